What follows belongs to an exercise in optimizing a design on an open flow for small area and a short achievable clock period; a production flow would make more cautious choices.
Only simulation tests tie the RTL to the original design; equivalence was not proved.
Runs are listed by start time; runs that overlapped did not see each other's results, and the first one shown may already differ from the original design.
Not every run is shown, and edits may drop behaviour that the tests do not exercise.
Power is estimated from default activity; no workload was simulated.

### flow/constraint.sdc
create_clock -name core_clock -period 5.0 [get_ports {clock}]
set_input_delay 1.0000 -clock core_clock [delete_from_list [all_inputs] [get_ports {clock}]]
set_output_delay 1.0000 -clock core_clock [all_outputs]
set_load 0.01 [all_outputs]
### flow/config.mk
export PLATFORM = sky130hd
export DESIGN_NAME = stream_fifo
export DESIGN_NICKNAME = stream_fifo
export VERILOG_FILES = /design/flow/design.v
export SDC_FILE = /design/flow/constraint.sdc
export NUM_CORES = 4
export LEC_CHECK = 0
export CAP_MARGIN = 20
export CORE_MARGIN = 2
export CORE_UTILIZATION = 40
export SLEW_MARGIN = 20
### flow/run.sh
#!/bin/bash
# synth_recipe.tcl (not shown) runs the flow's synth.tcl, then flattens the netlist and writes it again
# the make line also repeats each setting of config.mk as NAME=value (left out here)
make -C /OpenROAD-flow-scripts/flow DESIGN_CONFIG=/design/flow/config.mk WORK_HOME=/design/flow/orfs CLKGATE_MAP_FILE= SYNTH_SCRIPT=/design/flow/synth_recipe.tcl finish
### flow/design.v
package stream_fifo_pkg;
  localparam int unsigned BUF_SLOTS = 2;
  typedef logic [1:0] slot_cnt_t;
  function automatic logic [2:0] slot_demand(
    input slot_cnt_t occ,
    input logic      pending,
    input logic      pop
  );
    slot_demand = {1'b0, occ} + {2'b0, pending} - {2'b0, pop};
  endfunction
endpackage
module dual_port_memory #(
  parameter int WIDTH = 16,
  parameter int DEPTH = 256,
  parameter int AW    = $clog2(DEPTH)
) (
  input  logic             write_clock,
  input  logic             write_clock_enable,
  input  logic             write_enable,
  input  logic [AW-1:0]    write_address,
  input  logic [WIDTH-1:0] write_data,
  input  logic             read_clock,
  input  logic             read_clock_enable,
  input  logic             read_enable,
  input  logic [AW-1:0]    read_address,
  output logic [WIDTH-1:0] read_data
);
  logic [WIDTH-1:0] mem [DEPTH];
  always_ff @(posedge write_clock) begin
    if (write_clock_enable && write_enable)
      mem[write_address] <= write_data;
  end
  always_ff @(posedge read_clock) begin
    if (read_clock_enable && read_enable)
      read_data <= mem[read_address];
  end
endmodule
module stream_fifo #(
  parameter int WIDTH = 16,
  parameter int DEPTH = 256
) (
  input  logic                       clock,
  input  logic                       reset,
  input  logic [WIDTH-1:0]           in_data,
  input  logic                       in_valid,
  output logic                       in_ready,
  output logic [WIDTH-1:0]           out_data,
  output logic                       out_valid,
  input  logic                       out_ready,
  output logic [$clog2(DEPTH):0]     count,
  output logic                       full,
  output logic                       empty
);
  localparam int AW = $clog2(DEPTH);
  localparam int CW = AW + 1;
  logic [AW-1:0]    wr_ptr;
  logic [AW-1:0]    rd_ptr;
  logic [CW-1:0]    mem_occ;
  stream_fifo_pkg::slot_cnt_t buf_occ;
  stream_fifo_pkg::slot_cnt_t occ_next;
  logic             rd_pending;
  logic [WIDTH-1:0] rd_data;
  logic [WIDTH-1:0] buf_head;
  logic [WIDTH-1:0] buf_tail;
  logic [WIDTH-1:0] head_next;
  logic [WIDTH-1:0] tail_next;
  logic             accept;
  logic             pop;
  logic             read_en;
  assign full      = (count == CW'(DEPTH));
  assign empty     = (count == '0);
  assign in_ready  = !full;
  assign out_valid = (buf_occ != '0);
  assign out_data  = buf_head;
  assign accept    = in_valid && in_ready;
  assign pop       = out_valid && out_ready;
  assign read_en = (mem_occ != '0) &&
    (stream_fifo_pkg::slot_demand(buf_occ, rd_pending, pop) <
     3'(stream_fifo_pkg::BUF_SLOTS));
  always_comb begin
    head_next = buf_head;
    tail_next = buf_tail;
    occ_next  = buf_occ - stream_fifo_pkg::slot_cnt_t'(pop);
    if (pop)
      head_next = buf_tail;
    if (rd_pending) begin
      if (occ_next == 2'd0)
        head_next = rd_data;
      else
        tail_next = rd_data;
      occ_next = occ_next + 2'd1;
    end
  end
  always_ff @(posedge clock) begin
    if (reset) begin
      wr_ptr     <= '0;
      rd_ptr     <= '0;
      mem_occ    <= '0;
      count      <= '0;
      buf_occ    <= '0;
      rd_pending <= 1'b0;
    end else begin
      if (accept)
        wr_ptr <= wr_ptr + AW'(1);
      if (read_en)
        rd_ptr <= rd_ptr + AW'(1);
      mem_occ    <= mem_occ + CW'(accept) - CW'(read_en);
      count      <= count + CW'(accept) - CW'(pop);
      buf_occ    <= occ_next;
      rd_pending <= read_en;
    end
  end
  always_ff @(posedge clock) begin
    buf_head <= head_next;
    buf_tail <= tail_next;
  end
  dual_port_memory #(
    .WIDTH (WIDTH),
    .DEPTH (DEPTH),
    .AW    (AW)
  ) u_mem (
    .write_clock        (clock),
    .write_clock_enable (1'b1),
    .write_enable       (accept),
    .write_address      (wr_ptr),
    .write_data         (in_data),
    .read_clock         (clock),
    .read_clock_enable  (1'b1),
    .read_enable        (read_en),
    .read_address       (rd_ptr),
    .read_data          (rd_data)
  );
endmodule
==> results of run 1 <==
[flip-flops by register name (all words and copies together), names as in the netlist]
signal,cells
u_mem.mem,4096
buf_head,16
buf_tail,16
u_mem.read_data,16
count,9
mem_occ,9
rd_ptr,8
wr_ptr,8
buf_occ,2
rd_pending,1
[kinds of logic after synthesis]
group,after synthesis
DFF,4181
muxes,1322
AOI/OAI and AO/OA,816
and+or+nand+nor,639
buffers and inverters,473
adders and majority gates,34
xor gates and xnor gates,29
[area by class of cell]
class	count	area (um2)	share of cell area, %
Sequential cell	4181	125000	67.4
Antenna cell	13	32.5	0.0175
Timing Repair Buffer	713	6570	3.54
Clock buffer	507	10800	5.85
Multi-Input combinational cell	2840	33800	18.2
Tap cell	5405	6760	3.64
Inverter	35	136	0.0735
Clock inverter	249	2400	1.30
[where the power goes]
part / total [uW] / internal [uW] / switching [uW]
logic: 14300 / 6330 / 7920
clock network: 30600 / 17300 / 13300
registers: 39300 / 38900 / 397
total: 84200 / 62500 / 21700
[layer usage]
metal	global-route usage [%]	up-vias	routed length (um)
met3	4.50	787	47800
met4	8.57	2	20500
met1	31.6	44432	184000
met5	0	-	10
met2	35.7	4744	221000
li1	-	32931	-
[cell usage after synthesis (19+ instances only)]
| cell | number |
|---|---|
| sky130_fd_sc_hd__xnor2_1 | 19 |
| sky130_fd_sc_hd__dfxtp_1 | 53 |
| sky130_fd_sc_hd__buf_2 | 129 |
| sky130_fd_sc_hd__clkbuf_1 | 147 |
| sky130_fd_sc_hd__o21ai_0 | 74 |
| sky130_fd_sc_hd__nor2b_1 | 24 |
| sky130_fd_sc_hd__a211oi_1 | 45 |
| sky130_fd_sc_hd__buf_12 | 23 |
| sky130_fd_sc_hd__nor2_1 | 335 |
| sky130_fd_sc_hd__buf_4 | 44 |
| sky130_fd_sc_hd__inv_1 | 33 |
| sky130_fd_sc_hd__a221oi_1 | 65 |
| sky130_fd_sc_hd__nand3_1 | 69 |
| sky130_fd_sc_hd__mux2i_1 | 422 |
| sky130_fd_sc_hd__o221ai_1 | 62 |
| sky130_fd_sc_hd__edfxtp_1 | 4128 |
| sky130_fd_sc_hd__ha_1 | 31 |
| sky130_fd_sc_hd__a22oi_1 | 137 |
| sky130_fd_sc_hd__buf_6 | 50 |
| sky130_fd_sc_hd__buf_8 | 27 |
| sky130_fd_sc_hd__o22ai_1 | 47 |
| sky130_fd_sc_hd__nand2_1 | 135 |
| sky130_fd_sc_hd__a21oi_1 | 231 |
| sky130_fd_sc_hd__mux4_2 | 876 |
[stage by stage]
| stage | hold slack (ps) | power (uW) |
|---|---|---|
| after floorplan | 426 | 49400 |
| after global placement | 444 | 54300 |
| after detailed placement | 453 | 54400 |
| after CTS | 400 | 84700 |
| after global routing | 437 | 86700 |
| final | 457 | 84200 |
[worst max-delay path: stages (launching register included)]
cell and delay, ps:
sky130_fd_sc_hd__dfxtp_4 760, sky130_fd_sc_hd__buf_12 330, sky130_fd_sc_hd__buf_4 400, sky130_fd_sc_hd__mux4_2 370
sky130_fd_sc_hd__nand2_1 90, sky130_fd_sc_hd__a21oi_1 90, sky130_fd_sc_hd__a2111oi_2 750, sky130_fd_sc_hd__a211oi_1 320
sky130_fd_sc_hd__o41ai_1 790, sky130_fd_sc_hd__o21ai_1 120
[final timing paths]
check | start | endpoint | slack [ps] | cells past startpoint
max | rd_ptr[1] | u_mem.read_data[7] | 610 | 9
min | in_data[9] | u_mem.mem[6][9] | 460 | 1
min reg2reg | u_mem.read_data[3] | buf_tail[3] | 460 | 0
max reg2reg | rd_ptr[1] | u_mem.read_data[7] | 610 | 9
==> results by group, run 1 <==
Critical path
  – Max FO, Critical Path: 25
  – Type of element capturing the critical path: flop
  – Type of the worst setup path: reg2reg
  – Worst EP required: 5710 ps
  – Endpoint arrival time on the critical path: 5100 ps
  – CP startpoint kind: flop

Logic synthesis
  – Number of enable-type register cells in the synthesized netlist: 4128
  – Number of synthesis warnings: 2
  – Async set-or-reset flop fraction in the synthesized netlist: 0%
  – Xor/xnor share of the synthesized area: 0.157%
  – Portion of synthesized cell area occupied by the leading cell type: 76.7%
  – Simple-gate portion of the synthesized area: 1.69%
  – Post-Syn Instances: 7494
  – Multiplexer fraction of the synthesized cell area: 15.1%
  – Compound-Gate Fraction of Synth Area: 3.47%
  – Cell accounting for the most synthesized area: sky130_fd_sc_hd__edfxtp_1
  – Prevailing post-synth register cell: sky130_fd_sc_hd__edfxtp_1
  – Share of synthesized cell area in full adder, half adder and majority cells: 0.277%
  – Count of different cell masters after synthesis: 85
  – Synthesized netlist net count: 7548
  – Post-synthesis instance area: 0.162 mm2
  – Largest family of logic cells by synthesized area: multiplexers
  – FF+latch count, synth: 4181
  – Mean instance size in the synthesized netlist: 21.6 um2
  – Leading cell types by total area after synthesis: sky130_fd_sc_hd__edfxtp_1 77%, sky130_fd_sc_hd__mux4_2 12%, sky130_fd_sc_hd__mux2i_1 2.6%
  – Sequential fraction of the synthesis area: 77.3%

Pwr
  – Leakage component of the power: 0.0572 uW
  – Total power divided by cell area: 454 mW/mm2
  – Largest vdd supply drop: 0.000365 V

Clock network
  – Clock tree from TritonCTS: done
  – Clock sink count: 4181
  – Number of hold buffers added after cts: 0
  – Root Buffer: sky130_fd_sc_hd__clkbuf_16
  – Cts repair resizes: 0
  – Number of buffers created by CTS: 408
  – Buffer levels on the longest clock path: 4
  – Clock-pin slew on the worst setup and hold paths: 70 ps
  – Max H-tree Level: 5
  – Later-pin clock latency in the skew report: 980 ps
  – Post-CTS Setup Inserts: 0

STA
  – Slew of the pin with the lowest slew margin: 1330 ps
  – Setup TNS: 0 ps
  – Relative slew slack: 11.3%
  – Clock period minus worst slack: 4390 ps
  – Setup repair after global routing missed its margin: false
  – Minimum setup slack in the final design: 612 ps
  – Post-route clock period utilization: 87.8%
  – Total count of max-transition violations in the final report: 0
  – Setup skew after layout: 55.3 ps
  – Timing-limited maximum frequency: 0.228 GHz
  – Final hold violation count: 0
  – Setup violators final: 0

Placement
  – Post-placement cell count: 13173
  – Post-detail-place hpwl: 294000 um
  – DP Worst Slack: 134 ps
  – Placed cell area: 0.172 mm2
  – GP Congestion: 0.884
  – Count of input and output buffers: 48

GRT
  – Largest net degree at the start of global routing: 121
  – Initial antenna violation count: 24
  – Global route overflow: 0
  – Vias in the first global route: 81228
  – Total routing usage reported by global routing: 22.8%
  – Global-route wire length before repair: 653000 um

Run
  – Number of max-cap violations: 0

Floorplanning
  – Number of primary I/O pins: 49
  – Die Wd: 640 um
  – Starting utilization of the core area: 40.2%
  – Area of the die: 0.409 mm2
  – Vertical die dimension: 640 um
  – Site Rows: 233
  – Core outline area: 0.403 mm2

Run status
  – Status: no timing/DRC/antenna violations

Layout
  – Share of layout cells above drive strength 1: 26.7%
  – Most frequent cells in the layout: 4128 x sky130_fd_sc_hd__edfxtp_1, 876 x sky130_fd_sc_hd__mux4_2, 583 x sky130_fd_sc_hd__buf_4, 422 x sky130_fd_sc_hd__mux2i_1, 414 x sky130_fd_sc_hd__clkbuf_16
  – Final instance count without filler cells: 13943
  – Most common library cell in the layout ignoring fill and taps: sky130_fd_sc_hd__edfxtp_1
  – # fillers: 33136
  – Post-layout util: 46.1%
  – Total number of nets in the final design: 8233
  – Finished Cell Area: 0.186 mm2
  – Layout overhead on the synthesized area: 14.8%

Drt
  – DRC violation count after routing: 0
  – Count of vias placed by the detailed router: 82896
  – ANT nets after route: 0
  – Number of vias per cell after detailed routing: 5.95
  – First-pass iteration count of the detailed router: 6
  – Detailed-route wire length per cell: 34.0 um
  – Total Routed Length: 474000 um
  – Detailed router's first-iteration violation count: 12942

Hold path
  – Path type of the worst min-delay path: in2reg
==> run 2, diff against run 1 <==
==> flow/design.v (replaced) <==
package stream_fifo_pkg;
  localparam int PHASE_BITS = 3;
endpackage
module stream_fifo #(
  parameter int WIDTH = 16,
  parameter int DEPTH = 256
) (
  input  logic                       clock,
  input  logic                       reset,
  input  logic [WIDTH-1:0]           in_data,
  input  logic                       in_valid,
  output logic                       in_ready,
  output logic [WIDTH-1:0]           out_data,
  output logic                       out_valid,
  input  logic                       out_ready,
  output logic [$clog2(DEPTH):0]     count,
  output logic                       full,
  output logic                       empty
);
  localparam int AW    = $clog2(DEPTH);
  localparam int CW    = AW + 1;
  localparam int PW    = stream_fifo_pkg::PHASE_BITS;
  localparam int NPH   = 1 << PW;
  localparam int LW    = AW - PW;
  localparam int NLOOP = 1 << LW;
  logic [PW-1:0]        phase;
  logic                 v1;
  logic [WIDTH-1:0]     p1d;
  logic [AW-1:0]        tw;         
  logic [AW-1:0]        rh;         
  logic [CW-1:0]        nst;        
  logic [NPH*WIDTH-1:0] wd;         
  logic [NPH-1:0]       wv;
  logic [NPH*WIDTH-1:0] rd;         
  logic [NPH-1:0]       rv;
  logic [WIDTH-1:0]     hq;
  logic                 hv;
  logic                 full_q, empty_q, rdy_q;
  logic [CW-1:0]        cnt_q;
  logic [NLOOP*WIDTH-1:0] taps;
  logic                   inj_en;
  logic [LW-1:0]          inj_loop;
  logic [WIDTH-1:0]       inj_data;
  genvar gb;
  generate
    for (gb = 0; gb < NLOOP; gb++) begin : g_loop
      logic [NPH*WIDTH-1:0] sh;
      always_ff @(posedge clock) begin
        if (inj_en && inj_loop == LW'(gb))
          sh <= {inj_data, sh[NPH*WIDTH-1:WIDTH]};
        else
          sh <= {sh[WIDTH-1:0], sh[NPH*WIDTH-1:WIDTH]};
      end
      assign taps[gb*WIDTH +: WIDTH] = sh[WIDTH-1:0];
    end
  endgenerate
  logic             accept, pop, need, avail, mv, byp, cap_ok, d0;
  logic [PW-1:0]    tw_s, rh_s, ofs;
  logic [LW-1:0]    cap_loop;
  logic [WIDTH-1:0] cap_data, mv_data;
  assign accept = in_valid && rdy_q;
  assign pop    = hv && out_ready;
  assign tw_s = tw[PW-1:0];
  assign rh_s = rh[PW-1:0];
  assign inj_en   = wv[phase];
  assign inj_data = wd[phase*WIDTH +: WIDTH];
  assign inj_loop = (phase < tw_s) ? tw[AW-1:PW] : tw[AW-1:PW] - LW'(1);
  assign ofs     = phase - rh_s;
  assign cap_loop = (phase >= rh_s) ? rh[AW-1:PW] : rh[AW-1:PW] + LW'(1);
  assign cap_ok   = CW'(ofs) < nst;
  assign cap_data = (inj_en && inj_loop == cap_loop) ? inj_data
                                                     : taps[cap_loop*WIDTH +: WIDTH];
  assign d0       = (ofs == '0);
  assign avail   = rv[rh_s] || (cap_ok && d0);
  assign mv_data = rv[rh_s] ? rd[rh_s*WIDTH +: WIDTH] : cap_data;
  assign need    = !hv || out_ready;
  assign mv      = avail && need;
  assign byp     = v1 && (nst < CW'(NPH));
  always_ff @(posedge clock) begin
    p1d <= in_data;
    if (mv)
      hq <= mv_data;
    for (int i = 0; i < NPH; i++) begin
      if (v1 && tw_s == PW'(i))
        wd[i*WIDTH +: WIDTH] <= p1d;
      if (byp && tw_s == PW'(i))
        rd[i*WIDTH +: WIDTH] <= p1d;
      else if (phase == PW'(i))
        rd[i*WIDTH +: WIDTH] <= cap_data;
    end
  end
  always_ff @(posedge clock) begin
    if (reset) begin
      phase   <= '0;
      v1      <= 1'b0;
      tw      <= '0;
      rh      <= '0;
      nst     <= '0;
      wv      <= '0;
      rv      <= '0;
      hv      <= 1'b0;
      cnt_q   <= '0;
      full_q  <= 1'b0;
      empty_q <= 1'b1;
      rdy_q   <= 1'b1;
    end else begin
      phase <= phase + PW'(1);
      v1    <= accept;
      if (v1)
        tw <= tw + AW'(1);
      if (mv)
        rh <= rh + AW'(1);
      nst <= nst + CW'(v1) - CW'(mv);
      for (int i = 0; i < NPH; i++) begin
        if (v1 && tw_s == PW'(i))
          wv[i] <= 1'b1;
        else if (phase == PW'(i))
          wv[i] <= 1'b0;
        if (byp && tw_s == PW'(i))
          rv[i] <= 1'b1;
        else if (mv && rh_s == PW'(i))
          rv[i] <= 1'b0;
        else if (phase == PW'(i) && cap_ok)
          rv[i] <= 1'b1;
      end
      hv      <= mv || (hv && !out_ready);
      cnt_q   <= cnt_q + CW'(accept) - CW'(pop);
      full_q  <= (cnt_q == CW'(DEPTH - 1) && accept && !pop) || (full_q && !pop);
      rdy_q   <= !((cnt_q == CW'(DEPTH - 1) && accept && !pop) || (full_q && !pop));
      empty_q <= (cnt_q == CW'(1) && pop && !accept) || (empty_q && !accept);
    end
  end
  assign in_ready  = rdy_q;
  assign full      = full_q;
  assign empty     = empty_q;
  assign count     = cnt_q;
  assign out_valid = hv;
  assign out_data  = hq;
endmodule
==> run 2 against run 1 <==
Still clean on timing, DRC and antenna. Synthesized cell count up 3.2%. Global-route usage down 7.0 points. Flip-flop and latch count up 261. Register-to-register slack worse by 160 ps. Via count down 33%. Routed wire length down 51%. First-iteration DRC count down 72%. Maximum frequency down 3.5%. Hold slack worse by 170 ps. Critical path type unchanged.
==> results by group, run 2 <==
Run status
  – Status: no timing/DRC/antenna violations

Layout
  – Most common library cell in the layout ignoring fill and taps: sky130_fd_sc_hd__dfxtp_1
  – Most frequent cells in the layout: 4164 x sky130_fd_sc_hd__dfxtp_1, 474 x sky130_fd_sc_hd__mux2i_1, 472 x sky130_fd_sc_hd__nand2_1, 469 x sky130_fd_sc_hd__nor2_1, 397 x sky130_fd_sc_hd__clkbuf_16
  – Largest registers: g_loop.sh: 4096 flops, rd: 128 flops, wd: 128 flops
  – # fillers: 24310 (-27%)
  – Layout overhead on the synthesized area: 16.7%
  – Largest register FFs: 4096 (unchanged)
  – Share of layout cells above drive strength 1: 13.7% (-13 points)
  – Post-layout util: 46.8% (+0.68 points)
  – Total number of nets in the final design: 8075 (-1.9%)
  – Largest Register: g_loop.sh

Logic synthesis
  – Mean instance size in the synthesized netlist: 14.8 um2 (-32%)
  – Prevailing post-synth register cell: sky130_fd_sc_hd__dfxtp_1
  – Number of synthesis warnings: 1 (-1)
  – FF+latch count, synth: 4442 (+6.2%)
  – Portion of synthesized cell area occupied by the leading cell type: 73.2% (-3.5 points)
  – Sequential fraction of the synthesis area: 80.3% (+3.0 points)
  – Post-Syn Instances: 7731 (+3.2%)
  – Cell accounting for the most synthesized area: sky130_fd_sc_hd__dfxtp_1
  – Synthesized netlist net count: 7812 (+3.5%)
  – Count of different cell masters after synthesis: 93 (+9.4%)
  – Leading cell types by total area after synthesis: sky130_fd_sc_hd__dfxtp_1 73%, sky130_fd_sc_hd__edfxtp_1 7.2%, sky130_fd_sc_hd__mux2i_1 4.3%
  – Most instantiated library cell after synthesis: sky130_fd_sc_hd__dfxtp_1
  – Post-synthesis instance area: 0.114 mm2 (-29%)
  – Number of enable-type register cells in the synthesized netlist: 272 (-93%)
  – Async set-or-reset flop fraction in the synthesized netlist: 0% (unchanged)
  – Leading post-synthesis cells by instance count: 4170 x sky130_fd_sc_hd__dfxtp_1, 490 x sky130_fd_sc_hd__mux2i_1, 481 x sky130_fd_sc_hd__nor2_1

STA
  – Slew of the pin with the lowest slew margin: 1180 ps (-148 ps)
  – Setup TNS: 0 ps (unchanged)
  – Total count of max-transition violations in the final report: 0 (unchanged)
  – Post-route clock period utilization: 91.0% (+3.2 points)
  – Setup repair after global routing missed its margin: false
  – Worst hold slack: 290 ps (-167 ps)
  – Final hold violation count: 0 (unchanged)
  – Clock period minus worst slack: 4550 ps (+160 ps)
  – Setup skew after layout: 59.0 ps (+3.64 ps)
  – Relative slew slack: 21.1% (+9.9 points)
  – Setup violators final: 0 (unchanged)
  – Timing-limited maximum frequency: 0.220 GHz (-3.5%)

Clock network
  – Number of hold buffers added after cts: 0 (unchanged)
  – Number of buffers created by CTS: 391 (-4.2%)
  – Max H-tree Level: 5 (unchanged)
  – Clock-pin slew on the worst setup and hold paths: 70 ps (about the same)
  – Root Buffer: sky130_fd_sc_hd__clkbuf_16
  – Buffer levels on the longest clock path: 4 (unchanged)
  – Clock tree from TritonCTS: done
  – Clock sink count: 4442 (+6.2%)
  – Later-pin clock latency in the skew report: 900 ps (-80 ps)

Drt
  – DRC violation count after routing: 0 (unchanged)
  – Detailed-route wire length per cell: 19.1 um (-44%)
  – ANT nets after route: 0 (unchanged)
  – Number of vias per cell after detailed routing: 4.59 (-23%)
  – First-pass iteration count of the detailed router: 6 (unchanged)
  – Count of vias placed by the detailed router: 55374 (-33%)
  – Detailed router's first-iteration violation count: 3600 (-72%)
  – Total Routed Length: 231000 um (-51%)

Placement
  – Count of input and output buffers: 48 (unchanged)
  – GP Congestion: 0.851 (-3.7%)
  – Post-detail-place hpwl: 139000 um (-53%)

Floorplanning
  – Number of primary I/O pins: 49 (unchanged)
  – Die Wd: 538 um (-16%)
  – Core outline area: 0.284 mm2 (-29%)
  – Vertical die dimension: 538 um (-16%)
  – Area of the die: 0.289 mm2 (-29%)
  – Site Rows: 196 (-16%)
  – Starting utilization of the core area: 40.1% (-0.052 points)

Critical path
  – Reg-to-Reg Start: phase[0]
  – Type of the worst setup path: reg2reg
  – Worst flop-to-flop path endpoint: nst[8]
  – Max FO, Critical Path: 3 (-88%)
  – Worst R2R Path Depth: 24 (+15)
  – Worst setup startpoint: phase[0]
  – Worst-case register-to-register setup slack: 450 ps (-160 ps)
  – Worst EP required: 5750 ps (+40 ps)
  – Type of element capturing the critical path: flop
  – Endpoint arrival time on the critical path: 5290 ps (+190 ps)
  – CP startpoint kind: flop

Hold path
  – Hold Crit Endpoint: g_loop[27].sh[100]
  – Hold Path Depth: 0 (-1)
  – Min-delay src: g_loop[27].sh[116]
  – Path type of the worst min-delay path: reg2reg

GRT
  – Vias in the first global route: 55338 (-32%)
  – Global route overflow: 0 (unchanged)
  – Total routing usage reported by global routing: 15.8% (-7.0 points)
  – Global-route wire length before repair: 347000 um (-47%)
  – Initial antenna violation count: 3 (-88%)
  – Largest net degree at the start of global routing: 93 (-23%)

Pwr
  – Largest vdd supply drop: 0.000352 V (-3.7%)
  – Total power divided by cell area: 554 mW/mm2 (+22%)
  – Leakage component of the power: 0.0500 uW (-13%)

Run
  – Number of max-cap violations: 0 (unchanged)
==> run 2: worst max-delay path by stage <==
stage / slack (ps) / to
6_report: 450 / nst[8]
2_1_floorplan: 20 / nst[8]
5_1_grt: 40 / nst[8]
4_1_cts: 250 / rd[84]
3_5_place_dp: 320 / rd[84]
3_3_place_gp: 190 / nst[8]
==> run 2: repair_timing <==
| action | 4_1_cts | 5_1_grt |
|---|---|---|
| setup buffers | 0 | 0 |
| gates resized for setup | 0 | 2 |
| setup endpoints to repair | 0 | 1 |
| endpoints found under the hold margin | 0 | 0 |
==> run 2: cell families after synthesis <==
kind of cell	after synthesis	share of synthesized area [%]
DFF	4442	80.3
and+or+nand+nor	1151	4.24
AOI/OAI and AO/OA	943	4.91
muxes	693	7.90
buffers and inverters	407	1.65
adders and majority gates	61	0.689
xor gates and xnor gates	34	0.273
==> run 2: final cells by class <==
type | instances | area (um2) | area share [%]
clock inverters | 156 | 2130 | 1.60
repair buffers | 228 | 2130 | 1.60
flip-flops and latches | 4442 | 91700 | 68.9
well taps | 3762 | 4710 | 3.54
diodes | 2 | 5.00 | 0.00376
clock buffers | 547 | 11400 | 8.57
inverters | 49 | 186 | 0.140
multi-input cells | 2882 | 20900 | 15.7
==> run 2: power breakdown <==
group / internal (uW) / switching [uW]
Sequential: 37100 / 512
Clock: 18000 / 12800
Combinational: 2000 / 3210
Total: 57200 / 16500
==> run 2: metal layers <==
layer / wire length, um / global-route usage [%] / part of all wire (%)
met1: 110000 / 21.8 / 48
met2: 103000 / 25.0 / 45
met3: 10300 / 2.52 / 4.4
met4: 7610 / 5.79 / 3.3
met5: 0 / 0 / 0
==> run 2: through the flow <==
stage          instances  setup WS (ps)  instance area [um2]  total power, uW
6_report           12068            452               133000            73700
5_1_grt            12067           38.1               133000            76300
4_1_cts            12064            254               133000            74400
3_5_place_dp       11361            318               120000            43600
3_3_place_gp       11359            194               119000            43600
2_1_floorplan       7731           19.8               114000            41700
==> run 2: critical path, cell delays in order, from the launching register on <==
cell                        delay, ps
sky130_fd_sc_hd__dfxtp_2          320
sky130_fd_sc_hd__inv_1            110
sky130_fd_sc_hd__ha_2             240
sky130_fd_sc_hd__inv_1             80
sky130_fd_sc_hd__fa_1             460
sky130_fd_sc_hd__ha_1             290
sky130_fd_sc_hd__a21boi_0         190
sky130_fd_sc_hd__o21a_1           150
sky130_fd_sc_hd__o2111ai_2        120
sky130_fd_sc_hd__a21oi_1          160
sky130_fd_sc_hd__buf_4            160
sky130_fd_sc_hd__nor2b_4           40
sky130_fd_sc_hd__ha_1             260
sky130_fd_sc_hd__inv_1             40
sky130_fd_sc_hd__ha_1             200
sky130_fd_sc_hd__inv_1             80
sky130_fd_sc_hd__fa_1             210
sky130_fd_sc_hd__inv_1             50
sky130_fd_sc_hd__a21o_1           170
sky130_fd_sc_hd__a21oi_1          220
sky130_fd_sc_hd__o21bai_1         110
sky130_fd_sc_hd__a21oi_2          180
sky130_fd_sc_hd__o21bai_1          80
sky130_fd_sc_hd__a21oi_1          170
sky130_fd_sc_hd__mux2_2           350
==> run 3, diff against run 2 <==
==> flow/design.v (replaced) <==
package stream_fifo_pkg;
  localparam int PHASE_BITS = 3;
endpackage
module stream_fifo #(
  parameter int WIDTH = 16,
  parameter int DEPTH = 256
) (
  input  logic                       clock,
  input  logic                       reset,
  input  logic [WIDTH-1:0]           in_data,
  input  logic                       in_valid,
  output logic                       in_ready,
  output logic [WIDTH-1:0]           out_data,
  output logic                       out_valid,
  input  logic                       out_ready,
  output logic [$clog2(DEPTH):0]     count,
  output logic                       full,
  output logic                       empty
);
  localparam int AW    = $clog2(DEPTH);
  localparam int CW    = AW + 1;
  localparam int PW    = stream_fifo_pkg::PHASE_BITS;
  localparam int NPH   = 1 << PW;
  localparam int LW    = AW - PW;
  localparam int NLOOP = 1 << LW;
  logic [PW-1:0]        ph_b;       
  logic [NPH-1:0]       ph_oh;
  logic                 v1;         
  logic [WIDTH-1:0]     p1d;
  logic [AW-1:0]        tw_b;       
  logic [NPH-1:0]       tw_oh;
  logic [AW-1:0]        rh_b;       
  logic [NPH-1:0]       rh_oh;
  logic [CW-1:0]        nst;        
  logic [NPH*WIDTH-1:0] wd;         
  logic [NPH-1:0]       wv;
  logic [NPH*WIDTH-1:0] rd;         
  logic [NPH-1:0]       rv;         
  logic [NPH-1:0]       sv;         
  logic [WIDTH-1:0]     inj_q;      
  logic [NLOOP-1:0]     inj_sel;    
  logic [NLOOP-1:0]     cap_sel;    
  logic                 fwd_q;      
  logic [WIDTH-1:0]     hq;
  logic                 hv;
  logic                 full_q, empty_q, rdy_q;
  logic [CW-1:0]        cnt_q;
  logic [NLOOP*WIDTH-1:0] tap1;
  genvar gb;
  generate
    for (gb = 0; gb < NLOOP; gb++) begin : g_loop
      logic [NPH*WIDTH-1:0] sh;
      always_ff @(posedge clock) begin
        if (inj_sel[gb])
          sh <= {inj_q, sh[NPH*WIDTH-1:WIDTH]};
        else
          sh <= {sh[WIDTH-1:0], sh[NPH*WIDTH-1:WIDTH]};
      end
      assign tap1[gb*WIDTH +: WIDTH] = sh[2*WIDTH-1:WIDTH];
    end
  endgenerate
  function automatic logic [NPH-1:0] rotl(input logic [NPH-1:0] x, input int k);
    logic [2*NPH-1:0] y;
    y = {x, x} << k;
    rotl = y[2*NPH-1:NPH];
  endfunction
  function automatic logic [WIDTH-1:0] pick_w(input logic [NPH*WIDTH-1:0] v,
                                              input logic [NPH-1:0] oh);
    logic [WIDTH-1:0] acc;
    acc = '0;
    for (int i = 0; i < NPH; i++)
      acc = acc | (v[i*WIDTH +: WIDTH] & {WIDTH{oh[i]}});
    pick_w = acc;
  endfunction
  function automatic logic [NLOOP-1:0] dec_loop(input logic [LW-1:0] l);
    dec_loop = NLOOP'(1) << l;
  endfunction
  function automatic logic [LW-1:0] pend_loop(input logic [PW-1:0] j,
                                              input logic [AW-1:0] t);
    pend_loop = (j >= t[PW-1:0]) ? t[AW-1:PW] - LW'(1) : t[AW-1:PW];
  endfunction
  logic             accept, pop, avail, mv, byp, spec, cap_we;
  logic             lt_n, eq_n, gt_n;
  logic [NPH-1:0]   c_oh;                
  logic [WIDTH-1:0] mv_data, cap_data, tap_data, stg_data;
  assign accept = in_valid && rdy_q;
  assign pop    = hv && out_ready;
  assign lt_n = nst < CW'(NPH);
  assign eq_n = nst == CW'(NPH);
  assign gt_n = nst > CW'(NPH);
  assign avail   = |(rh_oh & rv);
  assign mv      = avail && (!hv || out_ready);
  assign mv_data = pick_w(rd, rh_oh);
  assign byp     = v1 && (lt_n || (eq_n && mv));
  assign c_oh = rotl(ph_oh, 1);
  always_comb begin
    tap_data = '0;
    for (int b = 0; b < NLOOP; b++)
      tap_data = tap_data | (tap1[b*WIDTH +: WIDTH] & {WIDTH{cap_sel[b]}});
  end
  assign stg_data = pick_w(wd, c_oh);
  assign cap_data = fwd_q ? stg_data : tap_data;
  assign spec   = |(c_oh & rh_oh & rv);
  assign cap_we = spec ? (mv && gt_n) : |(c_oh & sv);
  logic [AW-1:0]    tw_n;
  logic [PW-1:0]    ph1, ph2;
  logic [NPH-1:0]   i_oh, k_oh;
  logic             i_pend;
  logic [WIDTH-1:0] i_data;
  logic [LW-1:0]    t_loop0, t_loop1;
  logic             fwd0, fwd1, k_pend;
  logic [LW-1:0]    k_pl;
  assign tw_n = tw_b + AW'(v1);
  assign ph1  = ph_b + PW'(1);
  assign ph2  = ph_b + PW'(2);
  assign i_oh = rotl(ph_oh, 1);
  assign k_oh = rotl(ph_oh, 2);
  assign i_pend = |(i_oh & (wv | (tw_oh & {NPH{v1}})));
  assign i_data = |(i_oh & tw_oh) && v1 ? p1d : pick_w(wd, i_oh);
  assign k_pend = |(k_oh & (wv | (tw_oh & {NPH{v1}})));
  assign k_pl   = pend_loop(ph2, tw_n);
  always_comb begin
    logic [AW-1:0] r0, r1, t0, t1;
    logic [PW-1:0] o0, o1;
    logic          h0, h1;
    r0 = rh_b;
    r1 = rh_b + AW'(1);
    h0 = |(k_oh & (rv | (tw_oh & {NPH{v1 && lt_n}})));
    h1 = |(k_oh & (rv | (tw_oh & {NPH{v1 && (lt_n || eq_n)}})));
    o0 = ph2 - r0[PW-1:0];
    o1 = ph2 - r1[PW-1:0];
    t0 = r0 + AW'(o0) + ((o0 == '0 && h0) ? AW'(NPH) : AW'(0));
    t1 = r1 + AW'(o1) + ((o1 == '0 && h1) ? AW'(NPH) : AW'(0));
    t_loop0 = t0[AW-1:PW];
    t_loop1 = t1[AW-1:PW];
  end
  assign fwd0 = k_pend && (k_pl == t_loop0);
  assign fwd1 = k_pend && (k_pl == t_loop1);
  always_ff @(posedge clock) begin
    p1d   <= in_data;
    inj_q <= i_data;
    if (mv)
      hq <= mv_data;
    for (int i = 0; i < NPH; i++) begin
      if (v1 && tw_oh[i])
        wd[i*WIDTH +: WIDTH] <= p1d;
      if (byp && tw_oh[i])
        rd[i*WIDTH +: WIDTH] <= p1d;
      else if (cap_we && c_oh[i])
        rd[i*WIDTH +: WIDTH] <= cap_data;
    end
  end
  always_ff @(posedge clock) begin
    if (reset) begin
      ph_b    <= '0;
      ph_oh   <= NPH'(1);
      v1      <= 1'b0;
      tw_b    <= '0;
      tw_oh   <= NPH'(1);
      rh_b    <= '0;
      rh_oh   <= NPH'(1);
      nst     <= '0;
      wv      <= '0;
      rv      <= '0;
      sv      <= '0;
      inj_sel <= '0;
      cap_sel <= '0;
      fwd_q   <= 1'b0;
      hv      <= 1'b0;
      cnt_q   <= '0;
      full_q  <= 1'b0;
      empty_q <= 1'b1;
      rdy_q   <= 1'b1;
    end else begin
      ph_b  <= ph1;
      ph_oh <= rotl(ph_oh, 1);
      v1    <= accept;
      if (v1) begin
        tw_b  <= tw_b + AW'(1);
        tw_oh <= rotl(tw_oh, 1);
      end
      if (mv) begin
        rh_b  <= rh_b + AW'(1);
        rh_oh <= rotl(rh_oh, 1);
      end
      nst <= nst + CW'(v1) - CW'(mv);
      for (int i = 0; i < NPH; i++) begin
        if (v1 && tw_oh[i])
          wv[i] <= 1'b1;
        else if (ph_oh[i])
          wv[i] <= 1'b0;
        if (byp && tw_oh[i]) begin
          rv[i] <= 1'b1;
          sv[i] <= 1'b1;
        end else if (cap_we && c_oh[i]) begin
          rv[i] <= 1'b1;
          sv[i] <= 1'b1;
        end else if (mv && rh_oh[i]) begin
          rv[i] <= 1'b0;
          sv[i] <= gt_n;
        end
      end
      inj_sel <= i_pend ? dec_loop(pend_loop(ph1, tw_n)) : '0;
      cap_sel <= mv ? dec_loop(t_loop1) : dec_loop(t_loop0);
      fwd_q   <= mv ? fwd1 : fwd0;
      hv      <= mv || (hv && !out_ready);
      cnt_q   <= cnt_q + CW'(accept) - CW'(pop);
      full_q  <= (cnt_q == CW'(DEPTH - 1) && accept && !pop) || (full_q && !pop);
      rdy_q   <= !((cnt_q == CW'(DEPTH - 1) && accept && !pop) || (full_q && !pop));
      empty_q <= (cnt_q == CW'(1) && pop && !accept) || (empty_q && !accept);
    end
  end
  assign in_ready  = rdy_q;
  assign full      = full_q;
  assign empty     = empty_q;
  assign count     = cnt_q;
  assign out_valid = hv;
  assign out_data  = hq;
endmodule
--- a/flow/config.mk
+++ b/flow/config.mk
@@ -5,7 +5,10 @@
 export SDC_FILE = /design/flow/constraint.sdc
 export NUM_CORES = 4
 export LEC_CHECK = 0
+export ABC_CLOCK_PERIOD_IN_PS = 2000
 export CAP_MARGIN = 20
 export CORE_MARGIN = 2
 export CORE_UTILIZATION = 40
+export CTS_CLUSTER_SIZE = 30
+export SETUP_SLACK_MARGIN = 2.5
 export SLEW_MARGIN = 20
==> run 3 against run 2 <==
Critical endpoint is now cap_sel[20]. Largest power group unchanged. Maximum frequency is 19% higher. Register-to-register slack better by 720 ps. First-iteration DRC count is 8.7% higher. Clock skew grew 42 ps. Setup slack improved by 720 ps.
==> results by group, run 3 <==
Run status
  – Status: no timing/DRC/antenna violations

Drt
  – Number of vias per cell after detailed routing: 4.63 (+0.82%)
  – Detailed router's first-iteration violation count: 3912 (+8.7%)
  – ANT nets after route: 0 (unchanged)
  – DRC violation count after routing: 0 (unchanged)
  – First-pass iteration count of the detailed router: 6 (unchanged)
  – Detailed-route wire length per cell: 22.3 um (+16%)
  – Total Routed Length: 249000 um (+7.6%)
  – Count of vias placed by the detailed router: 51601 (-6.8%)

STA
  – Post-route clock period utilization: 76.6% (-14 points)
  – Setup skew after layout: 101 ps (+41.7 ps)
  – Clock period minus worst slack: 3830 ps (-717 ps)
  – Setup violators final: 0 (unchanged)
  – Setup TNS: 0 ps (unchanged)
  – Relative slew slack: 23.4% (+2.2 points)
  – Total count of max-transition violations in the final report: 0 (unchanged)
  – Final hold violation count: 0 (unchanged)
  – Worst hold slack: 253 ps (-37.6 ps)
  – Setup repair after global routing missed its margin: true
  – Slew of the pin with the lowest slew margin: 1150 ps (-33.5 ps)
  – Timing-limited maximum frequency: 0.261 GHz (+19%)

Pwr
  – Sum of internal, switching and leakage power: 71200 uW (-3.4%)
  – Largest vdd supply drop: 0.000372 V (+5.7%)
  – Relative contribution of sequential cells to total power: 52.5% (+1.4 points)
  – Switching Fraction: 20.6% (-1.9 points)
  – Combinational share of power: 3.3% (-3.8 points)
  – Total power divided by cell area: 541 mW/mm2 (-2.3%)
  – Leakage component of the power: 0.0515 uW (+2.9%)
  – Internal power: 56600 uW (-1.1%)
  – Switch Pwr: 14600 uW (-12%)
  – Clock group share of total power: 44.2% (+2.3 points)

Logic synthesis
  – Number of enable-type register cells in the synthesized netlist: 272 (unchanged)
  – Sequential fraction of the synthesis area: 85.4% (+5.1 points)
  – Post-Syn Instances: 6830 (-12%)
  – Synthesized netlist net count: 6906 (-12%)
  – Cell accounting for the most synthesized area: sky130_fd_sc_hd__dfxtp_1
  – Count of different cell masters after synthesis: 68 (-27%)
  – Leading cell types by total area after synthesis: sky130_fd_sc_hd__dfxtp_1 78%, sky130_fd_sc_hd__edfxtp_1 7.4%, sky130_fd_sc_hd__mux2_2 5.3%
  – Prevailing post-synth register cell: sky130_fd_sc_hd__dfxtp_1
  – Most instantiated library cell after synthesis: sky130_fd_sc_hd__dfxtp_1
  – Portion of synthesized cell area occupied by the leading cell type: 78.0% (+4.8 points)
  – Async set-or-reset flop fraction in the synthesized netlist: 0% (unchanged)
  – Post-synthesis instance area: 0.110 mm2 (-3.6%)
  – Number of synthesis warnings: 1 (unchanged)
  – Leading post-synthesis cells by instance count: 4283 x sky130_fd_sc_hd__dfxtp_1, 521 x sky130_fd_sc_hd__mux2_2, 323 x sky130_fd_sc_hd__a22oi_1
  – Mean instance size in the synthesized netlist: 16.1 um2 (+9.1%)
  – FF+latch count, synth: 4555 (+2.5%)

Layout
  – Largest registers: g_loop.sh: 4096 flops, rd: 128 flops, wd: 128 flops
  – Largest Register: g_loop.sh
  – Total number of nets in the final design: 7327 (-9.3%)
  – Most common library cell in the layout ignoring fill and taps: sky130_fd_sc_hd__dfxtp_1
  – Share of layout cells above drive strength 1: 23.5% (+9.7 points)
  – # fillers: 22615 (-7.0%)
  – Layout overhead on the synthesized area: 19.7%
  – Largest register FFs: 4096 (unchanged)
  – Most frequent cells in the layout: 4205 x sky130_fd_sc_hd__dfxtp_1, 521 x sky130_fd_sc_hd__mux2_2, 425 x sky130_fd_sc_hd__clkbuf_16, 311 x sky130_fd_sc_hd__a22oi_1, 272 x sky130_fd_sc_hd__edfxtp_1

Floorplanning
  – Die Wd: 528 um (-1.8%)
  – Area of the die: 0.279 mm2 (-3.6%)
  – Core outline area: 0.274 mm2 (-3.8%)
  – Starting utilization of the core area: 40.2% (+0.073 points)
  – Vertical die dimension: 528 um (-1.8%)
  – Site Rows: 192 (-2.0%)
  – Number of primary I/O pins: 49 (unchanged)

GRT
  – Global route overflow: 0 (unchanged)
  – Vias in the first global route: 51823 (-6.4%)
  – Global-route wire length before repair: 359000 um (+3.5%)
  – Largest net degree at the start of global routing: 57 (-39%)
  – Initial antenna violation count: 19 (+16)
  – Total routing usage reported by global routing: 17.6% (+1.8 points)

Critical path
  – Worst flop-to-flop path endpoint: cap_sel[20]
  – Worst R2R Path Depth: 19 (-21%)
  – Worst EP required: 5780 ps (+30 ps)
  – Worst-case register-to-register setup slack: 1170 ps (+720 ps)
  – Type of the worst setup path: reg2reg
  – Type of element capturing the critical path: flop
  – Max FO, Critical Path: 8 (+5)
  – CP startpoint kind: flop
  – Endpoint arrival time on the critical path: 4610 ps (-680 ps)
  – Reg-to-Reg Start: nst[6]

Clock network
  – Later-pin clock latency in the skew report: 990 ps (+90 ps)
  – Clock sink count: 4555 (+2.5%)
  – Max H-tree Level: 5 (unchanged)
  – Buffer levels on the longest clock path: 4 (unchanged)
  – Clock-pin slew on the worst setup and hold paths: 60 ps (about the same)
  – Root Buffer: sky130_fd_sc_hd__clkbuf_16
  – Number of hold buffers added after cts: 0 (unchanged)
  – Number of buffers created by CTS: 417 (+6.6%)
  – Clock tree from TritonCTS: done

Hold path
  – Hold Path Depth: 0 (unchanged)
  – Hold Crit Endpoint: g_loop[29].sh[73]
  – Min-delay src: g_loop[29].sh[89]
  – Path type of the worst min-delay path: reg2reg

Placement
  – Post-detail-place hpwl: 145000 um (+4.6%)
  – Count of input and output buffers: 48 (unchanged)
  – GP Congestion: 0.821 (-3.5%)

Run
  – Number of max-cap violations: 0 (unchanged)
run 3: cell count changes after synthesis, sizes merged, moves of 113 or more:
| cell | before | now |
|---|---|---|
| dfxtp | 4170 | 4283 |
| nor2 | 481 | 157 |
| buf | 148 | 23 |
| mux4 | 158 | 0 |
| nand2 | 474 | 199 |
| mux2 | 44 | 521 |
| o21ai | 356 | 151 |
| a21oi | 390 | 131 |
| a22oi | 7 | 324 |
| mux2i | 491 | 8 |
run 3: area by class of cell:
type | instances | area [um2] | share of cell area, %
tap | 3589 | 4490 | 3.41
clock buffer | 600 | 12200 | 9.24
antenna | 6 | 15.0 | 0.0114
timing repair buffer | 275 | 2490 | 1.89
clock inverter | 127 | 1570 | 1.19
sequential | 4555 | 94100 | 71.5
timing repair inverter | 1 | 5.00 | 0.00380
multi-input combinational | 1934 | 16500 | 12.5
inverter | 67 | 304 | 0.231
run 3: timing repair:
item,CTS,global route
pin swaps,105,59
endpoints found under the setup margin,376,345
resized for setup,428,120
setup buffers,77,22
cloned,5,1
endpoints found under the hold margin,0,0
run 3: logic make-up (layout without fill, tap and decap cells):
| group | count (synthesis) | count (layout) | share of synthesized area [%] |
|---|---|---|---|
| XOR/XNOR | 56 | 56 | 0.453 |
| other | 0 | 6 | 0 |
| AO/OA/AOI/OAI | 728 | 729 | 4.47 |
| adder cells (fa/ha/maj) | 56 | 56 | 0.665 |
| flip-flops | 4555 | 4555 | 85.4 |
| AND/OR/NAND/NOR | 564 | 564 | 2.40 |
| multiplexers | 529 | 529 | 5.41 |
| buffers and inverters | 342 | 1070 | 1.17 |
run 3: through the flow:
step / utilization (%) / worst slack (ps) / cell area, um2 / cells
final: 48.1 / 1170 / 132000 / 11154
after global placement: 42.1 / 826 / 115000 / 10316
after detailed placement: 42.1 / 695 / 115000 / 10316
after floorplan: - / 1420 / 110000 / 6830
after CTS: 47.8 / 1220 / 131000 / 11125
after global routing: 48.1 / 1070 / 132000 / 11152
run 3: worst max path at each step:
stage | start | endpoint | slack (ps) | depth (start not counted)
2_1_floorplan | out_ready | nst[8] | 1420 | 17
3_3_place_gp | nst[6] | cap_sel[4] | 830 | 16
3_5_place_dp | v1 | cap_sel[30] | 690 | 13
4_1_cts | nst[3] | cap_sel[17] | 1220 | 17
5_1_grt | nst[3] | cap_sel[18] | 1070 | 19
6_report | nst[6] | cap_sel[20] | 1170 | 19
run 3: power groups by stage:
stage | combinational, uW | sequential [uW] | clock, uW
4_1_cts | 2070 | 37400 | 31900
3_3_place_gp | 1610 | 38200 | 0
2_1_floorplan | 1140 | 38000 | 0
6_report | 2380 | 37400 | 31400
5_1_grt | 2560 | 37400 | 33400
3_5_place_dp | 1610 | 38200 | 0
run 3: metal layers:
| layer | global-route usage [%] | vias to the layer above | wire length, um |
|---|---|---|---|
| li1 | - | 23843 | - |
| met5 | 0 | - | 0 |
| met4 | 5.41 | 0 | 6820 |
| met3 | 2.92 | 447 | 12500 |
| met1 | 25.4 | 25891 | 119000 |
| met2 | 27.0 | 1420 | 110000 |
run 3: worst max-delay path: stages (launching register included):
cell	delay, ps
sky130_fd_sc_hd__dfxtp_1	340
sky130_fd_sc_hd__inv_2	70
sky130_fd_sc_hd__ha_1	210
sky130_fd_sc_hd__a21boi_4	220
sky130_fd_sc_hd__buf_6	130
sky130_fd_sc_hd__o21ai_4	70
sky130_fd_sc_hd__buf_6	130
sky130_fd_sc_hd__a21oi_4	150
sky130_fd_sc_hd__o22ai_2	110
sky130_fd_sc_hd__nor4_4	410
sky130_fd_sc_hd__nor3_2	70
sky130_fd_sc_hd__ha_1	370
sky130_fd_sc_hd__a21oi_4	240
sky130_fd_sc_hd__nor3b_2	90
sky130_fd_sc_hd__buf_4	140
sky130_fd_sc_hd__a211oi_2	220
sky130_fd_sc_hd__buf_4	180
sky130_fd_sc_hd__o32ai_4	90
sky130_fd_sc_hd__mux2i_4	320
sky130_fd_sc_hd__nor2_1	90
==> run 4, diff against run 3 <==
==> flow/config.mk (replaced) <==
export PLATFORM = sky130hd
export DESIGN_NAME = stream_fifo
export DESIGN_NICKNAME = stream_fifo
export VERILOG_FILES = /design/flow/design.v
export SDC_FILE = /design/flow/constraint.sdc
export NUM_CORES = 4
export LEC_CHECK = 0
export CAP_MARGIN = 20
export CORE_MARGIN = 2
export CORE_UTILIZATION = 40
export SLEW_MARGIN = 20
==> run 4 against run 3 <==
Sequential power about the same. First-iteration DRC count up 5.3%. Critical path type unchanged. Critical path depth shrank 3. Global-route usage down 0.58 points. Clock power hardly changed. Still clean. Area after synthesis stayed put. Combinational power fell by 36%. Setup slack lost 760 ps. Highest routed layer unchanged.
==> results by group, run 4 <==
Critical path
  – Type of the worst setup path: reg2reg
  – Cells traversed along the worst timing path: inv_1 -> ha_1 -> nand2b_1 -> a21boi_0 -> o21ai_1 -> a21oi_1 -> o22ai_1 -> nor4_2 -> nor3_1 -> ha_1 -> a21oi_1 -> o21ai_0 -> a211o_1 -> a32o_1 -> mux2i_2 -> nor2_1
  – Max FO, Critical Path: 9 (+1)
  – Worst R2R Path Depth: 16 (-3)
  – Worst setup startpoint: nst[3]
  – Critical path's slowest cell: sky130_fd_sc_hd__nor4_2
  – CP startpoint kind: flop
  – Worst EP required: 5780 ps (about the same)
  – Type of element capturing the critical path: flop
  – Largest stage delay on the critical path: 430 ps (+20 ps)
  – Reg-to-Reg Start: nst[3]
  – Endpoint arrival time on the critical path: 5360 ps (+750 ps)

Drt
  – First-pass iteration count of the detailed router: 8 (+2)
  – DRC violation count after routing: 0 (unchanged)
  – Detailed-route wire length per cell: 21.7 um (-2.7%)
  – Number of vias per cell after detailed routing: 4.57 (-1.2%)
  – Detailed router's first-iteration violation count: 4118 (+5.3%)
  – ANT nets after route: 0 (unchanged)
  – Count of vias placed by the detailed router: 50568 (-2.0%)
  – Total Routed Length: 240000 um (-3.5%)

STA
  – Setup violators final: 0 (unchanged)
  – Clock period minus worst slack: 4590 ps (+756 ps)
  – Total count of max-transition violations in the final report: 0 (unchanged)
  – Minimum setup slack in the final design: 413 ps (-756 ps)
  – Relative slew slack: 21.0% (-2.3 points)
  – Setup skew after layout: 86.1 ps (-14.7 ps)
  – Final hold violation count: 0 (unchanged)
  – Post-route clock period utilization: 91.7% (+15 points)
  – Setup TNS: 0 ps (unchanged)
  – Worst hold slack: 271 ps (+17.6 ps)
  – Slew of the pin with the lowest slew margin: 1180 ps (+33.6 ps)
  – Timing-limited maximum frequency: 0.218 GHz (-16%)
  – Setup repair after global routing missed its margin: false

Placement
  – GP Congestion: 0.817 (-0.51%)
  – DP Worst Slack: 242 ps (-453 ps)
  – Post-detail-place hpwl: 141000 um (-2.7%)
  – Count of input and output buffers: 48 (unchanged)

Logic synthesis
  – Synthesized netlist net count: 6906 (unchanged)
  – Post-synthesis instance area: 0.110 mm2 (unchanged)
  – FF+latch count, synth: 4555 (unchanged)
  – Leading cell types by total area after synthesis: sky130_fd_sc_hd__dfxtp_1 78%, sky130_fd_sc_hd__edfxtp_1 7.4%, sky130_fd_sc_hd__mux2_2 5.3%
  – Portion of synthesized cell area occupied by the leading cell type: 78.0% (unchanged)
  – Leading post-synthesis cells by instance count: 4283 x sky130_fd_sc_hd__dfxtp_1, 521 x sky130_fd_sc_hd__mux2_2, 323 x sky130_fd_sc_hd__a22oi_1
  – Number of synthesis warnings: 1 (unchanged)
  – Mean instance size in the synthesized netlist: 16.1 um2 (unchanged)
  – Count of different cell masters after synthesis: 68 (unchanged)
  – Number of enable-type register cells in the synthesized netlist: 272 (unchanged)
  – Most instantiated library cell after synthesis: sky130_fd_sc_hd__dfxtp_1
  – Prevailing post-synth register cell: sky130_fd_sc_hd__dfxtp_1
  – Cell accounting for the most synthesized area: sky130_fd_sc_hd__dfxtp_1
  – Sequential fraction of the synthesis area: 85.4% (unchanged)
  – Async set-or-reset flop fraction in the synthesized netlist: 0% (unchanged)
  – Post-Syn Instances: 6830 (unchanged)

Clock network
  – Clock tree from TritonCTS: done
  – Max H-tree Level: 5 (unchanged)
  – Clock-pin slew on the worst setup and hold paths: 70 ps (about the same)
  – Post-CTS Setup Inserts: 0 (-100%)
  – Clock sink count: 4555 (unchanged)
  – Later-pin clock latency in the skew report: 980 ps (about the same)
  – Root Buffer: sky130_fd_sc_hd__clkbuf_16
  – Buffer levels on the longest clock path: 4 (unchanged)
  – Number of buffers created by CTS: 413 (-0.96%)

Floorplanning
  – Starting utilization of the core area: 40.2% (unchanged)
  – Area of the die: 0.279 mm2 (unchanged)
  – Site Rows: 192 (unchanged)
  – Number of primary I/O pins: 49 (unchanged)
  – Core outline area: 0.274 mm2 (unchanged)
  – Vertical die dimension: 528 um (unchanged)
  – Die Wd: 528 um (unchanged)

Layout
  – Most frequent cells in the layout: 4247 x sky130_fd_sc_hd__dfxtp_1, 521 x sky130_fd_sc_hd__mux2_2, 422 x sky130_fd_sc_hd__clkbuf_16, 323 x sky130_fd_sc_hd__a22oi_1, 272 x sky130_fd_sc_hd__edfxtp_1
  – Total number of nets in the final design: 7228 (-1.4%)
  – Share of layout cells above drive strength 1: 18.2% (-5.3 points)
  – Largest register FFs: 4096 (unchanged)
  – Layout overhead on the synthesized area: 17.2%
  – Most common library cell in the layout ignoring fill and taps: sky130_fd_sc_hd__dfxtp_1
  – Largest registers: g_loop.sh: 4096 flops, rd: 128 flops, wd: 128 flops
  – Largest Register: g_loop.sh

Pwr
  – Leakage component of the power: 0.0506 uW (-1.8%)
  – Total power divided by cell area: 547 mW/mm2 (+1.2%)
  – Largest vdd supply drop: 0.000388 V (+4.2%)

Run
  – Number of max-cap violations: 0 (unchanged)

Hold path
  – Path type of the worst min-delay path: reg2reg
  – Min-delay src: g_loop[3].sh[37]
  – Hold Path Depth: 0 (unchanged)

GRT
  – Vias in the first global route: 50933 (-1.7%)
  – Largest net degree at the start of global routing: 83 (+46%)
  – Initial antenna violation count: 22 (+3)
  – Global route overflow: 0 (unchanged)
  – Total routing usage reported by global routing: 17.0% (-0.58 points)
  – Global-route wire length before repair: 348000 um (-3.0%)

Run status
  – Status: no timing/DRC/antenna violations
run 4: cell type report:
class	count	area (um2)
clock buffer	601	12200
clock inverter	128	1650
antenna	3	7.51
multi-input combinational	1933	14800
sequential	4555	94000
inverter	67	251
tap	3589	4490
timing repair buffer	182	1490
fill	22943	145000
run 4: timing repair:
action	in CTS	in global routing
hold buffers	0	0
hold endpoints to repair	0	0
endpoints found under the setup margin	0	24
resized for setup	0	4
run 4: through the flow:
step / util [%] / area (um2) / instances / total power, uW
after global placement: 42.0 / 115000 / 10326 / 39600
after floorplan: - / 110000 / 6830 / 39000
final: 47.1 / 129000 / 11058 / 70500
after CTS: 47.1 / 129000 / 11055 / 71000
after global routing: 47.1 / 129000 / 11057 / 72700
after detailed placement: 42.0 / 115000 / 10326 / 39700
run 4: metal layers:
metal | part of all wire (%) | track usage, % | vias up
met1 | 49 | 24.9 | 25240
met5 | 0 | 0 | -
met4 | 2.3 | 4.82 | 0
met2 | 44 | 26.0 | 1307
met3 | 4.8 | 2.47 | 389
li1 | - | - | 23632
run 4: power breakdown:
part	total (uW)	switching (uW)	leakage (uW)	internal, uW
Combinational	1520	940	0.00665	577
Clock	31700	12900	0.00684	18700
Sequential	37400	316	0.0371	37000
run 4: cells by family (layout without fill, tap and decap cells):
| family | Yosys count | after routing | synth area share, % |
|---|---|---|---|
| mux | 529 | 529 | 5.41 |
| fa+ha+maj | 56 | 56 | 0.665 |
| simple gates | 564 | 564 | 2.40 |
| flops | 4555 | 4555 | 85.4 |
| compound gates | 728 | 728 | 4.47 |
| xor+xnor | 56 | 56 | 0.453 |
| buf+inv | 342 | 978 | 1.17 |
| other cells | 0 | 3 | 0 |
run 4: path summary, 6_finish.rpt:
path         slack, ps               end
max                410        cap_sel[2]
min                270  g_loop[3].sh[21]
max reg2reg        410        cap_sel[2]
min reg2reg        270  g_loop[3].sh[21]
run 4: critical path: cells and delay by family, from the launching register on:
| family | cells | cell delay [ps] |
|---|---|---|
| AO/OA/AOI/OAI | 8 | 2230 |
| AND/OR/NAND/NOR | 4 | 810 |
| flip-flops | 1 | 360 |
| adder cells (fa/ha/maj) | 2 | 520 |
| buffers and inverters | 1 | 80 |
| multiplexers | 1 | 430 |
==> run 5, diff against run 4 <==
--- a/flow/design.v
+++ b/flow/design.v
@@ -72,12 +72,13 @@
       acc = acc | (v[i*WIDTH +: WIDTH] & {WIDTH{oh[i]}});
     pick_w = acc;
   endfunction
+  function automatic logic [NLOOP-1:0] rotl_l(input logic [NLOOP-1:0] x, input int k);
+    logic [2*NLOOP-1:0] y;
+    y = {x, x} << k;
+    rotl_l = y[2*NLOOP-1:NLOOP];
+  endfunction
   function automatic logic [NLOOP-1:0] dec_loop(input logic [LW-1:0] l);
     dec_loop = NLOOP'(1) << l;
-  endfunction
-  function automatic logic [LW-1:0] pend_loop(input logic [PW-1:0] j,
-                                              input logic [AW-1:0] t);
-    pend_loop = (j >= t[PW-1:0]) ? t[AW-1:PW] - LW'(1) : t[AW-1:PW];
   endfunction
   logic             accept, pop, avail, mv, byp, spec, cap_we;
   logic             lt_n, eq_n, gt_n;
@@ -102,40 +103,33 @@
   assign cap_data = fwd_q ? stg_data : tap_data;
   assign spec   = |(c_oh & rh_oh & rv);
   assign cap_we = spec ? (mv && gt_n) : |(c_oh & sv);
-  logic [AW-1:0]    tw_n;
-  logic [PW-1:0]    ph1, ph2;
+  logic [PW-1:0]    ph1, ph2, r1s, tws;
   logic [NPH-1:0]   i_oh, k_oh;
-  logic             i_pend;
+  logic             i_wr, i_pend;
   logic [WIDTH-1:0] i_data;
-  logic [LW-1:0]    t_loop0, t_loop1;
-  logic             fwd0, fwd1, k_pend;
-  logic [LW-1:0]    k_pl;
-  assign tw_n = tw_b + AW'(v1);
-  assign ph1  = ph_b + PW'(1);
-  assign ph2  = ph_b + PW'(2);
-  assign i_oh = rotl(ph_oh, 1);
-  assign k_oh = rotl(ph_oh, 2);
-  assign i_pend = |(i_oh & (wv | (tw_oh & {NPH{v1}})));
-  assign i_data = |(i_oh & tw_oh) && v1 ? p1d : pick_w(wd, i_oh);
-  assign k_pend = |(k_oh & (wv | (tw_oh & {NPH{v1}})));
-  assign k_pl   = pend_loop(ph2, tw_n);
-  always_comb begin
-    logic [AW-1:0] r0, r1, t0, t1;
-    logic [PW-1:0] o0, o1;
-    logic          h0, h1;
-    r0 = rh_b;
-    r1 = rh_b + AW'(1);
-    h0 = |(k_oh & (rv | (tw_oh & {NPH{v1 && lt_n}})));
-    h1 = |(k_oh & (rv | (tw_oh & {NPH{v1 && (lt_n || eq_n)}})));
-    o0 = ph2 - r0[PW-1:0];
-    o1 = ph2 - r1[PW-1:0];
-    t0 = r0 + AW'(o0) + ((o0 == '0 && h0) ? AW'(NPH) : AW'(0));
-    t1 = r1 + AW'(o1) + ((o1 == '0 && h1) ? AW'(NPH) : AW'(0));
-    t_loop0 = t0[AW-1:PW];
-    t_loop1 = t1[AW-1:PW];
-  end
-  assign fwd0 = k_pend && (k_pl == t_loop0);
-  assign fwd1 = k_pend && (k_pl == t_loop1);
+  logic [NLOOP-1:0] rhi_oh, twhi_oh, r1hi_oh, sel0, sel1, inj_nx, c_pl;
+  logic             h0, h1, c0, c1;
+  assign ph1     = ph_b + PW'(1);
+  assign ph2     = ph_b + PW'(2);
+  assign tws     = tw_b[PW-1:0];
+  assign i_oh    = rotl(ph_oh, 1);
+  assign k_oh    = rotl(ph_oh, 2);
+  assign rhi_oh  = dec_loop(rh_b[AW-1:PW]);
+  assign twhi_oh = dec_loop(tw_b[AW-1:PW]);
+  assign i_wr   = v1 && |(i_oh & tw_oh);
+  assign i_pend = i_wr || |(i_oh & wv);
+  assign i_data = i_wr ? p1d : pick_w(wd, i_oh);
+  assign inj_nx = (i_wr || ph1 < tws) ? twhi_oh : rotl_l(twhi_oh, NLOOP - 1);
+  assign h0      = |(k_oh & (rv | (tw_oh & {NPH{v1 && lt_n}})));
+  assign h1      = |(k_oh & (rv | (tw_oh & {NPH{v1 && (lt_n || eq_n)}})));
+  assign c0      = (ph2 < rh_b[PW-1:0]) || (ph2 == rh_b[PW-1:0] && h0);
+  assign sel0    = c0 ? rotl_l(rhi_oh, 1) : rhi_oh;
+  assign r1s     = rh_b[PW-1:0] + PW'(1);
+  assign r1hi_oh = (r1s == '0) ? rotl_l(rhi_oh, 1) : rhi_oh;
+  assign c1      = (ph2 < r1s) || (ph2 == r1s && h1);
+  assign sel1    = c1 ? rotl_l(r1hi_oh, 1) : r1hi_oh;
+  assign c_pl  = (ph1 >= tws) ? rotl_l(twhi_oh, NLOOP - 1) : twhi_oh;
+  assign fwd_q = |(c_oh & wv) && |(cap_sel & c_pl);
   always_ff @(posedge clock) begin
     p1d   <= in_data;
     inj_q <= i_data;
@@ -165,7 +159,6 @@
       sv      <= '0;
       inj_sel <= '0;
       cap_sel <= '0;
-      fwd_q   <= 1'b0;
       hv      <= 1'b0;
       cnt_q   <= '0;
       full_q  <= 1'b0;
@@ -183,7 +176,7 @@
         rh_b  <= rh_b + AW'(1);
         rh_oh <= rotl(rh_oh, 1);
       end
-      nst <= nst + CW'(v1) - CW'(mv);
+      nst <= mv ? (v1 ? nst : nst - CW'(1)) : (v1 ? nst + CW'(1) : nst);
       for (int i = 0; i < NPH; i++) begin
         if (v1 && tw_oh[i])
           wv[i] <= 1'b1;
@@ -200,11 +193,10 @@
           sv[i] <= gt_n;
         end
       end
-      inj_sel <= i_pend ? dec_loop(pend_loop(ph1, tw_n)) : '0;
-      cap_sel <= mv ? dec_loop(t_loop1) : dec_loop(t_loop0);
-      fwd_q   <= mv ? fwd1 : fwd0;
+      inj_sel <= i_pend ? inj_nx : '0;
+      cap_sel <= mv ? sel1 : sel0;
       hv      <= mv || (hv && !out_ready);
-      cnt_q   <= cnt_q + CW'(accept) - CW'(pop);
+      cnt_q   <= pop ? (accept ? cnt_q : cnt_q - CW'(1)) : (accept ? cnt_q + CW'(1) : cnt_q);
       full_q  <= (cnt_q == CW'(DEPTH - 1) && accept && !pop) || (full_q && !pop);
       rdy_q   <= !((cnt_q == CW'(DEPTH - 1) && accept && !pop) || (full_q && !pop));
       empty_q <= (cnt_q == CW'(1) && pop && !accept) || (empty_q && !accept);
--- a/flow/config.mk
+++ b/flow/config.mk
@@ -5,7 +5,10 @@
 export SDC_FILE = /design/flow/constraint.sdc
 export NUM_CORES = 4
 export LEC_CHECK = 0
+export ABC_CLOCK_PERIOD_IN_PS = 2000
 export CAP_MARGIN = 20
 export CORE_MARGIN = 2
 export CORE_UTILIZATION = 40
+export CTS_CLUSTER_SIZE = 30
+export SETUP_SLACK_MARGIN = 2.5
 export SLEW_MARGIN = 20
==> run 5 against run 4 <==
Sequential power decreased by 1%. Flip-flop and latch count shrank 1. Utilization grew 0.93 points. Die area up 0.39%. Area after synthesis up 0.39%. Count of clock-buffer cells in the layout is 34 lower. Sequential share of layout area is 1.5 points lower. Power decreased by 1.2%. Synthesized cell count down 2.3%. Critical path depth decreased by 2. Largest cell class unchanged.
==> results by group, run 5 <==
Run status
  – Status: no timing/DRC/antenna violations

Drt
  – Number of vias per cell after detailed routing: 4.62 (+1.0%)
  – DRC violation count after routing: 0 (unchanged)
  – Detailed-route wire length per cell: 22.8 um (+4.9%)
  – Detailed router's first-iteration violation count: 4483 (+8.9%)
  – First-pass iteration count of the detailed router: 6 (-2)
  – ANT nets after route: 0 (unchanged)
  – Total Routed Length: 253000 um (+5.4%)
  – Count of vias placed by the detailed router: 51323 (+1.5%)

Layout
  – Largest register FFs: 4096 (unchanged)
  – # fillers: 22745 (-0.86%)
  – Layout overhead on the synthesized area: 19.2%
  – Post-layout util: 48.0% (+0.93 points)
  – Share of layout cells above drive strength 1: 24.1% (+5.9 points)
  – Largest registers: g_loop.sh: 4096 flops, rd: 128 flops, wd: 128 flops
  – Largest Register: g_loop.sh
  – Most frequent cells in the layout: 4231 x sky130_fd_sc_hd__dfxtp_1, 622 x sky130_fd_sc_hd__mux2_2, 408 x sky130_fd_sc_hd__clkbuf_16, 336 x sky130_fd_sc_hd__a22oi_1, 272 x sky130_fd_sc_hd__edfxtp_1
  – Total number of nets in the final design: 7144 (-1.2%)
  – Most common library cell in the layout ignoring fill and taps: sky130_fd_sc_hd__dfxtp_1

Floorplanning
  – Area of the die: 0.280 mm2 (+0.39%)
  – Die Wd: 529 um (+0.20%)
  – Site Rows: 192 (unchanged)
  – Starting utilization of the core area: 40.3% (+0.088 points)
  – Number of primary I/O pins: 49 (unchanged)
  – Vertical die dimension: 529 um (+0.20%)
  – Core outline area: 0.274 mm2 (+0.18%)

STA
  – Worst hold slack: 290 ps (+19.7 ps)
  – Setup TNS: 0 ps (unchanged)
  – Total count of max-transition violations in the final report: 0 (unchanged)
  – Minimum setup slack in the final design: 1480 ps (+1070 ps)
  – Relative slew slack: 18.0% (-3.0 points)
  – Final hold violation count: 0 (unchanged)
  – Slew of the pin with the lowest slew margin: 1230 ps (+45.6 ps)
  – Setup violators final: 0 (unchanged)
  – Timing-limited maximum frequency: 0.284 GHz (+30%)
  – Post-route clock period utilization: 70.4% (-21 points)
  – Setup skew after layout: 49.9 ps (-36.2 ps)
  – Setup repair after global routing missed its margin: true
  – Clock period minus worst slack: 3520 ps (-1070 ps)

Critical path
  – Worst-case register-to-register setup slack: 1480 ps (+1070 ps)
  – Number of buffer and inverter stages on the critical path: 3 (+2)
  – Largest stage delay on the critical path: 370 ps (-60 ps)
  – Endpoint arrival time on the critical path: 4140 ps (-1220 ps)
  – Cells traversed along the worst timing path: ha_4 -> xor2_4 -> ha_4 -> nand2_4 -> buf_6 -> o21a_4 -> mux2_4 -> nand3_4 -> a2111oi_4 -> o41ai_4 -> buf_6 -> buf_12 -> mux2_4 -> mux2_4
  – Reg-to-Reg Start: ph_b[1]
  – Critical path's slowest cell: sky130_fd_sc_hd__o41ai_4
  – Type of the worst setup path: reg2reg
  – Crit path max-delay family: multiplexers
  – CP startpoint kind: flop
  – Crit-path most repeated cell: sky130_fd_sc_hd__mux2_4
  – Worst EP required: 5620 ps (-160 ps)
  – Type of element capturing the critical path: flop
  – Max FO, Critical Path: 8 (-1)
  – Worst R2R Path Depth: 14 (-2)
  – Worst flop-to-flop path endpoint: rd[61]

GRT
  – Global route overflow: 0 (unchanged)
  – Vias in the first global route: 50947 (+0.027%)
  – Initial antenna violation count: 21 (-4.5%)
  – Total routing usage reported by global routing: 17.5% (+0.56 points)
  – Global-route wire length before repair: 358000 um (+2.8%)
  – Largest net degree at the start of global routing: 55 (-34%)

Clock network
  – Later-pin clock latency in the skew report: 910 ps (-70 ps)
  – Root Buffer: sky130_fd_sc_hd__clkbuf_16
  – Max H-tree Level: 5 (unchanged)
  – Clock sink count: 4554 (-0.022%)
  – Buffer levels on the longest clock path: 4 (unchanged)
  – Clock tree from TritonCTS: done
  – Clock-pin slew on the worst setup and hold paths: 60 ps (about the same)
  – Number of buffers created by CTS: 397 (-3.9%)

Logic synthesis
  – Count of different cell masters after synthesis: 75 (+10%)
  – Cell accounting for the most synthesized area: sky130_fd_sc_hd__dfxtp_1
  – Portion of synthesized cell area occupied by the leading cell type: 77.7% (-0.32 points)
  – Number of synthesis warnings: 1 (unchanged)
  – Number of enable-type register cells in the synthesized netlist: 272 (unchanged)
  – Prevailing post-synth register cell: sky130_fd_sc_hd__dfxtp_1
  – Async set-or-reset flop fraction in the synthesized netlist: 0% (unchanged)
  – Post-synthesis instance area: 0.110 mm2 (+0.39%)
  – Most instantiated library cell after synthesis: sky130_fd_sc_hd__dfxtp_1
  – Leading cell types by total area after synthesis: sky130_fd_sc_hd__dfxtp_1 78%, sky130_fd_sc_hd__edfxtp_1 7.4%, sky130_fd_sc_hd__mux2_2 6.8%
  – FF+latch count, synth: 4554 (-0.022%)
  – Synthesized netlist net count: 6721 (-2.7%)
  – Leading post-synthesis cells by instance count: 4282 x sky130_fd_sc_hd__dfxtp_1, 667 x sky130_fd_sc_hd__mux2_2, 345 x sky130_fd_sc_hd__a22oi_1
  – Sequential fraction of the synthesis area: 85.1% (-0.35 points)
  – Post-Syn Instances: 6676 (-2.3%)
  – Mean instance size in the synthesized netlist: 16.5 um2 (+2.7%)

Pwr
  – Sum of internal, switching and leakage power: 69700 uW (-1.2%)
  – Leakage component of the power: 0.0518 uW (+2.4%)
  – Largest vdd supply drop: 0.000323 V (-17%)
  – Total power divided by cell area: 529 mW/mm2 (-3.3%)

Placement
  – GP Congestion: 0.839 (+2.6%)
  – Count of input and output buffers: 48 (unchanged)
  – DP Worst Slack: 723 ps (+481 ps)
  – Post-detail-place hpwl: 147000 um (+4.1%)

Run
  – Number of max-cap violations: 0 (unchanged)

Hold path
  – Min-delay src: g_loop[12].sh[43]
  – Hold Crit Endpoint: g_loop[12].sh[27]
  – Hold Path Depth: 0 (unchanged)
  – Path type of the worst min-delay path: reg2reg
## run 5: kinds of logic (layout without fill, tap and decap cells)
| group | after synthesis | after routing | synth area share (%) |
|---|---|---|---|
| flip-flops | 4554 | 4554 | 85.1 |
| multiplexers | 703 | 703 | 7.19 |
| AO/OA/AOI/OAI | 582 | 584 | 3.95 |
| AND/OR/NAND/NOR | 471 | 471 | 2.17 |
| buffers and inverters | 312 | 1050 | 1.10 |
| XOR/XNOR | 29 | 29 | 0.230 |
| adder cells (fa/ha/maj) | 25 | 25 | 0.290 |
| other | 0 | 6 | 0 |
## run 5: how the worst max path moves through the flow
stage                     startpoint      end  slack [ps]  cells past startpoint
after floorplan              ph_b[0]  rd[102]        1570                     12
after global placement       ph_b[1]   rd[15]         720                     12
after detailed placement     ph_b[0]  rd[116]         720                     12
after CTS                    ph_b[1]   rd[14]        1550                     13
after global routing         ph_b[1]   rd[61]        1410                     14
final                        ph_b[1]   rd[61]        1480                     14
## run 5: timing repair
| action | CTS | global route |
|---|---|---|
| gates resized for setup | 322 | 140 |
| pin swaps | 40 | 44 |
| setup endpoints to repair | 422 | 296 |
| setup buffers | 68 | 40 |
| cloned | 11 | 6 |
| hold buffers | 0 | 0 |
## run 5: report_power, final
group / switching, uW / internal [uW] / total, uW
Sequential: 154 / 36800 / 37000
Combinational: 829 / 511 / 1340
Clock: 13100 / 18300 / 31300
## run 5: layout make-up
class	count	area (um2)	area share (%)
multi-input cells	1812	16200	12.3
inverters	41	246	0.187
clock inverters	149	1990	1.51
repair buffers	291	2810	2.14
clock buffers	567	11700	8.88
diodes	6	15.0	0.0114
repair inverters	2	15.0	0.0114
flip-flops and latches	4554	94000	71.4
well taps	3686	4610	3.50
## run 5: per-stage QoR
step	std cells	cell area, um2
2_1_floorplan	6676	111000
3_3_place_gp	10261	115000
3_5_place_dp	10261	115000
4_1_cts	11056	131000
5_1_grt	11103	132000
6_report	11108	132000
## run 5: worst register-to-register path, cell delays in order, from the launching register on
cell	delay (ps)
sky130_fd_sc_hd__dfxtp_4	350
sky130_fd_sc_hd__ha_4	170
sky130_fd_sc_hd__xor2_4	160
sky130_fd_sc_hd__ha_4	320
sky130_fd_sc_hd__nand2_4	70
sky130_fd_sc_hd__buf_6	120
sky130_fd_sc_hd__o21a_4	200
sky130_fd_sc_hd__mux2_4	310
sky130_fd_sc_hd__nand3_4	90
sky130_fd_sc_hd__a2111oi_4	100
sky130_fd_sc_hd__o41ai_4	370
sky130_fd_sc_hd__buf_6	190
sky130_fd_sc_hd__buf_12	170
sky130_fd_sc_hd__mux2_4	370
sky130_fd_sc_hd__mux2_4	280
## run 5: metal layers
metal | wire [um] | vias to the layer above | track usage [%] | part of all wire, %
li1 | - | 23566 | - | -
met1 | 119000 | 25616 | 25.3 | 47
met2 | 111000 | 1660 | 26.8 | 44
met3 | 15800 | 481 | 3.20 | 6.3
met4 | 6900 | 0 | 5.04 | 2.7
met5 | 0 | - | 0 | 0
==> run 6, diff against run 5 <==
--- a/flow/design.v
+++ b/flow/design.v
@@ -31,7 +31,7 @@
   logic [NPH-1:0]       tw_oh;
   logic [AW-1:0]        rh_b;       
   logic [NPH-1:0]       rh_oh;
-  logic [CW-1:0]        nst;        
+  logic                 n_lt, n_eq, n_gt;   
   logic [NPH*WIDTH-1:0] wd;         
   logic [NPH-1:0]       wv;
   logic [NPH*WIDTH-1:0] rd;         
@@ -72,6 +72,13 @@
       acc = acc | (v[i*WIDTH +: WIDTH] & {WIDTH{oh[i]}});
     pick_w = acc;
   endfunction
+  function automatic logic [NPH-1:0] therm(input logic [NPH-1:0] oh);
+    logic [NPH-1:0] t;
+    t[0] = oh[0];
+    for (int i = 1; i < NPH; i++)
+      t[i] = t[i-1] | oh[i];
+    therm = t;
+  endfunction
   function automatic logic [NLOOP-1:0] rotl_l(input logic [NLOOP-1:0] x, input int k);
     logic [2*NLOOP-1:0] y;
     y = {x, x} << k;
@@ -86,9 +93,11 @@
   logic [WIDTH-1:0] mv_data, cap_data, tap_data, stg_data;
   assign accept = in_valid && rdy_q;
   assign pop    = hv && out_ready;
-  assign lt_n = nst < CW'(NPH);
-  assign eq_n = nst == CW'(NPH);
-  assign gt_n = nst > CW'(NPH);
+  logic [AW-1:0] nst;
+  assign nst  = tw_b - rh_b;
+  assign lt_n = n_lt;
+  assign eq_n = n_eq;
+  assign gt_n = n_gt;
   assign avail   = |(rh_oh & rv);
   assign mv      = avail && (!hv || out_ready);
   assign mv_data = pick_w(rd, rh_oh);
@@ -103,12 +112,13 @@
   assign cap_data = fwd_q ? stg_data : tap_data;
   assign spec   = |(c_oh & rh_oh & rv);
   assign cap_we = spec ? (mv && gt_n) : |(c_oh & sv);
-  logic [PW-1:0]    ph1, ph2, r1s, tws;
+  logic [PW-1:0]    ph1, ph2, tws;
   logic [NPH-1:0]   i_oh, k_oh;
   logic             i_wr, i_pend;
   logic [WIDTH-1:0] i_data;
   logic [NLOOP-1:0] rhi_oh, twhi_oh, r1hi_oh, sel0, sel1, inj_nx, c_pl;
-  logic             h0, h1, c0, c1;
+  logic             h0, h1, c0, c1, ge_c;
+  logic [NPH-1:0]   r1_oh;
   assign ph1     = ph_b + PW'(1);
   assign ph2     = ph_b + PW'(2);
   assign tws     = tw_b[PW-1:0];
@@ -119,16 +129,17 @@
   assign i_wr   = v1 && |(i_oh & tw_oh);
   assign i_pend = i_wr || |(i_oh & wv);
   assign i_data = i_wr ? p1d : pick_w(wd, i_oh);
-  assign inj_nx = (i_wr || ph1 < tws) ? twhi_oh : rotl_l(twhi_oh, NLOOP - 1);
+  assign ge_c   = |(i_oh & therm(tw_oh));    
+  assign inj_nx = (i_wr || !ge_c) ? twhi_oh : rotl_l(twhi_oh, NLOOP - 1);
   assign h0      = |(k_oh & (rv | (tw_oh & {NPH{v1 && lt_n}})));
   assign h1      = |(k_oh & (rv | (tw_oh & {NPH{v1 && (lt_n || eq_n)}})));
-  assign c0      = (ph2 < rh_b[PW-1:0]) || (ph2 == rh_b[PW-1:0] && h0);
+  assign r1_oh   = rotl(rh_oh, 1);
+  assign c0      = !(|(k_oh & therm(rh_oh))) || (|(k_oh & rh_oh) && h0);
   assign sel0    = c0 ? rotl_l(rhi_oh, 1) : rhi_oh;
-  assign r1s     = rh_b[PW-1:0] + PW'(1);
-  assign r1hi_oh = (r1s == '0) ? rotl_l(rhi_oh, 1) : rhi_oh;
-  assign c1      = (ph2 < r1s) || (ph2 == r1s && h1);
+  assign r1hi_oh = r1_oh[0] ? rotl_l(rhi_oh, 1) : rhi_oh;
+  assign c1      = !(|(k_oh & therm(r1_oh))) || (|(k_oh & r1_oh) && h1);
   assign sel1    = c1 ? rotl_l(r1hi_oh, 1) : r1hi_oh;
-  assign c_pl  = (ph1 >= tws) ? rotl_l(twhi_oh, NLOOP - 1) : twhi_oh;
+  assign c_pl  = ge_c ? rotl_l(twhi_oh, NLOOP - 1) : twhi_oh;
   assign fwd_q = |(c_oh & wv) && |(cap_sel & c_pl);
   always_ff @(posedge clock) begin
     p1d   <= in_data;
@@ -153,7 +164,9 @@
       tw_oh   <= NPH'(1);
       rh_b    <= '0;
       rh_oh   <= NPH'(1);
-      nst     <= '0;
+      n_lt    <= 1'b1;
+      n_eq    <= 1'b0;
+      n_gt    <= 1'b0;
       wv      <= '0;
       rv      <= '0;
       sv      <= '0;
@@ -176,7 +189,15 @@
         rh_b  <= rh_b + AW'(1);
         rh_oh <= rotl(rh_oh, 1);
       end
-      nst <= mv ? (v1 ? nst : nst - CW'(1)) : (v1 ? nst + CW'(1) : nst);
+      if (mv && !v1) begin
+        n_lt <= nst < AW'(NPH + 1);
+        n_eq <= nst == AW'(NPH + 1);
+        n_gt <= nst > AW'(NPH + 1);
+      end else if (v1 && !mv) begin
+        n_lt <= nst < AW'(NPH - 1);
+        n_eq <= nst == AW'(NPH - 1);
+        n_gt <= nst > AW'(NPH - 1);
+      end
       for (int i = 0; i < NPH; i++) begin
         if (v1 && tw_oh[i])
           wv[i] <= 1'b1;
==> run 6 against run 5 <==
Power up 1.4%. Non-clock buffer count up 206. Via count up 17%. Final area up 7.7%. Maximum frequency up 18%. Utilization up 1.8 points. Hold slack worse by 16 ps. Count of clock-buffer cells in the layout up 45. Critical path type unchanged. Largest power group unchanged.
==> results by group, run 6 <==
Run status
  – Status: no timing/DRC/antenna violations

GRT
  – Global-route wire length before repair: 419000 um (+17%)
  – Routing usage on met1: 26.7% (+1.4 points)
  – Busiest metal layer after global routing: met2
  – Initial antenna violation count: 19 (-9.5%)
  – Global route overflow: 0 (unchanged)
  – Total routing usage reported by global routing: 19.7% (+2.1 points)
  – Vias in the first global route: 60215 (+18%)
  – Largest net degree at the start of global routing: 65 (+18%)
  – GRT met2 Usage: 30.8% (+4.0 points)
  – Global Route met3 Usage: 4.23% (+1.0 points)

Clock network
  – Clock-pin slew on the worst setup and hold paths: 60 ps (about the same)
  – Number of buffers created by CTS: 422 (+6.3%)
  – Max H-tree Level: 5 (unchanged)
  – Clock sink count: 4545 (-0.20%)
  – Root Buffer: sky130_fd_sc_hd__clkbuf_16
  – Later-pin clock latency in the skew report: 1000 ps (+90 ps)
  – Clock tree from TritonCTS: done
  – Number of hold buffers added after cts: 0 (unchanged)
  – Buffer levels on the longest clock path: 4 (unchanged)

Drt
  – ANT nets after route: 0 (unchanged)
  – First-pass iteration count of the detailed router: 9 (+3)
  – Detailed router's first-iteration violation count: 5252 (+17%)
  – Detailed-route wire length per cell: 24.3 um (+6.6%)
  – Total Routed Length: 296000 um (+17%)
  – Count of vias placed by the detailed router: 60164 (+17%)
  – Number of vias per cell after detailed routing: 4.93 (+6.6%)
  – DRC violation count after routing: 0 (unchanged)

Pwr
  – Leakage component of the power: 0.0558 uW (+7.7%)
  – Largest vdd supply drop: 0.000434 V (+35%)
  – Total power divided by cell area: 499 mW/mm2 (-5.8%)

Logic synthesis
  – Cell accounting for the most synthesized area: sky130_fd_sc_hd__dfxtp_1
  – Most instantiated library cell after synthesis: sky130_fd_sc_hd__dfxtp_1
  – Sequential fraction of the synthesis area: 82.1% (-3.0 points)
  – Async set-or-reset flop fraction in the synthesized netlist: 0% (unchanged)
  – Synthesized netlist net count: 7627 (+13%)
  – Leading cell types by total area after synthesis: sky130_fd_sc_hd__dfxtp_1 75%, sky130_fd_sc_hd__edfxtp_1 7.2%, sky130_fd_sc_hd__mux2_2 5.2%
  – Count of different cell masters after synthesis: 83 (+11%)
  – Post-Syn Instances: 7592 (+14%)
  – Post-synthesis instance area: 0.114 mm2 (+3.4%)
  – Prevailing post-synth register cell: sky130_fd_sc_hd__dfxtp_1
  – Number of synthesis warnings: 1 (unchanged)
  – Portion of synthesized cell area occupied by the leading cell type: 74.9% (-2.7 points)
  – Number of enable-type register cells in the synthesized netlist: 272 (unchanged)
  – FF+latch count, synth: 4545 (-0.20%)
  – Leading post-synthesis cells by instance count: 4273 x sky130_fd_sc_hd__dfxtp_1, 530 x sky130_fd_sc_hd__mux2_2, 358 x sky130_fd_sc_hd__nand2_1
  – Mean instance size in the synthesized netlist: 15.0 um2 (-9.0%)

STA
  – Minimum setup slack in the final design: 2020 ps (+535 ps)
  – Setup skew after layout: 75.7 ps (+25.8 ps)
  – Setup repair after global routing missed its margin: true
  – Final hold violation count: 0 (unchanged)
  – Post-route clock period utilization: 59.7% (-11 points)
  – Clock period minus worst slack: 2980 ps (-535 ps)
  – Setup violators final: 0 (unchanged)
  – Slew of the pin with the lowest slew margin: 1120 ps (-110 ps)
  – Relative slew slack: 25.3% (+7.3 points)
  – Total count of max-transition violations in the final report: 0 (unchanged)
  – Setup TNS: 0 ps (unchanged)
  – Worst hold slack: 274 ps (-16.2 ps)
  – Timing-limited maximum frequency: 0.335 GHz (+18%)

Layout
  – Largest Register: g_loop.sh
  – Footprint of the flip-flops and latches: 0.0939 mm2 (-0.13%)
  – Most frequent cells in the layout: 4208 x sky130_fd_sc_hd__dfxtp_1, 530 x sky130_fd_sc_hd__mux2_2, 440 x sky130_fd_sc_hd__clkbuf_16, 311 x sky130_fd_sc_hd__nand2_1, 276 x sky130_fd_sc_hd__a22oi_1
  – Most common library cell in the layout ignoring fill and taps: sky130_fd_sc_hd__dfxtp_1
  – # fillers: 23393 (+2.8%)
  – Total number of nets in the final design: 8154 (+14%)
  – Footprint of the multi-input gates: 0.0225 mm2 (+38%)
  – Largest registers: g_loop.sh: 4096 flops, rd: 128 flops, wd: 128 flops
  – Share of layout cells above drive strength 1: 28.0% (+3.8 points)
  – Layout overhead on the synthesized area: 24.1%
  – Largest register FFs: 4096 (unchanged)

Placement
  – DP Worst Slack: 1220 ps (+493 ps)
  – Count of input and output buffers: 48 (unchanged)
  – Post-detail-place hpwl: 154000 um (+4.8%)
  – GP Congestion: 0.810 (-3.5%)

Floorplanning
  – Starting utilization of the core area: 40.1% (-0.13 points)
  – Site Rows: 196 (+2.1%)
  – Core outline area: 0.284 mm2 (+3.8%)
  – Die Wd: 538 um (+1.7%)
  – Number of primary I/O pins: 49 (unchanged)
  – Area of the die: 0.290 mm2 (+3.4%)
  – Vertical die dimension: 538 um (+1.7%)

Critical path
  – Number of buffer and inverter stages on the critical path: 6 (+3)
  – Cells traversed along the worst timing path: buf_16 -> buf_12 -> buf_16 -> a22o_1 -> a221oi_2 -> nand4_1 -> nor3_4 -> buf_6 -> buf_12 -> buf_12 -> nand3_1 -> o21ai_1 -> nor3_1
  – CP startpoint kind: flop
  – Crit-path most repeated cell: sky130_fd_sc_hd__buf_12
  – Max FO, Critical Path: 8 (unchanged)
  – Worst-case register-to-register setup slack: 2020 ps (+530 ps)
  – Critical path's slowest cell: sky130_fd_sc_hd__nand4_1
  – Largest stage delay on the critical path: 530 ps (+160 ps)
  – Endpoint arrival time on the critical path: 3710 ps (-430 ps)
  – Type of the worst setup path: reg2reg
  – Type of element capturing the critical path: flop
  – Crit path max-delay family: simple AND/OR/NAND/NOR gates
  – Worst EP required: 5720 ps (+100 ps)

Run
  – Number of max-cap violations: 0 (unchanged)

Hold path
  – Path type of the worst min-delay path: reg2reg
## run 6: cell types whose count changed after synthesis, sizes merged, moves of 57 or more
cell	previous run	this run
nor3	19	303
nand2	97	358
o21ai	21	166
mux2	677	533
a21oi	68	196
nand3	47	155
buf	46	141
a22oi	345	288
## run 6: power breakdown
group          switching, uW  internal (uW)
combinational           1320            890
sequential               135          36700
clock                  13100          18500
## run 6: cell families (layout without fill, tap and decap cells)
logic type | after synthesis | in the layout | synth area share, %
simple gates | 1122 | 1125 | 5.23
fa+ha+maj | 15 | 15 | 0.171
buf+inv | 450 | 1292 | 1.63
compound gates | 878 | 888 | 5.21
mux | 553 | 553 | 5.44
other cells | 0 | 7 | 0
flops | 4545 | 4545 | 82.1
xor+xnor | 29 | 29 | 0.229
## run 6: repair_timing
action,4_1_cts,5_1_grt
setup endpoints to repair,416,336
pin swaps,215,166
setup buffers,162,61
cloned,62,22
gates resized for setup,857,395
## run 6: worst reg2reg max path: cells and delay by family, from the launching register on
| family | cells | cell delay, ps |
|---|---|---|
| buffers and inverters | 6 | 870 |
| AOI/OAI and AO/OA | 3 | 490 |
| and+or+nand+nor | 4 | 1040 |
| DFF | 1 | 360 |
## run 6: metal layers
layer / vias up / part of all wire (%)
li1: 27090 / -
met1: 29927 / 44
met2: 2448 / 45
met3: 693 / 7.6
met4: 6 / 3.6
met5: - / 0.016
## run 6: worst paths after layout
kind | from | end | cells after the start
min reg2reg | g_loop[0].sh[45] | g_loop[0].sh[29] | 0
max | cap_sel[19] | rd[10] | 13
min | g_loop[0].sh[45] | g_loop[0].sh[29] | 0
max reg2reg | cap_sel[19] | rd[10] | 13
## run 6: final cells by class
class,instances,area share (%)
Clock inverter,140,1.09
Timing Repair Buffer,497,4.57
Clock buffer,612,8.68
Sequential cell,4545,66.3
Timing Repair inverter,4,0.0177
Tap cell,3762,3.32
Antenna cell,7,0.0124
Multi-Input combinational cell,2610,15.9
Inverter,39,0.177
## run 6: metrics by stage
stage          util, %  cells  power, uW  area, um2
2_1_floorplan        -   7592      38300     114000
3_3_place_gp      41.9  11150      38800     119000
3_5_place_dp      41.9  11150      38800     119000
4_1_cts           48.8  12126      70800     139000
5_1_grt           49.8  12212      72700     142000
6_report          49.8  12216      70600     142000
==> run 7, diff against run 6 <==
--- a/flow/config.mk
+++ b/flow/config.mk
@@ -9,6 +9,7 @@
 export CAP_MARGIN = 20
 export CORE_MARGIN = 2
 export CORE_UTILIZATION = 40
-export CTS_CLUSTER_SIZE = 30
+export CTS_CLUSTER_DIAMETER = 80
+export CTS_CLUSTER_SIZE = 28
 export SETUP_SLACK_MARGIN = 2.5
 export SLEW_MARGIN = 20
==> run 7 against run 6 <==
Final area decreased by 6.0%. Via count down 3.3%. Still clean. Non-clock buffer count grew 17. Largest power group unchanged. Clock power fell by 41%. Utilization down 3.0 points. Flip-flop and latch count did not move. Routed wire length decreased by 1.9%. Area after synthesis is the same. Sequential power about the same. Power down 19%. Hold slack gained 25 ps. Combinational power decreased by 4%.
==> results by group, run 7 <==
STA
  – Total count of max-transition violations in the final report: 0 (unchanged)
  – Worst hold slack: 299 ps (+25.4 ps)
  – Setup violators final: 0 (unchanged)
  – Slew of the pin with the lowest slew margin: 1150 ps (+28.7 ps)
  – Clock period minus worst slack: 2950 ps (-34.9 ps)
  – Post-route clock period utilization: 59.0% (-0.70 points)
  – Setup repair after global routing missed its margin: true
  – Relative slew slack: 23.4% (-1.9 points)
  – Setup TNS: 0 ps (unchanged)
  – Setup skew after layout: 53.1 ps (-22.6 ps)
  – Final hold violation count: 0 (unchanged)
  – Timing-limited maximum frequency: 0.339 GHz (+1.2%)

Placement
  – Post-detail-place hpwl: 154000 um (unchanged)
  – Count of input and output buffers: 48 (unchanged)
  – GP Congestion: 0.810 (unchanged)

Layout
  – Most common library cell in the layout ignoring fill and taps: sky130_fd_sc_hd__dfxtp_1
  – Layout overhead on the synthesized area: 16.6%
  – Footprint of the multi-input gates: 0.0219 mm2 (-2.4%)
  – Largest register FFs: 4096 (unchanged)
  – Largest Register: g_loop.sh
  – # fillers: 24183 (+3.4%)
  – Most frequent cells in the layout: 4203 x sky130_fd_sc_hd__dfxtp_1, 530 x sky130_fd_sc_hd__mux2_2, 316 x sky130_fd_sc_hd__nand2_1, 273 x sky130_fd_sc_hd__a22oi_1, 272 x sky130_fd_sc_hd__edfxtp_1
  – Share of layout cells above drive strength 1: 24.1% (-3.9 points)
  – Largest registers: g_loop.sh: 4096 flops, rd: 128 flops, wd: 128 flops
  – Total number of nets in the final design: 7943 (-2.6%)
  – Footprint of the flip-flops and latches: 0.0939 mm2 (about the same)

Drt
  – ANT nets after route: 0 (unchanged)
  – Detailed-route wire length per cell: 24.8 um (+2.2%)
  – First-pass iteration count of the detailed router: 10 (+1)
  – Number of vias per cell after detailed routing: 4.96 (+0.74%)
  – Count of vias placed by the detailed router: 58175 (-3.3%)
  – Total Routed Length: 291000 um (-1.9%)
  – DRC violation count after routing: 0 (unchanged)
  – Detailed router's first-iteration violation count: 5535 (+5.4%)

GRT
  – Global-route wire length before repair: 410000 um (-2.2%)
  – Initial antenna violation count: 17 (-2)
  – Vias in the first global route: 57297 (-4.8%)
  – Global route overflow: 0 (unchanged)
  – Largest net degree at the start of global routing: 65 (unchanged)
  – Total routing usage reported by global routing: 19.3% (-0.32 points)

Pwr
  – Total power divided by cell area: 431 mW/mm2 (-14%)
  – Leakage component of the power: 0.0518 uW (-7.2%)
  – Sum of internal, switching and leakage power: 57400 uW (-19%)
  – Largest vdd supply drop: 0.000390 V (-10%)

Clock network
  – Clock tree from TritonCTS: done
  – Buffer levels on the longest clock path: 3 (-1)
  – Clock sink count: 4545 (unchanged)
  – Number of buffers created by CTS: 195 (-54%)
  – Root Buffer: sky130_fd_sc_hd__clkbuf_16
  – Clock-pin slew on the worst setup and hold paths: 110 ps (+50 ps)
  – Max H-tree Level: 4 (-1)
  – Later-pin clock latency in the skew report: 910 ps (-90 ps)

Run
  – Number of max-cap violations: 0 (unchanged)

Critical path
  – Endpoint arrival time on the critical path: 3600 ps (-110 ps)
  – Type of the worst setup path: reg2reg
  – Max FO, Critical Path: 6 (-2)
  – Type of element capturing the critical path: flop
  – Worst EP required: 5650 ps (-70 ps)
  – Worst setup startpoint: tw_oh[4]
  – Reg-to-Reg Start: tw_oh[4]
  – CP startpoint kind: flop

Logic synthesis
  – Count of different cell masters after synthesis: 83 (unchanged)
  – Portion of synthesized cell area occupied by the leading cell type: 74.9% (unchanged)
  – Post-synthesis instance area: 0.114 mm2 (unchanged)
  – FF+latch count, synth: 4545 (unchanged)
  – Async set-or-reset flop fraction in the synthesized netlist: 0% (unchanged)
  – Cell accounting for the most synthesized area: sky130_fd_sc_hd__dfxtp_1
  – Sequential fraction of the synthesis area: 82.1% (unchanged)
  – Number of enable-type register cells in the synthesized netlist: 272 (unchanged)
  – Prevailing post-synth register cell: sky130_fd_sc_hd__dfxtp_1
  – Most instantiated library cell after synthesis: sky130_fd_sc_hd__dfxtp_1
  – Leading post-synthesis cells by instance count: 4273 x sky130_fd_sc_hd__dfxtp_1, 530 x sky130_fd_sc_hd__mux2_2, 358 x sky130_fd_sc_hd__nand2_1
  – Post-Syn Instances: 7592 (unchanged)
  – Number of synthesis warnings: 1 (unchanged)
  – Mean instance size in the synthesized netlist: 15.0 um2 (unchanged)
  – Synthesized netlist net count: 7627 (unchanged)
  – Leading cell types by total area after synthesis: sky130_fd_sc_hd__dfxtp_1 75%, sky130_fd_sc_hd__edfxtp_1 7.2%, sky130_fd_sc_hd__mux2_2 5.2%

Floorplanning
  – Vertical die dimension: 538 um (unchanged)
  – Starting utilization of the core area: 40.1% (unchanged)
  – Site Rows: 196 (unchanged)
  – Core outline area: 0.284 mm2 (unchanged)
  – Number of primary I/O pins: 49 (unchanged)
  – Die Wd: 538 um (unchanged)
  – Area of the die: 0.290 mm2 (unchanged)

Hold path
  – Path type of the worst min-delay path: reg2reg
  – Min-delay src: g_loop[1].sh[71]

Run status
  – Status: no timing/DRC/antenna violations
==> run 7: changes by cell type in the layout (fill, tap and decap cells not counted), sizes merged, moves of 19 or more <==
cell and delta:
bufinv -30, clkbuf -408, inv +25, clkinvlp -19
buf +19, clkinv -73
==> run 7: cell type report <==
| type | instances | share of cell area [%] |
|---|---|---|
| clock buffer | 204 | 3.72 |
| antenna | 5 | 0.00940 |
| multi-input combinational | 2609 | 16.5 |
| sequential | 4545 | 70.5 |
| clock inverter | 43 | 0.533 |
| timing repair inverter | 4 | 0.0226 |
| timing repair buffer | 514 | 5.00 |
| tap | 3762 | 3.54 |
| inverter | 39 | 0.171 |
==> run 7: report_power, final <==
part	internal [uW]	total, uW	switching, uW
Sequential	36700	36800	135
Combinational	854	2120	1270
Clock	7420	18500	11100
==> run 7: worst paths after layout <==
check / end / slack (ps) / cells after the start
worst max-delay path: rd[44] / 2050 / 11
worst min-delay path: g_loop[1].sh[55] / 300 / 0
worst max register to register: rd[44] / 2050 / 11
worst min register to register: g_loop[1].sh[55] / 300 / 0
==> run 7: cell families after synthesis <==
kind of cell	Yosys count	share of synthesized area, %
compound gates	878	5.21
flops	4545	82.1
fa+ha+maj	15	0.171
xor+xnor	29	0.229
buf+inv	450	1.63
mux	553	5.44
simple gates	1122	5.23
==> run 7: per-layer routing <==
layer / GRT usage [%] / vias up / routed length (um)
li1: - / 26347 / -
met1: 26.5 / 28941 / 128000
met2: 30.1 / 2210 / 129000
met3: 3.73 / 671 / 21400
met4: 7.79 / 6 / 12500
met5: 0 / - / 46
==> run 7: through the flow <==
stage / setup WS, ps / cells / area, um2 / util [%]
finish: 2050 / 11725 / 133000 / 46.8
global route: 1960 / 11722 / 133000 / 46.8
CTS: 2110 / 11648 / 131000 / 46.1
detailed placement: 1220 / 11150 / 119000 / 41.9
global placement: 1180 / 11150 / 119000 / 41.9
floorplan: 2440 / 7592 / 114000 / -
==> run 7: what timing repair did <==
action / 4_1_cts / 5_1_grt
cloned: 66 / 19
hold buffers: 0 / 0
resized for setup: 920 / 238
setup buffers: 185 / 53
pin swaps: 177 / 109
setup endpoints to repair: 416 / 323
==> run 7: worst max-delay path, stage by stage (launching register included) <==
cell and delay (ps):
sky130_fd_sc_hd__dfxtp_4 370, sky130_fd_sc_hd__a222oi_1 400, sky130_fd_sc_hd__buf_4 200, sky130_fd_sc_hd__o21ai_4 70, sky130_fd_sc_hd__buf_6 130, sky130_fd_sc_hd__or4_4 450
sky130_fd_sc_hd__buf_4 160, sky130_fd_sc_hd__buf_12 140, sky130_fd_sc_hd__o21a_4 280, sky130_fd_sc_hd__buf_4 210, sky130_fd_sc_hd__a21oi_1 220, sky130_fd_sc_hd__nor3_2 90
==> run 8, diff against run 7 <==
--- a/flow/design.v
+++ b/flow/design.v
@@ -1,5 +1,5 @@
 package stream_fifo_pkg;
-  localparam int PHASE_BITS = 3;
+  localparam int PHASE_BITS = 4;
 endpackage
 module stream_fifo #(
   parameter int WIDTH = 16,
@@ -22,7 +22,7 @@
   localparam int PW    = stream_fifo_pkg::PHASE_BITS;
   localparam int NPH   = 1 << PW;
   localparam int LW    = AW - PW;
-  localparam int NLOOP = 1 << LW;
+  localparam int NLOOP = (DEPTH >> PW) - 1;
   logic [PW-1:0]        ph_b;       
   logic [NPH-1:0]       ph_oh;
   logic                 v1;         
@@ -32,6 +32,8 @@
   logic [AW-1:0]        rh_b;       
   logic [NPH-1:0]       rh_oh;
   logic                 n_lt, n_eq, n_gt;   
+  logic                 n_small;            
+  logic [LW-1:0]        tw_l, rh_l;         
   logic [NPH*WIDTH-1:0] wd;         
   logic [NPH-1:0]       wv;
   logic [NPH*WIDTH-1:0] rd;         
@@ -111,7 +113,7 @@
   assign stg_data = pick_w(wd, c_oh);
   assign cap_data = fwd_q ? stg_data : tap_data;
   assign spec   = |(c_oh & rh_oh & rv);
-  assign cap_we = spec ? (mv && gt_n) : |(c_oh & sv);
+  assign cap_we = spec ? (mv && gt_n) : |(c_oh & sv & ~rv);
   logic [PW-1:0]    ph1, ph2, tws;
   logic [NPH-1:0]   i_oh, k_oh;
   logic             i_wr, i_pend;
@@ -124,8 +126,8 @@
   assign tws     = tw_b[PW-1:0];
   assign i_oh    = rotl(ph_oh, 1);
   assign k_oh    = rotl(ph_oh, 2);
-  assign rhi_oh  = dec_loop(rh_b[AW-1:PW]);
-  assign twhi_oh = dec_loop(tw_b[AW-1:PW]);
+  assign rhi_oh  = dec_loop(rh_l);
+  assign twhi_oh = dec_loop(tw_l);
   assign i_wr   = v1 && |(i_oh & tw_oh);
   assign i_pend = i_wr || |(i_oh & wv);
   assign i_data = i_wr ? p1d : pick_w(wd, i_oh);
@@ -140,7 +142,7 @@
   assign c1      = !(|(k_oh & therm(r1_oh))) || (|(k_oh & r1_oh) && h1);
   assign sel1    = c1 ? rotl_l(r1hi_oh, 1) : r1hi_oh;
   assign c_pl  = ge_c ? rotl_l(twhi_oh, NLOOP - 1) : twhi_oh;
-  assign fwd_q = |(c_oh & wv) && |(cap_sel & c_pl);
+  assign fwd_q = |(c_oh & wv) && |(cap_sel & c_pl) && n_small;
   always_ff @(posedge clock) begin
     p1d   <= in_data;
     inj_q <= i_data;
@@ -165,6 +167,9 @@
       rh_b    <= '0;
       rh_oh   <= NPH'(1);
       n_lt    <= 1'b1;
+      n_small <= 1'b1;
+      tw_l    <= '0;
+      rh_l    <= '0;
       n_eq    <= 1'b0;
       n_gt    <= 1'b0;
       wv      <= '0;
@@ -189,6 +194,14 @@
         rh_b  <= rh_b + AW'(1);
         rh_oh <= rotl(rh_oh, 1);
       end
+      if (v1 && tw_oh[NPH-1])
+        tw_l <= (tw_l == LW'(NLOOP - 1)) ? '0 : tw_l + LW'(1);
+      if (mv && rh_oh[NPH-1])
+        rh_l <= (rh_l == LW'(NLOOP - 1)) ? '0 : rh_l + LW'(1);
+      if (mv && !v1)
+        n_small <= nst < AW'(DEPTH / 2 + 1);
+      else if (v1 && !mv)
+        n_small <= nst < AW'(DEPTH / 2 - 1);
       if (mv && !v1) begin
         n_lt <= nst < AW'(NPH + 1);
         n_eq <= nst == AW'(NPH + 1);
==> run 8 against run 7 <==
Sequential power is 2% higher. Via count decreased by 11%. Critical path depth fell by 1. Maximum frequency is 18% lower. Hold slack worse by 23 ps. Combinational power decreased by about 50%. Die area decreased by 1.2%. Routed wire length is 15% lower. Non-clock buffer count fell by 187. Register-to-register slack got worse by 650 ps. Final area decreased by 4.1%. Clock skew up 45 ps. Critical path type unchanged. Largest cell class unchanged. Largest power group unchanged.
==> results by group, run 8 <==
STA
  – Slew of the pin with the lowest slew margin: 1090 ps (-54.7 ps)
  – Minimum setup slack in the final design: 1400 ps (-647 ps)
  – Setup violators final: 0 (unchanged)
  – Clock period minus worst slack: 3600 ps (+647 ps)
  – Setup TNS: 0 ps (unchanged)
  – Relative slew slack: 27.2% (+3.8 points)
  – Worst hold slack: 277 ps (-22.6 ps)
  – Total count of max-transition violations in the final report: 0 (unchanged)
  – Setup repair after global routing missed its margin: true
  – Timing-limited maximum frequency: 0.278 GHz (-18%)
  – Post-route clock period utilization: 71.9% (+13 points)
  – Final hold violation count: 0 (unchanged)
  – Setup skew after layout: 98.5 ps (+45.4 ps)

Logic synthesis
  – Async set-or-reset flop fraction in the synthesized netlist: 0% (unchanged)
  – Cell accounting for the most synthesized area: sky130_fd_sc_hd__dfxtp_1
  – FF+latch count, synth: 4568 (+0.51%)
  – Number of synthesis warnings: 1 (unchanged)
  – Portion of synthesized cell area occupied by the leading cell type: 71.7% (-3.2 points)
  – Synthesized netlist net count: 6820 (-11%)
  – Leading post-synthesis cells by instance count: 4040 x sky130_fd_sc_hd__dfxtp_1, 528 x sky130_fd_sc_hd__edfxtp_1, 498 x sky130_fd_sc_hd__mux2_2
  – Leading cell types by total area after synthesis: sky130_fd_sc_hd__dfxtp_1 72%, sky130_fd_sc_hd__edfxtp_1 14%, sky130_fd_sc_hd__mux2_2 5.0%
  – Post-Syn Instances: 6781 (-11%)
  – Sequential fraction of the synthesis area: 85.7% (+3.7 points)
  – Mean instance size in the synthesized netlist: 16.6 um2 (+11%)
  – Prevailing post-synth register cell: sky130_fd_sc_hd__dfxtp_1
  – Count of different cell masters after synthesis: 73 (-12%)
  – Number of enable-type register cells in the synthesized netlist: 528 (+94%)
  – Most instantiated library cell after synthesis: sky130_fd_sc_hd__dfxtp_1
  – Post-synthesis instance area: 0.113 mm2 (-1.2%)

Critical path
  – Worst setup path end: rd[169]
  – Reg-to-Reg Start: tw_oh[3]
  – Critical path's slowest cell: sky130_fd_sc_hd__or4_4
  – Endpoint arrival time on the critical path: 4230 ps (+630 ps)
  – Worst R2R Path Depth: 10 (-1)
  – Worst setup startpoint: tw_oh[3]
  – Type of the worst setup path: reg2reg
  – Logic depth of the worst path, buffers included: 10 (-1)
  – Number of buffer and inverter stages on the critical path: 2 (-3)
  – Cells traversed along the worst timing path: or4_4 -> a22oi_2 -> o2111ai_1 -> or4_4 -> a211o_1 -> a211o_4 -> buf_12 -> mux2i_4 -> buf_12 -> mux2_2
  – Worst EP required: 5630 ps (-20 ps)
  – Max FO, Critical Path: 16 (+10)
  – Crit path max-delay family: simple AND/OR/NAND/NOR gates
  – Worst-case register-to-register setup slack: 1400 ps (-650 ps)
  – Worst flop-to-flop path endpoint: rd[169]
  – Largest stage delay on the critical path: 570 ps (+120 ps)
  – Type of element capturing the critical path: flop
  – CP startpoint kind: flop

Clock network
  – Max H-tree Level: 4 (unchanged)
  – Clock tree from TritonCTS: done
  – Clock-pin slew on the worst setup and hold paths: 100 ps (about the same)
  – Root Buffer: sky130_fd_sc_hd__clkbuf_16
  – Number of hold buffers added after cts: 0 (unchanged)
  – Clock sink count: 4568 (+0.51%)
  – Buffer levels on the longest clock path: 4 (+1)
  – Later-pin clock latency in the skew report: 910 ps (about the same)
  – Number of buffers created by CTS: 206 (+5.6%)

Layout
  – Post-layout util: 45.6% (-1.2 points)
  – Total number of nets in the final design: 7118 (-10%)
  – Largest Register: g_loop.sh
  – Most frequent cells in the layout: 3977 x sky130_fd_sc_hd__dfxtp_1, 528 x sky130_fd_sc_hd__edfxtp_1, 496 x sky130_fd_sc_hd__mux2_2, 208 x sky130_fd_sc_hd__clkbuf_16, 183 x sky130_fd_sc_hd__a22oi_1
  – Largest register FFs: 3840 (-6.3%)
  – Footprint of the flip-flops and latches: 0.0969 mm2 (+3.1%)
  – Share of layout cells above drive strength 1: 19.2% (-4.9 points)
  – Layout overhead on the synthesized area: 13.1%
  – Footprint of the multi-input gates: 0.0160 mm2 (-27%)
  – # fillers: 23899 (-1.2%)
  – Largest registers: g_loop.sh: 3840 flops, rd: 256 flops, wd: 256 flops
  – Most common library cell in the layout ignoring fill and taps: sky130_fd_sc_hd__dfxtp_1

Hold path
  – Path type of the worst min-delay path: reg2reg
  – Min-delay src: g_loop[9].sh[236]

Drt
  – Detailed router's first-iteration violation count: 4616 (-17%)
  – ANT nets after route: 0 (unchanged)
  – Total Routed Length: 246000 um (-15%)
  – Detailed-route wire length per cell: 22.6 um (-8.8%)
  – DRC violation count after routing: 0 (unchanged)
  – Count of vias placed by the detailed router: 51599 (-11%)
  – First-pass iteration count of the detailed router: 6 (-4)
  – Number of vias per cell after detailed routing: 4.75 (-4.3%)

GRT
  – Vias in the first global route: 49934 (-13%)
  – Initial antenna violation count: 12 (-5)
  – Total routing usage reported by global routing: 16.7% (-2.6 points)
  – Largest net degree at the start of global routing: 64 (-1.5%)
  – Global-route wire length before repair: 351000 um (-14%)
  – Global route overflow: 0 (unchanged)

Pwr
  – Sum of internal, switching and leakage power: 57200 uW (-0.31%)
  – Largest vdd supply drop: 0.000280 V (-28%)
  – Total power divided by cell area: 448 mW/mm2 (+4.0%)
  – Leakage component of the power: 0.0483 uW (-6.8%)

Placement
  – Count of input and output buffers: 48 (unchanged)
  – GP Congestion: 0.899 (+11%)
  – DP Worst Slack: 930 ps (-285 ps)
  – Post-detail-place hpwl: 144000 um (-6.6%)

Floorplanning
  – Area of the die: 0.286 mm2 (-1.2%)
  – Number of primary I/O pins: 49 (unchanged)
  – Site Rows: 194 (-1.0%)
  – Vertical die dimension: 535 um (-0.59%)
  – Die Wd: 535 um (-0.59%)
  – Starting utilization of the core area: 40.3% (+0.18 points)
  – Core outline area: 0.280 mm2 (-1.6%)

Run
  – Number of max-cap violations: 0 (unchanged)

Run status
  – Status: no timing/DRC/antenna violations
-- run 8: cell count changes after synthesis, moves of 47 or more --
| cell | change |
|---|---|
| sky130_fd_sc_hd__nor3_1 | -158 |
| sky130_fd_sc_hd__a22oi_1 | -104 |
| sky130_fd_sc_hd__a221oi_1 | +47 |
| sky130_fd_sc_hd__clkbuf_1 | -48 |
| sky130_fd_sc_hd__edfxtp_1 | +256 |
| sky130_fd_sc_hd__buf_2 | -71 |
| sky130_fd_sc_hd__dfxtp_1 | -233 |
| sky130_fd_sc_hd__nand4_1 | -54 |
| sky130_fd_sc_hd__nand3_1 | -68 |
| sky130_fd_sc_hd__nand2_1 | -201 |
| sky130_fd_sc_hd__o21ai_0 | -122 |
| sky130_fd_sc_hd__nor3_2 | -117 |
-- run 8: repair_timing --
item                                    CTS  global route
resized for setup                       395           137
gates cloned                             33             9
endpoints found under the setup margin  805           724
pin swaps                                46            42
setup buffers                            89            72
-- run 8: cells by family (layout without fill, tap and decap cells) --
logic type / Yosys count / after routing / share of synthesized area, %
AO/OA/AOI/OAI: 726 / 728 / 4.76
XOR/XNOR: 26 / 26 / 0.202
adder cells (fa/ha/maj): 19 / 19 / 0.217
buffers and inverters: 332 / 662 / 1.21
flip-flops: 4568 / 4568 / 85.7
multiplexers: 547 / 547 / 5.52
other: 0 / 13 / 0
AND/OR/NAND/NOR: 563 / 583 / 2.35
-- run 8: how the worst min path moves through the flow --
stage	end	slack, ps	depth (start not counted)
4_1_cts	g_loop[9].sh[220]	270	0
2_1_floorplan	g_loop[0].sh[100]	310	0
5_1_grt	g_loop[9].sh[220]	280	0
6_report	g_loop[9].sh[220]	280	0
3_3_place_gp	g_loop[12].sh[175]	310	0
3_5_place_dp	g_loop[12].sh[205]	310	0
-- run 8: worst reg2reg max path, stage by stage (launching register included) --
cell                        delay (ps)
sky130_fd_sc_hd__dfxtp_4           360
sky130_fd_sc_hd__or4_4             570
sky130_fd_sc_hd__a22oi_2           180
sky130_fd_sc_hd__o2111ai_1         120
sky130_fd_sc_hd__or4_4             570
sky130_fd_sc_hd__a211o_1           250
sky130_fd_sc_hd__a211o_4           390
sky130_fd_sc_hd__buf_12            190
sky130_fd_sc_hd__mux2i_4           200
sky130_fd_sc_hd__buf_12            220
sky130_fd_sc_hd__mux2_2            300
-- run 8: layout make-up --
cell class	count	share of cell area [%]
antenna	13	0.0255
clock buffer	219	4.11
sequential	4568	75.9
multi-input combinational	1903	12.5
tap	3724	3.65
clock inverter	43	0.479
timing repair inverter	12	0.0824
inverter	61	0.299
timing repair buffer	327	2.91
-- run 8: per-layer routing --
metal  track usage (%)  routed length (um)  up-vias  share of wire [%]
met5                 0                  13        -             0.0053
met3              2.83               15600      442                6.3
met4              5.93                8850        2                3.6
met1              23.7              113000    25782                 46
li1                  -                   -    23706                  -
met2              25.8              108000     1667                 44
-- run 8: power breakdown --
part           switching [uW]  leakage (uW)  internal, uW
Combinational             610       0.00814           461
Sequential                266        0.0373         37200
Clock                   10900       0.00285          7800
-- run 8: through the flow --
step                      std cells  cell area, um2
after floorplan                6781          113000
after global placement        10392          118000
after detailed placement      10392          118000
after CTS                     10776          126000
after global routing          10864          128000
final                         10870          128000
==> run 9, diff against run 8 <==
--- a/flow/design.v
+++ b/flow/design.v
@@ -1,5 +1,5 @@
 package stream_fifo_pkg;
-  localparam int PHASE_BITS = 4;
+  localparam int PHASE_BITS = 3;
 endpackage
 module stream_fifo #(
   parameter int WIDTH = 16,
==> run 9 against run 8 <==
Via count grew 8.6%. Largest cell class unchanged. Clock skew fell by 51 ps. Clock power fell by 4%. Sequential power fell by 4%. Sequential share of layout area decreased by 3.7 points. Highest routed layer unchanged. Setup slack better by 160 ps. Power is 2.6% lower. Final cell count rose by 4.4%. Critical path type unchanged.
==> results by group, run 9 <==
Logic synthesis
  – Count of different cell masters after synthesis: 67 (-8.2%)
  – Prevailing post-synth register cell: sky130_fd_sc_hd__dfxtp_1
  – Number of enable-type register cells in the synthesized netlist: 272 (-48%)
  – Most instantiated library cell after synthesis: sky130_fd_sc_hd__dfxtp_1
  – Mean instance size in the synthesized netlist: 15.0 um2 (-9.7%)
  – Synthesized netlist net count: 7484 (+9.7%)
  – Post-Syn Instances: 7437 (+9.7%)
  – Sequential fraction of the synthesis area: 81.7% (-4.0 points)
  – Leading cell types by total area after synthesis: sky130_fd_sc_hd__dfxtp_1 74%, sky130_fd_sc_hd__edfxtp_1 7.3%, sky130_fd_sc_hd__mux2_2 5.2%
  – Number of synthesis warnings: 1 (unchanged)
  – Leading post-synthesis cells by instance count: 4154 x sky130_fd_sc_hd__dfxtp_1, 520 x sky130_fd_sc_hd__mux2_2, 371 x sky130_fd_sc_hd__nand2_1
  – Async set-or-reset flop fraction in the synthesized netlist: 0% (unchanged)
  – Post-synthesis instance area: 0.112 mm2 (-0.96%)
  – Share of synthesized cell area in full adder, half adder and majority cells: 0.309% (+0.092 points)
  – Simple-gate portion of the synthesized area: 4.30% (+1.9 points)
  – FF+latch count, synth: 4426 (-3.1%)
  – Compound-Gate Fraction of Synth Area: 4.96% (+0.20 points)
  – Largest family of logic cells by synthesized area: multiplexers
  – Xor/xnor share of the synthesized area: 0.172% (-0.029 points)
  – Cell accounting for the most synthesized area: sky130_fd_sc_hd__dfxtp_1
  – Portion of synthesized cell area occupied by the leading cell type: 74.4% (+2.7 points)
  – Multiplexer fraction of the synthesized cell area: 6.95% (+1.4 points)

Drt
  – Detailed-route wire length per cell: 24.0 um (+6.3%)
  – Count of vias placed by the detailed router: 56027 (+8.6%)
  – Number of vias per cell after detailed routing: 4.94 (+4.0%)
  – Detailed router's first-iteration violation count: 5939 (+29%)
  – DRC violation count after routing: 0 (unchanged)
  – First-pass iteration count of the detailed router: 7 (+1)
  – Total Routed Length: 273000 um (+11%)
  – ANT nets after route: 0 (unchanged)

Run status
  – Status: no timing/DRC/antenna violations

Pwr
  – Sum of internal, switching and leakage power: 55800 uW (-2.6%)
  – Leakage component of the power: 0.0493 uW (+2.2%)
  – Switching Fraction: 21.5% (+0.88 points)
  – Switch Pwr: 12000 uW (+1.6%)
  – Relative contribution of sequential cells to total power: 64.5% (-1.0 points)
  – Total power divided by cell area: 440 mW/mm2 (-1.8%)
  – Clock group share of total power: 32.3% (-0.4 points)
  – Combinational share of power: 3.2% (+1.3 points)
  – Largest vdd supply drop: 0.000300 V (+7.4%)
  – Internal power: 43800 uW (-3.6%)

Critical path
  – Max FO, Critical Path: 7 (-9)
  – Endpoint arrival time on the critical path: 4080 ps (-150 ps)
  – Worst flop-to-flop path endpoint: rd[81]
  – Type of the worst setup path: reg2reg
  – Type of element capturing the critical path: flop
  – Worst EP required: 5640 ps (about the same)
  – Worst R2R Path Depth: 11 (+1)
  – Reg-to-Reg Start: tw_oh[0]
  – Worst-case register-to-register setup slack: 1560 ps (+160 ps)
  – CP startpoint kind: flop

STA
  – Slew of the pin with the lowest slew margin: 1120 ps (+29.9 ps)
  – Setup skew after layout: 47.1 ps (-51.4 ps)
  – Worst hold slack: 305 ps (+28.5 ps)
  – Relative slew slack: 25.1% (-2.1 points)
  – Setup TNS: 0 ps (unchanged)
  – Setup violators final: 0 (unchanged)
  – Total count of max-transition violations in the final report: 0 (unchanged)
  – Post-route clock period utilization: 68.8% (-3.2 points)
  – Final hold violation count: 0 (unchanged)
  – Setup repair after global routing missed its margin: true
  – Clock period minus worst slack: 3440 ps (-159 ps)
  – Timing-limited maximum frequency: 0.291 GHz (+4.6%)

Clock network
  – Buffer levels on the longest clock path: 4 (unchanged)
  – Later-pin clock latency in the skew report: 910 ps (about the same)
  – Clock tree from TritonCTS: done
  – Root Buffer: sky130_fd_sc_hd__clkbuf_16
  – Number of buffers created by CTS: 195 (-5.3%)
  – Number of hold buffers added after cts: 0 (unchanged)
  – Clock-pin slew on the worst setup and hold paths: 100 ps (about the same)
  – Max H-tree Level: 4 (unchanged)
  – Clock sink count: 4426 (-3.1%)

Layout
  – Layout overhead on the synthesized area: 13.3%
  – Share of layout cells above drive strength 1: 19.4% (+0.24 points)
  – Total number of nets in the final design: 7630 (+7.2%)
  – Most common library cell in the layout ignoring fill and taps: sky130_fd_sc_hd__dfxtp_1
  – Post-layout util: 45.4% (-0.16 points)
  – Final instance count without filler cells: 11349 (+4.4%)
  – Largest registers: g_loop.sh: 3968 flops, rd: 128 flops, wd: 128 flops
  – Largest register FFs: 3968 (+3.3%)
  – Most frequent cells in the layout: 4084 x sky130_fd_sc_hd__dfxtp_1, 518 x sky130_fd_sc_hd__mux2_2, 348 x sky130_fd_sc_hd__nand2_1, 272 x sky130_fd_sc_hd__edfxtp_1, 246 x sky130_fd_sc_hd__a22oi_1
  – Largest Register: g_loop.sh
  – # fillers: 24317 (+1.7%)

Placement
  – Post-detail-place hpwl: 154000 um (+7.0%)
  – GP Congestion: 0.834 (-7.2%)
  – Count of input and output buffers: 48 (unchanged)
  – Post-placement cell count: 10960 (+5.5%)

Floorplanning
  – Site Rows: 194 (unchanged)
  – Die Wd: 533 um (-0.48%)
  – Starting utilization of the core area: 40.1% (-0.21 points)
  – Vertical die dimension: 533 um (-0.48%)
  – Area of the die: 0.284 mm2 (-0.95%)
  – Core outline area: 0.279 mm2 (-0.43%)
  – Number of primary I/O pins: 49 (unchanged)

GRT
  – Global route overflow: 0 (unchanged)
  – Initial antenna violation count: 17 (+5)
  – Largest net degree at the start of global routing: 66 (+3.1%)
  – Total routing usage reported by global routing: 18.5% (+1.8 points)
  – Global-route wire length before repair: 387000 um (+10%)
  – Vias in the first global route: 54767 (+9.7%)

Hold path
  – Path type of the worst min-delay path: reg2reg
  – Hold Path Depth: 0 (unchanged)
  – Min-delay src: g_loop[18].sh[55]
  – Hold Crit Endpoint: g_loop[18].sh[39]

Run
  – Number of max-cap violations: 0 (unchanged)
## run 9: cell count changes in the layout (fill, tap and decap cells not counted), sizes merged, moves of 42 or more
cell / change
nor3: +229
dfxtp: +114
a22oi: +62
nand2: +219
a22o: -42
mux2i: +141
edfxtp: -256
nand4: +50
## run 9: power groups by stage
stage | sequential [uW] | clock (uW) | combinational [uW]
global placement | 36800 | 0 | 1200
CTS | 36000 | 18400 | 1490
detailed placement | 36800 | 0 | 1200
global route | 36000 | 19600 | 1820
floorplan | 36600 | 0 | 726
finish | 36000 | 18000 | 1770
## run 9: layout make-up
cell class              instances  area (um2)  area share [%]
diodes                          2        5.00         0.00395
well taps                    3724        4660            3.68
flip-flops and latches       4426       91500            72.2
clock buffers                 206        5030            3.97
inverters                      44         235           0.186
repair inverters                1        6.26         0.00494
clock inverters                31         453           0.358
repair buffers                336        3780            2.99
multi-input cells            2579       21000            16.6
## run 9: repair_timing
item	in CTS	in global routing
gates resized for setup	432	267
setup buffers	58	45
setup endpoints to repair	394	313
gates cloned	35	12
pin swaps	104	103
## run 9: per-layer routing
metal	vias up	global-route usage [%]	share of wire [%]
li1	25516	-	-
met1	27783	26.6	46
met2	2166	28.1	43
met3	560	3.49	7.1
met4	2	5.53	3.4
met5	-	0	0.0048
## run 9: worst max-delay path, cell delays in order, from the launching register on
cell                      delay [ps]
sky130_fd_sc_hd__dfxtp_4         360
sky130_fd_sc_hd__or4_4           550
sky130_fd_sc_hd__or4_4           440
sky130_fd_sc_hd__o21ai_4          80
sky130_fd_sc_hd__nand4_4         220
sky130_fd_sc_hd__buf_12          230
sky130_fd_sc_hd__mux2i_4         210
sky130_fd_sc_hd__a211o_4         470
sky130_fd_sc_hd__buf_6           190
sky130_fd_sc_hd__buf_16          150
sky130_fd_sc_hd__nor3_1          210
sky130_fd_sc_hd__nor3_1           90
## run 9: cell families (layout without fill, tap and decap cells)
logic type | count (synthesis) | count (layout)
other | 0 | 2
buffers and inverters | 449 | 618
multiplexers | 710 | 710
AND/OR/NAND/NOR | 1026 | 1031
AO/OA/AOI/OAI | 777 | 789
flip-flops | 4426 | 4426
XOR/XNOR | 22 | 22
adder cells (fa/ha/maj) | 27 | 27
## run 9: how the worst max path moves through the flow
stage | to | from | slack [ps] | cells after the start
floorplan | rd[10] | tw_oh[0] | 1990 | 10
global placement | rd[85] | out_ready | 1050 | 10
detailed placement | rd[73] | out_ready | 950 | 10
CTS | rd[103] | tw_oh[0] | 1640 | 11
global route | rd[50] | tw_oh[0] | 1490 | 11
finish | rd[81] | tw_oh[0] | 1560 | 11
## run 9: per-stage QoR
step	area [um2]	worst slack (ps)
3_5_place_dp	117000	950
5_1_grt	127000	1490
3_3_place_gp	117000	1050
4_1_cts	125000	1640
6_report	127000	1560
2_1_floorplan	112000	1990
==> run 10, diff against run 9 <==
--- a/flow/design.v
+++ b/flow/design.v
@@ -111,14 +111,16 @@
       tap_data = tap_data | (tap1[b*WIDTH +: WIDTH] & {WIDTH{cap_sel[b]}});
   end
   assign stg_data = pick_w(wd, c_oh);
-  assign cap_data = fwd_q ? stg_data : tap_data;
+  assign cap_data = tap_data | (stg_data & {WIDTH{fwd_q}});
   assign spec   = |(c_oh & rh_oh & rv);
   assign cap_we = spec ? (mv && gt_n) : |(c_oh & sv & ~rv);
   logic [PW-1:0]    ph1, ph2, tws;
   logic [NPH-1:0]   i_oh, k_oh;
   logic             i_wr, i_pend;
   logic [WIDTH-1:0] i_data;
-  logic [NLOOP-1:0] rhi_oh, twhi_oh, r1hi_oh, sel0, sel1, inj_nx, c_pl;
+  logic [NLOOP-1:0] rhi_oh, twhi_oh, rot1, rot2, sel0, sel1, inj_nx, k_pl;
+  logic             m0, m1, m2;
+  logic             ge_k, k_wr, k_pnd, fwd0, fwd1;
   logic             h0, h1, c0, c1, ge_c;
   logic [NPH-1:0]   r1_oh;
   assign ph1     = ph_b + PW'(1);
@@ -137,12 +139,21 @@
   assign h1      = |(k_oh & (rv | (tw_oh & {NPH{v1 && (lt_n || eq_n)}})));
   assign r1_oh   = rotl(rh_oh, 1);
   assign c0      = !(|(k_oh & therm(rh_oh))) || (|(k_oh & rh_oh) && h0);
-  assign sel0    = c0 ? rotl_l(rhi_oh, 1) : rhi_oh;
-  assign r1hi_oh = r1_oh[0] ? rotl_l(rhi_oh, 1) : rhi_oh;
   assign c1      = !(|(k_oh & therm(r1_oh))) || (|(k_oh & r1_oh) && h1);
-  assign sel1    = c1 ? rotl_l(r1hi_oh, 1) : r1hi_oh;
-  assign c_pl  = ge_c ? rotl_l(twhi_oh, NLOOP - 1) : twhi_oh;
-  assign fwd_q = |(c_oh & wv) && |(cap_sel & c_pl) && n_small;
+  assign rot1    = rotl_l(rhi_oh, 1);
+  assign rot2    = rotl_l(rhi_oh, 2);
+  assign sel0    = c0 ? rot1 : rhi_oh;
+  assign sel1    = (r1_oh[0] && c1) ? rot2 : (r1_oh[0] || c1) ? rot1 : rhi_oh;
+  assign ge_k  = |(k_oh & therm(tw_oh));    
+  assign k_wr  = v1 && |(k_oh & tw_oh);
+  assign k_pnd = k_wr || |(k_oh & wv);
+  assign k_pl  = (k_wr || !ge_k) ? twhi_oh : rotl_l(twhi_oh, NLOOP - 1);
+  assign m0    = |(rhi_oh & k_pl);
+  assign m1    = |(rot1 & k_pl);
+  assign m2    = |(rot2 & k_pl);
+  assign fwd0  = k_pnd && n_small && (c0 ? m1 : m0);
+  assign fwd1  = k_pnd && n_small &&
+                 ((r1_oh[0] && c1) ? m2 : (r1_oh[0] || c1) ? m1 : m0);
   always_ff @(posedge clock) begin
     p1d   <= in_data;
     inj_q <= i_data;
@@ -151,10 +162,9 @@
     for (int i = 0; i < NPH; i++) begin
       if (v1 && tw_oh[i])
         wd[i*WIDTH +: WIDTH] <= p1d;
-      if (byp && tw_oh[i])
-        rd[i*WIDTH +: WIDTH] <= p1d;
-      else if (cap_we && c_oh[i])
-        rd[i*WIDTH +: WIDTH] <= cap_data;
+      if ((byp && tw_oh[i]) || (cap_we && c_oh[i]))
+        rd[i*WIDTH +: WIDTH] <= (v1 && tw_oh[i] && (lt_n || (eq_n && rv[i])))
+                                ? p1d : cap_data;
     end
   end
   always_ff @(posedge clock) begin
@@ -177,6 +187,7 @@
       sv      <= '0;
       inj_sel <= '0;
       cap_sel <= '0;
+      fwd_q   <= 1'b0;
       hv      <= 1'b0;
       cnt_q   <= '0;
       full_q  <= 1'b0;
@@ -228,7 +239,13 @@
         end
       end
       inj_sel <= i_pend ? inj_nx : '0;
-      cap_sel <= mv ? sel1 : sel0;
+      if (mv) begin
+        cap_sel <= fwd1 ? '0 : sel1;
+        fwd_q   <= fwd1;
+      end else begin
+        cap_sel <= fwd0 ? '0 : sel0;
+        fwd_q   <= fwd0;
+      end
       hv      <= mv || (hv && !out_ready);
       cnt_q   <= pop ? (accept ? cnt_q : cnt_q - CW'(1)) : (accept ? cnt_q + CW'(1) : cnt_q);
       full_q  <= (cnt_q == CW'(DEPTH - 1) && accept && !pop) || (full_q && !pop);
==> run 10 against run 9 <==
Still clean. Utilization grew 0.23 points. Final cell count shrank 2.2%. Register-to-register slack gained 80 ps. Critical path type unchanged. Critical endpoint is now cap_sel[30]. Largest cell class unchanged.
==> results by group, run 10 <==
Run status
  – Status: no timing/DRC/antenna violations

Clock network
  – Number of buffers created by CTS: 192 (-1.5%)
  – Number of hold buffers added after cts: 0 (unchanged)
  – Root Buffer: sky130_fd_sc_hd__clkbuf_16
  – Clock tree from TritonCTS: done
  – Clock-pin slew on the worst setup and hold paths: 100 ps (about the same)
  – Clock sink count: 4427 (+0.023%)
  – Buffer levels on the longest clock path: 4 (unchanged)
  – Max H-tree Level: 4 (unchanged)
  – Later-pin clock latency in the skew report: 900 ps (about the same)

STA
  – Setup skew after layout: 54.6 ps (+7.45 ps)
  – Setup repair after global routing missed its margin: true
  – Timing-limited maximum frequency: 0.298 GHz (+2.3%)
  – Clock period minus worst slack: 3360 ps (-78.1 ps)
  – Slew of the pin with the lowest slew margin: 980 ps (-142 ps)
  – Final hold violation count: 0 (unchanged)
  – Minimum setup slack in the final design: 1640 ps (+78.1 ps)
  – Post-route clock period utilization: 67.2% (-1.6 points)
  – Setup violators final: 0 (unchanged)
  – Setup TNS: 0 ps (unchanged)
  – Relative slew slack: 34.6% (+9.6 points)
  – Total count of max-transition violations in the final report: 0 (unchanged)

GRT
  – Vias in the first global route: 53383 (-2.5%)
  – Global route overflow: 0 (unchanged)
  – Total routing usage reported by global routing: 18.9% (+0.48 points)
  – Global-route wire length before repair: 387000 um (about the same)
  – Initial antenna violation count: 15 (-2)
  – Largest net degree at the start of global routing: 56 (-15%)

Drt
  – First-pass iteration count of the detailed router: 6 (-1)
  – Total Routed Length: 273000 um (+0.10%)
  – Detailed-route wire length per cell: 24.6 um (+2.4%)
  – Number of vias per cell after detailed routing: 4.83 (-2.2%)
  – ANT nets after route: 0 (unchanged)
  – DRC violation count after routing: 0 (unchanged)
  – Count of vias placed by the detailed router: 53592 (-4.3%)
  – Detailed router's first-iteration violation count: 4360 (-27%)

Floorplanning
  – Die Wd: 531 um (-0.36%)
  – Site Rows: 193 (-0.52%)
  – Number of primary I/O pins: 49 (unchanged)
  – Core outline area: 0.276 mm2 (-0.86%)
  – Vertical die dimension: 531 um (-0.36%)
  – Starting utilization of the core area: 40.2% (+0.056 points)
  – Area of the die: 0.282 mm2 (-0.72%)

Placement
  – Count of input and output buffers: 48 (unchanged)
  – GP Congestion: 0.886 (+6.2%)
  – DP Worst Slack: 839 ps (-111 ps)
  – Post-detail-place hpwl: 158000 um (+3.0%)

Layout
  – Footprint of the flip-flops and latches: 0.0915 mm2 (about the same)
  – Total number of nets in the final design: 7388 (-3.2%)
  – Layout overhead on the synthesized area: 13.7%
  – # fillers: 23962 (-1.5%)
  – Most frequent cells in the layout: 4081 x sky130_fd_sc_hd__dfxtp_1, 618 x sky130_fd_sc_hd__mux2_2, 299 x sky130_fd_sc_hd__buf_4, 278 x sky130_fd_sc_hd__a22oi_1, 272 x sky130_fd_sc_hd__edfxtp_1
  – Largest registers: g_loop.sh: 3968 flops, rd: 128 flops, wd: 128 flops
  – Largest Register: g_loop.sh
  – Share of layout cells above drive strength 1: 22.5% (+3.0 points)
  – Footprint of the multi-input gates: 0.0196 mm2 (-6.4%)
  – Most common library cell in the layout ignoring fill and taps: sky130_fd_sc_hd__dfxtp_1
  – Largest register FFs: 3968 (unchanged)

Pwr
  – Largest vdd supply drop: 0.000265 V (-12%)
  – Leakage component of the power: 0.0483 uW (-2.0%)
  – Total power divided by cell area: 434 mW/mm2 (-1.5%)

Logic synthesis
  – Number of synthesis warnings: 1 (unchanged)
  – Prevailing post-synth register cell: sky130_fd_sc_hd__dfxtp_1
  – Synthesized netlist net count: 7056 (-5.7%)
  – Async set-or-reset flop fraction in the synthesized netlist: 0% (unchanged)
  – Leading post-synthesis cells by instance count: 4155 x sky130_fd_sc_hd__dfxtp_1, 652 x sky130_fd_sc_hd__mux2_2, 308 x sky130_fd_sc_hd__clkbuf_1
  – Most instantiated library cell after synthesis: sky130_fd_sc_hd__dfxtp_1
  – Sequential fraction of the synthesis area: 82.4% (+0.61 points)
  – Post-Syn Instances: 7009 (-5.8%)
  – FF+latch count, synth: 4427 (+0.023%)
  – Cell accounting for the most synthesized area: sky130_fd_sc_hd__dfxtp_1
  – Mean instance size in the synthesized netlist: 15.8 um2 (+5.3%)
  – Leading cell types by total area after synthesis: sky130_fd_sc_hd__dfxtp_1 75%, sky130_fd_sc_hd__edfxtp_1 7.4%, sky130_fd_sc_hd__mux2_2 6.6%
  – Number of enable-type register cells in the synthesized netlist: 272 (unchanged)
  – Count of different cell masters after synthesis: 84 (+25%)
  – Portion of synthesized cell area occupied by the leading cell type: 75.0% (+0.56 points)
  – Post-synthesis instance area: 0.111 mm2 (-0.72%)

Critical path
  – Worst EP required: 5780 ps (+140 ps)
  – Max FO, Critical Path: 7 (unchanged)
  – CP startpoint kind: flop
  – Worst setup startpoint: tw_l[1]
  – Reg-to-Reg Start: tw_l[1]
  – Endpoint arrival time on the critical path: 4140 ps (+60 ps)
  – Type of element capturing the critical path: flop
  – Worst R2R Path Depth: 16 (+5)
  – Type of the worst setup path: reg2reg

Run
  – Number of max-cap violations: 0 (unchanged)

Hold path
  – Path type of the worst min-delay path: reg2reg
  – Min-delay src: g_loop[10].sh[54]
  – Hold Path Depth: 0 (unchanged)
run 10: changes by cell type in the layout (fill, tap and decap cells not counted), sizes merged, moves of 37 or more:
cell,delta
a22oi,+45
o22ai,+37
mux2,+133
o211ai,+38
buf,+145
nor3,-232
mux2i,-103
a21oi,-60
nand2,-266
run 10: area by class of cell:
cell class	count	area share [%]
clock inverter	22	0.312
tap	3705	3.67
multi-input combinational	2199	15.6
clock buffer	212	3.94
inverter	43	0.177
sequential	4427	72.6
timing repair buffer	478	3.76
antenna	11	0.0218
run 10: path summary, 6_finish.rpt:
check,to,slack (ps)
setup / recovery,cap_sel[30],1640
setup reg to reg,cap_sel[30],1640
hold reg to reg,g_loop[10].sh[38],290
hold / removal,g_loop[10].sh[38],290
run 10: kinds of logic after synthesis:
| group | Yosys count | synth area share (%) |
|---|---|---|
| AND/OR/NAND/NOR | 588 | 2.84 |
| AO/OA/AOI/OAI | 819 | 5.56 |
| multiplexers | 739 | 7.41 |
| adder cells (fa/ha/maj) | 27 | 0.311 |
| flip-flops | 4427 | 82.4 |
| XOR/XNOR | 24 | 0.189 |
| buffers and inverters | 385 | 1.34 |
run 10: worst max-delay path, cell delays in order (launching register included):
cell                        delay [ps]
sky130_fd_sc_hd__dfxtp_4           380
sky130_fd_sc_hd__buf_6             120
sky130_fd_sc_hd__ha_4              170
sky130_fd_sc_hd__buf_6             130
sky130_fd_sc_hd__buf_6             110
sky130_fd_sc_hd__or4bb_4           250
sky130_fd_sc_hd__o22ai_1           110
sky130_fd_sc_hd__nor3_2            230
sky130_fd_sc_hd__nand3_1           170
sky130_fd_sc_hd__a2111oi_4         390
sky130_fd_sc_hd__o2111ai_4         240
sky130_fd_sc_hd__buf_6             180
sky130_fd_sc_hd__o41ai_4           210
sky130_fd_sc_hd__buf_6             180
sky130_fd_sc_hd__nor2_4             70
sky130_fd_sc_hd__buf_12            140
sky130_fd_sc_hd__o211ai_1          160
run 10: routing by layer:
metal  vias up  wire, um  share of wire [%]  global-route usage, %
met3       388     12900                4.7                   2.42
met1     27162    129000                 47                   27.0
met2      1395    124000                 45                   30.1
met5         -         0                  0                      0
li1      24647         -                  -                      -
met4         0      7370                2.7                   5.58
run 10: repair_timing:
action,4_1_cts,5_1_grt
endpoints found under the setup margin,405,332
gates cloned,7,5
setup buffers,166,75
gates resized for setup,482,180
pin swaps,105,90
run 10: report_power, final:
group | internal, uW | switching [uW] | total, uW
registers | 35700 | 148 | 35900
clock network | 7360 | 10500 | 17800
logic | 378 | 683 | 1060
run 10: through the flow:
stage          hold WS (ps)  total power, uW  instances  util [%]  area, um2
2_1_floorplan           310            37200       7009         -     111000
3_3_place_gp            310            37600      10599      42.1     116000
3_5_place_dp            312            37600      10599      42.1     116000
4_1_cts                 296            55100      11006      45.1     125000
5_1_grt                 311            56400      11090      45.7     126000
6_report                295            54800      11097      45.7     126000
==> run 11, diff against run 10 <==
--- a/flow/config.mk
+++ b/flow/config.mk
@@ -8,7 +8,7 @@
 export ABC_CLOCK_PERIOD_IN_PS = 2000
 export CAP_MARGIN = 20
 export CORE_MARGIN = 2
-export CORE_UTILIZATION = 40
+export CORE_UTILIZATION = 55
 export CTS_CLUSTER_DIAMETER = 80
 export CTS_CLUSTER_SIZE = 28
 export SETUP_SLACK_MARGIN = 2.5
==> run 11 against run 10 <==
Final cell count decreased by 10%. Combinational power rose by 8%. Largest cell class unchanged. Maximum frequency shrank 2.3%. Hold slack is essentially flat.
==> results by group, run 11 <==
STA
  – Relative slew slack: 22.3% (-12 points)
  – Setup repair after global routing missed its margin: true
  – Timing-limited maximum frequency: 0.291 GHz (-2.3%)
  – Setup skew after layout: 64.4 ps (+9.80 ps)
  – Slew of the pin with the lowest slew margin: 1160 ps (+183 ps)
  – Total count of max-transition violations in the final report: 0 (unchanged)
  – Clock period minus worst slack: 3440 ps (+79.5 ps)
  – Post-route clock period utilization: 68.8% (+1.6 points)
  – Final hold violation count: 0 (unchanged)
  – Setup TNS: 0 ps (unchanged)
  – Setup violators final: 0 (unchanged)
  – Worst hold slack: 295 ps (+0.338 ps)

Logic synthesis
  – Number of enable-type register cells in the synthesized netlist: 272 (unchanged)
  – Most instantiated library cell after synthesis: sky130_fd_sc_hd__dfxtp_1
  – Portion of synthesized cell area occupied by the leading cell type: 75.0% (unchanged)
  – Prevailing post-synth register cell: sky130_fd_sc_hd__dfxtp_1
  – Count of different cell masters after synthesis: 84 (unchanged)
  – Post-synthesis instance area: 0.111 mm2 (unchanged)
  – Leading post-synthesis cells by instance count: 4155 x sky130_fd_sc_hd__dfxtp_1, 652 x sky130_fd_sc_hd__mux2_2, 308 x sky130_fd_sc_hd__clkbuf_1
  – FF+latch count, synth: 4427 (unchanged)
  – Async set-or-reset flop fraction in the synthesized netlist: 0% (unchanged)
  – Cell accounting for the most synthesized area: sky130_fd_sc_hd__dfxtp_1
  – Post-Syn Instances: 7009 (unchanged)
  – Synthesized netlist net count: 7056 (unchanged)
  – Mean instance size in the synthesized netlist: 15.8 um2 (unchanged)
  – Sequential fraction of the synthesis area: 82.4% (unchanged)
  – Number of synthesis warnings: 1 (unchanged)
  – Leading cell types by total area after synthesis: sky130_fd_sc_hd__dfxtp_1 75%, sky130_fd_sc_hd__edfxtp_1 7.4%, sky130_fd_sc_hd__mux2_2 6.6%

Clock network
  – Clock tree from TritonCTS: done
  – Number of hold buffers added after cts: 0 (unchanged)
  – Later-pin clock latency in the skew report: 880 ps (-20 ps)
  – Clock-pin slew on the worst setup and hold paths: 100 ps (about the same)
  – Root Buffer: sky130_fd_sc_hd__clkbuf_16
  – Clock sink count: 4427 (unchanged)
  – Number of buffers created by CTS: 184 (-4.2%)
  – Max H-tree Level: 4 (unchanged)
  – Buffer levels on the longest clock path: 3 (-1)

GRT
  – Global-route wire length before repair: 383000 um (-1.0%)
  – Global route overflow: 0 (unchanged)
  – Total routing usage reported by global routing: 26.2% (+7.3 points)
  – Vias in the first global route: 52066 (-2.5%)
  – Initial antenna violation count: 14 (-1)
  – Largest net degree at the start of global routing: 59 (+5.4%)

Drt
  – Number of vias per cell after detailed routing: 5.34 (+11%)
  – Detailed router's first-iteration violation count: 4561 (+4.6%)
  – Total Routed Length: 273000 um (about the same)
  – DRC violation count after routing: 0 (unchanged)
  – First-pass iteration count of the detailed router: 7 (+1)
  – Detailed-route wire length per cell: 27.4 um (+11%)
  – ANT nets after route: 0 (unchanged)
  – Count of vias placed by the detailed router: 53226 (-0.68%)

Floorplanning
  – Site Rows: 164 (-15%)
  – Die Wd: 453 um (-15%)
  – Starting utilization of the core area: 55.4% (+15 points)
  – Number of primary I/O pins: 49 (unchanged)
  – Vertical die dimension: 453 um (-15%)
  – Core outline area: 0.200 mm2 (-28%)
  – Area of the die: 0.205 mm2 (-27%)

Critical path
  – Crit-path most repeated cell: sky130_fd_sc_hd__buf_4
  – Cells traversed along the worst timing path: inv_2 -> ha_4 -> clkbuf_4 -> buf_4 -> buf_4 -> nand2_1 -> nor2_2 -> nand2_1 -> a211oi_4 -> a2111oi_4 -> o2111ai_4 -> buf_6 -> o41ai_4 -> buf_4 -> nor2_4 -> clkbuf_16 -> o211ai_2
  – Type of the worst setup path: reg2reg
  – Number of buffer and inverter stages on the critical path: 7 (+1)
  – Worst EP required: 5720 ps (-60 ps)
  – CP startpoint kind: flop
  – Max FO, Critical Path: 9 (+2)
  – Crit path max-delay family: buffers and inverters
  – Endpoint arrival time on the critical path: 4160 ps (+20 ps)
  – Type of element capturing the critical path: flop
  – Critical path's slowest cell: sky130_fd_sc_hd__nor2_2
  – Largest stage delay on the critical path: 440 ps (+50 ps)

Layout
  – Layout overhead on the synthesized area: 12.1%
  – Finished Cell Area: 0.124 mm2 (-1.5%)
  – Most common library cell in the layout ignoring fill and taps: sky130_fd_sc_hd__dfxtp_1
  – Largest registers: g_loop.sh: 3968 flops, rd: 128 flops, wd: 128 flops
  – Largest Register: g_loop.sh
  – Post-layout util: 62.1% (+16 points)
  – Total number of nets in the final design: 7313 (-1.0%)
  – Share of layout cells above drive strength 1: 22.2% (-0.27 points)
  – Largest register FFs: 3968 (unchanged)
  – Most frequent cells in the layout: 4073 x sky130_fd_sc_hd__dfxtp_1, 616 x sky130_fd_sc_hd__mux2_2, 272 x sky130_fd_sc_hd__edfxtp_1, 268 x sky130_fd_sc_hd__a22oi_1, 251 x sky130_fd_sc_hd__buf_4

Pwr
  – Switching Fraction: 20.7% (+0.096 points)
  – Clock group share of total power: 32.1% (-0.5 points)
  – Largest vdd supply drop: 0.000420 V (+59%)
  – Internal power: 43300 uW (-0.45%)
  – Total power divided by cell area: 439 mW/mm2 (+1.2%)
  – Combinational share of power: 2.1% (+0.2 points)
  – Switch Pwr: 11300 uW (+0.14%)
  – Relative contribution of sequential cells to total power: 65.8% (+0.3 points)
  – Leakage component of the power: 0.0479 uW (-0.91%)

Placement
  – Post-detail-place hpwl: 164000 um (+3.4%)
  – Count of input and output buffers: 48 (unchanged)
  – Placed cell area: 0.115 mm2 (-1.3%)
  – GP Congestion: 0.872 (-1.6%)

Run
  – Number of max-cap violations: 0 (unchanged)

Run status
  – Status: no timing/DRC/antenna violations

Hold path
  – Path type of the worst min-delay path: reg2reg
-- run 11: cell count changes in the layout (fill, tap and decap cells not counted), sizes merged, moves of 2 or more --
cell	previous run	this run
buf	455	384
clkbuf	217	205
clkdlybuf4s15	0	2
clkinvlp	9	7
inv	44	52
diode	11	7
clkinv	10	12
-- run 11: power groups by stage --
stage	Sequential, uW	Combinational (uW)	Clock, uW
floorplan	36600	533	0
global placement	36700	842	0
detailed placement	36700	847	0
CTS	35900	1020	17900
global route	35900	1200	19100
finish	35900	1150	17500
-- run 11: final cells by class --
class                   count  area, um2
multi-input cells        2197      19800
clock buffers             197       4810
repair inverters            1       8.76
fillers                 15006      75700
clock inverters            28        448
well taps                2656       3320
repair buffers            412       4190
flip-flops and latches   4427      91600
diodes                      7       17.5
inverters                  43        208
-- run 11: worst register-to-register path: cells and delay by family, from the launching register on --
kind | cells | cell delay, ps
buffers and inverters | 7 | 1080
and+or+nand+nor | 4 | 1050
AOI/OAI and AO/OA | 5 | 630
DFF | 1 | 380
adders and majority gates | 1 | 190
-- run 11: path summary, 6_finish.rpt --
kind                                         start                 end  slack, ps  cells past startpoint
worst max-delay path                       rh_l[0]         cap_sel[15]       1560                     17
worst min-delay path            g_loop[21].sh[121]  g_loop[21].sh[105]        300                      0
worst max register to register             rh_l[0]         cap_sel[15]       1560                     17
worst min register to register  g_loop[21].sh[121]  g_loop[21].sh[105]        300                      0
-- run 11: timing repair --
action,CTS,global route
pin swaps,100,90
endpoints found under the setup margin,404,336
gates resized for setup,469,202
cloned,6,8
setup buffers,134,54
-- run 11: cells by family after synthesis --
| family | count (synthesis) | synth area share [%] |
|---|---|---|
| AO/OA/AOI/OAI | 819 | 5.56 |
| XOR/XNOR | 24 | 0.189 |
| adder cells (fa/ha/maj) | 27 | 0.311 |
| buffers and inverters | 385 | 1.34 |
| flip-flops | 4427 | 82.4 |
| multiplexers | 739 | 7.41 |
| AND/OR/NAND/NOR | 588 | 2.84 |
-- run 11: layer usage --
metal	up-vias	GRT usage (%)	wire length (um)
met5	-	0	0
met3	374	3.21	12200
met4	0	7.65	8170
met2	1396	40.0	121000
li1	24554	-	-
met1	26902	39.2	132000
-- run 11: per-stage QoR --
stage / worst slack (ps) / total power, uW / cells
5_1_grt: 1520 / 56200 / 9963
2_1_floorplan: 1790 / 37200 / 7009
6_report: 1560 / 54600 / 9968
3_5_place_dp: 792 / 37600 / 9533
4_1_cts: 1710 / 54800 / 9898
3_3_place_gp: 785 / 37600 / 9533
==> run 12, diff against run 11 <==
--- a/flow/design.v
+++ b/flow/design.v
@@ -34,6 +34,7 @@
   logic                 n_lt, n_eq, n_gt;   
   logic                 n_small;            
   logic [LW-1:0]        tw_l, rh_l;         
+  logic [LW-1:0]        dl;                 
   logic [NPH*WIDTH-1:0] wd;         
   logic [NPH-1:0]       wv;
   logic [NPH*WIDTH-1:0] rd;         
@@ -118,7 +119,8 @@
   logic [NPH-1:0]   i_oh, k_oh;
   logic             i_wr, i_pend;
   logic [WIDTH-1:0] i_data;
-  logic [NLOOP-1:0] rhi_oh, twhi_oh, rot1, rot2, sel0, sel1, inj_nx, k_pl;
+  logic [NLOOP-1:0] rhi_oh, twhi_oh, rot1, rot2, sel0, sel1, inj_nx;
+  logic             kd;
   logic             m0, m1, m2;
   logic             ge_k, k_wr, k_pnd, fwd0, fwd1;
   logic             h0, h1, c0, c1, ge_c;
@@ -147,10 +149,10 @@
   assign ge_k  = |(k_oh & therm(tw_oh));    
   assign k_wr  = v1 && |(k_oh & tw_oh);
   assign k_pnd = k_wr || |(k_oh & wv);
-  assign k_pl  = (k_wr || !ge_k) ? twhi_oh : rotl_l(twhi_oh, NLOOP - 1);
-  assign m0    = |(rhi_oh & k_pl);
-  assign m1    = |(rot1 & k_pl);
-  assign m2    = |(rot2 & k_pl);
+  assign kd    = !k_wr && ge_k;
+  assign m0    = kd ? (dl == LW'(1)) : (dl == LW'(0));
+  assign m1    = kd ? (dl == LW'(2)) : (dl == LW'(1));
+  assign m2    = kd ? (dl == LW'(3)) : (dl == LW'(2));
   assign fwd0  = k_pnd && n_small && (c0 ? m1 : m0);
   assign fwd1  = k_pnd && n_small &&
                  ((r1_oh[0] && c1) ? m2 : (r1_oh[0] || c1) ? m1 : m0);
@@ -179,6 +181,7 @@
       n_lt    <= 1'b1;
       n_small <= 1'b1;
       tw_l    <= '0;
+      dl      <= '0;
       rh_l    <= '0;
       n_eq    <= 1'b0;
       n_gt    <= 1'b0;
@@ -209,6 +212,10 @@
         tw_l <= (tw_l == LW'(NLOOP - 1)) ? '0 : tw_l + LW'(1);
       if (mv && rh_oh[NPH-1])
         rh_l <= (rh_l == LW'(NLOOP - 1)) ? '0 : rh_l + LW'(1);
+      if ((v1 && tw_oh[NPH-1]) && !(mv && rh_oh[NPH-1]))
+        dl <= (dl == LW'(NLOOP - 1)) ? '0 : dl + LW'(1);
+      else if (!(v1 && tw_oh[NPH-1]) && (mv && rh_oh[NPH-1]))
+        dl <= (dl == '0) ? LW'(NLOOP - 1) : dl - LW'(1);
       if (mv && !v1)
         n_small <= nst < AW'(DEPTH / 2 + 1);
       else if (v1 && !mv)
--- a/flow/config.mk
+++ b/flow/config.mk
@@ -8,7 +8,7 @@
 export ABC_CLOCK_PERIOD_IN_PS = 2000
 export CAP_MARGIN = 20
 export CORE_MARGIN = 2
-export CORE_UTILIZATION = 55
+export CORE_UTILIZATION = 40
 export CTS_CLUSTER_DIAMETER = 80
 export CTS_CLUSTER_SIZE = 28
 export SETUP_SLACK_MARGIN = 2.5
==> run 12 against run 11 <==
Utilization down 17 points. Via count down 4.7%. Sequential power about the same. Non-clock buffer count down 120. Register-to-register slack better by 500 ps. Critical endpoint is now cap_sel[23]. First-iteration DRC count down 8.6%.
==> results by group, run 12 <==
Clock network
  – Clock-pin slew on the worst setup and hold paths: 100 ps (about the same)
  – Number of buffers created by CTS: 188 (+2.2%)
  – Max H-tree Level: 4 (unchanged)
  – Number of hold buffers added after cts: 0 (unchanged)
  – Clock tree from TritonCTS: done
  – Clock sink count: 4432 (+0.11%)
  – Root Buffer: sky130_fd_sc_hd__clkbuf_16
  – Later-pin clock latency in the skew report: 900 ps (+20 ps)
  – Buffer levels on the longest clock path: 3 (unchanged)

Layout
  – Most common library cell in the layout ignoring fill and taps: sky130_fd_sc_hd__dfxtp_1
  – Total number of nets in the final design: 7081 (-3.2%)
  – Largest register FFs: 3968 (unchanged)
  – Largest Register: g_loop.sh
  – Largest registers: g_loop.sh: 3968 flops, rd: 128 flops, wd: 128 flops
  – Most frequent cells in the layout: 4100 x sky130_fd_sc_hd__dfxtp_1, 606 x sky130_fd_sc_hd__mux2_2, 282 x sky130_fd_sc_hd__a22oi_1, 272 x sky130_fd_sc_hd__edfxtp_1, 190 x sky130_fd_sc_hd__clkbuf_16
  – # fillers: 23483 (+56%)
  – Layout overhead on the synthesized area: 12.0% (about the same)
  – Post-layout util: 45.1% (-17 points)
  – Share of layout cells above drive strength 1: 19.6% (-2.6 points)

GRT
  – Vias in the first global route: 49755 (-4.4%)
  – Largest net degree at the start of global routing: 63 (+6.8%)
  – Initial antenna violation count: 19 (+5)
  – Total routing usage reported by global routing: 17.8% (-8.4 points)
  – Global-route wire length before repair: 359000 um (-6.2%)
  – Global route overflow: 0 (unchanged)

Critical path
  – Type of element capturing the critical path: flop
  – Number of buffer and inverter stages on the critical path: 3 (-4)
  – Type of the worst setup path: reg2reg
  – Cells traversed along the worst timing path: or4_4 -> o31ai_4 -> or4b_4 -> and3_4 -> o2111a_1 -> nor4_4 -> buf_6 -> buf_12 -> clkbuf_16 -> a22oi_1 -> o21ai_1
  – Endpoint arrival time on the critical path: 3730 ps (-430 ps)
  – Worst-case register-to-register setup slack: 2060 ps (+500 ps)
  – Worst flop-to-flop path endpoint: cap_sel[23]
  – CP startpoint kind: flop
  – Worst R2R Path Depth: 11 (-6)
  – Crit path max-delay family: simple AND/OR/NAND/NOR gates
  – Critical path's slowest cell: sky130_fd_sc_hd__or4_4
  – Largest stage delay on the critical path: 550 ps (+110 ps)
  – Reg-to-Reg Start: tw_oh[0]
  – Worst EP required: 5800 ps (+80 ps)
  – Max FO, Critical Path: 7 (-2)

Floorplanning
  – Vertical die dimension: 527 um (+16%)
  – Site Rows: 191 (+16%)
  – Starting utilization of the core area: 40.3% (-15 points)
  – Area of the die: 0.278 mm2 (+35%)
  – Core outline area: 0.271 mm2 (+36%)
  – Die Wd: 527 um (+16%)
  – Number of primary I/O pins: 49 (unchanged)

Hold path
  – Hold Crit Endpoint: g_loop[15].sh[16]
  – Path type of the worst min-delay path: reg2reg
  – Min-delay src: g_loop[15].sh[32]
  – Hold Path Depth: 0 (unchanged)

Drt
  – DRC violation count after routing: 0 (unchanged)
  – Total Routed Length: 252000 um (-7.7%)
  – Detailed router's first-iteration violation count: 4169 (-8.6%)
  – Count of vias placed by the detailed router: 50714 (-4.7%)
  – ANT nets after route: 0 (unchanged)
  – First-pass iteration count of the detailed router: 8 (+1)
  – Number of vias per cell after detailed routing: 4.76 (-11%)
  – Detailed-route wire length per cell: 23.7 um (-14%)

STA
  – Setup violators final: 0 (unchanged)
  – Post-route clock period utilization: 58.7% (-10 points)
  – Final hold violation count: 0 (unchanged)
  – Slew of the pin with the lowest slew margin: 1150 ps (-9.95 ps)
  – Relative slew slack: 23.0% (+0.66 points)
  – Timing-limited maximum frequency: 0.341 GHz (+17%)
  – Clock period minus worst slack: 2940 ps (-504 ps)
  – Setup TNS: 0 ps (unchanged)
  – Setup skew after layout: 71.9 ps (+7.50 ps)
  – Setup repair after global routing missed its margin: true
  – Total count of max-transition violations in the final report: 0 (unchanged)

Logic synthesis
  – Cell accounting for the most synthesized area: sky130_fd_sc_hd__dfxtp_1
  – Synthesized netlist net count: 6892 (-2.3%)
  – Post-Syn Instances: 6840 (-2.4%)
  – Mean instance size in the synthesized netlist: 16.0 um2 (+1.0%)
  – FF+latch count, synth: 4432 (+0.11%)
  – Leading cell types by total area after synthesis: sky130_fd_sc_hd__dfxtp_1 76%, sky130_fd_sc_hd__edfxtp_1 7.5%, sky130_fd_sc_hd__mux2_2 6.6%
  – Leading post-synthesis cells by instance count: 4160 x sky130_fd_sc_hd__dfxtp_1, 642 x sky130_fd_sc_hd__mux2_2, 316 x sky130_fd_sc_hd__a22oi_1
  – Number of enable-type register cells in the synthesized netlist: 272 (unchanged)
  – Portion of synthesized cell area occupied by the leading cell type: 76.1% (+1.2 points)
  – Async set-or-reset flop fraction in the synthesized netlist: 0% (unchanged)
  – Sequential fraction of the synthesis area: 83.6% (+1.3 points)
  – Prevailing post-synth register cell: sky130_fd_sc_hd__dfxtp_1
  – Most instantiated library cell after synthesis: sky130_fd_sc_hd__dfxtp_1
  – Number of synthesis warnings: 1 (unchanged)
  – Count of different cell masters after synthesis: 76 (-9.5%)
  – Post-synthesis instance area: 0.109 mm2 (-1.4%)

Run
  – Number of max-cap violations: 0 (unchanged)

Placement
  – Post-detail-place hpwl: 149000 um (-8.7%)
  – Count of input and output buffers: 48 (unchanged)
  – GP Congestion: 0.863 (-1.0%)

Pwr
  – Total power divided by cell area: 447 mW/mm2 (+1.9%)
  – Largest vdd supply drop: 0.000349 V (-17%)
  – Leakage component of the power: 0.0473 uW (-1.2%)

Run status
  – Status: no timing/DRC/antenna violations
run 12: worst max-delay path by stage:
stage | startpoint | cells past startpoint | slack, ps | to
floorplan | tw_oh[0] | 10 | 2300 | cap_sel[28]
global placement | out_ready | 9 | 1060 | rd[118]
detailed placement | out_ready | 9 | 1010 | rd[118]
CTS | tw_oh[1] | 11 | 2000 | cap_sel[26]
global route | tw_oh[0] | 11 | 2010 | cap_sel[30]
finish | tw_oh[0] | 11 | 2060 | cap_sel[23]
run 12: timing repair:
item	4_1_cts	5_1_grt
setup buffers	106	18
gates resized for setup	405	128
pin swaps	71	46
endpoints found under the setup margin	410	330
cloned	14	1
run 12: cell type report:
type / instances / area (um2) / area share [%]
repair inverters: 9 / 86.3 / 0.0705
repair buffers: 292 / 2990 / 2.44
inverters: 48 / 328 / 0.268
flip-flops and latches: 4432 / 91600 / 74.8
well taps: 3570 / 4470 / 3.65
clock inverters: 42 / 767 / 0.626
multi-input cells: 2058 / 17500 / 14.3
diodes: 7 / 17.5 / 0.0143
clock buffers: 199 / 4780 / 3.90
run 12: cell families after synthesis:
kind of cell	count (synthesis)	share of synthesized area [%]
AOI/OAI and AO/OA	749	5.03
xor gates and xnor gates	24	0.192
adders and majority gates	32	0.373
buffers and inverters	351	1.30
DFF	4432	83.6
muxes	686	7.01
and+or+nand+nor	566	2.48
run 12: stage by stage:
stage / setup slack (ps) / power [uW] / hold WS (ps) / cells / area (um2)
after global placement: 1060 / 37500 / 309 / 10270 / 114000
after detailed placement: 1010 / 37500 / 312 / 10270 / 114000
after CTS: 2000 / 55100 / 303 / 10631 / 122000
after floorplan: 2300 / 37100 / 310 / 6840 / 109000
final: 2060 / 54800 / 308 / 10657 / 122000
after global routing: 2010 / 56500 / 302 / 10651 / 122000
run 12: power by group:
group,switching (uW),total [uW],internal [uW]
Sequential,186,36000,35800
Combinational,556,907,352
Clock,10700,17900,7240
Total,11400,54800,43400
run 12: layer usage:
layer	up-vias	GRT usage (%)	share of wire, %
li1	23548	-	-
met1	25447	25.5	47
met2	1340	28.1	45
met3	377	2.52	5.3
met4	2	4.75	3.0
met5	-	0	0.073
run 12: worst reg2reg max path, stage by stage (launching register included):
cell and delay [ps]:
sky130_fd_sc_hd__dfxtp_4 350, sky130_fd_sc_hd__or4_4 550, sky130_fd_sc_hd__o31ai_4 190, sky130_fd_sc_hd__or4b_4 530, sky130_fd_sc_hd__and3_4 210, sky130_fd_sc_hd__o2111a_1 270, sky130_fd_sc_hd__nor4_4 150, sky130_fd_sc_hd__buf_6 170
sky130_fd_sc_hd__buf_12 120, sky130_fd_sc_hd__clkbuf_16 150, sky130_fd_sc_hd__a22oi_1 80, sky130_fd_sc_hd__o21ai_1 90
==> run 13, diff against run 12 <==
--- a/flow/design.v
+++ b/flow/design.v
@@ -31,8 +31,9 @@
   logic [NPH-1:0]       tw_oh;
   logic [AW-1:0]        rh_b;       
   logic [NPH-1:0]       rh_oh;
-  logic                 n_lt, n_eq, n_gt;   
-  logic                 n_small;            
+  logic                 big;                
+  logic                 dl_0, dl_1;         
+  logic                 tge_q, seq_q;       
   logic [LW-1:0]        tw_l, rh_l;         
   logic [LW-1:0]        dl;                 
   logic [NPH*WIDTH-1:0] wd;         
@@ -96,11 +97,13 @@
   logic [WIDTH-1:0] mv_data, cap_data, tap_data, stg_data;
   assign accept = in_valid && rdy_q;
   assign pop    = hv && out_ready;
-  logic [AW-1:0] nst;
-  assign nst  = tw_b - rh_b;
-  assign lt_n = n_lt;
-  assign eq_n = n_eq;
-  assign gt_n = n_gt;
+  logic n_small;
+  logic [NPH-1:0] tw_n_oh;
+  assign n_small  = !big;
+  assign lt_n = !big && ((dl_0 && tge_q) || (dl_1 && !tge_q));
+  assign eq_n = !big && dl_1 && seq_q;
+  assign tw_n_oh = v1 ? rotl(tw_oh, 1) : tw_oh;
+  assign gt_n = !lt_n && !eq_n;
   assign avail   = |(rh_oh & rv);
   assign mv      = avail && (!hv || out_ready);
   assign mv_data = pick_w(rd, rh_oh);
@@ -178,13 +181,14 @@
       tw_oh   <= NPH'(1);
       rh_b    <= '0;
       rh_oh   <= NPH'(1);
-      n_lt    <= 1'b1;
-      n_small <= 1'b1;
+      big     <= 1'b0;
+      dl_0    <= 1'b1;
+      tge_q   <= 1'b1;
+      seq_q   <= 1'b1;
+      dl_1    <= 1'b0;
       tw_l    <= '0;
       dl      <= '0;
       rh_l    <= '0;
-      n_eq    <= 1'b0;
-      n_gt    <= 1'b0;
       wv      <= '0;
       rv      <= '0;
       sv      <= '0;
@@ -212,22 +216,25 @@
         tw_l <= (tw_l == LW'(NLOOP - 1)) ? '0 : tw_l + LW'(1);
       if (mv && rh_oh[NPH-1])
         rh_l <= (rh_l == LW'(NLOOP - 1)) ? '0 : rh_l + LW'(1);
-      if ((v1 && tw_oh[NPH-1]) && !(mv && rh_oh[NPH-1]))
+      if (mv) begin
+        tge_q <= |(tw_n_oh & therm(rotl(rh_oh, 1)));
+        seq_q <= |(tw_n_oh & rotl(rh_oh, 1));
+      end else begin
+        tge_q <= |(tw_n_oh & therm(rh_oh));
+        seq_q <= |(tw_n_oh & rh_oh);
+      end
+      if ((v1 && tw_oh[NPH-1]) && !(mv && rh_oh[NPH-1])) begin
         dl <= (dl == LW'(NLOOP - 1)) ? '0 : dl + LW'(1);
-      else if (!(v1 && tw_oh[NPH-1]) && (mv && rh_oh[NPH-1]))
+        dl_0 <= dl == LW'(NLOOP - 1);
+        dl_1 <= dl == '0;
+        if (dl == LW'((NLOOP - 1) / 2))
+          big <= 1'b1;
+      end else if (!(v1 && tw_oh[NPH-1]) && (mv && rh_oh[NPH-1])) begin
         dl <= (dl == '0) ? LW'(NLOOP - 1) : dl - LW'(1);
-      if (mv && !v1)
-        n_small <= nst < AW'(DEPTH / 2 + 1);
-      else if (v1 && !mv)
-        n_small <= nst < AW'(DEPTH / 2 - 1);
-      if (mv && !v1) begin
-        n_lt <= nst < AW'(NPH + 1);
-        n_eq <= nst == AW'(NPH + 1);
-        n_gt <= nst > AW'(NPH + 1);
-      end else if (v1 && !mv) begin
-        n_lt <= nst < AW'(NPH - 1);
-        n_eq <= nst == AW'(NPH - 1);
-        n_gt <= nst > AW'(NPH - 1);
+        dl_0 <= dl == LW'(1);
+        dl_1 <= dl == LW'(2);
+        if (dl == LW'((NLOOP + 1) / 2))
+          big <= 1'b0;
       end
       for (int i = 0; i < NPH; i++) begin
         if (v1 && tw_oh[i])
==> run 13 against run 12 <==
Routed wire length is 2.1% lower. Final area is 0.48% lower. First-iteration DRC count is 17% higher. Global-route usage is 0.19 points lower. Utilization is 0.34 points higher. Critical endpoint is now cap_sel[30]. Power is 1.1% lower. Non-clock buffer count is 77 higher. Area after synthesis is 1.3% lower. Die area is 1.3% lower. Final cell count is 2.0% lower. Maximum frequency is 5.5% higher.
==> results by group, run 13 <==
Clock network
  – Clock-pin slew on the worst setup and hold paths: 100 ps (about the same)
  – Buffer levels on the longest clock path: 3 (unchanged)
  – Later-pin clock latency in the skew report: 880 ps (-20 ps)
  – Clock sink count: 4417 (-0.34%)
  – Root Buffer: sky130_fd_sc_hd__clkbuf_16
  – Number of buffers created by CTS: 184 (-2.1%)
  – Number of hold buffers added after cts: 0 (unchanged)
  – Max H-tree Level: 4 (unchanged)
  – Clock tree from TritonCTS: done

Logic synthesis
  – Leading cell types by total area after synthesis: sky130_fd_sc_hd__dfxtp_1 77%, sky130_fd_sc_hd__edfxtp_1 7.6%, sky130_fd_sc_hd__mux2_2 6.9%
  – Leading post-synthesis cells by instance count: 4145 x sky130_fd_sc_hd__dfxtp_1, 661 x sky130_fd_sc_hd__mux2_2, 288 x sky130_fd_sc_hd__a22oi_1
  – Number of synthesis warnings: 1 (unchanged)
  – Synthesized netlist net count: 6607 (-4.1%)
  – Async set-or-reset flop fraction in the synthesized netlist: 0% (unchanged)
  – Count of different cell masters after synthesis: 72 (-5.3%)
  – Prevailing post-synth register cell: sky130_fd_sc_hd__dfxtp_1
  – Portion of synthesized cell area occupied by the leading cell type: 76.9% (+0.74 points)
  – Post-synthesis instance area: 0.108 mm2 (-1.3%)
  – Post-Syn Instances: 6565 (-4.0%)
  – Sequential fraction of the synthesis area: 84.5% (+0.84 points)
  – FF+latch count, synth: 4417 (-0.34%)
  – Mean instance size in the synthesized netlist: 16.4 um2 (+2.8%)
  – Cell accounting for the most synthesized area: sky130_fd_sc_hd__dfxtp_1
  – Most instantiated library cell after synthesis: sky130_fd_sc_hd__dfxtp_1
  – Number of enable-type register cells in the synthesized netlist: 272 (unchanged)

Pwr
  – Leakage component of the power: 0.0470 uW (-0.68%)
  – Largest vdd supply drop: 0.000344 V (-1.6%)
  – Total power divided by cell area: 445 mW/mm2 (-0.61%)

Critical path
  – Worst R2R Path Depth: 9 (-2)
  – Crit-path most repeated cell: sky130_fd_sc_hd__buf_12
  – Largest stage delay on the critical path: 510 ps (-40 ps)
  – Crit path max-delay family: compound AO/OA/AOI/OAI gates
  – Reg-to-Reg Start: rh_oh[1]
  – Type of the worst setup path: reg2reg
  – Number of buffer and inverter stages on the critical path: 2 (-1)
  – Endpoint arrival time on the critical path: 3540 ps (-190 ps)
  – Type of element capturing the critical path: flop
  – Critical path's slowest cell: sky130_fd_sc_hd__or4_4
  – Worst-case register-to-register setup slack: 2220 ps (+150 ps)
  – CP startpoint kind: flop
  – Worst EP required: 5750 ps (-50 ps)
  – Cells traversed along the worst timing path: buf_12 -> or4_4 -> a211oi_2 -> o211ai_1 -> o22a_2 -> o32a_4 -> nand4_4 -> buf_12 -> o22ai_4
  – Worst flop-to-flop path endpoint: cap_sel[30]
  – Max FO, Critical Path: 8 (+1)

GRT
  – Global-route wire length before repair: 347000 um (-3.5%)
  – Total routing usage reported by global routing: 17.6% (-0.19 points)
  – Routing usage on met1: 25.4% (-0.16 points)
  – Global route overflow: 0 (unchanged)
  – Initial antenna violation count: 23 (+4)
  – Largest net degree at the start of global routing: 45 (-29%)
  – Global Route met3 Usage: 2.67% (+0.15 points)
  – Vias in the first global route: 48046 (-3.4%)
  – GRT met2 Usage: 27.5% (-0.65 points)
  – Busiest metal layer after global routing: met2

Layout
  – Layout overhead on the synthesized area: 12.9%
  – Most common library cell in the layout ignoring fill and taps: sky130_fd_sc_hd__dfxtp_1
  – Total number of nets in the final design: 6884 (-2.8%)
  – Largest registers: g_loop.sh: 3968 flops, rd: 128 flops, wd: 128 flops
  – # fillers: 23147 (-1.4%)
  – Share of layout cells above drive strength 1: 21.5% (+1.9 points)
  – Largest Register: g_loop.sh
  – Largest register FFs: 3968 (unchanged)
  – Final instance count without filler cells: 10444 (-2.0%)
  – Post-layout util: 45.5% (+0.34 points)
  – Most frequent cells in the layout: 4078 x sky130_fd_sc_hd__dfxtp_1, 569 x sky130_fd_sc_hd__mux2_2, 272 x sky130_fd_sc_hd__edfxtp_1, 268 x sky130_fd_sc_hd__a22oi_1, 229 x sky130_fd_sc_hd__buf_4
  – Footprint of the flip-flops and latches: 0.0913 mm2 (-0.29%)
  – Footprint of the multi-input gates: 0.0169 mm2 (-3.3%)

STA
  – Setup violators final: 0 (unchanged)
  – Total count of max-transition violations in the final report: 0 (unchanged)
  – Slew of the pin with the lowest slew margin: 1140 ps (-14.9 ps)
  – Setup skew after layout: 45.2 ps (-26.7 ps)
  – Clock period minus worst slack: 2780 ps (-154 ps)
  – Setup TNS: 0 ps (unchanged)
  – Post-route clock period utilization: 55.6% (-3.1 points)
  – Timing-limited maximum frequency: 0.359 GHz (+5.5%)
  – Relative slew slack: 24.0% (+0.99 points)
  – Setup repair after global routing missed its margin: true
  – Final hold violation count: 0 (unchanged)

Floorplanning
  – Core outline area: 0.268 mm2 (-1.2%)
  – Die Wd: 523 um (-0.65%)
  – Area of the die: 0.274 mm2 (-1.3%)
  – Vertical die dimension: 523 um (-0.65%)
  – Site Rows: 190 (-0.52%)
  – Starting utilization of the core area: 40.2% (about the same)
  – Number of primary I/O pins: 49 (unchanged)

Drt
  – Count of vias placed by the detailed router: 49631 (-2.1%)
  – First-pass iteration count of the detailed router: 7 (-1)
  – ANT nets after route: 0 (unchanged)
  – DRC violation count after routing: 0 (unchanged)
  – Detailed router's first-iteration violation count: 4857 (+17%)
  – Detailed-route wire length per cell: 23.6 um (about the same)
  – Number of vias per cell after detailed routing: 4.75 (-0.14%)
  – Total Routed Length: 247000 um (-2.1%)

Placement
  – Count of input and output buffers: 48 (unchanged)
  – GP Congestion: 0.874 (+1.3%)
  – Post-detail-place hpwl: 150000 um (+0.37%)
  – Post-placement cell count: 10004 (-2.6%)

Hold path
  – Hold Crit Endpoint: g_loop[29].sh[56]
  – Path type of the worst min-delay path: reg2reg
  – Hold Path Depth: 0 (unchanged)
  – Min-delay src: g_loop[29].sh[72]

Run
  – Number of max-cap violations: 0 (unchanged)

Run status
  – Status: no timing/DRC/antenna violations
run 13: cell types whose count changed in the layout (fill, tap and decap cells not counted), moves of 34 or more:
cell,change
sky130_fd_sc_hd__nand2_1,-74
sky130_fd_sc_hd__buf_4,+71
sky130_fd_sc_hd__mux2_4,+57
sky130_fd_sc_hd__nor2_1,-49
sky130_fd_sc_hd__mux2_2,-37
sky130_fd_sc_hd__o21ai_1,-34
run 13: power by group:
| part | switching, uW | internal (uW) |
|---|---|---|
| Sequential | 143 | 35600 |
| Combinational | 589 | 381 |
| Clock | 10400 | 7040 |
run 13: metal layers:
metal,up-vias,share of wire (%),routed length (um)
li1,22781,-,-
met1,24916,47,116000
met2,1529,45,110000
met3,405,5.6,13900
met4,0,2.8,6920
met5,-,0,0
run 13: final cells by class:
class                   count  area share, %
flip-flops and latches   4417           74.9
multi-input cells        1825           13.8
clock buffers             196           3.88
well taps                3552           3.65
repair buffers            369           3.03
clock inverters            33          0.445
inverters                  40          0.184
repair inverters            5         0.0236
diodes                      7         0.0144
run 13: kinds of logic after synthesis:
| kind of cell | after synthesis | synth area share, % |
|---|---|---|
| XOR/XNOR | 10 | 0.0811 |
| multiplexers | 732 | 7.56 |
| AO/OA/AOI/OAI | 635 | 4.45 |
| buffers and inverters | 326 | 1.19 |
| AND/OR/NAND/NOR | 423 | 2.01 |
| flip-flops | 4417 | 84.5 |
| adder cells (fa/ha/maj) | 22 | 0.255 |
run 13: how the worst max path moves through the flow:
stage / startpoint / end / slack [ps] / depth (start not counted)
floorplan: out_ready / dl[0] / 2430 / 12
global placement: rh_oh[1] / cap_sel[30] / 1100 / 9
detailed placement: rh_oh[1] / cap_sel[30] / 1020 / 9
CTS: rh_oh[1] / cap_sel[2] / 2280 / 10
global route: rh_oh[1] / cap_sel[14] / 2150 / 11
finish: rh_oh[1] / cap_sel[30] / 2220 / 9
run 13: stage by stage:
stage | hold WS (ps) | power (uW) | cell area [um2] | worst slack, ps
after floorplan | 310 | 37000 | 108000 | 2430
after global placement | 310 | 37300 | 113000 | 1100
after detailed placement | 312 | 37300 | 113000 | 1020
after CTS | 300 | 54500 | 121000 | 2280
after global routing | 295 | 55900 | 122000 | 2150
final | 298 | 54200 | 122000 | 2220
run 13: repair_timing:
item,in CTS,in global routing
pin swaps,83,59
hold endpoints to repair,0,0
setup endpoints to repair,415,306
cloned,10,4
setup buffers,137,53
gates resized for setup,451,154
==> run 14, diff against run 13 <==
--- a/flow/design.v
+++ b/flow/design.v
@@ -34,6 +34,7 @@
   logic                 big;                
   logic                 dl_0, dl_1;         
   logic                 tge_q, seq_q;       
+  logic                 gec_q, gek_q;       
   logic [LW-1:0]        tw_l, rh_l;         
   logic [LW-1:0]        dl;                 
   logic [NPH*WIDTH-1:0] wd;         
@@ -138,7 +139,7 @@
   assign i_wr   = v1 && |(i_oh & tw_oh);
   assign i_pend = i_wr || |(i_oh & wv);
   assign i_data = i_wr ? p1d : pick_w(wd, i_oh);
-  assign ge_c   = |(i_oh & therm(tw_oh));    
+  assign ge_c   = gec_q;                    
   assign inj_nx = (i_wr || !ge_c) ? twhi_oh : rotl_l(twhi_oh, NLOOP - 1);
   assign h0      = |(k_oh & (rv | (tw_oh & {NPH{v1 && lt_n}})));
   assign h1      = |(k_oh & (rv | (tw_oh & {NPH{v1 && (lt_n || eq_n)}})));
@@ -149,7 +150,7 @@
   assign rot2    = rotl_l(rhi_oh, 2);
   assign sel0    = c0 ? rot1 : rhi_oh;
   assign sel1    = (r1_oh[0] && c1) ? rot2 : (r1_oh[0] || c1) ? rot1 : rhi_oh;
-  assign ge_k  = |(k_oh & therm(tw_oh));    
+  assign ge_k  = gek_q;                     
   assign k_wr  = v1 && |(k_oh & tw_oh);
   assign k_pnd = k_wr || |(k_oh & wv);
   assign kd    = !k_wr && ge_k;
@@ -184,6 +185,8 @@
       big     <= 1'b0;
       dl_0    <= 1'b1;
       tge_q   <= 1'b1;
+      gec_q   <= 1'b1;
+      gek_q   <= 1'b1;
       seq_q   <= 1'b1;
       dl_1    <= 1'b0;
       tw_l    <= '0;
@@ -216,6 +219,8 @@
         tw_l <= (tw_l == LW'(NLOOP - 1)) ? '0 : tw_l + LW'(1);
       if (mv && rh_oh[NPH-1])
         rh_l <= (rh_l == LW'(NLOOP - 1)) ? '0 : rh_l + LW'(1);
+      gec_q <= |(rotl(ph_oh, 2) & therm(tw_n_oh));
+      gek_q <= |(rotl(ph_oh, 3) & therm(tw_n_oh));
       if (mv) begin
         tge_q <= |(tw_n_oh & therm(rotl(rh_oh, 1)));
         seq_q <= |(tw_n_oh & rotl(rh_oh, 1));
==> run 14 against run 13 <==
Setup slack improved by 37 ps. Power up 0.14%. Largest cell class unchanged. Sequential share of layout area down 0.41 points. Global-route usage up 0.094 points. Die area increased by 0.16%. Count of clock-buffer cells in the layout grew 4.
==> results by group, run 14 <==
Logic synthesis
  – Post-Syn Instances: 6597 (+0.49%)
  – Leading post-synthesis cells by instance count: 4147 x sky130_fd_sc_hd__dfxtp_1, 655 x sky130_fd_sc_hd__mux2_2, 290 x sky130_fd_sc_hd__a22oi_1
  – Prevailing post-synth register cell: sky130_fd_sc_hd__dfxtp_1
  – Post-synthesis instance area: 0.108 mm2 (+0.16%)
  – Mean instance size in the synthesized netlist: 16.4 um2 (-0.33%)
  – Async set-or-reset flop fraction in the synthesized netlist: 0% (unchanged)
  – Most instantiated library cell after synthesis: sky130_fd_sc_hd__dfxtp_1
  – FF+latch count, synth: 4419 (+0.045%)
  – Leading cell types by total area after synthesis: sky130_fd_sc_hd__dfxtp_1 77%, sky130_fd_sc_hd__edfxtp_1 7.6%, sky130_fd_sc_hd__mux2_2 6.8%
  – Number of enable-type register cells in the synthesized netlist: 272 (unchanged)
  – Sequential fraction of the synthesis area: 84.4% (-0.098 points)
  – Number of synthesis warnings: 1 (unchanged)
  – Portion of synthesized cell area occupied by the leading cell type: 76.8% (-0.086 points)
  – Count of different cell masters after synthesis: 71 (-1.4%)
  – Synthesized netlist net count: 6639 (+0.48%)
  – Cell accounting for the most synthesized area: sky130_fd_sc_hd__dfxtp_1

STA
  – Setup TNS: 0 ps (unchanged)
  – Setup repair after global routing missed its margin: true
  – Relative slew slack: 20.0% (-4.0 points)
  – Total count of max-transition violations in the final report: 0 (unchanged)
  – Timing-limited maximum frequency: 0.364 GHz (+1.4%)
  – Setup violators final: 0 (unchanged)
  – Post-route clock period utilization: 54.9% (-0.74 points)
  – Clock period minus worst slack: 2740 ps (-37.1 ps)
  – Setup skew after layout: 50.4 ps (+5.21 ps)
  – Slew of the pin with the lowest slew margin: 1200 ps (+59.4 ps)
  – Final hold violation count: 0 (unchanged)

Critical path
  – Type of the worst setup path: reg2reg
  – Endpoint arrival time on the critical path: 3380 ps (-160 ps)
  – Max FO, Critical Path: 8 (unchanged)
  – Worst EP required: 5630 ps (-120 ps)
  – Type of element capturing the critical path: flop
  – CP startpoint kind: flop

Drt
  – Detailed router's first-iteration violation count: 4307 (-11%)
  – ANT nets after route: 0 (unchanged)
  – First-pass iteration count of the detailed router: 5 (-2)
  – Total Routed Length: 248000 um (+0.54%)
  – Detailed-route wire length per cell: 23.6 um (about the same)
  – Count of vias placed by the detailed router: 49598 (-0.066%)
  – DRC violation count after routing: 0 (unchanged)
  – Number of vias per cell after detailed routing: 4.72 (-0.60%)

Run status
  – Status: no timing/DRC/antenna violations

Pwr
  – Largest vdd supply drop: 0.000424 V (+23%)
  – Total power divided by cell area: 443 mW/mm2 (-0.45%)
  – Combinational share of power: 1.8% (about the same)
  – Internal power: 43000 uW (about the same)
  – Clock group share of total power: 32.2% (about the same)
  – Switching Fraction: 20.7% (+0.15 points)
  – Leakage component of the power: 0.0475 uW (+1.2%)
  – Relative contribution of sequential cells to total power: 66.0% (about the same)
  – Switch Pwr: 11200 uW (+0.89%)

GRT
  – Initial antenna violation count: 10 (-57%)
  – Total routing usage reported by global routing: 17.7% (+0.094 points)
  – Global-route wire length before repair: 351000 um (+1.2%)
  – Global route overflow: 0 (unchanged)
  – Vias in the first global route: 48602 (+1.2%)
  – Largest net degree at the start of global routing: 48 (+6.7%)

Layout
  – Layout overhead on the synthesized area: 13.4%
  – Share of layout cells above drive strength 1: 22.3% (+0.78 points)
  – Largest Register: g_loop.sh
  – Most frequent cells in the layout: 4081 x sky130_fd_sc_hd__dfxtp_1, 543 x sky130_fd_sc_hd__mux2_2, 272 x sky130_fd_sc_hd__edfxtp_1, 271 x sky130_fd_sc_hd__a22oi_1, 234 x sky130_fd_sc_hd__buf_4
  – Largest registers: g_loop.sh: 3968 flops, rd: 128 flops, wd: 128 flops
  – Largest register FFs: 3968 (unchanged)
  – Total number of nets in the final design: 6942 (+0.84%)
  – Final instance count without filler cells: 10500 (+0.54%)
  – Most common library cell in the layout ignoring fill and taps: sky130_fd_sc_hd__dfxtp_1

Floorplanning
  – Core outline area: 0.268 mm2 (about the same)
  – Number of primary I/O pins: 49 (unchanged)
  – Starting utilization of the core area: 40.3% (about the same)
  – Site Rows: 190 (unchanged)
  – Vertical die dimension: 524 um (about the same)
  – Die Wd: 524 um (about the same)
  – Area of the die: 0.274 mm2 (+0.16%)

Clock network
  – Later-pin clock latency in the skew report: 900 ps (+20 ps)
  – Root Buffer: sky130_fd_sc_hd__clkbuf_16
  – Clock-pin slew on the worst setup and hold paths: 100 ps (about the same)
  – Buffer levels on the longest clock path: 3 (unchanged)
  – Clock tree from TritonCTS: done
  – Clock sink count: 4419 (+0.045%)
  – Number of buffers created by CTS: 184 (unchanged)
  – Max H-tree Level: 4 (unchanged)

Run
  – Number of max-cap violations: 0 (unchanged)

Placement
  – GP Congestion: 0.843 (-3.6%)
  – Post-detail-place hpwl: 148000 um (-1.2%)
  – Post-placement cell count: 10050 (+0.46%)
  – Count of input and output buffers: 48 (unchanged)

Hold path
  – Path type of the worst min-delay path: reg2reg
-- run 14: cell count changes after synthesis, moves of 6 or more --
cell / previous run / this run
sky130_fd_sc_hd__a22o_1: 61 / 53
sky130_fd_sc_hd__clkbuf_1: 235 / 225
sky130_fd_sc_hd__o31a_1: 6 / 0
sky130_fd_sc_hd__buf_2: 9 / 17
sky130_fd_sc_hd__a21o_1: 2 / 11
sky130_fd_sc_hd__o22ai_1: 36 / 9
sky130_fd_sc_hd__mux2i_1: 70 / 41
sky130_fd_sc_hd__a21oi_1: 63 / 80
sky130_fd_sc_hd__o32ai_2: 0 / 28
sky130_fd_sc_hd__nor2_1: 107 / 162
sky130_fd_sc_hd__mux2_2: 661 / 655
sky130_fd_sc_hd__and2_1: 19 / 6
-- run 14: routing by layer --
metal / track usage, % / up-vias / part of all wire, %
li1: - / 22923 / -
met1: 25.3 / 24979 / 48
met2: 27.8 / 1291 / 44
met3: 2.26 / 403 / 4.4
met4: 5.95 / 2 / 3.6
met5: 0 / - / 0.0052
-- run 14: power groups by stage --
stage / Combinational, uW / Clock [uW] / Sequential, uW
floorplan: 400 / 0 / 36500
global placement: 663 / 0 / 36600
detailed placement: 667 / 0 / 36600
CTS: 906 / 17800 / 35800
global route: 1020 / 19000 / 35800
finish: 974 / 17500 / 35800
-- run 14: final timing paths --
kind / from / to / slack [ps] / cells after the start
setup / recovery: cap_sel[19] / rd[109] / 2260 / 6
hold / removal: g_loop[16].sh[89] / g_loop[16].sh[73] / 300 / 0
setup reg to reg: cap_sel[19] / rd[109] / 2260 / 6
hold reg to reg: g_loop[16].sh[89] / g_loop[16].sh[73] / 300 / 0
-- run 14: layout make-up --
cell class | instances | area (um2)
antenna | 3 | 7.51
timing repair buffer | 399 | 4160
inverter | 38 | 215
timing repair inverter | 3 | 16.3
clock buffer | 200 | 4730
sequential | 4419 | 91400
tap | 3552 | 4440
multi-input combinational | 1855 | 17200
fill | 22847 | 146000
clock inverter | 31 | 507
-- run 14: critical path, cell delays in order (launching register included) --
cell and delay (ps):
sky130_fd_sc_hd__dfxtp_4 410, sky130_fd_sc_hd__buf_6 150, sky130_fd_sc_hd__a22o_1 230, sky130_fd_sc_hd__a221oi_2 270, sky130_fd_sc_hd__nand4_1 480, sky130_fd_sc_hd__a2111o_2 640
sky130_fd_sc_hd__mux2_4 300
-- run 14: repair_timing --
item	CTS	global route
setup buffers	132	60
hold buffers	0	0
pin swaps	82	53
endpoints found under the setup margin	416	278
cloned	22	2
resized for setup	549	162
-- run 14: metrics by stage --
stage	util [%]	total power [uW]	area (um2)	setup slack (ps)	hold WS [ps]
floorplan	-	36900	108000	2410	310
global placement	42.1	37300	113000	1010	310
detailed placement	42.1	37300	113000	1010	312
CTS	45.2	54500	121000	2320	301
global route	45.7	55900	123000	2180	305
finish	45.7	54300	123000	2260	298
-- run 14: cell families (layout without fill, tap and decap cells) --
family                   count (synthesis)  count (layout)  share of synthesized area, %
buffers and inverters                  323             671                          1.19
multiplexers                           696             696                          7.20
adder cells (fa/ha/maj)                 22              22                         0.255
other                                    0               3                             0
XOR/XNOR                                14              14                         0.113
AND/OR/NAND/NOR                        477             477                          2.16
flip-flops                            4419            4419                          84.4
AO/OA/AOI/OAI                          646             646                          4.72
==> run 15, diff against run 14 <==
--- a/flow/design.v
+++ b/flow/design.v
@@ -35,6 +35,8 @@
   logic                 dl_0, dl_1;         
   logic                 tge_q, seq_q;       
   logic                 gec_q, gek_q;       
+  logic                 lt0_q, eq0_q;       
+  logic                 lt1_q, eq1_q;       
   logic [LW-1:0]        tw_l, rh_l;         
   logic [LW-1:0]        dl;                 
   logic [NPH*WIDTH-1:0] wd;         
@@ -144,8 +146,8 @@
   assign h0      = |(k_oh & (rv | (tw_oh & {NPH{v1 && lt_n}})));
   assign h1      = |(k_oh & (rv | (tw_oh & {NPH{v1 && (lt_n || eq_n)}})));
   assign r1_oh   = rotl(rh_oh, 1);
-  assign c0      = !(|(k_oh & therm(rh_oh))) || (|(k_oh & rh_oh) && h0);
-  assign c1      = !(|(k_oh & therm(r1_oh))) || (|(k_oh & r1_oh) && h1);
+  assign c0      = lt0_q || (eq0_q && h0);
+  assign c1      = lt1_q || (eq1_q && h1);
   assign rot1    = rotl_l(rhi_oh, 1);
   assign rot2    = rotl_l(rhi_oh, 2);
   assign sel0    = c0 ? rot1 : rhi_oh;
@@ -186,6 +188,10 @@
       dl_0    <= 1'b1;
       tge_q   <= 1'b1;
       gec_q   <= 1'b1;
+      lt0_q   <= 1'b0;
+      eq0_q   <= 1'b0;
+      lt1_q   <= 1'b0;
+      eq1_q   <= 1'b0;
       gek_q   <= 1'b1;
       seq_q   <= 1'b1;
       dl_1    <= 1'b0;
@@ -222,6 +228,17 @@
       gec_q <= |(rotl(ph_oh, 2) & therm(tw_n_oh));
       gek_q <= |(rotl(ph_oh, 3) & therm(tw_n_oh));
       if (mv) begin
+        lt0_q <= !(|(rotl(ph_oh, 3) & therm(rotl(rh_oh, 1))));
+        eq0_q <= |(rotl(ph_oh, 3) & rotl(rh_oh, 1));
+        lt1_q <= !(|(rotl(ph_oh, 3) & therm(rotl(rh_oh, 2))));
+        eq1_q <= |(rotl(ph_oh, 3) & rotl(rh_oh, 2));
+      end else begin
+        lt0_q <= !(|(rotl(ph_oh, 3) & therm(rh_oh)));
+        eq0_q <= |(rotl(ph_oh, 3) & rh_oh);
+        lt1_q <= !(|(rotl(ph_oh, 3) & therm(rotl(rh_oh, 1))));
+        eq1_q <= |(rotl(ph_oh, 3) & rotl(rh_oh, 1));
+      end
+      if (mv) begin
         tge_q <= |(tw_n_oh & therm(rotl(rh_oh, 1)));
         seq_q <= |(tw_n_oh & rotl(rh_oh, 1));
       end else begin
==> run 15 against run 14 <==
Clock power about the same. Final area shrank 0.67%. Clock skew increased by 11 ps. Critical path type unchanged. Area after synthesis increased by 0.24%. Sequential share of layout area up 0.53 points. Maximum frequency increased by 1.2%. Largest power group unchanged. Synthesized cell count increased by 0.38%. Register-to-register slack improved by 30 ps. Routed wire length fell by 3.0%. Non-clock buffer count down 59. Sequential power barely moved.
==> results by group, run 15 <==
GRT
  – Global route overflow: 0 (unchanged)
  – Total routing usage reported by global routing: 17.1% (-0.65 points)
  – Global-route wire length before repair: 343000 um (-2.0%)
  – Largest net degree at the start of global routing: 89 (+85%)
  – Vias in the first global route: 48414 (-0.39%)
  – Initial antenna violation count: 19 (+9)

Logic synthesis
  – Sequential fraction of the synthesis area: 84.2% (-0.13 points)
  – Xor/xnor share of the synthesized area: 0.0889% (-0.025 points)
  – Post-synthesis instance area: 0.108 mm2 (+0.24%)
  – Cell accounting for the most synthesized area: sky130_fd_sc_hd__dfxtp_1
  – Leading post-synthesis cells by instance count: 4151 x sky130_fd_sc_hd__dfxtp_1, 647 x sky130_fd_sc_hd__mux2_2, 288 x sky130_fd_sc_hd__a22oi_1
  – Prevailing post-synth register cell: sky130_fd_sc_hd__dfxtp_1
  – Number of enable-type register cells in the synthesized netlist: 272 (unchanged)
  – Number of synthesis warnings: 1 (unchanged)
  – Most instantiated library cell after synthesis: sky130_fd_sc_hd__dfxtp_1
  – Share of synthesized cell area in full adder, half adder and majority cells: 0.254% (-0.00062 points)
  – Compound-Gate Fraction of Synth Area: 4.86% (+0.14 points)
  – Multiplexer fraction of the synthesized cell area: 7.29% (+0.088 points)
  – Count of different cell masters after synthesis: 66 (-7.0%)
  – Simple-gate portion of the synthesized area: 2.08% (-0.079 points)
  – Leading cell types by total area after synthesis: sky130_fd_sc_hd__dfxtp_1 77%, sky130_fd_sc_hd__edfxtp_1 7.5%, sky130_fd_sc_hd__mux2_2 6.7%
  – FF+latch count, synth: 4423 (+0.091%)
  – Mean instance size in the synthesized netlist: 16.4 um2 (-0.13%)
  – Portion of synthesized cell area occupied by the leading cell type: 76.7% (-0.11 points)
  – Post-Syn Instances: 6622 (+0.38%)
  – Synthesized netlist net count: 6664 (+0.38%)
  – Async set-or-reset flop fraction in the synthesized netlist: 0% (unchanged)
  – Largest family of logic cells by synthesized area: multiplexers

Clock network
  – Max H-tree Level: 4 (unchanged)
  – Clock-pin slew on the worst setup and hold paths: 100 ps (about the same)
  – Clock sink count: 4423 (+0.091%)
  – Clock tree from TritonCTS: done
  – Number of buffers created by CTS: 185 (+0.54%)
  – Buffer levels on the longest clock path: 3 (unchanged)
  – Later-pin clock latency in the skew report: 880 ps (-20 ps)
  – Root Buffer: sky130_fd_sc_hd__clkbuf_16
  – Number of hold buffers added after cts: 0 (unchanged)

Critical path
  – Reg-to-Reg Start: cap_sel[19]
  – CP startpoint kind: flop
  – Critical path's slowest cell: sky130_fd_sc_hd__a2111o_2
  – Crit path max-delay family: compound AO/OA/AOI/OAI gates
  – Type of the worst setup path: reg2reg
  – Endpoint arrival time on the critical path: 3360 ps (-20 ps)
  – Type of element capturing the critical path: flop
  – Largest stage delay on the critical path: 700 ps (+60 ps)
  – Cells traversed along the worst timing path: buf_4 -> buf_12 -> a22o_1 -> a221oi_2 -> nand4_1 -> a2111o_2 -> mux2_4
  – Worst-case register-to-register setup slack: 2290 ps (+30 ps)
  – Number of buffer and inverter stages on the critical path: 2 (+1)
  – Max FO, Critical Path: 8 (unchanged)
  – Worst EP required: 5640 ps (about the same)
  – Worst setup startpoint: cap_sel[19]

STA
  – Final hold violation count: 0 (unchanged)
  – Setup violators final: 0 (unchanged)
  – Setup TNS: 0 ps (unchanged)
  – Setup repair after global routing missed its margin: true
  – Setup skew after layout: 61.8 ps (+11.4 ps)
  – Total count of max-transition violations in the final report: 0 (unchanged)
  – Relative slew slack: 23.4% (+3.4 points)
  – Clock period minus worst slack: 2710 ps (-31.2 ps)
  – Slew of the pin with the lowest slew margin: 1150 ps (-50.7 ps)
  – Post-route clock period utilization: 54.3% (-0.62 points)
  – Timing-limited maximum frequency: 0.369 GHz (+1.2%)
  – Minimum setup slack in the final design: 2290 ps (+31.2 ps)

Placement
  – GP Congestion: 0.825 (-2.2%)
  – Post-detail-place hpwl: 145000 um (-2.5%)
  – Count of input and output buffers: 48 (unchanged)
  – DP Worst Slack: 967 ps (-47.8 ps)

Floorplanning
  – Site Rows: 191 (+0.53%)
  – Area of the die: 0.275 mm2 (+0.24%)
  – Vertical die dimension: 524 um (+0.12%)
  – Core outline area: 0.270 mm2 (+0.62%)
  – Die Wd: 524 um (+0.12%)
  – Starting utilization of the core area: 40.1% (-0.15 points)
  – Number of primary I/O pins: 49 (unchanged)

Layout
  – Most common library cell in the layout ignoring fill and taps: sky130_fd_sc_hd__dfxtp_1
  – Largest register FFs: 3968 (unchanged)
  – Share of layout cells above drive strength 1: 20.5% (-1.8 points)
  – Largest Register: g_loop.sh
  – Most frequent cells in the layout: 4091 x sky130_fd_sc_hd__dfxtp_1, 537 x sky130_fd_sc_hd__mux2_2, 272 x sky130_fd_sc_hd__edfxtp_1, 271 x sky130_fd_sc_hd__a22oi_1, 199 x sky130_fd_sc_hd__buf_4
  – Total number of nets in the final design: 6900 (-0.61%)
  – Largest registers: g_loop.sh: 3968 flops, rd: 128 flops, wd: 128 flops
  – Layout overhead on the synthesized area: 12.4%
  – # fillers: 23344 (+2.2%)

Run
  – Number of max-cap violations: 0 (unchanged)

Drt
  – Detailed-route wire length per cell: 23.0 um (-2.8%)
  – Total Routed Length: 241000 um (-3.0%)
  – Number of vias per cell after detailed routing: 4.73 (+0.20%)
  – ANT nets after route: 0 (unchanged)
  – First-pass iteration count of the detailed router: 6 (+1)
  – DRC violation count after routing: 0 (unchanged)
  – Count of vias placed by the detailed router: 49569 (-0.058%)
  – Detailed router's first-iteration violation count: 4061 (-5.7%)

Hold path
  – Path type of the worst min-delay path: reg2reg
  – Min-delay src: g_loop[17].sh[59]

Pwr
  – Largest vdd supply drop: 0.000335 V (-21%)
  – Total power divided by cell area: 447 mW/mm2 (+0.93%)
  – Leakage component of the power: 0.0473 uW (-0.53%)

Run status
  – Status: no timing/DRC/antenna violations
==> run 15: cell count changes after synthesis, sizes merged, moves of 13 or more <==
cell	before	now
nor2	163	132
a21oi	81	105
buf	60	46
a31oi	19	4
clkbuf	225	246
nor3	17	30
==> run 15: worst paths after layout <==
path                                     endpoint  depth (start not counted)
worst min-delay path            g_loop[17].sh[43]                          0
worst max register to register             rd[58]                          7
worst max-delay path                       rd[58]                          7
worst min register to register  g_loop[17].sh[43]                          0
==> run 15: through the flow <==
step	power (uW)	util [%]	hold WS [ps]	std cells	cell area [um2]
4_1_cts	54800	44.8	284	10427	121000
3_3_place_gp	37300	41.9	310	10075	113000
5_1_grt	56200	45.1	298	10472	122000
6_report	54400	45.1	294	10473	122000
2_1_floorplan	37000	-	310	6622	108000
3_5_place_dp	37400	41.9	312	10075	113000
==> run 15: layer usage <==
layer	vias up	global-route usage, %	wire length, um
met5	-	0	0
met4	0	4.98	6650
met3	367	2.69	12700
met2	1353	26.4	107000
met1	24959	24.6	115000
li1	22890	-	-
==> run 15: final cells by class <==
| cell class | instances | area, um2 | share of cell area (%) |
|---|---|---|---|
| tap | 3570 | 4470 | 3.67 |
| multi-input combinational | 1870 | 16800 | 13.8 |
| clock inverter | 33 | 587 | 0.482 |
| antenna | 3 | 7.51 | 0.00616 |
| timing repair buffer | 340 | 3510 | 2.88 |
| inverter | 38 | 195 | 0.160 |
| sequential | 4423 | 91400 | 75.0 |
| clock buffer | 196 | 4810 | 3.95 |
==> run 15: cells by family (layout without fill, tap and decap cells) <==
logic type | Yosys count | count (layout)
AOI/OAI and AO/OA | 674 | 674
xor gates and xnor gates | 11 | 11
adders and majority gates | 22 | 22
buffers and inverters | 330 | 607
DFF | 4423 | 4423
muxes | 707 | 707
other | 0 | 3
and+or+nand+nor | 455 | 456
==> run 15: repair_timing <==
action,in CTS,in global routing
endpoints found under the setup margin,419,295
setup buffers,117,40
pin swaps,60,38
gates cloned,6,3
gates resized for setup,452,128
endpoints found under the hold margin,0,0
==> run 15: where the power goes <==
part           leakage [uW]  internal [uW]  switching (uW)
registers            0.0359          35700             207
logic               0.00872            302             467
clock network       0.00265           7280           10500
==> run 16, diff against run 15 <==
--- a/flow/design.v
+++ b/flow/design.v
@@ -1,5 +1,5 @@
 package stream_fifo_pkg;
-  localparam int PHASE_BITS = 3;
+  localparam int PHASE_BITS = 4;
 endpackage
 module stream_fifo #(
   parameter int WIDTH = 16,
==> run 16 against run 15 <==
Maximum frequency down 3.8%. Non-clock buffer count up 13. First-iteration DRC count up 22%. Setup slack worse by 110 ps. Area after synthesis up 4.7%. Register-to-register slack worse by 110 ps. Count of clock-buffer cells in the layout up 28. Power up 4.3%. Hold slack better by 4.5 ps. Global-route usage down 0.66 points. Final cell count up 4.9%. Flip-flop and latch count up 141. Critical path type unchanged. Critical endpoint is now cap_sel[14]. Largest cell class unchanged. Highest routed layer is now met5.
==> results by group, run 16 <==
Critical path
  – Type of element capturing the critical path: flop
  – Reg-to-Reg Start: ph_oh[11]
  – CP startpoint kind: flop
  – Endpoint arrival time on the critical path: 3580 ps (+220 ps)
  – Worst setup startpoint: ph_oh[11]
  – Type of the worst setup path: reg2reg
  – Worst EP required: 5760 ps (+120 ps)
  – Max FO, Critical Path: 5 (-3)

Drt
  – Detailed router's first-iteration violation count: 4937 (+22%)
  – DRC violation count after routing: 0 (unchanged)
  – First-pass iteration count of the detailed router: 8 (+2)
  – Number of vias per cell after detailed routing: 4.82 (+1.9%)
  – Detailed-route wire length per cell: 22.2 um (-3.3%)
  – Count of vias placed by the detailed router: 52985 (+6.9%)
  – Total Routed Length: 244000 um (+1.4%)
  – ANT nets after route: 0 (unchanged)

Placement
  – Count of input and output buffers: 48 (unchanged)
  – Post-detail-place hpwl: 140000 um (-3.1%)
  – GP Congestion: 0.857 (+3.9%)
  – Placed cell area: 0.119 mm2 (+4.9%)

Pwr
  – Leakage component of the power: 0.0487 uW (+3.0%)
  – Total power divided by cell area: 444 mW/mm2 (-0.57%)
  – Sum of internal, switching and leakage power: 56800 uW (+4.3%)
  – Combinational share of power: 1.7% (+0.3 points)
  – Largest vdd supply drop: 0.000330 V (-1.5%)
  – Switch Pwr: 11600 uW (+3.9%)
  – Relative contribution of sequential cells to total power: 65.7% (-0.3 points)
  – Clock group share of total power: 32.6% (about the same)
  – Internal power: 45200 uW (+4.5%)
  – Switching Fraction: 20.4% (-0.086 points)

STA
  – Total count of max-transition violations in the final report: 0 (unchanged)
  – Setup TNS: 0 ps (unchanged)
  – Setup repair after global routing missed its margin: true
  – Setup violators final: 0 (unchanged)
  – Slew of the pin with the lowest slew margin: 1070 ps (-79.9 ps)
  – Clock period minus worst slack: 2820 ps (+106 ps)
  – Setup skew after layout: 54.1 ps (-7.71 ps)
  – Relative slew slack: 28.6% (+5.2 points)
  – Timing-limited maximum frequency: 0.355 GHz (-3.8%)
  – Worst hold slack: 298 ps (+4.53 ps)
  – Final hold violation count: 0 (unchanged)
  – Post-route clock period utilization: 56.4% (+2.1 points)

Clock network
  – Number of buffers created by CTS: 201 (+8.6%)
  – Clock tree from TritonCTS: done
  – Later-pin clock latency in the skew report: 900 ps (+20 ps)
  – Buffer levels on the longest clock path: 4 (+1)
  – Number of hold buffers added after cts: 0 (unchanged)
  – Clock sink count: 4564 (+3.2%)
  – Clock-pin slew on the worst setup and hold paths: 110 ps (about the same)
  – Root Buffer: sky130_fd_sc_hd__clkbuf_16
  – Max H-tree Level: 4 (unchanged)

Run
  – Number of max-cap violations: 0 (unchanged)

GRT
  – Global route overflow: 0 (unchanged)
  – Largest net degree at the start of global routing: 67 (-25%)
  – Global-route wire length before repair: 350000 um (+2.1%)
  – Vias in the first global route: 51728 (+6.8%)
  – Total routing usage reported by global routing: 16.4% (-0.66 points)
  – Initial antenna violation count: 6 (-13)

Layout
  – Most frequent cells in the layout: 3963 x sky130_fd_sc_hd__dfxtp_1, 528 x sky130_fd_sc_hd__edfxtp_1, 500 x sky130_fd_sc_hd__mux2_2, 221 x sky130_fd_sc_hd__a22oi_1, 209 x sky130_fd_sc_hd__clkbuf_16
  – Most common library cell in the layout ignoring fill and taps: sky130_fd_sc_hd__dfxtp_1
  – Largest register FFs: 3840 (-3.2%)
  – Finished Cell Area: 0.128 mm2 (+4.9%)
  – Largest registers: g_loop.sh: 3840 flops, rd: 256 flops, wd: 256 flops
  – Largest Register: g_loop.sh
  – Layout overhead on the synthesized area: 12.6%
  – Total number of nets in the final design: 7216 (+4.6%)
  – Share of layout cells above drive strength 1: 19.1% (-1.5 points)

Logic synthesis
  – FF+latch count, synth: 4564 (+3.2%)
  – Number of enable-type register cells in the synthesized netlist: 528 (+94%)
  – Portion of synthesized cell area occupied by the leading cell type: 71.2% (-5.5 points)
  – Cell accounting for the most synthesized area: sky130_fd_sc_hd__dfxtp_1
  – Post-synthesis instance area: 0.113 mm2 (+4.7%)
  – Sequential fraction of the synthesis area: 85.2% (+0.95 points)
  – Async set-or-reset flop fraction in the synthesized netlist: 0% (unchanged)
  – Post-Syn Instances: 6909 (+4.3%)
  – Count of different cell masters after synthesis: 74 (+12%)
  – Mean instance size in the synthesized netlist: 16.4 um2 (+0.37%)
  – Most instantiated library cell after synthesis: sky130_fd_sc_hd__dfxtp_1
  – Prevailing post-synth register cell: sky130_fd_sc_hd__dfxtp_1
  – Leading post-synthesis cells by instance count: 4036 x sky130_fd_sc_hd__dfxtp_1, 528 x sky130_fd_sc_hd__edfxtp_1, 505 x sky130_fd_sc_hd__mux2_2
  – Leading cell types by total area after synthesis: sky130_fd_sc_hd__dfxtp_1 71%, sky130_fd_sc_hd__edfxtp_1 14%, sky130_fd_sc_hd__mux2_2 5.0%
  – Number of synthesis warnings: 1 (unchanged)
  – Synthesized netlist net count: 6942 (+4.2%)

Floorplanning
  – Vertical die dimension: 537 um (+2.3%)
  – Area of the die: 0.288 mm2 (+4.7%)
  – Core outline area: 0.282 mm2 (+4.5%)
  – Die Wd: 537 um (+2.3%)
  – Starting utilization of the core area: 40.2% (+0.071 points)
  – Number of primary I/O pins: 49 (unchanged)
  – Site Rows: 195 (+2.1%)

Run status
  – Status: no timing/DRC/antenna violations

Hold path
  – Path type of the worst min-delay path: reg2reg
  – Min-delay src: g_loop[10].sh[247]
## run 16: area by class of cell
cell class                      count  area [um2]
Clock buffer                      224        5210
Timing Repair Buffer              353        3530
Sequential cell                  4564       96800
Clock inverter                     28         505
Antenna cell                        8        20.0
Timing Repair inverter             11         116
Tap cell                         3743        4680
Multi-Input combinational cell   2000       16600
Fill cell                       24239      154000
Inverter                           52         363
## run 16: path summary, 6_finish.rpt
path	end	slack (ps)	cells after the start
worst max-delay path	cap_sel[14]	2180	10
worst min-delay path	g_loop[10].sh[231]	300	0
worst max register to register	cap_sel[14]	2180	10
worst min register to register	g_loop[10].sh[231]	300	0
## run 16: what timing repair did
item,in CTS,in global routing
setup buffers,114,47
pin swaps,57,58
gates cloned,19,8
endpoints found under the setup margin,687,531
gates resized for setup,406,175
## run 16: critical path: stages (launching register included)
cell                       delay [ps]
sky130_fd_sc_hd__dfxtp_4          370
sky130_fd_sc_hd__buf_12           130
sky130_fd_sc_hd__a22oi_2          220
sky130_fd_sc_hd__nand4_4          140
sky130_fd_sc_hd__or3_4            420
sky130_fd_sc_hd__a221oi_4         400
sky130_fd_sc_hd__mux2i_2          360
sky130_fd_sc_hd__o221ai_4         150
sky130_fd_sc_hd__buf_6            140
sky130_fd_sc_hd__buf_6            120
sky130_fd_sc_hd__o32ai_2          250
## run 16: stage by stage
stage,utilization [%],setup WS [ps],std cells
6_report,45.3,2180,10983
5_1_grt,45.3,2130,10976
4_1_cts,44.8,2280,10920
3_5_place_dp,42.0,943,10535
3_3_place_gp,42.0,1060,10534
2_1_floorplan,-,2510,6909
## run 16: kinds of logic after synthesis
family / count (synthesis) / synth area share, %
compound gates: 826 / 5.45
xor+xnor: 8 / 0.0617
fa+ha+maj: 13 / 0.143
buf+inv: 351 / 1.24
flops: 4564 / 85.2
mux: 539 / 5.31
simple gates: 608 / 2.62
## run 16: per-layer routing
layer | share of wire [%] | GRT usage (%) | vias to the layer above
met4 | 3.2 | 5.09 | 4
li1 | - | - | 24223
met2 | 44 | 25.3 | 1857
met3 | 6.5 | 2.60 | 434
met5 | 0.012 | 0 | -
met1 | 46 | 23.7 | 26467
## run 16: power groups by stage
stage	clock, uW	sequential (uW)	combinational (uW)
after floorplan	0	38100	428
after global placement	0	38200	712
after detailed placement	0	38200	715
after CTS	19000	37300	876
after global routing	20300	37300	1000
final	18500	37300	963
==> run 17, diff against run 16 <==
--- a/flow/design.v
+++ b/flow/design.v
@@ -1,5 +1,5 @@
 package stream_fifo_pkg;
-  localparam int PHASE_BITS = 4;
+  localparam int PHASE_BITS = 3;
 endpackage
 module stream_fifo #(
   parameter int WIDTH = 16,
--- a/flow/config.mk
+++ b/flow/config.mk
@@ -11,5 +11,5 @@
 export CORE_UTILIZATION = 40
 export CTS_CLUSTER_DIAMETER = 80
 export CTS_CLUSTER_SIZE = 28
-export SETUP_SLACK_MARGIN = 2.5
+export SETUP_SLACK_MARGIN = 3.0
 export SLEW_MARGIN = 20
==> run 17 against run 16 <==
Synthesized cell count shrank 4.2%. Clock power shrank 5%. Register-to-register slack gained 95 ps. Power shrank 3.9%. First-iteration DRC count shrank 3.3%. Critical path type unchanged. Flip-flop and latch count shrank 141. Sequential share of layout area shrank 2.3 points. Final area shrank 2.7%. Setup slack gained 95 ps. Non-clock buffer count grew 65. Via count shrank 4.4%. Combinational power grew 12%.
==> results by group, run 17 <==
Logic synthesis
  – Mean instance size in the synthesized netlist: 16.4 um2 (-0.37%)
  – Number of synthesis warnings: 1 (unchanged)
  – Cell accounting for the most synthesized area: sky130_fd_sc_hd__dfxtp_1
  – Prevailing post-synth register cell: sky130_fd_sc_hd__dfxtp_1
  – Sequential fraction of the synthesis area: 84.2% (-0.95 points)
  – Post-synthesis instance area: 0.108 mm2 (-4.5%)
  – Async set-or-reset flop fraction in the synthesized netlist: 0% (unchanged)
  – Count of different cell masters after synthesis: 66 (-11%)
  – Post-Syn Instances: 6622 (-4.2%)
  – Leading cell types by total area after synthesis: sky130_fd_sc_hd__dfxtp_1 77%, sky130_fd_sc_hd__edfxtp_1 7.5%, sky130_fd_sc_hd__mux2_2 6.7%
  – Portion of synthesized cell area occupied by the leading cell type: 76.7% (+5.5 points)
  – FF+latch count, synth: 4423 (-3.1%)
  – Most instantiated library cell after synthesis: sky130_fd_sc_hd__dfxtp_1
  – Number of enable-type register cells in the synthesized netlist: 272 (-48%)
  – Leading post-synthesis cells by instance count: 4151 x sky130_fd_sc_hd__dfxtp_1, 647 x sky130_fd_sc_hd__mux2_2, 288 x sky130_fd_sc_hd__a22oi_1
  – Synthesized netlist net count: 6664 (-4.0%)

Critical path
  – Worst flop-to-flop path endpoint: rd[81]
  – Worst EP required: 5650 ps (-110 ps)
  – Reg-to-Reg Start: cap_sel[14]
  – Type of element capturing the critical path: flop
  – Worst-case register-to-register setup slack: 2280 ps (+100 ps)
  – CP startpoint kind: flop
  – Endpoint arrival time on the critical path: 3370 ps (-210 ps)
  – Max FO, Critical Path: 8 (+3)
  – Worst R2R Path Depth: 6 (-4)
  – Type of the worst setup path: reg2reg

Layout
  – Largest registers: g_loop.sh: 3968 flops, rd: 128 flops, wd: 128 flops
  – Largest Register: g_loop.sh
  – Share of layout cells above drive strength 1: 24.0% (+4.9 points)
  – Layout overhead on the synthesized area: 14.8%
  – Most frequent cells in the layout: 4081 x sky130_fd_sc_hd__dfxtp_1, 520 x sky130_fd_sc_hd__mux2_2, 272 x sky130_fd_sc_hd__edfxtp_1, 246 x sky130_fd_sc_hd__a22oi_1, 195 x sky130_fd_sc_hd__clkbuf_16
  – Total number of nets in the final design: 6987 (-3.2%)
  – Largest register FFs: 3968 (+3.3%)
  – Most common library cell in the layout ignoring fill and taps: sky130_fd_sc_hd__dfxtp_1

Clock network
  – Clock-pin slew on the worst setup and hold paths: 100 ps (about the same)
  – Later-pin clock latency in the skew report: 890 ps (about the same)
  – Number of hold buffers added after cts: 0 (unchanged)
  – Max H-tree Level: 4 (unchanged)
  – Number of buffers created by CTS: 185 (-8.0%)
  – Clock tree from TritonCTS: done
  – Buffer levels on the longest clock path: 3 (-1)
  – Clock sink count: 4423 (-3.1%)
  – Root Buffer: sky130_fd_sc_hd__clkbuf_16

Hold path
  – Path type of the worst min-delay path: reg2reg
  – Hold Crit Endpoint: g_loop[6].sh[49]
  – Min-delay src: g_loop[6].sh[65]
  – Hold Path Depth: 0 (unchanged)

Run status
  – Status: no timing/DRC/antenna violations

Drt
  – DRC violation count after routing: 0 (unchanged)
  – Number of vias per cell after detailed routing: 4.79 (-0.68%)
  – Detailed-route wire length per cell: 24.1 um (+8.5%)
  – Total Routed Length: 255000 um (+4.4%)
  – First-pass iteration count of the detailed router: 6 (-2)
  – ANT nets after route: 0 (unchanged)
  – Count of vias placed by the detailed router: 50647 (-4.4%)
  – Detailed router's first-iteration violation count: 4775 (-3.3%)

STA
  – Timing-limited maximum frequency: 0.367 GHz (+3.5%)
  – Relative slew slack: 28.8% (+0.17 points)
  – Setup TNS: 0 ps (unchanged)
  – Setup skew after layout: 88.0 ps (+33.9 ps)
  – Final hold violation count: 0 (unchanged)
  – Setup repair after global routing missed its margin: true
  – Clock period minus worst slack: 2720 ps (-95.5 ps)
  – Setup violators final: 0 (unchanged)
  – Post-route clock period utilization: 54.5% (-1.9 points)
  – Slew of the pin with the lowest slew margin: 1070 ps (-0.0703 ps)
  – Total count of max-transition violations in the final report: 0 (unchanged)
  – Worst hold slack: 289 ps (-9.14 ps)

Floorplanning
  – Number of primary I/O pins: 49 (unchanged)
  – Starting utilization of the core area: 40.1% (-0.071 points)
  – Area of the die: 0.275 mm2 (-4.5%)
  – Core outline area: 0.270 mm2 (-4.3%)
  – Vertical die dimension: 524 um (-2.3%)
  – Site Rows: 191 (-2.1%)
  – Die Wd: 524 um (-2.3%)

Pwr
  – Combinational share of power: 2.0% (+0.3 points)
  – Leakage component of the power: 0.0483 uW (-0.76%)
  – Internal power: 43400 uW (-4.1%)
  – Relative contribution of sequential cells to total power: 65.7% (about the same)
  – Largest vdd supply drop: 0.000425 V (+29%)
  – Total power divided by cell area: 439 mW/mm2 (-1.3%)
  – Switching Fraction: 20.6% (+0.18 points)
  – Switch Pwr: 11200 uW (-3.1%)
  – Clock group share of total power: 32.3% (-0.3 points)

Run
  – Number of max-cap violations: 0 (unchanged)

Placement
  – Post-detail-place hpwl: 156000 um (+11%)
  – Count of input and output buffers: 48 (unchanged)
  – GP Congestion: 0.870 (+1.4%)

GRT
  – Vias in the first global route: 49394 (-4.5%)
  – Global-route wire length before repair: 358000 um (+2.2%)
  – Largest net degree at the start of global routing: 72 (+7.5%)
  – Global route overflow: 0 (unchanged)
  – Initial antenna violation count: 22 (+16)
  – Total routing usage reported by global routing: 18.0% (+1.6 points)
==> run 17: cell count changes after synthesis, sizes merged, moves of 23 or more <==
cell    change
nor2       -35
edfxtp    -256
a22oi      +41
a221oi     -59
mux2      +153
dfxtp     +115
a21oi      -53
nand3      -59
a22o       -47
nand2      -50
o21ai      -32
nand4      +31
o32ai      +23
==> run 17: per-stage QoR <==
step / cell area [um2] / power [uW] / setup WS, ps / instances / utilization (%)
detailed placement: 114000 / 37400 / 1240 / 10076 / 42.0
global placement: 114000 / 37400 / 1310 / 10076 / 42.0
floorplan: 109000 / 37000 / 2700 / 6622 / -
finish: 124000 / 54600 / 2280 / 10570 / 46.1
CTS: 123000 / 54900 / 2360 / 10519 / 45.6
global route: 124000 / 56300 / 2210 / 10565 / 46.1
==> run 17: critical path, cell delays in order (launching register included) <==
cell,delay [ps]
sky130_fd_sc_hd__dfxtp_2,340
sky130_fd_sc_hd__buf_12,130
sky130_fd_sc_hd__a22o_1,210
sky130_fd_sc_hd__a221oi_2,220
sky130_fd_sc_hd__nand4_1,600
sky130_fd_sc_hd__a2111o_1,680
sky130_fd_sc_hd__mux2_4,320
==> run 17: cell type report <==
class                   instances  area (um2)
fillers                     22963      146000
repair buffers                418        4770
clock buffers                 201        4840
inverters                      38         290
multi-input cells            1871       18000
diodes                          7        17.5
well taps                    3570        4470
flip-flops and latches       4423       91400
repair inverters                8        90.1
clock inverters                34         531
==> run 17: repair_timing <==
item / CTS / global route
setup buffers: 183 / 39
endpoints found under the setup margin: 451 / 390
pin swaps: 152 / 78
gates resized for setup: 724 / 158
endpoints found under the hold margin: 0 / 0
gates cloned: 25 / 5
==> run 17: how the worst max path moves through the flow <==
| stage | start | endpoint | depth (start not counted) |
|---|---|---|---|
| CTS | cap_sel[17] | rd[81] | 5 |
| floorplan | out_ready | dl[2] | 11 |
| detailed placement | ph_oh[0] | cap_sel[12] | 9 |
| global route | ph_oh[2] | cap_sel[12] | 11 |
| finish | cap_sel[14] | rd[81] | 6 |
| global placement | ph_oh[0] | cap_sel[12] | 9 |
==> run 17: cells by family (layout without fill, tap and decap cells) <==
kind of cell | after synthesis | in the layout | synth area share, %
other cells | 0 | 7 | 0
compound gates | 674 | 674 | 4.86
buf+inv | 330 | 699 | 1.20
simple gates | 455 | 457 | 2.08
mux | 707 | 707 | 7.29
xor+xnor | 11 | 11 | 0.0889
flops | 4423 | 4423 | 84.2
fa+ha+maj | 22 | 22 | 0.254
==> run 17: metal layers <==
metal | part of all wire (%) | wire, um | up-vias | global-route usage, %
met2 | 44 | 113000 | 1688 | 28.1
met4 | 4.5 | 11400 | 6 | 6.93
met5 | 0.020 | 52 | - | 0
met3 | 6.0 | 15200 | 562 | 2.93
li1 | - | - | 23106 | -
met1 | 45 | 115000 | 25285 | 25.0
==> run 17: power by group through the flow <==
stage,combinational (uW),sequential (uW),clock (uW)
finish,1080,35900,17600
global route,1110,35900,19300
CTS,999,35900,18000
detailed placement,713,36700,0
global placement,707,36700,0
floorplan,428,36600,0
==> run 18, diff against run 17 <==
--- a/flow/config.mk
+++ b/flow/config.mk
@@ -11,5 +11,6 @@
 export CORE_UTILIZATION = 40
 export CTS_CLUSTER_DIAMETER = 80
 export CTS_CLUSTER_SIZE = 28
-export SETUP_SLACK_MARGIN = 3.0
+export PLACE_DENSITY = 0.8
+export SETUP_SLACK_MARGIN = 2.5
 export SLEW_MARGIN = 20
==> run 18 against run 17 <==
Still clean on timing, DRC and antenna. Final cell count fell by 1.1%. First-iteration DRC count rose by 7.3%. Flip-flop and latch count did not move. Die area did not move.
==> results by group, run 18 <==
Run status
  – Status: no timing/DRC/antenna violations

STA
  – Slew of the pin with the lowest slew margin: 1150 ps (+84.6 ps)
  – Relative slew slack: 23.1% (-5.6 points)
  – Total count of max-transition violations in the final report: 0 (unchanged)
  – Setup violators final: 0 (unchanged)
  – Minimum setup slack in the final design: 2250 ps (-28.1 ps)
  – Timing-limited maximum frequency: 0.363 GHz (-1.0%)
  – Setup repair after global routing missed its margin: true
  – Post-route clock period utilization: 55.0% (+0.56 points)
  – Clock period minus worst slack: 2750 ps (+28.1 ps)
  – Worst hold slack: 284 ps (-5.41 ps)
  – Final hold violation count: 0 (unchanged)
  – Setup skew after layout: 65.1 ps (-22.9 ps)
  – Setup TNS: 0 ps (unchanged)

Layout
  – Most frequent cells in the layout: 4084 x sky130_fd_sc_hd__dfxtp_1, 539 x sky130_fd_sc_hd__mux2_2, 272 x sky130_fd_sc_hd__edfxtp_1, 271 x sky130_fd_sc_hd__a22oi_1, 189 x sky130_fd_sc_hd__clkbuf_16
  – Largest registers: g_loop.sh: 3968 flops, rd: 128 flops, wd: 128 flops
  – # fillers: 21748 (-5.3%)
  – Final instance count without filler cells: 10452 (-1.1%)
  – Largest register FFs: 3968 (unchanged)
  – Layout overhead on the synthesized area: 12.6%
  – Total number of nets in the final design: 6879 (-1.5%)
  – Most common library cell in the layout ignoring fill and taps: sky130_fd_sc_hd__dfxtp_1
  – Finished Cell Area: 0.122 mm2 (-1.9%)
  – Share of layout cells above drive strength 1: 20.8% (-3.2 points)
  – Largest Register: g_loop.sh

Critical path
  – CP startpoint kind: flop
  – Type of element capturing the critical path: flop
  – Worst EP required: 5630 ps (-20 ps)
  – Endpoint arrival time on the critical path: 3380 ps (about the same)
  – Type of the worst setup path: reg2reg
  – Max FO, Critical Path: 16 (+8)

Logic synthesis
  – Share of synthesized cell area in full adder, half adder and majority cells: 0.254% (unchanged)
  – Leading post-synthesis cells by instance count: 4151 x sky130_fd_sc_hd__dfxtp_1, 647 x sky130_fd_sc_hd__mux2_2, 288 x sky130_fd_sc_hd__a22oi_1
  – Most instantiated library cell after synthesis: sky130_fd_sc_hd__dfxtp_1
  – Sequential fraction of the synthesis area: 84.2% (unchanged)
  – Multiplexer fraction of the synthesized cell area: 7.29% (unchanged)
  – Post-Syn Instances: 6622 (unchanged)
  – Number of synthesis warnings: 1 (unchanged)
  – Mean instance size in the synthesized netlist: 16.4 um2 (unchanged)
  – Compound-Gate Fraction of Synth Area: 4.86% (unchanged)
  – Synthesized netlist net count: 6664 (unchanged)
  – Number of enable-type register cells in the synthesized netlist: 272 (unchanged)
  – FF+latch count, synth: 4423 (unchanged)
  – Largest family of logic cells by synthesized area: multiplexers
  – Prevailing post-synth register cell: sky130_fd_sc_hd__dfxtp_1
  – Post-synthesis instance area: 0.108 mm2 (unchanged)
  – Leading cell types by total area after synthesis: sky130_fd_sc_hd__dfxtp_1 77%, sky130_fd_sc_hd__edfxtp_1 7.5%, sky130_fd_sc_hd__mux2_2 6.7%
  – Xor/xnor share of the synthesized area: 0.0889% (unchanged)
  – Async set-or-reset flop fraction in the synthesized netlist: 0% (unchanged)
  – Portion of synthesized cell area occupied by the leading cell type: 76.7% (unchanged)
  – Simple-gate portion of the synthesized area: 2.08% (unchanged)
  – Cell accounting for the most synthesized area: sky130_fd_sc_hd__dfxtp_1
  – Count of different cell masters after synthesis: 66 (unchanged)

Floorplanning
  – Number of primary I/O pins: 49 (unchanged)
  – Starting utilization of the core area: 40.1% (unchanged)
  – Core outline area: 0.270 mm2 (unchanged)
  – Site Rows: 191 (unchanged)
  – Die Wd: 524 um (unchanged)
  – Area of the die: 0.275 mm2 (unchanged)
  – Vertical die dimension: 524 um (unchanged)

GRT
  – Initial antenna violation count: 5 (-77%)
  – Global route overflow: 0 (unchanged)
  – Largest net degree at the start of global routing: 89 (+24%)
  – Total routing usage reported by global routing: 17.5% (-0.49 points)
  – Global-route wire length before repair: 356000 um (-0.52%)
  – Vias in the first global route: 51772 (+4.8%)

Clock network
  – Max H-tree Level: 4 (unchanged)
  – Root Buffer: sky130_fd_sc_hd__clkbuf_16
  – Clock-pin slew on the worst setup and hold paths: 110 ps (about the same)
  – Buffer levels on the longest clock path: 3 (unchanged)
  – Later-pin clock latency in the skew report: 900 ps (about the same)
  – Clock tree from TritonCTS: done
  – Clock sink count: 4423 (unchanged)
  – Number of buffers created by CTS: 184 (-0.54%)

Drt
  – ANT nets after route: 0 (unchanged)
  – Detailed router's first-iteration violation count: 5124 (+7.3%)
  – Number of vias per cell after detailed routing: 4.94 (+3.1%)
  – Total Routed Length: 253000 um (-0.80%)
  – Count of vias placed by the detailed router: 51634 (+1.9%)
  – Detailed-route wire length per cell: 24.2 um (+0.32%)
  – First-pass iteration count of the detailed router: 9 (+3)
  – DRC violation count after routing: 0 (unchanged)

Placement
  – DP Worst Slack: 1150 ps (-88.8 ps)
  – Post-detail-place hpwl: 145000 um (-6.7%)
  – Post-placement cell count: 10061 (-0.15%)
  – Count of input and output buffers: 48 (unchanged)
  – Placed cell area: 0.113 mm2 (-0.43%)
  – GP Congestion: 0.865 (-0.49%)

Run
  – Number of max-cap violations: 0 (unchanged)

Hold path
  – Path type of the worst min-delay path: reg2reg

Pwr
  – Total power divided by cell area: 446 mW/mm2 (+1.7%)
  – Largest vdd supply drop: 0.000411 V (-3.2%)
  – Leakage component of the power: 0.0472 uW (-2.4%)
## run 18: worst paths after layout
check                     startpoint  depth (start not counted)  slack [ps]           endpoint
setup / recovery         cap_sel[16]                          6        2250            rd[119]
hold / removal    g_loop[10].sh[111]                          0         280  g_loop[10].sh[95]
setup reg to reg         cap_sel[16]                          6        2250            rd[119]
hold reg to reg   g_loop[10].sh[111]                          0         280  g_loop[10].sh[95]
## run 18: where the power goes
group	total, uW	internal [uW]	switching [uW]	leakage [uW]
combinational	911	364	547	0.00868
sequential	35900	35700	191	0.0359
clock	17600	6970	10700	0.00258
total	54400	43000	11400	0.0472
## run 18: cells by family (layout without fill, tap and decap cells)
logic type | count (synthesis) | after routing
xor gates and xnor gates | 11 | 11
DFF | 4423 | 4423
AOI/OAI and AO/OA | 674 | 674
other | 0 | 3
and+or+nand+nor | 455 | 456
adders and majority gates | 22 | 22
muxes | 707 | 707
buffers and inverters | 330 | 586
## run 18: critical path: stages, from the launching register on
cell and delay [ps]:
sky130_fd_sc_hd__dfxtp_1 330, sky130_fd_sc_hd__buf_8 210, sky130_fd_sc_hd__a22o_1 240, sky130_fd_sc_hd__a221oi_1 280
sky130_fd_sc_hd__nand4_1 470, sky130_fd_sc_hd__a2111o_2 660, sky130_fd_sc_hd__mux2_4 310
## run 18: final cells by class
cell class / count / area [um2] / share of cell area [%]
Timing Repair Buffer: 318 / 3430 / 2.81
Sequential cell: 4423 / 91400 / 74.9
Timing Repair inverter: 2 / 12.5 / 0.0103
Multi-Input combinational cell: 1870 / 17200 / 14.1
Antenna cell: 3 / 7.51 / 0.00615
Clock inverter: 33 / 643 / 0.527
Inverter: 38 / 203 / 0.166
Tap cell: 3570 / 4470 / 3.66
Clock buffer: 195 / 4680 / 3.83
## run 18: through the flow
stage	util (%)	power, uW
CTS	44.7	54400
floorplan	-	37000
global route	45.2	55800
finish	45.2	54400
global placement	41.9	37300
detailed placement	41.9	37400
## run 18: per-layer routing
| metal | GRT usage [%] | up-vias | wire length (um) |
|---|---|---|---|
| li1 | - | 22847 | - |
| met5 | 0 | - | 34 |
| met4 | 8.03 | 4 | 12900 |
| met3 | 3.03 | 656 | 19200 |
| met2 | 27.9 | 2328 | 115000 |
| met1 | 23.2 | 25799 | 106000 |
## run 18: what timing repair did
action,4_1_cts,5_1_grt
pin swaps,54,67
hold buffers,0,0
resized for setup,435,191
endpoints found under the setup margin,385,326
setup buffers,92,51
cloned,10,7
==> run 19, diff against run 18 <==
--- a/flow/config.mk
+++ b/flow/config.mk
@@ -5,12 +5,11 @@
 export SDC_FILE = /design/flow/constraint.sdc
 export NUM_CORES = 4
 export LEC_CHECK = 0
-export ABC_CLOCK_PERIOD_IN_PS = 2000
+export ABC_CLOCK_PERIOD_IN_PS = 1200
 export CAP_MARGIN = 20
 export CORE_MARGIN = 2
 export CORE_UTILIZATION = 40
 export CTS_CLUSTER_DIAMETER = 80
 export CTS_CLUSTER_SIZE = 28
-export PLACE_DENSITY = 0.8
 export SETUP_SLACK_MARGIN = 2.5
 export SLEW_MARGIN = 20
==> run 19 against run 18 <==
Maximum frequency is 1.4% higher. Routed wire length is 4.8% lower. Area after synthesis stayed put. Synthesized cell count stayed put. Clock power hardly changed. Flip-flop and latch count stayed put. Sequential share of layout area is 0.15 points higher. Setup slack better by 39 ps. Largest power group unchanged.
==> results by group, run 19 <==
Clock network
  – Clock sink count: 4423 (unchanged)
  – Clock-pin slew on the worst setup and hold paths: 100 ps (about the same)
  – Number of buffers created by CTS: 185 (+0.54%)
  – Clock tree from TritonCTS: done
  – Buffer levels on the longest clock path: 3 (unchanged)
  – Max H-tree Level: 4 (unchanged)
  – Later-pin clock latency in the skew report: 880 ps (-20 ps)
  – Number of hold buffers added after cts: 0 (unchanged)
  – Root Buffer: sky130_fd_sc_hd__clkbuf_16

Logic synthesis
  – Synthesized netlist net count: 6664 (unchanged)
  – Post-Syn Instances: 6622 (unchanged)
  – Portion of synthesized cell area occupied by the leading cell type: 76.7% (unchanged)
  – Number of synthesis warnings: 1 (unchanged)
  – Post-synthesis instance area: 0.108 mm2 (unchanged)
  – Leading cell types by total area after synthesis: sky130_fd_sc_hd__dfxtp_1 77%, sky130_fd_sc_hd__edfxtp_1 7.5%, sky130_fd_sc_hd__mux2_2 6.7%
  – Number of enable-type register cells in the synthesized netlist: 272 (unchanged)
  – Leading post-synthesis cells by instance count: 4151 x sky130_fd_sc_hd__dfxtp_1, 647 x sky130_fd_sc_hd__mux2_2, 288 x sky130_fd_sc_hd__a22oi_1
  – FF+latch count, synth: 4423 (unchanged)
  – Sequential fraction of the synthesis area: 84.2% (unchanged)
  – Async set-or-reset flop fraction in the synthesized netlist: 0% (unchanged)
  – Most instantiated library cell after synthesis: sky130_fd_sc_hd__dfxtp_1
  – Cell accounting for the most synthesized area: sky130_fd_sc_hd__dfxtp_1
  – Mean instance size in the synthesized netlist: 16.4 um2 (unchanged)
  – Count of different cell masters after synthesis: 66 (unchanged)
  – Prevailing post-synth register cell: sky130_fd_sc_hd__dfxtp_1

Drt
  – Length of routed wiring on met1: 115000 um (+8.0%)
  – Detailed router's first-iteration violation count: 4061 (-21%)
  – Top layer reached by signal wires: met4
  – Met3 routed wirelength: 12700 um (-34%)
  – Count of vias placed by the detailed router: 49569 (-4.0%)
  – First-pass iteration count of the detailed router: 6 (-3)
  – DRC violation count after routing: 0 (unchanged)
  – WL met2: 107000 um (-6.8%)
  – Total Routed Length: 241000 um (-4.8%)
  – Detailed-route wire length per cell: 23.0 um (-5.0%)
  – Number of vias per cell after detailed routing: 4.73 (-4.2%)
  – ANT nets after route: 0 (unchanged)

STA
  – Setup violators final: 0 (unchanged)
  – Setup TNS: 0 ps (unchanged)
  – Total count of max-transition violations in the final report: 0 (unchanged)
  – Clock period minus worst slack: 2710 ps (-38.6 ps)
  – Post-route clock period utilization: 54.3% (-0.77 points)
  – Slew of the pin with the lowest slew margin: 1150 ps (-4.62 ps)
  – Timing-limited maximum frequency: 0.369 GHz (+1.4%)
  – Setup skew after layout: 61.8 ps (-3.26 ps)
  – Setup repair after global routing missed its margin: true
  – Relative slew slack: 23.4% (+0.31 points)
  – Final hold violation count: 0 (unchanged)

Pwr
  – Total power divided by cell area: 447 mW/mm2 (+0.17%)
  – Largest vdd supply drop: 0.000335 V (-19%)
  – Leakage component of the power: 0.0473 uW (+0.21%)

GRT
  – Global route overflow: 0 (unchanged)
  – Largest net degree at the start of global routing: 89 (unchanged)
  – Vias in the first global route: 48414 (-6.5%)
  – Initial antenna violation count: 19 (+14)
  – Total routing usage reported by global routing: 17.1% (-0.44 points)
  – Global-route wire length before repair: 343000 um (-3.7%)

Floorplanning
  – Area of the die: 0.275 mm2 (unchanged)
  – Die Wd: 524 um (unchanged)
  – Number of primary I/O pins: 49 (unchanged)
  – Core outline area: 0.270 mm2 (unchanged)
  – Site Rows: 191 (unchanged)
  – Vertical die dimension: 524 um (unchanged)
  – Starting utilization of the core area: 40.1% (unchanged)

Layout
  – # fillers: 23344 (+7.3%)
  – Post-layout util: 45.1% (-0.093 points)
  – Share of layout cells above drive strength 1: 20.5% (-0.31 points)
  – Layout overhead on the synthesized area: 12.4%
  – Most frequent cells in the layout: 4091 x sky130_fd_sc_hd__dfxtp_1, 537 x sky130_fd_sc_hd__mux2_2, 272 x sky130_fd_sc_hd__edfxtp_1, 271 x sky130_fd_sc_hd__a22oi_1, 199 x sky130_fd_sc_hd__buf_4
  – Largest Register: g_loop.sh
  – Total number of nets in the final design: 6900 (+0.31%)
  – Finished Cell Area: 0.122 mm2 (-0.20%)
  – Most common library cell in the layout ignoring fill and taps: sky130_fd_sc_hd__dfxtp_1
  – Largest registers: g_loop.sh: 3968 flops, rd: 128 flops, wd: 128 flops
  – Largest register FFs: 3968 (unchanged)

Placement
  – Post-detail-place hpwl: 145000 um (-0.42%)
  – Count of input and output buffers: 48 (unchanged)
  – Placed cell area: 0.113 mm2 (about the same)
  – GP Congestion: 0.825 (-4.7%)

Run status
  – Status: no timing/DRC/antenna violations

Critical path
  – Worst EP required: 5640 ps (about the same)
  – Max FO, Critical Path: 8 (-8)
  – Endpoint arrival time on the critical path: 3360 ps (-20 ps)
  – Type of the worst setup path: reg2reg
  – CP startpoint kind: flop
  – Type of element capturing the critical path: flop

Hold path
  – Path type of the worst min-delay path: reg2reg

Run
  – Number of max-cap violations: 0 (unchanged)
-- run 19: worst max-delay path, stage by stage (launching register included) --
cell,delay [ps]
sky130_fd_sc_hd__dfxtp_4,370
sky130_fd_sc_hd__buf_4,140
sky130_fd_sc_hd__buf_12,130
sky130_fd_sc_hd__a22o_1,210
sky130_fd_sc_hd__a221oi_2,170
sky130_fd_sc_hd__nand4_1,430
sky130_fd_sc_hd__a2111o_2,700
sky130_fd_sc_hd__mux2_4,300
-- run 19: layout make-up --
| type | instances | area (um2) | share of cell area [%] |
|---|---|---|---|
| Sequential cell | 4423 | 91400 | 75.0 |
| Inverter | 38 | 195 | 0.160 |
| Timing Repair Buffer | 340 | 3510 | 2.88 |
| Multi-Input combinational cell | 1870 | 16800 | 13.8 |
| Antenna cell | 3 | 7.51 | 0.00616 |
| Clock inverter | 33 | 587 | 0.482 |
| Clock buffer | 196 | 4810 | 3.95 |
| Tap cell | 3570 | 4470 | 3.67 |
-- run 19: worst paths after layout --
kind,startpoint,end,slack (ps),depth (start not counted)
min,g_loop[17].sh[59],g_loop[17].sh[43],290,0
min reg2reg,g_loop[17].sh[59],g_loop[17].sh[43],290,0
max,cap_sel[19],rd[58],2290,7
max reg2reg,cap_sel[19],rd[58],2290,7
-- run 19: metrics by stage --
stage,worst slack (ps),total power (uW),hold WS [ps],std cells
6_report,2290,54400,294,10473
5_1_grt,2260,56200,298,10472
4_1_cts,2350,54800,284,10427
3_5_place_dp,967,37400,312,10075
3_3_place_gp,978,37300,310,10075
2_1_floorplan,2460,37000,310,6622
-- run 19: power by group --
group,switching [uW],internal (uW),total (uW)
clock network,10500,7280,17700
logic,467,302,769
registers,207,35700,35900
-- run 19: repair_timing --
action | 4_1_cts | 5_1_grt
setup buffers | 117 | 40
cloned | 6 | 3
gates resized for setup | 452 | 128
endpoints found under the setup margin | 419 | 295
pin swaps | 60 | 38
-- run 19: cells by family after synthesis --
logic type | share of synthesized area, %
DFF | 84.2
AOI/OAI and AO/OA | 4.86
muxes | 7.29
buffers and inverters | 1.20
adders and majority gates | 0.254
and+or+nand+nor | 2.08
xor gates and xnor gates | 0.0889
-- run 19: routing by layer --
metal	vias up	global-route usage, %
met5	-	0
met4	0	4.98
met3	367	2.69
met2	1353	26.4
met1	24959	24.6
li1	22890	-
==> run 20, diff against run 19 <==
--- a/flow/config.mk
+++ b/flow/config.mk
@@ -5,10 +5,10 @@
 export SDC_FILE = /design/flow/constraint.sdc
 export NUM_CORES = 4
 export LEC_CHECK = 0
-export ABC_CLOCK_PERIOD_IN_PS = 1200
+export ABC_CLOCK_PERIOD_IN_PS = 2000
 export CAP_MARGIN = 20
 export CORE_MARGIN = 2
-export CORE_UTILIZATION = 40
+export CORE_UTILIZATION = 47
 export CTS_CLUSTER_DIAMETER = 80
 export CTS_CLUSTER_SIZE = 28
 export SETUP_SLACK_MARGIN = 2.5
==> run 20 against run 19 <==
The layout now fails its checks (antenna rules). Highest routed layer is now met5. Register-to-register slack gained 40 ps. Routed wire length is essentially flat. Die area shrank 15%. Via count shrank 0.24%. Clock power shrank 3%. Critical path type unchanged. Power shrank 0.96%. Sequential share of layout area grew 0.63 points.
==> results by group, run 20 <==
GRT
  – Routing usage on met1: 29.3% (+4.8 points)
  – Largest net degree at the start of global routing: 88 (-1.1%)
  – Total routing usage reported by global routing: 20.1% (+3.0 points)
  – Initial antenna violation count: 11 (-8)
  – Vias in the first global route: 48137 (-0.57%)
  – Global Route met3 Usage: 2.68% (-0.014 points)
  – Global-route wire length before repair: 342000 um (-0.42%)
  – Global route overflow: 0 (unchanged)
  – GRT met2 Usage: 31.3% (+4.9 points)
  – Busiest metal layer after global routing: met2

STA
  – Slew of the pin with the lowest slew margin: 1130 ps (-21.9 ps)
  – Setup violators final: 0 (unchanged)
  – Setup repair after global routing missed its margin: true
  – Relative slew slack: 25.0% (+1.6 points)
  – Setup TNS: 0 ps (unchanged)
  – Setup skew after layout: 48.0 ps (-13.8 ps)
  – Timing-limited maximum frequency: 0.374 GHz (+1.6%)
  – Total count of max-transition violations in the final report: 0 (unchanged)
  – Clock period minus worst slack: 2670 ps (-42.9 ps)
  – Final hold violation count: 0 (unchanged)
  – Post-route clock period utilization: 53.4% (-0.86 points)
  – Worst hold slack: 309 ps (+15.4 ps)

Layout
  – Largest Register: g_loop.sh
  – Layout overhead on the synthesized area: 11.4%
  – Most frequent cells in the layout: 4106 x sky130_fd_sc_hd__dfxtp_1, 547 x sky130_fd_sc_hd__mux2_2, 272 x sky130_fd_sc_hd__edfxtp_1, 262 x sky130_fd_sc_hd__a22oi_1, 187 x sky130_fd_sc_hd__clkbuf_16
  – Footprint of the multi-input gates: 0.0171 mm2 (+1.4%)
  – Share of layout cells above drive strength 1: 20.2% (-0.30 points)
  – Largest registers: g_loop.sh: 3968 flops, rd: 128 flops, wd: 128 flops
  – Total number of nets in the final design: 6875 (-0.36%)
  – Footprint of the flip-flops and latches: 0.0914 mm2 (about the same)
  – Largest register FFs: 3968 (unchanged)
  – Most common library cell in the layout ignoring fill and taps: sky130_fd_sc_hd__dfxtp_1
  – # fillers: 18441 (-21%)

Logic synthesis
  – Count of different cell masters after synthesis: 66 (unchanged)
  – Synthesized netlist net count: 6664 (unchanged)
  – Prevailing post-synth register cell: sky130_fd_sc_hd__dfxtp_1
  – Xor/xnor share of the synthesized area: 0.0889% (unchanged)
  – Multiplexer fraction of the synthesized cell area: 7.29% (unchanged)
  – FF+latch count, synth: 4423 (unchanged)
  – Leading post-synthesis cells by instance count: 4151 x sky130_fd_sc_hd__dfxtp_1, 647 x sky130_fd_sc_hd__mux2_2, 288 x sky130_fd_sc_hd__a22oi_1
  – Cell accounting for the most synthesized area: sky130_fd_sc_hd__dfxtp_1
  – Post-Syn Instances: 6622 (unchanged)
  – Mean instance size in the synthesized netlist: 16.4 um2 (unchanged)
  – Simple-gate portion of the synthesized area: 2.08% (unchanged)
  – Sequential fraction of the synthesis area: 84.2% (unchanged)
  – Most instantiated library cell after synthesis: sky130_fd_sc_hd__dfxtp_1
  – Portion of synthesized cell area occupied by the leading cell type: 76.7% (unchanged)
  – Number of enable-type register cells in the synthesized netlist: 272 (unchanged)
  – Compound-Gate Fraction of Synth Area: 4.86% (unchanged)
  – Post-synthesis instance area: 0.108 mm2 (unchanged)
  – Async set-or-reset flop fraction in the synthesized netlist: 0% (unchanged)
  – Leading cell types by total area after synthesis: sky130_fd_sc_hd__dfxtp_1 77%, sky130_fd_sc_hd__edfxtp_1 7.5%, sky130_fd_sc_hd__mux2_2 6.7%
  – Number of synthesis warnings: 1 (unchanged)
  – Largest family of logic cells by synthesized area: multiplexers
  – Share of synthesized cell area in full adder, half adder and majority cells: 0.254% (unchanged)

Drt
  – Number of vias per cell after detailed routing: 4.99 (+5.5%)
  – Detailed router's first-iteration violation count: 4122 (+1.5%)
  – DRC violation count after routing: 0 (unchanged)
  – Count of vias placed by the detailed router: 49451 (-0.24%)
  – First-pass iteration count of the detailed router: 5 (-1)
  – Total Routed Length: 241000 um (about the same)
  – Detailed-route wire length per cell: 24.3 um (+5.7%)
  – ANT nets after route: 1 (+1)

Hold path
  – Path type of the worst min-delay path: reg2reg

Clock network
  – Root Buffer: sky130_fd_sc_hd__clkbuf_16
  – Number of hold buffers added after cts: 0 (unchanged)
  – Clock-pin slew on the worst setup and hold paths: 100 ps (about the same)
  – Clock tree from TritonCTS: done
  – Clock sink count: 4423 (unchanged)
  – Max H-tree Level: 4 (unchanged)
  – Buffer levels on the longest clock path: 3 (unchanged)
  – Later-pin clock latency in the skew report: 880 ps (about the same)
  – Number of buffers created by CTS: 180 (-2.7%)

Floorplanning
  – Vertical die dimension: 484 um (-7.7%)
  – Starting utilization of the core area: 47.2% (+7.1 points)
  – Site Rows: 176 (-7.9%)
  – Core outline area: 0.230 mm2 (-15%)
  – Area of the die: 0.234 mm2 (-15%)
  – Die Wd: 484 um (-7.7%)
  – Number of primary I/O pins: 49 (unchanged)

Placement
  – GP Congestion: 0.837 (+1.5%)
  – Count of input and output buffers: 48 (unchanged)
  – Post-detail-place hpwl: 144000 um (-0.29%)

Critical path
  – Max FO, Critical Path: 8 (unchanged)
  – Endpoint arrival time on the critical path: 3300 ps (-60 ps)
  – Worst EP required: 5630 ps (about the same)
  – CP startpoint kind: flop
  – Type of the worst setup path: reg2reg
  – Type of element capturing the critical path: flop

Pwr
  – Largest vdd supply drop: 0.000391 V (+17%)
  – Total power divided by cell area: 446 mW/mm2 (-0.10%)
  – Leakage component of the power: 0.0470 uW (-0.64%)

Run
  – Number of max-cap violations: 0 (unchanged)

Run status
  – Status: complete, but fails checks
  – Checks failing in the layout checks: antenna rules
[run 20: worst paths after layout]
kind	endpoint	slack, ps	from	cells past startpoint
setup / recovery	rd[57]	2330	cap_sel[22]	7
hold / removal	g_loop[13].sh[87]	310	g_loop[13].sh[103]	0
setup reg to reg	rd[57]	2330	cap_sel[22]	7
hold reg to reg	g_loop[13].sh[87]	310	g_loop[13].sh[103]	0
[run 20: per-layer routing]
| layer | vias up | routed length [um] | share of wire, % |
|---|---|---|---|
| met5 | - | 13 | 0.0054 |
| met2 | 1236 | 107000 | 45 |
| li1 | 22842 | - | - |
| met1 | 25025 | 116000 | 48 |
| met4 | 2 | 6970 | 2.9 |
| met3 | 346 | 10600 | 4.4 |
[run 20: what timing repair did]
action                                  in CTS  in global routing
cloned                                       4                  5
gates resized for setup                    468                144
endpoints found under the setup margin     422                326
setup buffers                               95                 34
pin swaps                                   58                 56
[run 20: logic make-up (layout without fill, tap and decap cells)]
kind of cell,after synthesis,in the layout
buffers and inverters,330,576
AO/OA/AOI/OAI,674,674
XOR/XNOR,11,11
adder cells (fa/ha/maj),22,22
flip-flops,4423,4423
other,0,8
AND/OR/NAND/NOR,455,457
multiplexers,707,707
[run 20: per-stage QoR]
| stage | power [uW] | worst slack, ps | area (um2) | cells | util [%] |
|---|---|---|---|---|---|
| floorplan | 37000 | 2460 | 108000 | 6622 | - |
| global placement | 37400 | 1060 | 113000 | 9539 | 49.0 |
| detailed placement | 37400 | 1080 | 113000 | 9539 | 49.0 |
| CTS | 54200 | 2320 | 120000 | 9857 | 52.1 |
| global route | 55600 | 2330 | 121000 | 9899 | 52.6 |
| finish | 53900 | 2330 | 121000 | 9904 | 52.6 |
[run 20: final cells by class]
cell class	count	share of cell area [%]
clock buffers	194	3.86
inverters	38	0.157
diodes	8	0.0166
clock inverters	25	0.342
well taps	3026	3.14
repair buffers	319	2.70
flip-flops and latches	4423	75.7
multi-input cells	1871	14.1
[run 20: worst max-delay path: stages (launching register included)]
cell and delay (ps):
sky130_fd_sc_hd__dfxtp_2 350, sky130_fd_sc_hd__buf_12 170, sky130_fd_sc_hd__buf_6 130, sky130_fd_sc_hd__a222oi_1 630, sky130_fd_sc_hd__nand4_1 270, sky130_fd_sc_hd__a2111o_2 420, sky130_fd_sc_hd__buf_12 160, sky130_fd_sc_hd__mux2_4 260
[run 20: power by group]
group,internal [uW],switching (uW)
Combinational,326,555
Sequential,35700,141
Clock,6870,10300

[static timing again, ports no longer ideal]
Ports are ideal in the flow. The routed layouts listed here were re-timed in OpenROAD.
Step 1, drivers: a clkbuf_16 drives clock and a buf_2 each remaining input, both assumed.
Step 2 adds t to the input delays and takes it off the output delays; t is the mean of the earliest and latest rising clock arrival at the registers after step 1. Input paths then give back, and output paths get back, about the clock's delay inside the block.
Slacks: ideal ports / drivers / drivers and shift; pairs: ideal ports / drivers.
run | t (ns) | setup slack, ns | worst hold slack (ns) | worst setup path at the end | cell pins on the clock port's net
run 1 | 1.066 | 0.612 / 0.612 / 0.088 | 0.457 / 0.425 / 0.462 | input to register | 1
run 2 | 0.961 | 0.452 / 0.452 / 0.452 | 0.290 / 0.290 / 0.290 | register to register | 1
run 3 | 1.033 | 1.169 / 1.169 / 1.169 | 0.253 / 0.253 / 0.253 | register to register | 1
run 4 | 1.026 | 0.413 / 0.413 / 0.413 | 0.271 / 0.271 / 0.271 | register to register | 1
run 5 | 0.964 | 1.480 / 1.480 / 1.445 | 0.290 / 0.290 / 0.290 | input to register | 1
run 6 | 1.054 | 2.015 / 2.015 / 1.299 | 0.274 / 0.274 / 0.274 | input to register | 1
run 7 | 0.970 | 2.050 / 2.050 / 1.406 | 0.299 / 0.299 / 0.299 | input to register | 1
run 8 | 0.959 | 1.403 / 1.403 / 1.312 | 0.277 / 0.277 / 0.277 | input to register | 1
run 9 | 0.974 | 1.562 / 1.562 / 1.466 | 0.305 / 0.305 / 0.305 | input to register | 1
run 10 | 0.969 | 1.640 / 1.640 / 1.535 | 0.295 / 0.295 / 0.295 | input to register | 1
run 11 | 0.941 | 1.561 / 1.561 / 1.561 | 0.295 / 0.295 / 0.295 | register to register | 1
run 12 | 0.954 | 2.064 / 2.064 / 1.732 | 0.308 / 0.308 / 0.308 | input to register | 1
run 13 | 0.939 | 2.218 / 2.218 / 1.642 | 0.298 / 0.298 / 0.298 | input to register | 1
run 14 | 0.954 | 2.255 / 2.255 / 1.781 | 0.298 / 0.298 / 0.298 | input to register | 1
run 15 | 0.959 | 2.286 / 2.286 / 1.801 | 0.294 / 0.294 / 0.294 | input to register | 1
run 16 | 0.971 | 2.180 / 2.180 / 1.765 | 0.298 / 0.298 / 0.298 | input to register | 1
run 17 | 0.947 | 2.276 / 2.276 / 2.226 | 0.289 / 0.289 / 0.289 | input to register | 1
run 18 | 0.973 | 2.248 / 2.248 / 1.520 | 0.284 / 0.284 / 0.284 | input to register | 1
run 19 | 0.959 | 2.286 / 2.286 / 1.801 | 0.294 / 0.294 / 0.294 | input to register | 1
run 20 | 0.956 | 2.329 / 2.329 / 1.696 | 0.309 / 0.305 / 0.309 | input to register | 1
The setup slack of run 18, which loses most, moves by 0.000 ns with the drivers and by -0.728 ns with both steps.
